This is an optimization exercise on Yosys and OpenROAD, whose aim is small area, a short achievable clock period and few clock cycles per item, not a production implementation. The RTL was checked by simulation tests, not by an equivalence proof against the original design. The runs stand in the order in which they began. Some may have run side by side, so a run need not build on the results above it, and the first need not be the original design. Not every run is shown, and edits may drop behaviour that the tests do not exercise. Power and IR drop assume default switching activity.

<file path="design.v">
`default_nettype none
package tega_pkg;
    localparam int GROUP_SIZE = 10;
    localparam int RAW_W      = 16;
    localparam int SUM_W      = 21;    
    localparam int MEAN_W     = 17;
    localparam int MSD_W      = 7;
    localparam int CFG_ADDR_W = 3;
    localparam int CFG_DATA_W = 17;
    localparam int S_DATA_W   = 32;
    localparam int M_DATA_W   = 24;
    localparam int M_USER_W   = 2;
    localparam logic [CFG_ADDR_W-1:0] CFG_OFFSET_Y      = 3'd0;
    localparam logic [CFG_ADDR_W-1:0] CFG_OFFSET_Z      = 3'd1;
    localparam logic [CFG_ADDR_W-1:0] CFG_BAND_UPPER    = 3'd2;
    localparam logic [CFG_ADDR_W-1:0] CFG_BAND_LOWER    = 3'd3;
    localparam logic [CFG_ADDR_W-1:0] CFG_MIN_SIGN_DIFF = 3'd4;
    localparam logic signed [MEAN_W-1:0] BAND_UPPER_RST    = 17'sd134;
    localparam logic signed [MEAN_W-1:0] BAND_LOWER_RST    = -17'sd17;
    localparam logic [MSD_W-1:0]         MIN_SIGN_DIFF_RST = 7'd5;
endpackage
`default_nettype wire
`default_nettype none
import tega_pkg::*;
module tega_prep
(
    input  wire logic                    aclk,
    input  wire logic                    aresetn,
    input  wire logic                    take,      
    input  wire logic [S_DATA_W-1:0]     s_tdata,
    input  wire logic signed [RAW_W-1:0] off_y,
    input  wire logic signed [RAW_W-1:0] off_z,
    output logic                         t_v,       
    output logic [2:0]                   t_zc,      
    output logic                         t_neg,     
    output logic [RAW_W-1:0]             t_z        
);
    function automatic logic ult8(input logic [7:0] a, input logic [7:0] b);
        logic [7:0] l0, e0;
        logic [3:0] l1, e1;
        logic [1:0] l2, e2;
        for (int i = 0; i < 8; i++) begin
            l0[i] = !a[i] && b[i];
            e0[i] = a[i] == b[i];
        end
        for (int i = 0; i < 4; i++) begin
            l1[i] = l0[2*i+1] || (e0[2*i+1] && l0[2*i]);
            e1[i] = e0[2*i+1] && e0[2*i];
        end
        for (int i = 0; i < 2; i++) begin
            l2[i] = l1[2*i+1] || (e1[2*i+1] && l1[2*i]);
            e2[i] = e1[2*i+1] && e1[2*i];
        end
        ult8 = l2[1] || (e2[1] && l2[0]);
    endfunction
    logic [RAW_W-1:0] y_ob, oy_ob, z_ob, oz_ob;
    logic             y_lt_hi, y_lt_lo, z_gt_hi, z_lt_lo;
    always_comb begin
        y_ob    = {~s_tdata[RAW_W-1], s_tdata[RAW_W-2:0]};
        oy_ob   = {~off_y[RAW_W-1], off_y[RAW_W-2:0]};
        z_ob    = {~s_tdata[2*RAW_W-1], s_tdata[2*RAW_W-2:RAW_W]};
        oz_ob   = {~off_z[RAW_W-1], off_z[RAW_W-2:0]};
        y_lt_hi = ult8(y_ob[15:8], oy_ob[15:8]);
        y_lt_lo = ult8(y_ob[7:0], oy_ob[7:0]);
        z_gt_hi = ult8(oz_ob[15:8], z_ob[15:8]);
        z_lt_lo = ult8(z_ob[7:0], oz_ob[7:0]);
    end
    always_ff @(posedge aclk) begin
        if (!aresetn) begin
            t_v <= 1'b0;
        end else begin
            t_v <= take;
        end
    end
    always_ff @(posedge aclk) begin
        t_neg <= y_lt_hi || (y_ob[15:8] == oy_ob[15:8] && y_lt_lo);
        t_z   <= s_tdata[2*RAW_W-1:RAW_W];
        t_zc  <= {z_gt_hi, z_ob[15:8] == oz_ob[15:8], !z_lt_lo};
    end
endmodule
`default_nettype wire
`default_nettype none
import tega_pkg::*;
module tega_accum
(
    input  wire logic                  aclk,
    input  wire logic                  aresetn,
    input  wire logic                  s_tvalid,
    input  wire logic                  t_v,
    input  wire logic [2:0]            t_zc,
    input  wire logic                  t_neg,
    input  wire logic [RAW_W-1:0]      t_z,
    input  wire logic signed [RAW_W-1:0] off_z,
    input  wire logic [2:0]            msd_c,     
    input  wire logic                  busy_n,    
    output logic                       s_tready,
    output logic                       take,
    output logic                       close,
    output logic signed [SUM_W-1:0]    sum,
    output logic                       osc
);
    logic                    rdy;
    logic signed [SUM_W-1:0] acc;
    logic [3:0]              cnt;
    logic [3:0]              ncnt;
    logic                    ok;
    logic                    last;
    logic [3:0]              cnt_n;
    logic [3:0]              ncnt_sum;
    logic [2:0]              hdiff;    
    logic [SUM_W-1:0]        opa, opb, cs_s, cs_c;
    always_comb begin
        take     = s_tvalid && rdy;
        ok       = t_v && (t_zc[2] || (t_zc[1] && t_zc[0]));    
        last     = (cnt == 4'd9);
        close    = ok && last;
        cnt_n    = ok ? (last ? 4'd0 : cnt + 4'd1) : cnt;
        opa      = SUM_W'($signed(t_z ^ {RAW_W{t_neg}}));
        opb      = SUM_W'($signed(off_z ^ {RAW_W{!t_neg}}));
        cs_s     = acc ^ opa ^ opb;
        cs_c     = {(acc[SUM_W-2:0] & opa[SUM_W-2:0]) | (acc[SUM_W-2:0] & opb[SUM_W-2:0])
                    | (opa[SUM_W-2:0] & opb[SUM_W-2:0]), 1'b1};
        sum      = cs_s + cs_c;
        ncnt_sum = ncnt + 4'(t_neg);
        hdiff    = (ncnt_sum >= 4'd5) ? 3'(ncnt_sum - 4'd5) : 3'(4'd5 - ncnt_sum);
        osc      = hdiff < msd_c;
    end
    always_ff @(posedge aclk) begin
        if (!aresetn) begin
            rdy  <= 1'b1;
            acc  <= '0;
            cnt  <= '0;
            ncnt <= '0;
        end else begin
            rdy <= !((cnt_n == 4'd9 || (cnt_n == 4'd8 && take)) && busy_n);
            cnt <= cnt_n;
            if (ok) begin
                acc  <= last ? '0 : sum;
                ncnt <= last ? '0 : ncnt_sum;
            end
        end
    end
    assign s_tready = rdy;
endmodule
`default_nettype wire
`default_nettype none
import tega_pkg::*;
module tega_close
(
    input  wire logic                     aclk,
    input  wire logic                     aresetn,
    input  wire logic                     close,
    input  wire logic signed [SUM_W-1:0]  sum,
    input  wire logic                     osc,
    input  wire logic signed [MEAN_W-1:0] band_hi,
    input  wire logic signed [MEAN_W-1:0] band_lo,
    input  wire logic                     m_tready,
    output logic                          busy_n,
    output logic                          m_tvalid,
    output logic [MEAN_W-1:0]             mean,
    output logic                          in_band,
    output logic                          oscillating
);
    localparam int QW = SUM_W - 1;    
    logic [QW-1:0] g;           
    logic [3:0]    rem;
    logic [2:0]    ph;
    logic          vld;
    logic          osc_r;
    logic          inb_r;       
    logic          hi_lt, hi_eq, hi_m1;
    logic          lo_gt, lo_eq;
    function automatic logic [4:0] div_bit(input logic [3:0] r, input logic b);
        logic       q;
        logic [2:0] d;    
        q    = r[3] || (r[2] && (r[1] || r[0]));
        d[2] = (!r[3] && r[2] && !r[1] && !r[0]) || (r[3] && r[0]);
        d[1] = (!r[3] && !r[2] && r[1]) || (r[2] && r[1] && r[0]) || (r[3] && !r[0]);
        d[0] = (!r[3] && !r[2] && r[0]) || (r[2] && r[1] && !r[0]) || (r[3] && !r[0]);
        div_bit = {q, d, b};
    endfunction
    logic [QW-1:0] hi_ob, lo_ob;
    assign hi_ob = {~band_hi[MEAN_W-1], {(QW-MEAN_W){band_hi[MEAN_W-1]}}, band_hi[MEAN_W-2:0]};
    assign lo_ob = {~band_lo[MEAN_W-1], {(QW-MEAN_W){band_lo[MEAN_W-1]}}, band_lo[MEAN_W-2:0]};
    logic [3:0]  qb;
    logic [3:0]  rem_n;
    logic [3:0]  hb, lb;
    logic        hi_lt_n, hi_eq_n, hi_m1_n, lo_gt_n, lo_eq_n;
    logic        rnd;
    logic        inb;
    logic [MEAN_W-1:0] m_inc;
    logic [2:0]  ph_n;
    logic        vld_n;
    always_comb begin
        logic [4:0] s;
        logic [3:0] r;
        logic       a;
        logic       cy, c;
        r = rem;
        for (int i = 0; i < 4; i++) begin
            s = div_bit(r, g[QW-1-i]);
            qb[3-i] = s[4];
            r = s[3:0];
        end
        rem_n = r;
        case (ph)
            3'd2:    begin hb = hi_ob[19:16]; lb = lo_ob[19:16]; end
            3'd3:    begin hb = hi_ob[15:12]; lb = lo_ob[15:12]; end
            3'd4:    begin hb = hi_ob[11:8];  lb = lo_ob[11:8];  end
            3'd5:    begin hb = hi_ob[7:4];   lb = lo_ob[7:4];   end
            default: begin hb = hi_ob[3:0];   lb = lo_ob[3:0];   end
        endcase
        hi_lt_n = hi_lt; hi_eq_n = hi_eq; hi_m1_n = hi_m1;
        lo_gt_n = lo_gt; lo_eq_n = lo_eq;
        for (int i = 3; i >= 0; i--) begin
            a = (ph == 3'd2 && i == 3) ? !g[i] : g[i];
            hi_m1_n = (hi_eq_n && !a && hb[i]) || (hi_m1_n && a && !hb[i]);
            hi_lt_n = hi_lt_n || (hi_eq_n && !a && hb[i]);
            hi_eq_n = hi_eq_n && (a == hb[i]);
            lo_gt_n = lo_gt_n || (lo_eq_n && a && !lb[i]);
            lo_eq_n = lo_eq_n && (a == lb[i]);
        end
        rnd   = g[QW-1] && (rem != 4'd0);    
        inb   = (rnd ? (hi_lt_n && !hi_m1_n) : hi_lt_n) && (rnd ? (lo_gt_n || lo_eq_n) : lo_gt_n);
        cy = rnd;
        for (int k = 0; k < (MEAN_W + 3) / 4; k++) begin
            c = cy;
            for (int i = 4 * k; i < 4 * k + 4 && i < MEAN_W; i++) begin
                m_inc[i] = g[i] ^ c;
                c        = c && g[i];
            end
            if (4 * k + 4 <= MEAN_W) cy = cy && (&g[4*k +: 4]);
        end
        ph_n   = close ? 3'd1 : (ph == 3'd6) ? 3'd0 : (ph != 3'd0) ? ph + 3'd1 : 3'd0;
        vld_n  = (ph == 3'd6) || (vld && !m_tready);
        busy_n = (ph_n != 3'd0) || vld_n;
    end
    always_ff @(posedge aclk) begin
        if (close) begin
            g     <= osc ? '0 : sum[QW-1:0];
            rem   <= (!osc && sum[SUM_W-1]) ? 4'd9 : 4'd0;
            osc_r <= osc;
            hi_lt <= 1'b0; hi_eq <= 1'b1; hi_m1 <= 1'b0;
            lo_gt <= 1'b0; lo_eq <= 1'b1;
        end else if (ph >= 3'd1 && ph <= 3'd5) begin
            g     <= {g[QW-5:0], qb};
            rem   <= rem_n;
            if (ph != 3'd1) begin
                hi_lt <= hi_lt_n; hi_eq <= hi_eq_n; hi_m1 <= hi_m1_n;
                lo_gt <= lo_gt_n; lo_eq <= lo_eq_n;
            end
        end else if (ph == 3'd6) begin
            g[MEAN_W-1:0] <= (inb && inb_r) ? '0 : m_inc;
        end
    end
    always_ff @(posedge aclk) begin
        if (!aresetn) begin
            ph       <= '0;
            vld      <= 1'b0;
            inb_r    <= 1'b0;
        end else begin
            ph  <= ph_n;
            vld <= vld_n;
            if (ph == 3'd6) inb_r <= inb;
        end
    end
    assign m_tvalid    = vld;
    assign mean        = g[MEAN_W-1:0];
    assign in_band     = inb_r;
    assign oscillating = osc_r;
endmodule
`default_nettype wire
`default_nettype none
import tega_pkg::*;
module tilt_error_group_averager
(
    input  wire logic                  aclk,
    input  wire logic                  aresetn,
    input  wire logic                  cfg_we,
    input  wire logic [CFG_ADDR_W-1:0] cfg_addr,
    input  wire logic [CFG_DATA_W-1:0] cfg_wdata,
    input  wire logic                  s_tvalid,
    output logic                       s_tready,
    input  wire logic [S_DATA_W-1:0]   s_tdata,    
    output logic                       m_tvalid,
    input  wire logic                  m_tready,
    output logic [M_DATA_W-1:0]        m_tdata,    
    output logic [M_USER_W-1:0]        m_tuser     
);
    logic signed [RAW_W-1:0]  off_y;
    logic signed [RAW_W-1:0]  off_z;
    logic signed [MEAN_W-1:0] band_hi;
    logic signed [MEAN_W-1:0] band_lo;
    logic [2:0]               msd_c;    
    function automatic logic [2:0] msd_class(input logic [MSD_W-1:0] v);
        logic sat;    
        sat = (v[6:4] != 3'd0) || (v[3] && (v[2] || (v[1] && v[0])));
        msd_class = sat ? 3'd6 : v[3:1] + 3'(v[0]);
    endfunction
    logic [CFG_DATA_W-1:0] wd;
    logic [4:0]            upd;
    always_comb begin
        wd = aresetn ? cfg_wdata : '0;
        for (int k = 0; k < 5; k++) begin
            upd[k] = !aresetn || (cfg_we && cfg_addr == CFG_ADDR_W'(k));
        end
    end
    always_ff @(posedge aclk) begin
        if (upd[CFG_OFFSET_Y])      off_y   <= wd[RAW_W-1:0];
        if (upd[CFG_OFFSET_Z])      off_z   <= wd[RAW_W-1:0];
        if (upd[CFG_BAND_UPPER])    band_hi <= aresetn ? wd[MEAN_W-1:0] : BAND_UPPER_RST;
        if (upd[CFG_BAND_LOWER])    band_lo <= aresetn ? wd[MEAN_W-1:0] : BAND_LOWER_RST;
        if (upd[CFG_MIN_SIGN_DIFF]) msd_c   <= aresetn ? msd_class(cfg_wdata[MSD_W-1:0])
                                                       : msd_class(MIN_SIGN_DIFF_RST);
    end
    logic                    busy_n;
    logic                    take;
    logic                    t_v, t_neg;
    logic [2:0]              t_zc;
    logic [RAW_W-1:0]        t_z;
    logic                    close;
    logic signed [SUM_W-1:0] sum;
    logic                    osc;
    logic [MEAN_W-1:0]       mean;
    logic                    in_band, oscillating;
    tega_prep u_prep (
        .aclk     (aclk),
        .aresetn  (aresetn),
        .take     (take),
        .s_tdata  (s_tdata),
        .off_y    (off_y),
        .off_z    (off_z),
        .t_v      (t_v),
        .t_zc     (t_zc),
        .t_neg    (t_neg),
        .t_z      (t_z)
    );
    tega_accum u_accum (
        .aclk     (aclk),
        .aresetn  (aresetn),
        .s_tvalid (s_tvalid),
        .t_v      (t_v),
        .t_zc     (t_zc),
        .t_neg    (t_neg),
        .t_z      (t_z),
        .off_z    (off_z),
        .msd_c    (msd_c),
        .busy_n   (busy_n),
        .s_tready (s_tready),
        .take     (take),
        .close    (close),
        .sum      (sum),
        .osc      (osc)
    );
    tega_close u_close (
        .aclk        (aclk),
        .aresetn     (aresetn),
        .close       (close),
        .sum         (sum),
        .osc         (osc),
        .band_hi     (band_hi),
        .band_lo     (band_lo),
        .m_tready    (m_tready),
        .busy_n      (busy_n),
        .m_tvalid    (m_tvalid),
        .mean        (mean),
        .in_band     (in_band),
        .oscillating (oscillating)
    );
    assign m_tdata = {{(M_DATA_W-MEAN_W){1'b0}}, mean};
    assign m_tuser = {oscillating, in_band};
endmodule
`default_nettype wire
</file>
<file path="flow/run.sh">
#!/bin/bash
# Standard ORFS layout with three changes to how it is made:
#  - synthesis maps the logic with an area-only ABC script (flow/abc_area.script); the
#    registers and every other synthesis step are those of the standard synthesis;
#  - the port buffers are buf_1 cells;
#  - timing repair aims for extra setup slack (flow/extra.mk).
# Each step's full output is in synth.log and standard.log here, and ORFS's own logs.
set -euo pipefail
cp -r "$FLOW_HOME/scripts" scripts_area
cp flow/abc_area.script scripts_area/abc_area.script
cat flow/extra.mk >> config.mk
bash standard.sh SCRIPTS_DIR="$PWD/scripts_area" synth > synth.log 2>&1
bash standard.sh > standard.log 2>&1
</file>
<file path="flow/abc_area.script">
strash
dch
map -a
topo
stime -c
buffer -c
upsize -c
dnsize -c
</file>
<file path="flow/extra.mk">
export BUFFER_PORTS_ARGS = -buffer_cell sky130_fd_sc_hd__buf_1
export SETUP_SLACK_MARGIN = 8.5
export TNS_END_PERCENT = 100
</file>
<file path="standard.sh">
#!/bin/bash
# synth_recipe.tcl (not shown) runs the flow's synth.tcl, then flattens the netlist and writes it again
# the make line also repeats each setting of config.mk as NAME=value (left out here)
make -C /OpenROAD-flow-scripts/flow DESIGN_CONFIG=/design/flow/config.mk WORK_HOME=/design/flow/orfs CLKGATE_MAP_FILE= SYNTH_SCRIPT=/design/flow/synth_recipe.tcl "${@:-finish}"
</file>
<file path="config.mk">
export PLATFORM = sky130hd
export DESIGN_NAME = tilt_error_group_averager
export DESIGN_NICKNAME = tilt_error_group_averager
export VERILOG_FILES = /design/flow/design.v
export SDC_FILE = /design/flow/constraint.sdc
export NUM_CORES = 4
export LEC_CHECK = 0
export ABC_AREA = 1
export CAP_MARGIN = 20
export CORE_MARGIN = 2
export CORE_UTILIZATION = 40
export CTS_BUF_LIST = sky130_fd_sc_hd__clkbuf_8
export SLEW_MARGIN = 20
export BUFFER_PORTS_ARGS = -buffer_cell sky130_fd_sc_hd__buf_1
export SETUP_SLACK_MARGIN = 8.5
export TNS_END_PERCENT = 100
</file>
<file path="constraint.sdc">
create_clock -name core_clock -period 12.0 [get_ports {aclk}]
set_input_delay 2.4000 -clock core_clock [delete_from_list [all_inputs] [get_ports {aclk}]]
set_output_delay 2.4000 -clock core_clock [all_outputs]
set_load 0.01 [all_outputs]
</file>
==> impl_metrics.yaml, run 1 <==
detailed_routing:
  vias_per_cell: 5.11
  routed_wl_mm: 23.4
  vias: 7206
  wire_per_inst_um: 16.6
  drc_errors: 0
  firstDrtPassIters: 7
  ant_nets: 0
  drt_iter0_markers: 425
pwr:
  p_int_mw: 1.18
  p_switching_mw: 0.794
  sw_frac_of_total_pct: 40.3
  peakVddDrop_v: 0.000115
  powerDensity_nw_per_um2: 179
  combPwrFrac_pct: 47.9
  sequentialPowerShare_pct: 32.5
  p_leak_nw: 4.70
  pwr-share-clk_pct: 19.6
finish:
  drive_gt1_share_pct: 15.8
  areaGrowthSynthToFinish_pct: 18.6
  mostFrequentLayoutCell: "inv_1"
  final_nets: 1267
  n_antenna_cell: 0
  layout_common_cells: "inv_1 (136), nor2_1 (112), nand2_1 (112)"
  final_core_util_pct: 48.5
global_route:
  antenna_found_initial: 0
  overflow: 0
  grt_util_all_layers_pct: 19.0
  grt_pass1_vias: 6696
  grt_pass1_wl_mm: 35.6
  grt_max_degree: 41
floorplan:
  die_h_um: 156
  die_w_um: 156
  dieArea_sq_um: 24500
  pin_count: 85
  start_util_pct: 40.9
  coreArea_sq_um: 22700
  fp-row-count: 55
sta:
  rsz0062_at_grt: "true"
  hold_viol: 0
  tns_ps: 0
  tightest_slew_ps: 682
  max_freq_mhz: 286
  finalWorstSetupSlack_ps: 8510
  holdWs_ps: 473
  relSlewSlack_pct: 54.5
  finalCritPeriodShare_pct: 29.1
  fin_crit_ps: 3490
  skew_ps: 16.1
  setup_viol: 0
  report.final.slew_viol_count: 0
critical_path:
  r2r_slack_ps: 8510
  worst_setup_path_end_kind: "register"
  reg2reg_to: "u_accum.acc[19]"
  r2r-start: "u_prep.t_neg"
  worst-setup-path-type: "register to register"
  cp.arrival_ps: 3840
  worstPathRequired_ps: 12350
  cp_max_fo: 8
  rr_worst_depth: 20
  start_kind: "register"
worst_hold_path:
  holdPathEnd: "u_accum.acc[3]"
  hp-start: "u_accum.acc[3]"
  hold_class: "register to register"
  hold_depth: 2
logic_synthesis:
  yosysWarningCount: 4
  synthesis.area_sq_um: 9290
  avgSynthCellArea_sq_um: 9.17
  async_flop_share_pct: 0
  synth-main-ff-cell: "edfxtp_1"
  ys_seq_elements: 155
  syn_inst: 1013
  synth_edf_count: 94
  yosysUniqueCellTypes: 46
  yosysSeqAreaShare_pct: 43.5
place:
  place_ws_ps: 7790
  dp_hpwl_mm: 16.5
  routabilityCongestion: 0.857
  port_buffers: 77
outcome:
  status: "complete, no violations"
clocking:
  cts_tree: "built"
  cts_buffer_depth: 2
  clk_latency_ps: 460
  clkTransAtPathRegs_ps: 100
  ctsRootBufferMaster: "clkbuf_8"
  cts.sinks: 155
  ctsHoldBuffers: 0
  numCtsBuffers: 17
  htreeDepth: 4
run:
  maxCapViolCount: 0
timing repair:
| item | CTS | global route |
|---|---|---|
| setup buffers | 22 | 25 |
| endpoints found under the hold margin | 0 | 0 |
| pin swaps | 11 | 20 |
| gates resized for setup | 32 | 59 |
| gates cloned | 0 | 2 |
| endpoints found under the setup margin | 45 | 32 |
cell usage after synthesis (all sizes together) (26+ instances only):
master	number	area (sq um)
a22oi	31	233
a21oi	65	325
nand3	26	130
xor2	44	385
inv	148	556
edfxtp	94	2820
o21ai	50	254
ha	77	963
dfxtp	61	1220
nand2	115	432
nor2	116	459
buf	30	214
clkbuf	32	121
metal layers:
layer	up-vias	GRT usage (%)	wire [um]
met5	-	0	0
met4	0	6.29	454
met3	38	2.74	1270
met2	220	30.3	11200
met1	3387	26.6	10600
li1	3561	-	-
power groups by stage:
stage	clock, mW	combinational, mW	sequential [mW]
after floorplan	0	0.540	0.641
after global placement	0	0.706	0.657
after global routing	0.416	1.03	0.645
final	0.387	0.944	0.640
after detailed placement	0	0.714	0.657
after CTS	0.397	0.832	0.639
worst max-delay path, stage by stage, from the launching register on:
cell and delay (ps):
dfxtp_4 380, buf_12 150, xor2_2 180, fa_1 520
ha_4 300, inv_2 60, o31ai_2 280, a31oi_2 70
inv_1 90, a21oi_2 70, o31ai_2 290, nand3_1 120
nand2_1 110, nand3_1 70, nand2_1 100, a21o_1 130
a21oi_2 60, xor2_2 160, inv_1 60, a22oi_1 140
nor2_1 50
area by class of cell:
class,count,area (sq um)
Fill cell,2123,11700
Tap cell,285,357
Clock inverter,14,138
Timing Repair Buffer,134,776
Clock buffer,17,234
Timing Repair inverter,1,8.76
Multi-Input combinational cell,654,4860
Inverter,149,587
Sequential cell,155,4060
stage by stage:
stage | instances | power, mW | area, sq um
6_report | 1409 | 1.97 | 11000
5_1_grt | 1409 | 2.09 | 11000
4_1_cts | 1382 | 1.87 | 10500
3_5_place_dp | 1329 | 1.37 | 9760
3_3_place_gp | 1329 | 1.36 | 9760
2_1_floorplan | 1019 | 1.18 | 9390
how the worst max path moves through the flow:
stage               cells past startpoint  slack, ps         endpoint         start
CTS                                    17       8490   u_close.rem[0]  u_prep.t_neg
floorplan                               3       8240       band_hi[0]   cfg_addr[2]
finish                                 20       8510  u_accum.acc[19]  u_prep.t_neg
global placement                       20       7890  u_accum.acc[19]  u_prep.t_neg
global route                           21       8270  u_accum.acc[19]  u_prep.t_neg
detailed placement                     16       7790   u_close.rem[0]  u_prep.t_neg
logic make-up after synthesis:
family | Yosys count | synth area share, %
adder cells (fa/ha/maj) | 98 | 14.9
AO/OA/AOI/OAI | 201 | 13.1
other | 1 | 0.0404
buffers and inverters | 211 | 9.63
XOR/XNOR | 63 | 5.94
AND/OR/NAND/NOR | 284 | 12.8
flip-flops | 155 | 43.5
flip-flops by register name (all words and copies together) (netlist names), 16 cells and up:
name and cells:
u_accum.acc 21, band_lo 17, band_hi 17, u_prep.t_z 16
off_y 16, off_z 16, u_close.g 20
Testbench counts, summed over its fixed seeds: cycles 25,664, samples 25,600.
==> run 2, diff against run 1 <==
==> flow/run.sh (replaced) <==
#!/bin/bash
# Standard ORFS layout with three changes to how it is made:
#  - synthesis maps the logic with an area-only ABC script (flow/abc_area.script) and leaves
#    adders to ABC instead of mapping full and half adders first; the registers and every
#    other synthesis step are those of the standard synthesis;
#  - the port buffers are buf_1 cells;
#  - timing repair aims for extra setup slack (flow/extra.mk).
# Each step's full output is in synth.log and standard.log here, and ORFS's own logs.
set -euo pipefail
cp -r "$FLOW_HOME/scripts" scripts_area
cp flow/abc_area.script scripts_area/abc_area.script
cat flow/extra.mk >> config.mk
bash standard.sh SCRIPTS_DIR="$PWD/scripts_area" ADDER_MAP_FILE= synth > synth.log 2>&1
bash standard.sh > standard.log 2>&1
==> run 2 against run 1 <==
Still clean. Critical path depth down 19. Die area up 1.9%. Routed wire length up 1.6%. Highest routed layer unchanged. Maximum frequency about the same. Clock power up 2%. Synthesized cell count up 21%.
==> impl_metrics.yaml, run 2 <==
logic_synthesis:
  yosys-top-cells-area: "edfxtp_1 (30%), dfxtp_1 (13%), nor2_1 (9.9%)"
  async_flop_share_pct: 0
  synthesis.area_sq_um: 9460
  yosysUniqueCellTypes: 70
  yosysSeqAreaShare_pct: 42.7
  ys_seq_elements: 155
  synth_edf_count: 94
  synth-main-ff-cell: "edfxtp_1"
  synth_commonest_cells: "nor2_1 (250), inv_1 (195), nand2_1 (169)"
  yosysWarningCount: 4
  avgSynthCellArea_sq_um: 7.73
  syn_inst: 1224
  yosysTopAreaCell: "edfxtp_1"
  synth_top_area_share_pct: 29.8
  synth_most_common_cell: "nor2_1"
pwr:
  combPwrFrac_pct: 38.3
  p_switching_mw: 0.673
  peakVddDrop_v: 0.0000660
  p_leak_nw: 4.66
  sw_frac_of_total_pct: 40.2
  pwr-share-clk_pct: 23.6
  powerDensity_nw_per_um2: 154
  p_int_mw: 1.00
  sequentialPowerShare_pct: 38.1
critical_path:
  cp_num_buf_inv: 1
  cp_num_cells: 1
  max_stage_delay_ps: 480
  r2r-start: "u_prep.t_neg"
  r2r_slack_ps: 8610
  crit_family: "flip-flops"
  cp_max_fo: 2
  worst-setup-path-type: "register to output pin"
  rr_worst_depth: 22
  cp.arrival_ps: 1090
  worstPathRequired_ps: 9600
  cpMaxStageDelayCell: "edfxtp_1"
  reg2reg_to: "u_close.g[18]"
  worst_setup_path_end_kind: "output pin"
  start_kind: "register"
  cp_cell_sequence: "buf_1"
detailed_routing:
  ant_nets: 0
  firstDrtPassIters: 5
  vias_per_cell: 4.86
  drc_errors: 0
  wire_per_inst_um: 14.5
  vias: 7991
  drt_iter0_markers: 702
  routed_wl_mm: 23.8
sta:
  finalWorstSetupSlack_ps: 8510
  skew_ps: 24.6
  relSlewSlack_pct: 55.8
  tightest_slew_ps: 657
  report.final.slew_viol_count: 0
  fin_crit_ps: 3490
  holdWs_ps: 460
  setup_viol: 0
  finalCritPeriodShare_pct: 29.1
  tns_ps: 0
  max_freq_mhz: 286
  hold_viol: 0
  rsz0062_at_grt: "true"
floorplan:
  dieArea_sq_um: 24900
  pin_count: 85
  coreArea_sq_um: 23300
  start_util_pct: 40.6
  fp-row-count: 56
  die_w_um: 158
  die_h_um: 158
finish:
  drive_gt1_share_pct: 14.8
  top_regs: "u_accum.acc (21), u_close.g (20)"
  n_antenna_cell: 0
  multi_input_area_sq_um: 4450
  layout_common_cells: "nor2_1 (237), inv_1 (195), nand2_1 (166)"
  areaGrowthSynthToFinish_pct: 14.7
  largest_register_ffs: 21
  seq_area_sq_um: 4050
  regMostFlops: "u_accum.acc"
  final_nets: 1370
  fillers: 2356
  mostFrequentLayoutCell: "nor2_1"
place:
  routabilityCongestion: 0.830
  port_buffers: 77
  place_ws_ps: 7980
  dp_hpwl_mm: 17.5
run:
  maxCapViolCount: 0
clocking:
  ctsRootBufferMaster: "clkbuf_8"
  cts_tree: "built"
  clkTransAtPathRegs_ps: 90
  numCtsBuffers: 17
  cts_buffer_depth: 2
  cts.sinks: 155
  htreeDepth: 4
  clk_latency_ps: 470
worst_hold_path:
  hold_depth: 2
  hp-start: "u_accum.rdy"
  hold_class: "register to register"
  holdPathEnd: "u_prep.t_v"
global_route:
  grt_pass1_wl_mm: 36.1
  antenna_found_initial: 0
  grt_use_met1_pct: 26.3
  grt_util_all_layers_pct: 18.9
  grt_max_degree: 52
  grt_pass1_vias: 7052
  grt_util_met3_pct: 2.74
  grt_util_met2_pct: 29.9
  busiest_layer: "met2"
  overflow: 0
outcome:
  status: "complete, no violations"
run 2: final cells by class:
class | count | area share [%]
Sequential cell | 155 | 37.3
Multi-Input combinational cell | 792 | 41.0
Inverter | 219 | 7.64
Tap cell | 319 | 3.68
Clock buffer | 17 | 2.16
Clock inverter | 15 | 1.46
Timing Repair Buffer | 128 | 6.73
run 2: how the worst max path moves through the flow:
stage                             from              end  slack, ps
after detailed placement       aresetn       band_hi[4]       7980
after global placement         aresetn         off_z[4]       8030
after CTS                 u_close.g[0]       m_tdata[0]       8480
after floorplan            cfg_addr[2]       band_hi[0]       8240
after global routing      u_prep.t_neg  u_accum.acc[19]       8380
final                     u_close.g[3]       m_tdata[3]       8510
run 2: worst min-delay path, cell delays in order (launching register included):
cell and delay, ps:
dfxtp_1 320, nand2_1 60, nor2_1 50
run 2: kinds of logic after synthesis:
group / after synthesis / share of synthesized area (%)
and+or+nand+nor: 494 / 22.1
other: 1 / 0.0396
DFF: 155 / 42.7
AOI/OAI and AO/OA: 234 / 16.6
xor gates and xnor gates: 55 / 5.72
buffers and inverters: 283 / 12.6
adders and majority gates: 2 / 0.212
run 2: metal layers:
layer | vias to the layer above | share of wire (%)
met2 | 197 | 45
met1 | 3643 | 47
met4 | 0 | 2.3
li1 | 4125 | -
met3 | 26 | 5.2
met5 | - | 0
run 2: power by group through the flow:
stage | logic (mW) | registers [mW] | clock network (mW)
global placement | 0.567 | 0.648 | 0
global route | 0.713 | 0.642 | 0.422
detailed placement | 0.571 | 0.648 | 0
CTS | 0.574 | 0.636 | 0.401
finish | 0.641 | 0.638 | 0.396
floorplan | 0.458 | 0.636 | 0
run 2: through the flow:
step	total power [mW]	utilization [%]	area, sq um	cells
6_report	1.67	46.5	10900	1645
2_1_floorplan	1.09	-	9510	1230
3_5_place_dp	1.22	42.4	9880	1571
5_1_grt	1.78	46.5	10900	1645
3_3_place_gp	1.22	42.4	9880	1571
4_1_cts	1.61	44.6	10400	1616
run 2: what timing repair did:
item | CTS | global route
hold buffers | 0 | 0
hold endpoints to repair | 0 | 0
setup buffers | 13 | 28
resized for setup | 6 | 49
cloned | 0 | 1
endpoints found under the setup margin | 35 | 38
pin swaps | 1 | 16
==> run 3, diff against run 2 <==
==> flow/extra.mk (replaced) <==
export BUFFER_PORTS_ARGS = -buffer_cell sky130_fd_sc_hd__buf_1
export SETUP_SLACK_MARGIN = 8.4
export TNS_END_PERCENT = 100
--- a/config.mk
+++ b/config.mk
@@ -12,5 +12,5 @@
 export CTS_BUF_LIST = sky130_fd_sc_hd__clkbuf_8
 export SLEW_MARGIN = 20
 export BUFFER_PORTS_ARGS = -buffer_cell sky130_fd_sc_hd__buf_1
-export SETUP_SLACK_MARGIN = 8.5
+export SETUP_SLACK_MARGIN = 8.4
 export TNS_END_PERCENT = 100
==> run 3 against run 2 <==
Core utilization fell by 1.2 points. Non-clock buffer count fell by 24. Via count fell by 2.0%. Routed wire length fell by 2.2%. Register-to-register slack barely moved. Hold slack improved by 27 ps. Die area did not move. Clock power rose by 6.3%. Still clean. Cell area fell by 2.6%. Sequential share of layout area rose by 0.95 points. Worst setup slack got worse by 43 ps.
==> impl_metrics.yaml, run 3 <==
outcome:
  status: "complete, no violations"
logic_synthesis:
  yosysUniqueCellTypes: 70
  yosysTopAreaCell: "edfxtp_1"
  ys_seq_elements: 155
  avgSynthCellArea_sq_um: 7.73
  yosysSeqAreaShare_pct: 42.7
  yosysWarningCount: 4
  yosys-top-cells-area: "edfxtp_1 (30%), dfxtp_1 (13%), nor2_1 (9.9%)"
  async_flop_share_pct: 0
  synth_top_area_share_pct: 29.8
  synth_commonest_cells: "nor2_1 (250), inv_1 (195), nand2_1 (169)"
  synth_edf_count: 94
  synth_most_common_cell: "nor2_1"
  synth-main-ff-cell: "edfxtp_1"
  synthesis.area_sq_um: 9460
  syn_inst: 1224
clocking:
  cts_buffer_depth: 2
  cts.sinks: 155
  ctsHoldBuffers: 0
  ctsRootBufferMaster: "clkbuf_8"
  htreeDepth: 4
  clkTransAtPathRegs_ps: 120
  numCtsBuffers: 17
  cts_tree: "built"
  clk_latency_ps: 470
floorplan:
  fp-row-count: 56
  die_w_um: 158
  pin_count: 85
  start_util_pct: 40.6
  coreArea_sq_um: 23300
  dieArea_sq_um: 24900
  die_h_um: 158
finish:
  n_antenna_cell: 0
  drive_gt1_share_pct: 11.6
  seq_area_sq_um: 4050
  regMostFlops: "u_accum.acc"
  largest_register_ffs: 21
  top_regs: "u_accum.acc (21), u_close.g (20)"
  fillers: 2359
  final_nets: 1346
  mostFrequentLayoutCell: "nor2_1"
  multi_input_area_sq_um: 4340
  layout_common_cells: "nor2_1 (245), inv_1 (195), nand2_1 (168)"
  areaGrowthSynthToFinish_pct: 11.7
  final_core_util_pct: 45.3
pwr:
  pwr-share-clk_pct: 25.6
  p_int_mw: 0.977
  combPwrFrac_pct: 35.8
  p_leak_nw: 4.51
  sw_frac_of_total_pct: 40.5
  p_switching_mw: 0.666
  sequentialPowerShare_pct: 38.5
  peakVddDrop_v: 0.0000587
  powerDensity_nw_per_um2: 155
critical_path:
  crit_path_end: "m_tdata[10]"
  worst-setup-path-type: "register to output pin"
  crit_start: "u_close.g[10]"
  cp_num_buf_inv: 1
  r2r-start: "u_close.ph[2]"
  crit_family: "flip-flops"
  max_stage_delay_ps: 500
  reg2reg_to: "u_close.g[11]"
  start_kind: "register"
  cp.arrival_ps: 1130
  cp_num_cells: 1
  cpMaxStageDelayCell: "edfxtp_1"
  worst_setup_path_end_kind: "output pin"
  r2r_slack_ps: 8600
  worstPathRequired_ps: 9600
  cp_max_fo: 5
  cp_cell_sequence: "buf_1"
  rr_worst_depth: 20
global_route:
  grt_pass1_wl_mm: 36.8
  grt_max_degree: 46
  antenna_found_initial: 0
  overflow: 0
  grt_pass1_vias: 7056
  grt_util_all_layers_pct: 19.2
place:
  dp_hpwl_mm: 17.6
  port_buffers: 77
  routabilityCongestion: 0.859
sta:
  tns_ps: 0
  relSlewSlack_pct: 42.3
  fin_crit_ps: 3530
  tightest_slew_ps: 860
  hold_viol: 0
  rsz0062_at_grt: "true"
  finalCritPeriodShare_pct: 29.5
  report.final.slew_viol_count: 0
  setup_viol: 0
  skew_ps: 28.3
  max_freq_mhz: 283
detailed_routing:
  firstDrtPassIters: 5
  ant_nets: 0
  vias_per_cell: 4.83
  drc_errors: 0
  drt_iter0_markers: 563
  routed_wl_mm: 23.3
  wire_per_inst_um: 14.4
  vias: 7830
worst_hold_path:
  hold_class: "register to register"
run:
  maxCapViolCount: 0
==> run 3: cells by family after synthesis <==
logic type | after synthesis | share of synthesized area, %
flip-flops | 155 | 42.7
XOR/XNOR | 55 | 5.72
AO/OA/AOI/OAI | 234 | 16.6
AND/OR/NAND/NOR | 494 | 22.1
other | 1 | 0.0396
buffers and inverters | 283 | 12.6
adder cells (fa/ha/maj) | 2 | 0.212
==> run 3: stage by stage <==
step           hold slack [ps]  worst slack [ps]  area, sq um  cells  power [mW]
2_1_floorplan              434              8240         9500   1230        1.09
3_3_place_gp               462              8160         9880   1571        1.21
3_5_place_dp               466              8130         9880   1571        1.21
4_1_cts                    484              8420        10400   1607        1.63
5_1_grt                    502              8350        10600   1621        1.76
6_report                   487              8470        10600   1621        1.64
==> run 3: final cells by class <==
type | instances | area share (%)
multi-input combinational | 792 | 41.0
sequential | 155 | 38.3
inverter | 219 | 7.80
timing repair buffer | 104 | 4.89
tap | 319 | 3.77
clock buffer | 17 | 2.21
clock inverter | 15 | 2.02
==> run 3: how the worst min path moves through the flow <==
stage	startpoint	end	slack, ps	depth (start not counted)
floorplan	u_close.hi_lt	u_close.hi_lt	430	2
global placement	u_close.hi_lt	u_close.hi_lt	460	2
detailed placement	u_close.hi_lt	u_close.hi_lt	470	2
CTS	u_close.hi_lt	u_close.hi_lt	480	2
global route	u_close.hi_lt	u_close.hi_lt	500	2
finish	u_close.hi_lt	u_close.hi_lt	490	2
==> run 3: power by group through the flow <==
stage	sequential (mW)	combinational, mW	clock, mW
CTS	0.633	0.572	0.429
global route	0.639	0.667	0.450
finish	0.633	0.589	0.421
global placement	0.646	0.563	0
floorplan	0.636	0.457	0
detailed placement	0.645	0.569	0
==> run 3: what timing repair did <==
action	4_1_cts	5_1_grt
hold endpoints to repair	0	0
pin swaps	0	8
setup buffers	4	14
setup endpoints to repair	13	28
gates resized for setup	1	21
==> run 3: per-layer routing <==
metal	routed length [um]	GRT usage, %	share of wire (%)
met5	0	0	0
met4	487	6.67	2.1
met1	11300	27.4	48
met2	10300	29.2	44
met3	1200	3.15	5.2
==> run 4, diff against run 3 <==
==> flow/abc_area.script (replaced) <==
strash
dc2
dch -f
map -a
topo
stime -c
buffer -c
upsize -c
dnsize -c
==> flow/extra.mk (replaced) <==
export BUFFER_PORTS_ARGS = -buffer_cell sky130_fd_sc_hd__buf_1
export SETUP_SLACK_MARGIN = 8.5
export TNS_END_PERCENT = 100
--- a/config.mk
+++ b/config.mk
@@ -12,5 +12,5 @@
 export CTS_BUF_LIST = sky130_fd_sc_hd__clkbuf_8
 export SLEW_MARGIN = 20
 export BUFFER_PORTS_ARGS = -buffer_cell sky130_fd_sc_hd__buf_1
-export SETUP_SLACK_MARGIN = 8.4
+export SETUP_SLACK_MARGIN = 8.5
 export TNS_END_PERCENT = 100
==> run 4 against run 3 <==
Clock-buffer cell count stayed put. Sequential share of layout area about the same. Critical path depth up 31. Still clean. Synthesized cell count decreased by 9.5%. Hold slack got worse by 38 ps. Power is 1.4% higher. Global-route usage grew 0.56 points. Sequential power about the same. Register-to-register slack lost 860 ps. Largest power group is now combinational logic. Clock power decreased by 5.2%. Routed wire length decreased by 0.50%. Cell count shrank 6.0%.
==> impl_metrics.yaml, run 4 <==
pwr:
  powerDensity_nw_per_um2: 158
  peakVddDrop_v: 0.0000788
  p_leak_nw: 4.50
  finalPower_mw: 1.67
logic_synthesis:
  synthesis.area_sq_um: 8840
  ys_seq_elements: 155
  synth_edf_count: 94
  yosysWarningCount: 4
  async_flop_share_pct: 0
  avgSynthCellArea_sq_um: 7.98
  yosysSeqAreaShare_pct: 45.7
  yosysTopAreaCell: "edfxtp_1"
  synth-main-ff-cell: "edfxtp_1"
  synth_top_area_share_pct: 31.9
  synth_commonest_cells: "nand2_1 (195), nor2_1 (193), inv_1 (157)"
  syn_inst: 1108
  yosysUniqueCellTypes: 59
  synth_most_common_cell: "nand2_1"
  yosys-top-cells-area: "edfxtp_1 (32%), dfxtp_1 (14%), nand2_1 (8.3%)"
detailed_routing:
  routed_wl_mm: 23.2
  drc_errors: 0
  ant_nets: 0
  wire_per_inst_um: 15.2
  vias: 7596
  vias_per_cell: 4.98
  drt_iter0_markers: 377
  firstDrtPassIters: 5
critical_path:
  cp_max_fo: 8
  rr_worst_depth: 32
  cp_num_cells: 32
  cp_num_buf_inv: 17
  r2r_slack_ps: 7740
  cpMaxStageDelayCell: "dfxtp_4"
  worst_setup_path_end_kind: "register"
  reg2reg_to: "u_close.g[6]"
  cpMostUsedCell: "buf_4"
  worstPathRequired_ps: 12190
  crit_start: "u_prep.t_neg"
  worst-setup-path-type: "register to register"
  crit_family: "buffers and inverters"
  r2r-start: "u_prep.t_neg"
  start_kind: "register"
  cp.arrival_ps: 4450
  max_stage_delay_ps: 370
run:
  maxCapViolCount: 0
worst_hold_path:
  hp-start: "u_accum.rdy"
  hold_depth: 2
  hold_class: "register to register"
  holdPathEnd: "u_prep.t_v"
finish:
  fillers: 2131
  final_nets: 1288
  final_core_util_pct: 48.6
  largest_register_ffs: 21
  top_regs: "u_accum.acc (21), u_close.g (20)"
  layout_common_cells: "nand2_1 (186), nor2_1 (180), inv_1 (151)"
  n_antenna_cell: 0
  final_cells: 1524
  areaGrowthSynthToFinish_pct: 19.6
  drive_gt1_share_pct: 17.0
  mostFrequentLayoutCell: "nand2_1"
  regMostFlops: "u_accum.acc"
  fin_area_sq_um: 10600
outcome:
  status: "complete, no violations"
global_route:
  overflow: 0
  grt_max_degree: 29
  grt_pass1_wl_mm: 36.3
  antenna_found_initial: 0
  grt_pass1_vias: 7156
  grt_util_all_layers_pct: 19.7
place:
  place_ws_ps: 7610
  routabilityCongestion: 0.838
  dp_hpwl_mm: 16.4
  port_buffers: 77
  place_area_sq_um: 9290
  place_inst: 1414
floorplan:
  die_h_um: 153
  pin_count: 85
  start_util_pct: 40.6
  dieArea_sq_um: 23300
  die_w_um: 153
  coreArea_sq_um: 21800
  fp-row-count: 54
sta:
  max_freq_mhz: 235
  skew_ps: 10.2
  hold_viol: 0
  holdWs_ps: 449
  finalCritPeriodShare_pct: 35.5
  setup_viol: 0
  relSlewSlack_pct: 38.7
  tightest_slew_ps: 917
  finalWorstSetupSlack_ps: 7740
  rsz0062_at_grt: "true"
  report.final.slew_viol_count: 0
  tns_ps: 0
  fin_crit_ps: 4260
clocking:
  cts.sinks: 155
  clkTransAtPathRegs_ps: 100
  cts_tree: "built"
  ctsRootBufferMaster: "clkbuf_8"
  numCtsBuffers: 17
  cts_buffer_depth: 2
  ctsHoldBuffers: 0
  clk_latency_ps: 460
  htreeDepth: 4
[run 4: cell count changes in the layout (fill, tap and decap cells not counted), moves of 10 or more]
cell | before | now
nand2_2 | 1 | 12
inv_1 | 195 | 151
a22oi_1 | 41 | 31
xor2_1 | 39 | 28
inv_2 | 21 | 9
nand2_1 | 168 | 186
a21oi_1 | 49 | 30
o21ai_0 | 51 | 36
nor2_1 | 245 | 180
buf_4 | 25 | 77
xnor2_1 | 8 | 19
[run 4: cells by family after synthesis]
logic type / Yosys count / share of synthesized area (%)
other: 1 / 0.0424
adders and majority gates: 2 / 0.241
buffers and inverters: 225 / 10.8
AOI/OAI and AO/OA: 191 / 14.7
DFF: 155 / 45.7
xor gates and xnor gates: 58 / 6.00
and+or+nand+nor: 476 / 22.4
[run 4: tightest hold or removal path: stages, from the launching register on]
cell	delay, ps
dfxtp_1	330
inv_1	50
nor3_1	40
[run 4: area by class of cell]
type                       instances  area (sq um)  area share, %
inverter                         163           619           5.86
clock buffer                      17           234           2.21
sequential                       155          4050           38.3
clock inverter                    15           156           1.48
multi-input combinational        734          4170           39.5
timing repair buffer             159           986           9.32
timing repair inverter             1          7.51         0.0710
tap                              280           350           3.31
[run 4: metal layers]
layer  routed length [um]  part of all wire, %  vias up  track usage [%]
li1                     -                    -     3864                -
met1                 9980                   43     3538             24.2
met2                11800                   51      163             35.0
met3                  904                  3.9       31             3.58
met4                  525                  2.3        0             6.35
met5                    0                    0        -                0
[run 4: worst max-delay path by stage]
| stage | endpoint | slack, ps |
|---|---|---|
| floorplan | u_close.rem[0] | 8120 |
| global placement | u_close.rem[3] | 7700 |
| detailed placement | u_close.rem[0] | 7610 |
| CTS | u_accum.acc[20] | 7840 |
| global route | u_accum.acc[20] | 7590 |
| finish | u_close.g[6] | 7740 |
[run 4: report_power, final]
part           total (mW)  switching, mW  internal, mW  leakage, nW
logic               0.635          0.336         0.299         2.90
registers           0.633         0.0271         0.606         1.40
clock network       0.399          0.227         0.172        0.199
[run 4: repair_timing]
item	4_1_cts	5_1_grt
setup buffers	50	26
pin swaps	27	32
endpoints found under the setup margin	69	98
cloned	2	0
gates resized for setup	30	41
==> run 5, diff against run 4 <==
==> flow/abc_area.script (replaced) <==
strash
dch
map -a
amap
topo
stime -c
buffer -c
upsize -c
dnsize -c
==> run 5 against run 4 <==
Highest routed layer unchanged. Register-to-register slack improved by 660 ps. Maximum frequency grew 17%. Flip-flop and latch count unchanged. Synthesized cell count fell by 0.99%. Critical path type is now input port to register. Via count up 4.6%.
==> impl_metrics.yaml, run 5 <==
finish:
  final_core_util_pct: 49.4
  mostFrequentLayoutCell: "nor2_1"
  n_antenna_cell: 0
  drive_gt1_share_pct: 20.2
  fillers: 2112
  layout_common_cells: "nor2_1 (162), inv_1 (138), edfxtp_1 (94)"
  top_regs: "u_accum.acc (21), u_close.g (20)"
  areaGrowthSynthToFinish_pct: 20.9
  regMostFlops: "u_accum.acc"
  final_nets: 1254
  largest_register_ffs: 21
place:
  dp_hpwl_mm: 17.2
  port_buffers: 77
  routabilityCongestion: 0.842
  place_ws_ps: 7610
critical_path:
  crit_start: "s_tdata[1]"
  cp.arrival_ps: 3970
  cp_max_fo: 2
  r2r_slack_ps: 8400
  start_kind: "input port"
  reg2reg_to: "u_close.rem[3]"
  crit_path_end: "u_prep.t_neg"
  worst-setup-path-type: "input port to register"
  worst_setup_path_end_kind: "register"
  r2r-start: "u_prep.t_neg"
  worstPathRequired_ps: 12340
  rr_worst_depth: 24
logic_synthesis:
  yosysSeqAreaShare_pct: 45.4
  synth_commonest_cells: "nor2_1 (180), inv_1 (144), nand2_1 (97)"
  syn_inst: 1097
  synth_top_area_share_pct: 31.7
  async_flop_share_pct: 0
  synthesis.area_sq_um: 8910
  synth_most_common_cell: "nor2_1"
  yosysWarningCount: 4
  yosysTopAreaCell: "edfxtp_1"
  yosysUniqueCellTypes: 67
  avgSynthCellArea_sq_um: 8.13
  synth-main-ff-cell: "edfxtp_1"
  synth_edf_count: 94
  ys_seq_elements: 155
  yosys-top-cells-area: "edfxtp_1 (32%), dfxtp_1 (14%), nor2_1 (7.6%)"
detailed_routing:
  vias: 7943
  routed_wl_mm: 24.6
  firstDrtPassIters: 6
  drc_errors: 0
  vias_per_cell: 5.33
  drt_iter0_markers: 536
  ant_nets: 0
  wire_per_inst_um: 16.5
pwr:
  p_leak_nw: 4.15
  peakVddDrop_v: 0.0000965
  finalPower_mw: 1.59
  powerDensity_nw_per_um2: 148
floorplan:
  start_util_pct: 40.8
  die_h_um: 153
  coreArea_sq_um: 21800
  pin_count: 85
  fp-row-count: 54
  dieArea_sq_um: 23500
  die_w_um: 153
clocking:
  htreeDepth: 4
  clkTransAtPathRegs_ps: 80
  cts_tree: "built"
  numCtsBuffers: 17
  clk_latency_ps: 460
  cts.sinks: 155
  ctsRootBufferMaster: "clkbuf_8"
  cts_buffer_depth: 2
  ctsHoldBuffers: 0
sta:
  finalWorstSetupSlack_ps: 8370
  setup_viol: 0
  relSlewSlack_pct: 29.2
  tns_ps: 0
  max_freq_mhz: 276
  fin_crit_ps: 3630
  skew_ps: 18.9
  report.final.slew_viol_count: 0
  hold_viol: 0
  tightest_slew_ps: 1060
  rsz0062_at_grt: "true"
  finalCritPeriodShare_pct: 30.2
  holdWs_ps: 495
worst_hold_path:
  hold_class: "register to register"
run:
  maxCapViolCount: 0
global_route:
  grt_pass1_vias: 7143
  grt_pass1_wl_mm: 37.7
  antenna_found_initial: 0
  grt_util_all_layers_pct: 20.2
  grt_max_degree: 64
  overflow: 0
outcome:
  status: "complete, no violations"
-- run 5: per-stage QoR --
stage          cell area (sq um)  std cells
2_1_floorplan               8940       1103
3_3_place_gp                9230       1395
3_5_place_dp                9230       1395
4_1_cts                    10100       1462
5_1_grt                    10800       1490
6_report                   10800       1490
-- run 5: cell families (layout without fill, tap and decap cells) --
| kind of cell | Yosys count | in the layout | share of synthesized area, % |
|---|---|---|---|
| flip-flops | 155 | 155 | 45.4 |
| buffers and inverters | 215 | 322 | 10.3 |
| AND/OR/NAND/NOR | 376 | 376 | 18.5 |
| AO/OA/AOI/OAI | 342 | 342 | 25.0 |
| other | 1 | 7 | 0.0421 |
| XOR/XNOR | 8 | 8 | 0.786 |
-- run 5: final cells by class --
class | count | area, sq um | area share [%]
Tap cell | 280 | 350 | 3.25
Clock inverter | 15 | 87.6 | 0.813
Sequential cell | 155 | 4050 | 37.6
Timing Repair inverter | 2 | 12.5 | 0.116
Inverter | 148 | 566 | 5.25
Timing Repair Buffer | 140 | 875 | 8.12
Clock buffer | 17 | 234 | 2.17
Multi-Input combinational cell | 733 | 4600 | 42.7
-- run 5: timing repair --
action | 4_1_cts | 5_1_grt
pin swaps | 20 | 45
endpoints found under the setup margin | 162 | 56
setup buffers | 33 | 27
gates cloned | 2 | 1
resized for setup | 53 | 125
-- run 5: critical path, cell delays in order --
cell and delay [ps]:
buf_1 60, inv_1 50, a22oi_2 170, o22ai_1 90, a21boi_2 160, o22ai_2 90
o21ai_1 80, a222oi_1 250, o221ai_1 180, o2111ai_1 130, o211ai_1 140, nand3_1 100
nand2_1 50
-- run 5: layer usage --
layer	share of wire [%]	up-vias	global-route usage (%)
li1	-	4011	-
met1	46	3655	28.5
met2	47	240	32.0
met3	5.0	37	3.06
met4	2.3	0	6.70
met5	0	-	0
-- run 5: worst min path at each step --
stage                                from              end  slack, ps  cells after the start
after floorplan            u_accum.acc[9]   u_accum.acc[9]        450                      2
after global placement    u_accum.acc[18]  u_accum.acc[18]        470                      2
after detailed placement  u_accum.acc[19]  u_accum.acc[19]        480                      2
after CTS                 u_accum.acc[19]  u_accum.acc[19]        500                      2
after global routing      u_accum.acc[19]  u_accum.acc[19]        530                      2
final                     u_accum.acc[19]  u_accum.acc[19]        490                      2
-- run 5: power breakdown --
group          total (mW)  leakage, nW  switching (mW)  internal (mW)
sequential          0.629         1.40          0.0244          0.605
clock               0.338        0.166           0.200          0.138
combinational       0.627         2.58           0.371          0.256
==> run 6, diff against run 5 <==
--- a/design.v
+++ b/design.v
@@ -32,7 +32,7 @@
     input  wire logic signed [RAW_W-1:0] off_z,
     output logic                         t_v,       
     output logic [2:0]                   t_zc,      
-    output logic                         t_neg,     
+    output logic [2:0]                   t_yc,      
     output logic [RAW_W-1:0]             t_z        
 );
     function automatic logic ult8(input logic [7:0] a, input logic [7:0] b);
@@ -73,7 +73,7 @@
         end
     end
     always_ff @(posedge aclk) begin
-        t_neg <= y_lt_hi || (y_ob[15:8] == oy_ob[15:8] && y_lt_lo);
+        t_yc  <= {y_lt_hi, y_ob[15:8] == oy_ob[15:8], y_lt_lo};
         t_z   <= s_tdata[2*RAW_W-1:RAW_W];
         t_zc  <= {z_gt_hi, z_ob[15:8] == oz_ob[15:8], !z_lt_lo};
     end
@@ -88,7 +88,7 @@
     input  wire logic                  s_tvalid,
     input  wire logic                  t_v,
     input  wire logic [2:0]            t_zc,
-    input  wire logic                  t_neg,
+    input  wire logic [2:0]            t_yc,
     input  wire logic [RAW_W-1:0]      t_z,
     input  wire logic signed [RAW_W-1:0] off_z,
     input  wire logic [2:0]            msd_c,     
@@ -109,8 +109,10 @@
     logic [3:0]              ncnt_sum;
     logic [2:0]              hdiff;    
     logic [SUM_W-1:0]        opa, opb, cs_s, cs_c;
+    logic                    t_neg;    
     always_comb begin
         take     = s_tvalid && rdy;
+        t_neg    = t_yc[2] || (t_yc[1] && t_yc[0]);
         ok       = t_v && (t_zc[2] || (t_zc[1] && t_zc[0]));    
         last     = (cnt == 4'd9);
         close    = ok && last;
@@ -315,7 +317,8 @@
     end
     logic                    busy_n;
     logic                    take;
-    logic                    t_v, t_neg;
+    logic                    t_v;
+    logic [2:0]              t_yc;
     logic [2:0]              t_zc;
     logic [RAW_W-1:0]        t_z;
     logic                    close;
@@ -332,7 +335,7 @@
         .off_z    (off_z),
         .t_v      (t_v),
         .t_zc     (t_zc),
-        .t_neg    (t_neg),
+        .t_yc     (t_yc),
         .t_z      (t_z)
     );
     tega_accum u_accum (
@@ -341,7 +344,7 @@
         .s_tvalid (s_tvalid),
         .t_v      (t_v),
         .t_zc     (t_zc),
-        .t_neg    (t_neg),
+        .t_yc     (t_yc),
         .t_z      (t_z),
         .off_z    (off_z),
         .msd_c    (msd_c),
==> flow/abc_area.script (replaced) <==
strash
dch
map -a
topo
stime -c
buffer -c
upsize -c
dnsize -c
==> flow/extra.mk (replaced) <==
export BUFFER_PORTS_ARGS = -buffer_cell sky130_fd_sc_hd__buf_1
export SETUP_SLACK_MARGIN = 8.4
export TNS_END_PERCENT = 100
--- a/config.mk
+++ b/config.mk
@@ -12,5 +12,5 @@
 export CTS_BUF_LIST = sky130_fd_sc_hd__clkbuf_8
 export SLEW_MARGIN = 20
 export BUFFER_PORTS_ARGS = -buffer_cell sky130_fd_sc_hd__buf_1
-export SETUP_SLACK_MARGIN = 8.5
+export SETUP_SLACK_MARGIN = 8.4
 export TNS_END_PERCENT = 100
==> run 6 against run 5 <==
Register-to-register slack better by 300 ps. Global-route usage down 0.095 points. Critical path depth is 12 lower. Sequential share of layout area increased by 2.0 points. Combinational power down 29%. First-iteration DRC count decreased by 14%. Core utilization decreased by 4.1 points. Critical path type is now register to output pin. Largest power group unchanged.
==> impl_metrics.yaml, run 6 <==
outcome:
  status: "complete, no violations"
pwr:
  p_leak_nw: 4.36
  powerDensity_nw_per_um2: 144
  peakVddDrop_v: 0.0000725
logic_synthesis:
  synth_commonest_cells: "nor2_1 (248), nand2_1 (204), inv_1 (178)"
  yosysSeqAreaShare_pct: 43.8
  ys_seq_elements: 157
  synth-xor-area-share_pct: 4.29
  synth_comb_area_leader: "simple AND/OR/NAND/NOR gates"
  yosysUniqueCellTypes: 64
  synthesis.area_sq_um: 9330
  synthAdderAreaFrac_pct: 0
  syn_inst: 1229
  synthMuxAreaShare_pct: 0
  yosysTopAreaCell: "edfxtp_1"
  yosysWarningCount: 4
  synth-simple-area-share_pct: 24.1
  synth_edf_count: 94
  synth_top_area_share_pct: 30.3
  async_flop_share_pct: 0
  synth_compound_area_share_pct: 16.1
  avgSynthCellArea_sq_um: 7.59
  synth-main-ff-cell: "edfxtp_1"
  synth_most_common_cell: "nor2_1"
  yosys-top-cells-area: "edfxtp_1 (30%), dfxtp_1 (14%), nor2_1 (10%)"
detailed_routing:
  wire_per_inst_um: 14.7
  vias_per_cell: 4.93
  vias: 7959
  drt_iter0_markers: 461
  drc_errors: 0
  firstDrtPassIters: 6
  routed_wl_mm: 23.8
  ant_nets: 0
clocking:
  ctsRootBufferMaster: "clkbuf_8"
  numCtsBuffers: 17
  ctsHoldBuffers: 0
  clk_latency_ps: 470
  cts_tree: "built"
  clkTransAtPathRegs_ps: 90
  cts.sinks: 157
  cts_buffer_depth: 2
  htreeDepth: 4
finish:
  regMostFlops: "u_accum.acc"
  mostFrequentLayoutCell: "nor2_1"
  largest_register_ffs: 21
  final_core_util_pct: 45.3
  drive_gt1_share_pct: 9.36
  top_regs: "u_accum.acc (21), u_close.g (20)"
  final_nets: 1347
  layout_common_cells: "nor2_1 (247), nand2_1 (203), inv_1 (178)"
  areaGrowthSynthToFinish_pct: 10.5
  n_antenna_cell: 0
sta:
  fin_crit_ps: 3550
  hold_viol: 0
  relSlewSlack_pct: 39.4
  report.final.slew_viol_count: 0
  tns_ps: 0
  setup_viol: 0
  rsz0062_at_grt: "true"
  skew_ps: 10.2
  finalWorstSetupSlack_ps: 8450
  tightest_slew_ps: 908
  max_freq_mhz: 282
  holdWs_ps: 495
  finalCritPeriodShare_pct: 29.5
critical_path:
  worst_setup_path_end_kind: "output pin"
  r2r-start: "u_prep.t_yc[1]"
  cp_max_fo: 6
  cp_cell_sequence: "clkbuf_2"
  crit_start: "u_close.g[6]"
  cpMaxStageDelayCell: "edfxtp_1"
  max_stage_delay_ps: 500
  worst-setup-path-type: "register to output pin"
  cp_num_buf_inv: 1
  cp.arrival_ps: 1150
  start_kind: "register"
  worstPathRequired_ps: 9600
  crit_family: "flip-flops"
place:
  place_ws_ps: 7920
  port_buffers: 77
  routabilityCongestion: 0.864
  dp_hpwl_mm: 18.2
global_route:
  grt_max_degree: 45
  grt_pass1_wl_mm: 38.2
  grt_pass1_vias: 7422
  grt_util_all_layers_pct: 20.1
  overflow: 0
  antenna_found_initial: 0
floorplan:
  die_h_um: 157
  die_w_um: 157
  coreArea_sq_um: 22800
  dieArea_sq_um: 24600
  pin_count: 85
  start_util_pct: 41.0
  fp-row-count: 55
worst_hold_path:
  hold_class: "register to register"
  hp-start: "u_close.hi_eq"
run:
  maxCapViolCount: 0
## run 6: changes by cell type after synthesis, sizes merged, moves of 12 or more
cell    delta
or2       -13
a21oi     -17
o22ai     -42
o21a      -13
inv       +44
xnor2     +13
nor2      +75
a22oi     +39
nand2    +110
a222oi    -12
nand3     +19
nor2b     -28
xor2      +23
o21ai     -42
## run 6: layout make-up
class	instances	area (sq um)
well taps	313	392
repair buffers	99	480
clock buffers	19	262
fillers	2294	12500
multi-input cells	821	4230
flip-flops and latches	157	4080
inverters	194	728
clock inverters	13	129
## run 6: metrics by stage
step	instances	instance area, sq um	power, mW
final	1616	10300	1.48
after CTS	1604	10200	1.48
after detailed placement	1570	9760	1.09
after floorplan	1235	9370	0.973
after global placement	1570	9760	1.09
after global routing	1616	10300	1.57
## run 6: cells by family after synthesis
kind of cell / Yosys count
AOI/OAI and AO/OA: 231
xor gates and xnor gates: 44
buffers and inverters: 257
DFF: 157
other: 1
and+or+nand+nor: 539
## run 6: path summary, 6_finish.rpt
path                           to  slack (ps)  cells after the start
setup / recovery       m_tdata[6]        8450                      1
setup reg to reg  u_accum.acc[13]        8700                     19
hold reg to reg     u_close.hi_eq         500                      2
hold / removal      u_close.hi_eq         500                      2
## run 6: what timing repair did
| item | 4_1_cts | 5_1_grt |
|---|---|---|
| endpoints found under the hold margin | 0 | 0 |
| pin swaps | 0 | 3 |
| setup buffers | 2 | 12 |
| resized for setup | 0 | 10 |
| endpoints found under the setup margin | 2 | 36 |
## run 6: where the power goes
part	leakage, nW	switching, mW	internal (mW)
Clock	0.188	0.219	0.179
Sequential	1.42	0.0256	0.613
Combinational	2.75	0.292	0.152
## run 6: routing by layer
layer	part of all wire [%]	global-route usage, %	vias up
li1	-	-	4102
met4	2.8	7.82	0
met2	46	32.9	212
met1	47	26.6	3606
met5	0	0	-
met3	4.5	3.38	39
Testbench counts for the RTL of run 6, summed over its fixed seeds: cycles 25,664, samples 25,600.
==> run 7, diff against run 6 <==
==> flow/extra.mk (replaced) <==
export BUFFER_PORTS_ARGS = -buffer_cell sky130_fd_sc_hd__buf_1
export SETUP_SLACK_MARGIN = 8.45
export TNS_END_PERCENT = 100
--- a/config.mk
+++ b/config.mk
@@ -12,5 +12,5 @@
 export CTS_BUF_LIST = sky130_fd_sc_hd__clkbuf_8
 export SLEW_MARGIN = 20
 export BUFFER_PORTS_ARGS = -buffer_cell sky130_fd_sc_hd__buf_1
-export SETUP_SLACK_MARGIN = 8.4
+export SETUP_SLACK_MARGIN = 8.45
 export TNS_END_PERCENT = 100
==> run 7 against run 6 <==
Still clean on timing, DRC and antenna. Global-route usage hardly changed. Cell count up 0.56%. Core utilization grew 0.84 points. Flip-flop and latch count did not move. Sequential power barely moved. Routed wire length increased by 0.88%. Power is 2.6% higher. Synthesized cell count stayed put. Synthesized area unchanged. Largest power group unchanged.
==> impl_metrics.yaml, run 7 <==
detailed_routing:
  vias_per_cell: 4.86
  drc_errors: 0
  wire_per_inst_um: 14.8
  drt_iter0_markers: 444
  vias: 7894
  routed_wl_mm: 24.0
  ant_nets: 0
  firstDrtPassIters: 5
pwr:
  pwr-share-clk_pct: 26.4
  p_leak_nw: 4.44
  peakVddDrop_v: 0.0000741
  combPwrFrac_pct: 31.6
  p_int_mw: 0.961
  p_switching_mw: 0.558
  powerDensity_nw_per_um2: 145
  finalPower_mw: 1.52
  sw_frac_of_total_pct: 36.7
  sequentialPowerShare_pct: 42.1
finish:
  regMostFlops: "u_accum.acc"
  multi_input_area_sq_um: 4330
  largest_register_ffs: 21
  drive_gt1_share_pct: 10.6
  layout_common_cells: "nor2_1 (247), nand2_1 (202), inv_1 (177)"
  areaGrowthSynthToFinish_pct: 12.5
  fin_area_sq_um: 10500
  n_antenna_cell: 0
  final_nets: 1356
  fillers: 2273
  seq_area_sq_um: 4090
  top_regs: "u_accum.acc (21), u_close.g (20)"
  mostFrequentLayoutCell: "nor2_1"
global_route:
  overflow: 0
  grt_pass1_vias: 7547
  grt_max_degree: 52
  antenna_found_initial: 0
  grt_pass1_wl_mm: 38.4
  grt_util_all_layers_pct: 20.1
logic_synthesis:
  yosysTopAreaCell: "edfxtp_1"
  synthesis.area_sq_um: 9330
  async_flop_share_pct: 0
  synth_edf_count: 94
  ys_seq_elements: 157
  synth_top_area_share_pct: 30.3
  yosysWarningCount: 4
  yosysSeqAreaShare_pct: 43.8
  avgSynthCellArea_sq_um: 7.59
  synth_commonest_cells: "nor2_1 (248), nand2_1 (204), inv_1 (178)"
  synth_most_common_cell: "nor2_1"
  syn_inst: 1229
  synth-main-ff-cell: "edfxtp_1"
  yosys-top-cells-area: "edfxtp_1 (30%), dfxtp_1 (14%), nor2_1 (10%)"
  yosysUniqueCellTypes: 64
place:
  place_ws_ps: 7920
  dp_hpwl_mm: 18.0
  port_buffers: 77
  routabilityCongestion: 0.825
  place_area_sq_um: 9760
sta:
  rsz0062_at_grt: "false"
  skew_ps: 12.6
  finalCritPeriodShare_pct: 29.3
  fin_crit_ps: 3510
  hold_viol: 0
  setup_viol: 0
  tightest_slew_ps: 919
  tns_ps: 0
  relSlewSlack_pct: 38.7
  report.final.slew_viol_count: 0
  max_freq_mhz: 285
  finalWorstSetupSlack_ps: 8490
run:
  maxCapViolCount: 0
clocking:
  htreeDepth: 4
  numCtsBuffers: 17
  clkTransAtPathRegs_ps: 90
  cts_buffer_depth: 2
  cts_tree: "built"
  cts.sinks: 157
  ctsRootBufferMaster: "clkbuf_8"
  clk_latency_ps: 470
critical_path:
  cp_num_buf_inv: 1
  max_stage_delay_ps: 480
  rr_worst_depth: 15
  r2r-start: "u_prep.t_yc[0]"
  cp.arrival_ps: 1110
  worstPathRequired_ps: 9600
  cp_cell_sequence: "buf_1"
  cp_max_fo: 4
  crit_family: "flip-flops"
  cpMaxStageDelayCell: "edfxtp_1"
  r2r_slack_ps: 8700
  worst-setup-path-type: "register to output pin"
  start_kind: "register"
  reg2reg_to: "u_close.g[19]"
  worst_setup_path_end_kind: "output pin"
floorplan:
  fp-row-count: 55
  coreArea_sq_um: 22800
  dieArea_sq_um: 24600
  die_h_um: 157
  start_util_pct: 41.0
  pin_count: 85
  die_w_um: 157
outcome:
  status: "complete, no violations"
worst_hold_path:
  hold_class: "register to register"
  hold_depth: 2
  holdPathEnd: "u_close.lo_eq"
  hp-start: "u_close.lo_eq"
## run 7: cells by family after synthesis
logic type             count (synthesis)  share of synthesized area, %
AO/OA/AOI/OAI                        231                          16.1
XOR/XNOR                              44                          4.29
buffers and inverters                257                          11.7
flip-flops                           157                          43.8
other                                  1                        0.0402
AND/OR/NAND/NOR                      539                          24.1
## run 7: cell type report
class | instances | area share (%)
clock inverter | 14 | 1.43
multi-input combinational | 821 | 41.2
inverter | 194 | 6.96
tap | 313 | 3.73
timing repair buffer | 108 | 5.37
sequential | 157 | 38.9
clock buffer | 18 | 2.36
## run 7: worst max path at each step
stage / startpoint / end / cells after the start
floorplan: cfg_addr[2] / band_hi[0] / 3
global placement: aresetn / u_accum.rdy / 6
detailed placement: aresetn / u_accum.rdy / 6
CTS: u_close.g[8] / m_tdata[8] / 1
global route: u_prep.t_yc[0] / u_accum.acc[18] / 22
finish: u_close.g[5] / m_tdata[5] / 1
## run 7: power groups by stage
stage | Combinational [mW] | Clock, mW | Sequential (mW)
final | 0.479 | 0.400 | 0.639
after global routing | 0.537 | 0.432 | 0.644
after CTS | 0.440 | 0.407 | 0.639
after detailed placement | 0.438 | 0 | 0.650
after global placement | 0.436 | 0 | 0.651
after floorplan | 0.334 | 0 | 0.640
## run 7: layer usage
layer	GRT usage, %	up-vias	routed length (um)
li1	-	4112	-
met1	27.2	3570	11400
met2	32.3	175	10900
met3	3.32	37	949
met4	7.51	0	657
met5	0	-	0
## run 7: repair_timing
action / 4_1_cts / 5_1_grt
pin swaps: 0 / 8
gates resized for setup: 1 / 23
gates cloned: 0 / 1
setup endpoints to repair: 7 / 35
hold buffers: 0 / 0
setup buffers: 6 / 17
## run 7: metrics by stage
stage               cells  util (%)  hold WS, ps
CTS                  1607      44.8          512
detailed placement   1569      42.8          499
finish               1625      46.1          507
global placement     1569      42.8          491
floorplan            1235         -          466
global route         1625      46.1          539
==> run 8, diff against run 7 <==
--- a/design.v
+++ b/design.v
@@ -108,7 +108,7 @@
     logic [3:0]              cnt_n;
     logic [3:0]              ncnt_sum;
     logic [2:0]              hdiff;    
-    logic [SUM_W-1:0]        opa, opb, cs_s, cs_c;
+    logic [SUM_W-1:0]        opa, opb;
     logic                    t_neg;    
     always_comb begin
         take     = s_tvalid && rdy;
@@ -119,10 +119,7 @@
         cnt_n    = ok ? (last ? 4'd0 : cnt + 4'd1) : cnt;
         opa      = SUM_W'($signed(t_z ^ {RAW_W{t_neg}}));
         opb      = SUM_W'($signed(off_z ^ {RAW_W{!t_neg}}));
-        cs_s     = acc ^ opa ^ opb;
-        cs_c     = {(acc[SUM_W-2:0] & opa[SUM_W-2:0]) | (acc[SUM_W-2:0] & opb[SUM_W-2:0])
-                    | (opa[SUM_W-2:0] & opb[SUM_W-2:0]), 1'b1};
-        sum      = cs_s + cs_c;
+        sum      = acc + opa + opb + SUM_W'(1);
         ncnt_sum = ncnt + 4'(t_neg);
         hdiff    = (ncnt_sum >= 4'd5) ? 3'(ncnt_sum - 4'd5) : 3'(4'd5 - ncnt_sum);
         osc      = hdiff < msd_c;
==> flow/extra.mk (replaced) <==
export BUFFER_PORTS_ARGS = -buffer_cell sky130_fd_sc_hd__buf_1
export SETUP_SLACK_MARGIN = 8.4
export TNS_END_PERCENT = 100
--- a/config.mk
+++ b/config.mk
@@ -9,8 +9,8 @@
 export CAP_MARGIN = 20
 export CORE_MARGIN = 2
 export CORE_UTILIZATION = 40
-export CTS_BUF_LIST = sky130_fd_sc_hd__clkbuf_8
+export CTS_BUF_LIST = sky130_fd_sc_hd__clkbuf_4 sky130_fd_sc_hd__clkbuf_8
 export SLEW_MARGIN = 20
 export BUFFER_PORTS_ARGS = -buffer_cell sky130_fd_sc_hd__buf_1
-export SETUP_SLACK_MARGIN = 8.45
+export SETUP_SLACK_MARGIN = 8.4
 export TNS_END_PERCENT = 100
==> run 8 against run 7 <==
Non-clock buffer count rose by 1. Via count fell by 1.4%. Global-route usage fell by 0.43 points. Synthesized cell count fell by 2.8%. Hold slack got worse by 20 ps. First-iteration DRC count rose by 0.90%. Cell area fell by 2.6%. Register-to-register slack got worse by 70 ps. Critical path type unchanged. Largest cell class is now registers. Highest routed layer unchanged.
==> impl_metrics.yaml, run 8 <==
global_route:
  grt_max_degree: 43
  grt_use_met1_pct: 25.7
  grt_util_met3_pct: 3.59
  grt_util_all_layers_pct: 19.7
  antenna_found_initial: 0
  grt_pass1_vias: 7294
  overflow: 0
  busiest_layer: "met2"
  grt_pass1_wl_mm: 36.8
  grt_util_met2_pct: 33.1
sta:
  report.final.slew_viol_count: 0
  rsz0062_at_grt: "true"
  setup_viol: 0
  skew_ps: 16.4
  holdWs_ps: 487
  max_freq_mhz: 282
  relSlewSlack_pct: 37.7
  finalCritPeriodShare_pct: 29.6
  hold_viol: 0
  fin_crit_ps: 3550
  tightest_slew_ps: 931
  tns_ps: 0
critical_path:
  worstPathRequired_ps: 9600
  worst-setup-path-type: "register to output pin"
  cpMaxStageDelayCell: "edfxtp_1"
  cp_max_fo: 5
  cp_cell_sequence: "clkbuf_2"
  worst_setup_path_end_kind: "output pin"
  cp_num_buf_inv: 1
  cp.arrival_ps: 1150
  start_kind: "register"
  max_stage_delay_ps: 510
  crit_family: "flip-flops"
logic_synthesis:
  synthAdderAreaFrac_pct: 0
  ys_seq_elements: 157
  async_flop_share_pct: 0
  synth_most_common_cell: "nor2_1"
  yosysWarningCount: 4
  synthMuxAreaShare_pct: 0
  synth_comb_area_leader: "simple AND/OR/NAND/NOR gates"
  synthesis.area_sq_um: 9090
  syn_inst: 1194
  synth_edf_count: 94
  synth-main-ff-cell: "edfxtp_1"
  yosysTopAreaCell: "edfxtp_1"
  synth-xor-area-share_pct: 4.03
  yosys-top-cells-area: "edfxtp_1 (31%), dfxtp_1 (14%), nor2_1 (10%)"
  synth_top_area_share_pct: 31.1
  synth-simple-area-share_pct: 22.7
  synth_commonest_cells: "nor2_1 (244), inv_1 (195), nand2_1 (190)"
  avgSynthCellArea_sq_um: 7.61
  yosysUniqueCellTypes: 56
  synth_compound_area_share_pct: 16.2
  yosysSeqAreaShare_pct: 44.9
run:
  maxCapViolCount: 0
finish:
  mostFrequentLayoutCell: "nor2_1"
  fillers: 2248
  fin_area_sq_um: 10200
  n_antenna_cell: 0
  drive_gt1_share_pct: 9.14
  regMostFlops: "u_accum.acc"
  areaGrowthSynthToFinish_pct: 12.5
  largest_register_ffs: 21
  layout_common_cells: "nor2_1 (237), inv_1 (195), nand2_1 (189)"
  top_regs: "u_accum.acc (21), u_close.g (20)"
  final_nets: 1324
clocking:
  htreeDepth: 4
  ctsRootBufferMaster: "clkbuf_8"
  cts_tree: "built"
  clkTransAtPathRegs_ps: 100
  clk_latency_ps: 460
  ctsHoldBuffers: 0
  cts.sinks: 157
  cts_buffer_depth: 2
  numCtsBuffers: 17
detailed_routing:
  drt_iter0_markers: 448
  routed_wl_mm: 23.3
  ant_nets: 0
  drc_errors: 0
  vias_per_cell: 4.98
  vias: 7786
  firstDrtPassIters: 5
  wire_per_inst_um: 14.9
floorplan:
  start_util_pct: 40.4
  die_h_um: 155
  die_w_um: 155
  coreArea_sq_um: 22500
  dieArea_sq_um: 23900
  fp-row-count: 55
  pin_count: 85
pwr:
  peakVddDrop_v: 0.0000695
  p_leak_nw: 4.45
  finalPower_mw: 1.40
  powerDensity_nw_per_um2: 137
place:
  port_buffers: 77
  place_area_sq_um: 9490
  dp_hpwl_mm: 17.2
  routabilityCongestion: 0.850
outcome:
  status: "complete, no violations"
worst_hold_path:
  hold_class: "register to register"
==> run 8: path summary, 6_finish.rpt <==
| kind | start | to | slack (ps) | cells past startpoint |
|---|---|---|---|---|
| worst min register to register | u_close.hi_lt | u_close.hi_lt | 490 | 2 |
| worst min-delay path | u_close.hi_lt | u_close.hi_lt | 490 | 2 |
| worst max-delay path | u_close.g[6] | m_tdata[6] | 8450 | 1 |
| worst max register to register | u_prep.t_yc[1] | u_close.rem[3] | 8630 | 21 |
==> run 8: cell families after synthesis <==
logic type / count (synthesis)
other: 1
DFF: 157
and+or+nand+nor: 509
xor gates and xnor gates: 41
AOI/OAI and AO/OA: 221
buffers and inverters: 265
==> run 8: cell type report <==
| cell class | count | area [sq um] | share of cell area [%] |
|---|---|---|---|
| clock buffers | 17 | 234 | 2.29 |
| clock inverters | 15 | 173 | 1.69 |
| inverters | 204 | 769 | 7.52 |
| multi-input cells | 778 | 4050 | 39.6 |
| flip-flops and latches | 157 | 4080 | 39.9 |
| well taps | 285 | 357 | 3.49 |
| repair buffers | 109 | 556 | 5.43 |
==> run 8: report_power, final <==
part / leakage, nW / switching, mW / internal, mW
Combinational: 2.83 / 0.235 / 0.128
Clock: 0.199 / 0.240 / 0.158
Sequential: 1.42 / 0.0251 / 0.611
==> run 8: timing repair <==
action / CTS / global route
resized for setup: 1 / 26
pin swaps: 1 / 10
setup buffers: 8 / 17
endpoints found under the setup margin: 20 / 28
==> run 8: layer usage <==
layer / vias to the layer above / wire, um
li1: 4019 / -
met1: 3541 / 10700
met2: 191 / 10900
met3: 35 / 1040
met4: 0 / 572
met5: - / 0
==> run 8: metrics by stage <==
stage,utilization [%],std cells,setup slack (ps)
global route,45.4,1565,8320
detailed placement,42.2,1508,8110
floorplan,-,1200,8240
CTS,44.3,1548,8410
global placement,42.2,1508,8160
finish,45.4,1565,8450
Testbench counts for the RTL of run 8, summed over its fixed seeds: cycles 25,664, samples 25,600.
==> run 9, diff against run 8 <==
--- a/config.mk
+++ b/config.mk
@@ -9,7 +9,7 @@
 export CAP_MARGIN = 20
 export CORE_MARGIN = 2
 export CORE_UTILIZATION = 40
-export CTS_BUF_LIST = sky130_fd_sc_hd__clkbuf_4 sky130_fd_sc_hd__clkbuf_8
+export CTS_BUF_LIST = sky130_fd_sc_hd__clkbuf_16
 export SLEW_MARGIN = 20
 export BUFFER_PORTS_ARGS = -buffer_cell sky130_fd_sc_hd__buf_1
 export SETUP_SLACK_MARGIN = 8.4
==> run 9 against run 8 <==
Cell count hardly changed. Still clean. Synthesized cell count stayed put. Worst setup slack worse by 18 ps. Flip-flop and latch count stayed put. Clock power is 35% higher. Via count is 0.27% lower. Clock-buffer cell count stayed put. Hold slack worse by 6.4 ps. Power is 10% higher. Critical endpoint is now m_tdata[2]. Sequential share of layout area is 0.74 points lower. Clock skew is 0.58 ps lower. Non-clock buffer count is 2 lower.
==> impl_metrics.yaml, run 9 <==
finish:
  final_core_util_pct: 46.3
  regMostFlops: "u_accum.acc"
  final_nets: 1323
  largest_register_ffs: 21
  layout_common_cells: "nor2_1 (237), inv_1 (195), nand2_1 (188)"
  mostFrequentLayoutCell: "nor2_1"
  fillers: 2210
  n_antenna_cell: 0
  areaGrowthSynthToFinish_pct: 14.7
  drive_gt1_share_pct: 9.07
  top_regs: "u_accum.acc (21), u_close.g (20)"
detailed_routing:
  firstDrtPassIters: 5
  ant_nets: 0
  drt_iter0_markers: 424
  vias: 7765
  routed_wl_mm: 23.3
  wire_per_inst_um: 14.9
  drc_errors: 0
  vias_per_cell: 4.96
outcome:
  status: "complete, no violations"
pwr:
  p_leak_nw: 4.52
  peakVddDrop_v: 0.0000809
  powerDensity_nw_per_um2: 148
logic_synthesis:
  yosysUniqueCellTypes: 56
  synth_most_common_cell: "nor2_1"
  async_flop_share_pct: 0
  yosysSeqAreaShare_pct: 44.9
  yosysTopAreaCell: "edfxtp_1"
  yosysWarningCount: 4
  yosys-top-cells-area: "edfxtp_1 (31%), dfxtp_1 (14%), nor2_1 (10%)"
  synthesis.area_sq_um: 9090
  ys_seq_elements: 157
  avgSynthCellArea_sq_um: 7.61
  synth_commonest_cells: "nor2_1 (244), inv_1 (195), nand2_1 (190)"
  synth_edf_count: 94
  syn_inst: 1194
  synth-main-ff-cell: "edfxtp_1"
  synth_top_area_share_pct: 31.1
critical_path:
  worst-setup-path-type: "register to output pin"
  start_kind: "register"
  cp_max_fo: 8
  crit_family: "flip-flops"
  cpMaxStageDelayCell: "edfxtp_1"
  worstPathRequired_ps: 9600
  r2r-start: "u_prep.t_yc[1]"
  cp_num_buf_inv: 1
  worst_setup_path_end_kind: "output pin"
  cp.arrival_ps: 1170
  max_stage_delay_ps: 530
  crit_start: "u_close.g[2]"
  cp_cell_sequence: "buf_1"
place:
  port_buffers: 77
  place_ws_ps: 8110
  dp_hpwl_mm: 17.2
  routabilityCongestion: 0.850
floorplan:
  dieArea_sq_um: 23900
  die_h_um: 155
  coreArea_sq_um: 22500
  die_w_um: 155
  start_util_pct: 40.4
  fp-row-count: 55
  pin_count: 85
global_route:
  grt_max_degree: 43
  grt_util_all_layers_pct: 19.6
  grt_pass1_wl_mm: 36.7
  grt_pass1_vias: 7293
  overflow: 0
  antenna_found_initial: 0
sta:
  fin_crit_ps: 3570
  skew_ps: 15.8
  tightest_slew_ps: 936
  report.final.slew_viol_count: 0
  rsz0062_at_grt: "true"
  tns_ps: 0
  hold_viol: 0
  setup_viol: 0
  holdWs_ps: 481
  relSlewSlack_pct: 37.4
  finalCritPeriodShare_pct: 29.7
  max_freq_mhz: 280
  finalWorstSetupSlack_ps: 8430
clocking:
  cts.sinks: 157
  cts_tree: "built"
  ctsRootBufferMaster: "clkbuf_16"
  clkTransAtPathRegs_ps: 70
  cts_buffer_depth: 2
  numCtsBuffers: 17
  htreeDepth: 4
  clk_latency_ps: 430
worst_hold_path:
  hold_class: "register to register"
  hp-start: "u_close.hi_lt"
run:
  maxCapViolCount: 0
-- run 9: cell counts after synthesis --
Identical to the previous run, type by type.
-- run 9: kinds of logic (layout without fill, tap and decap cells) --
group                     after synthesis  in the layout  share of synthesized area, %
AOI/OAI and AO/OA                     221            222                          16.2
xor gates and xnor gates               41             41                          4.03
buffers and inverters                 265            343                          12.1
DFF                                   157            157                          44.9
other                                   1              7                        0.0413
and+or+nand+nor                       509            509                          22.7
-- run 9: worst paths after layout --
check / end / slack, ps / cells after the start
worst max register to register: u_close.rem[3] / 8650 / 21
worst min register to register: u_close.hi_lt / 480 / 2
worst min-delay path: u_close.hi_lt / 480 / 2
worst max-delay path: m_tdata[2] / 8430 / 1
-- run 9: layout make-up --
type	count	area (sq um)	area share, %
clock buffers	17	425	4.08
clock inverters	15	173	1.66
inverters	204	769	7.38
multi-input cells	779	4070	39.0
flip-flops and latches	157	4080	39.2
well taps	285	357	3.42
repair buffers	107	543	5.21
-- run 9: power by group --
group | switching [mW] | total [mW] | internal [mW] | leakage [nW]
Sequential | 0.0250 | 0.636 | 0.611 | 1.42
Clock | 0.257 | 0.538 | 0.280 | 0.286
Combinational | 0.238 | 0.366 | 0.128 | 2.82
-- run 9: repair_timing --
item	in CTS	in global routing
gates cloned	0	1
setup endpoints to repair	18	27
hold buffers	0	0
setup buffers	4	19
pin swaps	1	10
resized for setup	2	27
hold endpoints to repair	0	0
-- run 9: stage by stage --
stage,power [mW],instance area (sq um),std cells
after floorplan,0.896,9130,1200
after global placement,0.986,9490,1508
after detailed placement,0.987,9490,1508
after CTS,1.53,10100,1544
after global routing,1.62,10400,1564
final,1.54,10400,1564
-- run 9: metal layers --
layer  GRT usage [%]  vias up  part of all wire (%)
met5               0        -                     0
met4            7.28        0                   2.7
met3            3.17       35                   4.4
met2            33.1      183                    47
met1            25.5     3522                    46
li1                -     4025                     -
==> run 10, diff against run 9 <==
--- a/config.mk
+++ b/config.mk
@@ -8,8 +8,9 @@
 export ABC_AREA = 1
 export CAP_MARGIN = 20
 export CORE_MARGIN = 2
-export CORE_UTILIZATION = 40
-export CTS_BUF_LIST = sky130_fd_sc_hd__clkbuf_16
+export CORE_UTILIZATION = 55
+export CTS_BUF_LIST = sky130_fd_sc_hd__clkbuf_8
+export PLACE_DENSITY = 0.7
 export SLEW_MARGIN = 20
 export BUFFER_PORTS_ARGS = -buffer_cell sky130_fd_sc_hd__buf_1
 export SETUP_SLACK_MARGIN = 8.4
==> run 10 against run 9 <==
Still clean. Critical path depth increased by 19. Hold slack got worse by 3.0 ps. Clock skew is 4.2 ps lower. Cell count decreased by 4.2%. Largest cell class is now multi-input gates. Flip-flop and latch count unchanged. Via count grew 2.2%. Sequential power about the same. Synthesized area unchanged.
==> impl_metrics.yaml, run 10 <==
outcome:
  status: "complete, no violations"
finish:
  fillers: 1467
  layout_common_cells: "nor2_1 (234), inv_1 (195), nand2_1 (187)"
  areaGrowthSynthToFinish_pct: 12.9
  largest_register_ffs: 21
  final_nets: 1326
  final_core_util_pct: 64.1
  n_antenna_cell: 0
  mostFrequentLayoutCell: "nor2_1"
  top_regs: "u_accum.acc (21), u_close.g (20)"
  regMostFlops: "u_accum.acc"
  drive_gt1_share_pct: 10.1
detailed_routing:
  ant_nets: 0
  drc_errors: 0
  routed_wl_mm: 22.4
  wire_per_inst_um: 14.9
  vias: 7932
  vias_per_cell: 5.30
  firstDrtPassIters: 6
  drt_iter0_markers: 588
floorplan:
  coreArea_sq_um: 16000
  die_h_um: 133
  fp-row-count: 46
  pin_count: 85
  dieArea_sq_um: 17600
  die_w_um: 133
  start_util_pct: 56.8
sta:
  tightest_slew_ps: 842
  relSlewSlack_pct: 43.7
  report.final.slew_viol_count: 0
  hold_viol: 0
  tns_ps: 0
  rsz0062_at_grt: "true"
  fin_crit_ps: 3580
  setup_viol: 0
  max_freq_mhz: 280
  finalCritPeriodShare_pct: 29.8
  skew_ps: 11.6
clocking:
  numCtsBuffers: 17
  cts_tree: "built"
  ctsRootBufferMaster: "clkbuf_8"
  htreeDepth: 4
  ctsHoldBuffers: 0
  clk_latency_ps: 470
  cts.sinks: 157
  clkTransAtPathRegs_ps: 100
  cts_buffer_depth: 2
logic_synthesis:
  synth-main-ff-cell: "edfxtp_1"
  synth_most_common_cell: "nor2_1"
  avgSynthCellArea_sq_um: 7.61
  yosysTopAreaCell: "edfxtp_1"
  yosysSeqAreaShare_pct: 44.9
  ys_seq_elements: 157
  synthesis.area_sq_um: 9090
  yosysWarningCount: 4
  synth_top_area_share_pct: 31.1
  yosys-top-cells-area: "edfxtp_1 (31%), dfxtp_1 (14%), nor2_1 (10%)"
  synth_commonest_cells: "nor2_1 (244), inv_1 (195), nand2_1 (190)"
  synth_edf_count: 94
  syn_inst: 1194
  async_flop_share_pct: 0
  yosysUniqueCellTypes: 56
critical_path:
  cp_max_fo: 6
  start_kind: "register"
  cp.arrival_ps: 3870
  worst-setup-path-type: "register to register"
  cpMaxStageDelayCell: "o41ai_4"
  crit_family: "compound AO/OA/AOI/OAI gates"
  worst_setup_path_end_kind: "register"
  rr_worst_depth: 20
  cp_num_buf_inv: 4
  r2r-start: "u_prep.t_yc[1]"
  cpMostUsedCell: "o21ai_4"
  cp_cell_sequence: "a21oi_4 > buf_12 > xor2_4 > nand2_1 > inv_2 > buf_6 > o21ai_4 > o21ai_4 > nand2_2 > o21ai_2 > inv_2 > o41ai_4 > nand3_2 > and3_4 > o21ai_4 > a221oi_4 > o21ai_2 > xor2_2 > nand2_1 > o21ai_1"
  reg2reg_to: "u_close.rem[3]"
  max_stage_delay_ps: 390
  worstPathRequired_ps: 12300
  r2r_slack_ps: 8420
global_route:
  grt_max_degree: 37
  grt_pass1_wl_mm: 35.7
  grt_util_all_layers_pct: 25.7
  overflow: 0
  grt_pass1_vias: 7225
  antenna_found_initial: 0
worst_hold_path:
  holdPathEnd: "u_prep.t_v"
  hold_depth: 2
  hold_class: "register to register"
  hp-start: "u_accum.rdy"
run:
  maxCapViolCount: 0
place:
  dp_hpwl_mm: 16.3
  port_buffers: 77
  routabilityCongestion: 0.921
pwr:
  p_leak_nw: 4.48
  peakVddDrop_v: 0.0000904
  powerDensity_nw_per_um2: 140
run 10: cell counts after synthesis:
No cell type changed its count.
run 10: cells by family after synthesis:
logic type	count (synthesis)	synth area share, %
and+or+nand+nor	509	22.7
buffers and inverters	265	12.1
AOI/OAI and AO/OA	221	16.2
xor gates and xnor gates	41	4.03
DFF	157	44.9
other	1	0.0413
run 10: layout make-up:
cell class	instances	area, sq um	area share, %
Clock buffer	17	234	2.28
Clock inverter	15	173	1.68
Inverter	204	769	7.50
Multi-Input combinational cell	778	4140	40.3
Sequential cell	157	4090	39.8
Tap cell	216	270	2.63
Timing Repair Buffer	111	589	5.74
run 10: tightest hold or removal path: stages (launching register included):
cell     delay (ps)
dfxtp_1         320
nand2_1          60
nor2_1           50
run 10: metrics by stage:
step | instance area (sq um) | setup WS (ps) | hold slack (ps) | total power, mW | std cells
after detailed placement | 9400 | 7930 | 462 | 0.978 | 1439
final | 10300 | 8420 | 478 | 1.44 | 1498
after global placement | 9400 | 7950 | 448 | 0.974 | 1439
after global routing | 10300 | 8250 | 513 | 1.52 | 1498
after floorplan | 9130 | 8240 | 437 | 0.896 | 1200
after CTS | 9890 | 8400 | 483 | 1.39 | 1476
run 10: worst max path at each step:
stage | depth (start not counted) | start | slack, ps | end
detailed placement | 5 | aresetn | 7930 | band_hi[4]
finish | 20 | u_prep.t_yc[1] | 8420 | u_close.rem[3]
CTS | 1 | u_close.g[1] | 8400 | m_tdata[1]
global placement | 5 | aresetn | 7950 | band_hi[4]
floorplan | 3 | cfg_addr[2] | 8240 | band_hi[0]
global route | 20 | u_prep.t_yc[1] | 8250 | u_close.rem[3]
run 10: where the power goes:
| group | internal [mW] | switching (mW) |
|---|---|---|
| logic | 0.146 | 0.247 |
| clock network | 0.192 | 0.220 |
| registers | 0.611 | 0.0240 |
run 10: routing by layer:
layer  up-vias  wire, um  GRT usage, %
met5         -         0             0
met4         0       451          7.47
met3        35      1180          4.75
met2       225     10400          41.2
met1      3649     10400          35.6
li1       4023         -             -
run 10: what timing repair did:
action,in CTS,in global routing
resized for setup,5,40
pin swaps,1,20
setup endpoints to repair,28,75
setup buffers,5,22
==> run 11, diff against run 10 <==
==> flow/extra.mk (replaced) <==
export BUFFER_PORTS_ARGS = -buffer_cell sky130_fd_sc_hd__buf_1
export SETUP_SLACK_MARGIN = 8.35
export TNS_END_PERCENT = 100
--- a/config.mk
+++ b/config.mk
@@ -8,10 +8,9 @@
 export ABC_AREA = 1
 export CAP_MARGIN = 20
 export CORE_MARGIN = 2
-export CORE_UTILIZATION = 55
+export CORE_UTILIZATION = 40
 export CTS_BUF_LIST = sky130_fd_sc_hd__clkbuf_8
-export PLACE_DENSITY = 0.7
 export SLEW_MARGIN = 20
 export BUFFER_PORTS_ARGS = -buffer_cell sky130_fd_sc_hd__buf_1
-export SETUP_SLACK_MARGIN = 8.4
+export SETUP_SLACK_MARGIN = 8.35
 export TNS_END_PERCENT = 100
==> run 11 against run 10 <==
Synthesized cell count did not move. Clock skew increased by 1.4 ps. Cell area fell by 0.38%. Worst setup slack worse by 4.0 ps. First-iteration DRC count up 12%. Register-to-register slack improved by 170 ps. Clock power is 1% higher. Largest cell class is now registers. Largest power group unchanged. Highest routed layer unchanged.
==> impl_metrics.yaml, run 11 <==
outcome:
  status: "complete, no violations"
floorplan:
  die_h_um: 155
  fp-row-count: 55
  start_util_pct: 40.4
  die_w_um: 155
  pin_count: 85
  coreArea_sq_um: 22500
  dieArea_sq_um: 23900
critical_path:
  start_kind: "register"
  r2r-start: "u_prep.t_yc[1]"
  worstPathRequired_ps: 9600
  r2r_slack_ps: 8590
  cp_max_fo: 6
  worst-setup-path-type: "register to output pin"
  cp_num_buf_inv: 1
  rr_worst_depth: 18
  cp_cell_sequence: "buf_1"
  reg2reg_to: "u_close.rem[3]"
  crit_start: "u_close.g[1]"
  cp.arrival_ps: 1180
  cp_num_cells: 1
  worst_setup_path_end_kind: "output pin"
  max_stage_delay_ps: 530
  crit_path_end: "m_tdata[1]"
  cpMaxStageDelayCell: "edfxtp_1"
  crit_family: "flip-flops"
pwr:
  pwr-share-clk_pct: 29.2
  p_leak_nw: 4.44
  combPwrFrac_pct: 26.3
  sw_frac_of_total_pct: 35.2
  p_switching_mw: 0.504
  sequentialPowerShare_pct: 44.5
  powerDensity_nw_per_um2: 140
  peakVddDrop_v: 0.0000596
  p_int_mw: 0.926
  finalPower_mw: 1.43
detailed_routing:
  drt_iter0_markers: 661
  vias: 7816
  ant_nets: 0
  firstDrtPassIters: 5
  vias_per_cell: 5.01
  drc_errors: 0
  wire_per_inst_um: 15.0
  routed_wl_mm: 23.5
logic_synthesis:
  synth_most_common_cell: "nor2_1"
  yosysWarningCount: 4
  ys_seq_elements: 157
  synth_edf_count: 94
  yosys-top-cells-area: "edfxtp_1 (31%), dfxtp_1 (14%), nor2_1 (10%)"
  async_flop_share_pct: 0
  avgSynthCellArea_sq_um: 7.61
  synth_top_area_share_pct: 31.1
  synth_commonest_cells: "nor2_1 (244), inv_1 (195), nand2_1 (190)"
  yosysSeqAreaShare_pct: 44.9
  syn_inst: 1194
  yosysTopAreaCell: "edfxtp_1"
  yosysUniqueCellTypes: 56
  synth-main-ff-cell: "edfxtp_1"
  synthesis.area_sq_um: 9090
sta:
  fin_crit_ps: 3580
  hold_viol: 0
  skew_ps: 13.0
  tns_ps: 0
  finalWorstSetupSlack_ps: 8420
  tightest_slew_ps: 865
  max_freq_mhz: 279
  report.final.slew_viol_count: 0
  relSlewSlack_pct: 42.1
  setup_viol: 0
  rsz0062_at_grt: "true"
  finalCritPeriodShare_pct: 29.8
  holdWs_ps: 482
finish:
  final_core_util_pct: 45.4
  top_regs: "u_accum.acc (21), u_close.g (20)"
  largest_register_ffs: 21
  n_antenna_cell: 0
  final_nets: 1320
  areaGrowthSynthToFinish_pct: 12.5
  regMostFlops: "u_accum.acc"
  layout_common_cells: "nor2_1 (234), inv_1 (195), nand2_1 (190)"
  drive_gt1_share_pct: 9.01
  mostFrequentLayoutCell: "nor2_1"
place:
  port_buffers: 77
  routabilityCongestion: 0.861
  place_ws_ps: 7960
  dp_hpwl_mm: 17.5
clocking:
  cts_tree: "built"
  clk_latency_ps: 480
  htreeDepth: 4
  cts_buffer_depth: 2
  cts.sinks: 157
  numCtsBuffers: 17
  clkTransAtPathRegs_ps: 100
  ctsRootBufferMaster: "clkbuf_8"
global_route:
  grt_pass1_wl_mm: 36.9
  overflow: 0
  grt_max_degree: 38
  grt_util_all_layers_pct: 19.9
  antenna_found_initial: 0
  grt_pass1_vias: 7221
run:
  maxCapViolCount: 0
worst_hold_path:
  hold_class: "register to register"
## run 11: changes by cell type in the layout (fill, tap and decap cells not counted), moves of 2 or more
cell / previous run / this run
a22oi_1: 54 / 56
inv_6: 5 / 3
nand2_1: 187 / 190
a22oi_2: 3 / 1
clkinv_8: 0 / 3
nand2_2: 3 / 1
buf_4: 29 / 24
## run 11: final cells by class
class	count	area [sq um]
Timing Repair Buffer	105	532
Inverter	204	769
Tap cell	285	357
Fill cell	2262	12300
Multi-Input combinational cell	778	4060
Sequential cell	157	4080
Clock inverter	14	173
Clock buffer	18	248
## run 11: timing repair
item / CTS / global route
setup endpoints to repair: 19 / 27
gates resized for setup: 1 / 29
setup buffers: 5 / 16
hold buffers: 0 / 0
pin swaps: 1 / 7
hold endpoints to repair: 0 / 0
## run 11: layer usage
metal	vias up	track usage [%]	part of all wire (%)
met5	-	0	0
met4	0	6.13	1.9
met3	29	3.31	5.2
met2	205	32.9	47
met1	3578	26.8	46
li1	4004	-	-
## run 11: cells by family after synthesis
kind of cell	share of synthesized area, %
other	0.0413
and+or+nand+nor	22.7
AOI/OAI and AO/OA	16.2
xor gates and xnor gates	4.03
buffers and inverters	12.1
DFF	44.9
## run 11: per-stage QoR
step | cell area, sq um | instances
finish | 10200 | 1561
CTS | 9960 | 1545
floorplan | 9120 | 1200
global route | 10200 | 1561
global placement | 9490 | 1508
detailed placement | 9490 | 1508
## run 11: worst min-delay path by stage
stage / from / endpoint / slack (ps) / depth (start not counted)
after floorplan: u_close.hi_lt / u_close.hi_lt / 440 / 2
after global placement: u_close.hi_lt / u_close.hi_lt / 450 / 2
after detailed placement: u_close.hi_lt / u_close.hi_lt / 470 / 2
after CTS: u_close.hi_lt / u_close.hi_lt / 490 / 2
after global routing: u_close.hi_eq / u_close.hi_eq / 510 / 2
final: u_close.hi_lt / u_close.hi_lt / 480 / 2
## run 11: power groups by stage
| stage | Clock, mW | Combinational (mW) | Sequential, mW |
|---|---|---|---|
| floorplan | 0 | 0.260 | 0.636 |
| global placement | 0 | 0.339 | 0.649 |
| detailed placement | 0 | 0.342 | 0.648 |
| CTS | 0.425 | 0.350 | 0.637 |
| global route | 0.448 | 0.420 | 0.641 |
| finish | 0.417 | 0.376 | 0.637 |
## run 11: worst register-to-register path: stages, from the launching register on
cell and delay (ps):
dfxtp_1 340, a21oi_4 240, buf_4 160, buf_6 120, xnor2_1 200, o21ai_2 170, o21ai_4 200, nand2_1 80
o21ai_2 160, inv_2 60, o41ai_4 360, nand3_2 100, and3_4 190, o21ai_4 140, a221oi_2 110, o21ai_2 160
xor2_1 220, nand2_1 130, o21ai_1 110
==> run 12, diff against run 11 <==
==> flow/extra.mk (replaced) <==
export BUFFER_PORTS_ARGS = -buffer_cell sky130_fd_sc_hd__buf_1
export SETUP_SLACK_MARGIN = 8.4
export TNS_END_PERCENT = 100
--- a/config.mk
+++ b/config.mk
@@ -6,11 +6,11 @@
 export NUM_CORES = 4
 export LEC_CHECK = 0
 export ABC_AREA = 1
-export CAP_MARGIN = 20
+export CAP_MARGIN = 0
 export CORE_MARGIN = 2
 export CORE_UTILIZATION = 40
 export CTS_BUF_LIST = sky130_fd_sc_hd__clkbuf_8
-export SLEW_MARGIN = 20
+export SLEW_MARGIN = 0
 export BUFFER_PORTS_ARGS = -buffer_cell sky130_fd_sc_hd__buf_1
-export SETUP_SLACK_MARGIN = 8.35
+export SETUP_SLACK_MARGIN = 8.4
 export TNS_END_PERCENT = 100
==> run 12 against run 11 <==
Die area is the same. Routed wire length shrank 0.94%. Critical path depth unchanged. Worst setup slack better by 32 ps. Power decreased by 2.3%. First-iteration DRC count fell by 32%. Hold slack improved by 5.0 ps. Non-clock buffer count increased by 4.
==> impl_metrics.yaml, run 12 <==
outcome:
  status: "complete, no violations"
sta:
  fin_crit_ps: 3550
  tightest_slew_ps: 931
  relSlewSlack_pct: 37.7
  setup_viol: 0
  finalCritPeriodShare_pct: 29.6
  tns_ps: 0
  skew_ps: 16.4
  rsz0062_at_grt: "true"
  hold_viol: 0
  holdWs_ps: 487
  max_freq_mhz: 282
  report.final.slew_viol_count: 0
logic_synthesis:
  synthesis.area_sq_um: 9090
  syn_inst: 1194
  yosys-top-cells-area: "edfxtp_1 (31%), dfxtp_1 (14%), nor2_1 (10%)"
  synth_edf_count: 94
  yosysTopAreaCell: "edfxtp_1"
  synth-main-ff-cell: "edfxtp_1"
  synth-simple-area-share_pct: 22.7
  synth_comb_area_leader: "simple AND/OR/NAND/NOR gates"
  yosysSeqAreaShare_pct: 44.9
  synth_compound_area_share_pct: 16.2
  synth-xor-area-share_pct: 4.03
  synth_top_area_share_pct: 31.1
  ys_seq_elements: 157
  avgSynthCellArea_sq_um: 7.61
  synth_commonest_cells: "nor2_1 (244), inv_1 (195), nand2_1 (190)"
  synthAdderAreaFrac_pct: 0
  yosysWarningCount: 4
  synthMuxAreaShare_pct: 0
  synth_most_common_cell: "nor2_1"
  yosysUniqueCellTypes: 56
  async_flop_share_pct: 0
clocking:
  numCtsBuffers: 17
  ctsHoldBuffers: 0
  clk_latency_ps: 460
  htreeDepth: 4
  ctsRootBufferMaster: "clkbuf_8"
  clkTransAtPathRegs_ps: 100
  cts.sinks: 157
  cts_tree: "built"
  cts_buffer_depth: 2
global_route:
  grt_max_degree: 43
  antenna_found_initial: 0
  grt_util_all_layers_pct: 19.7
  grt_pass1_vias: 7294
  overflow: 0
  grt_pass1_wl_mm: 36.8
finish:
  regMostFlops: "u_accum.acc"
  n_antenna_cell: 0
  final_nets: 1324
  largest_register_ffs: 21
  final_core_util_pct: 45.4
  layout_common_cells: "nor2_1 (237), inv_1 (195), nand2_1 (189)"
  mostFrequentLayoutCell: "nor2_1"
  top_regs: "u_accum.acc (21), u_close.g (20)"
  fillers: 2248
  drive_gt1_share_pct: 9.14
  areaGrowthSynthToFinish_pct: 12.5
  final_cells: 1565
pwr:
  powerDensity_nw_per_um2: 137
  p_leak_nw: 4.45
  finalPower_mw: 1.40
  peakVddDrop_v: 0.0000695
place:
  routabilityCongestion: 0.850
  place_inst: 1508
  port_buffers: 77
  dp_hpwl_mm: 17.2
detailed_routing:
  drc_errors: 0
  vias: 7786
  firstDrtPassIters: 5
  drt_iter0_markers: 448
  ant_nets: 0
  wire_per_inst_um: 14.9
  routed_wl_mm: 23.3
  vias_per_cell: 4.98
floorplan:
  coreArea_sq_um: 22500
  pin_count: 85
  die_w_um: 155
  fp-row-count: 55
  die_h_um: 155
  start_util_pct: 40.4
  dieArea_sq_um: 23900
run:
  maxCapViolCount: 0
critical_path:
  cp.arrival_ps: 1150
  max_stage_delay_ps: 510
  start_kind: "register"
  cpMaxStageDelayCell: "edfxtp_1"
  cp_max_fo: 5
  cp_cell_sequence: "clkbuf_2"
  worst_setup_path_end_kind: "output pin"
  worst-setup-path-type: "register to output pin"
  worstPathRequired_ps: 9600
  crit_family: "flip-flops"
  cp_num_buf_inv: 1
worst_hold_path:
  hold_class: "register to register"
## run 12: logic make-up after synthesis
logic type | Yosys count
XOR/XNOR | 41
flip-flops | 157
buffers and inverters | 265
AND/OR/NAND/NOR | 509
other | 1
AO/OA/AOI/OAI | 221
## run 12: through the flow
stage / cell area, sq um / setup WS [ps]
2_1_floorplan: 9130 / 8240
3_3_place_gp: 9490 / 8160
3_5_place_dp: 9490 / 8110
4_1_cts: 9960 / 8410
5_1_grt: 10200 / 8320
6_report: 10200 / 8450
## run 12: final timing paths
kind                   from  slack (ps)  cells after the start              to
max reg2reg  u_prep.t_yc[1]        8630                     21  u_close.rem[3]
min           u_close.hi_lt         490                      2   u_close.hi_lt
max            u_close.g[6]        8450                      1      m_tdata[6]
min reg2reg   u_close.hi_lt         490                      2   u_close.hi_lt
## run 12: cell type report
type	instances	area, sq um	area share (%)
clock buffers	17	234	2.29
clock inverters	15	173	1.69
inverters	204	769	7.52
multi-input cells	778	4050	39.6
flip-flops and latches	157	4080	39.9
well taps	285	357	3.49
repair buffers	109	556	5.43
## run 12: power by group
| group | leakage (nW) | internal (mW) | switching, mW |
|---|---|---|---|
| Sequential | 1.42 | 0.611 | 0.0251 |
| Clock | 0.199 | 0.158 | 0.240 |
| Combinational | 2.83 | 0.128 | 0.235 |
| Total | 4.45 | 0.897 | 0.500 |
## run 12: repair_timing
item / CTS / global route
setup buffers: 8 / 17
setup endpoints to repair: 20 / 28
pin swaps: 1 / 10
resized for setup: 1 / 26
gates cloned: 0 / 0
## run 12: layer usage
metal	vias up	share of wire [%]	global-route usage [%]
met3	35	4.5	3.59
met4	0	2.5	6.35
li1	4019	-	-
met5	-	0	0
met2	191	47	33.1
met1	3541	46	25.7
==> run 13, diff against run 12 <==
--- a/config.mk
+++ b/config.mk
@@ -6,11 +6,11 @@
 export NUM_CORES = 4
 export LEC_CHECK = 0
 export ABC_AREA = 1
-export CAP_MARGIN = 0
+export CAP_MARGIN = 20
 export CORE_MARGIN = 2
 export CORE_UTILIZATION = 40
 export CTS_BUF_LIST = sky130_fd_sc_hd__clkbuf_8
-export SLEW_MARGIN = 0
+export SLEW_MARGIN = 20
 export BUFFER_PORTS_ARGS = -buffer_cell sky130_fd_sc_hd__buf_1
 export SETUP_SLACK_MARGIN = 8.4
 export TNS_END_PERCENT = 100
==> run 13 against run 12 <==
Flip-flop and latch count did not move. Non-clock buffer count stayed put. First-iteration DRC count unchanged. Combinational power is essentially flat. Hold slack is the same. Largest power group unchanged.
==> impl_metrics.yaml, run 13 <==
finish:
  regMostFlops: "u_accum.acc"
  areaGrowthSynthToFinish_pct: 12.5
  final_core_util_pct: 45.4
  largest_register_ffs: 21
  n_antenna_cell: 0
  top_regs: "u_accum.acc (21), u_close.g (20)"
  mostFrequentLayoutCell: "nor2_1"
  layout_common_cells: "nor2_1 (237), inv_1 (195), nand2_1 (189)"
  drive_gt1_share_pct: 9.14
  final_nets: 1324
  multi_input_area_sq_um: 4050
  fillers: 2248
  seq_area_sq_um: 4080
critical_path:
  crit_start: "u_close.g[6]"
  rr_worst_depth: 21
  cp.arrival_ps: 1150
  worst-setup-path-type: "register to output pin"
  max_stage_delay_ps: 510
  crit_family: "flip-flops"
  worstPathRequired_ps: 9600
  cp_num_cells: 1
  worst_setup_path_end_kind: "output pin"
  cpMaxStageDelayCell: "edfxtp_1"
  r2r-start: "u_prep.t_yc[1]"
  cp_num_buf_inv: 1
  cp_max_fo: 5
  start_kind: "register"
  cp_cell_sequence: "clkbuf_2"
global_route:
  grt_util_met3_pct: 3.59
  grt_pass1_wl_mm: 36.8
  antenna_found_initial: 0
  busiest_layer: "met2"
  grt_util_all_layers_pct: 19.7
  overflow: 0
  grt_use_met1_pct: 25.7
  grt_util_met2_pct: 33.1
  grt_max_degree: 43
  grt_pass1_vias: 7294
sta:
  hold_viol: 0
  rsz0062_at_grt: "true"
  finalWorstSetupSlack_ps: 8450
  tns_ps: 0
  fin_crit_ps: 3550
  tightest_slew_ps: 931
  relSlewSlack_pct: 37.7
  setup_viol: 0
  finalCritPeriodShare_pct: 29.6
  report.final.slew_viol_count: 0
  skew_ps: 16.4
  max_freq_mhz: 282
detailed_routing:
  ant_nets: 0
  drc_errors: 0
  firstDrtPassIters: 5
  vias: 7786
  routed_wl_mm: 23.3
  wire_per_inst_um: 14.9
  vias_per_cell: 4.98
  drt_iter0_markers: 448
logic_synthesis:
  async_flop_share_pct: 0
  synth-main-ff-cell: "edfxtp_1"
  syn_inst: 1194
  synth_most_common_cell: "nor2_1"
  synth_commonest_cells: "nor2_1 (244), inv_1 (195), nand2_1 (190)"
  synthesis.area_sq_um: 9090
  avgSynthCellArea_sq_um: 7.61
  yosysTopAreaCell: "edfxtp_1"
  yosys-top-cells-area: "edfxtp_1 (31%), dfxtp_1 (14%), nor2_1 (10%)"
  yosysSeqAreaShare_pct: 44.9
  ys_seq_elements: 157
  yosysUniqueCellTypes: 56
  synth_top_area_share_pct: 31.1
  yosysWarningCount: 4
  synth_edf_count: 94
clocking:
  cts_tree: "built"
  clk_latency_ps: 460
  cts.sinks: 157
  htreeDepth: 4
  cts_buffer_depth: 2
  numCtsBuffers: 17
  ctsHoldBuffers: 0
  clkTransAtPathRegs_ps: 100
  ctsRootBufferMaster: "clkbuf_8"
worst_hold_path:
  hold_depth: 2
  hp-start: "u_close.hi_lt"
  hold_class: "register to register"
place:
  port_buffers: 77
  place_ws_ps: 8110
  dp_hpwl_mm: 17.2
  routabilityCongestion: 0.850
pwr:
  p_leak_nw: 4.45
  peakVddDrop_v: 0.0000695
  powerDensity_nw_per_um2: 137
outcome:
  status: "complete, no violations"
floorplan:
  pin_count: 85
  die_w_um: 155
  dieArea_sq_um: 23900
  start_util_pct: 40.4
  die_h_um: 155
  coreArea_sq_um: 22500
  fp-row-count: 55
run:
  maxCapViolCount: 0
==> run 13: metrics by stage <==
stage	instances	total power, mW	instance area [sq um]	hold WS [ps]
after floorplan	1200	0.896	9130	437
after global placement	1508	0.986	9490	458
after detailed placement	1508	0.987	9490	470
after CTS	1548	1.39	9960	496
after global routing	1565	1.48	10200	542
final	1565	1.40	10200	487
==> run 13: logic make-up (layout without fill, tap and decap cells) <==
logic type,count (synthesis),count (layout),synth area share [%]
flip-flops,157,157,44.9
buffers and inverters,265,345,12.1
AO/OA/AOI/OAI,221,221,16.2
XOR/XNOR,41,41,4.03
other,1,7,0.0413
AND/OR/NAND/NOR,509,509,22.7
==> run 13: worst min-delay path, stage by stage (launching register included) <==
cell,delay [ps]
dfxtp_1,340
a21oi_1,40
nor2_1,70
==> run 13: layer usage <==
layer  share of wire (%)  up-vias
met4                 2.5        0
met1                  46     3541
met3                 4.5       35
met5                   0        -
li1                    -     4019
met2                  47      191
==> run 13: where the power goes <==
| part | total (mW) | switching [mW] | internal (mW) | leakage (nW) |
|---|---|---|---|---|
| Clock | 0.398 | 0.240 | 0.158 | 0.199 |
| Sequential | 0.636 | 0.0251 | 0.611 | 1.42 |
| Combinational | 0.363 | 0.235 | 0.128 | 2.83 |
| Total | 1.40 | 0.500 | 0.897 | 4.45 |
==> run 13: what timing repair did <==
item                       CTS  global route
setup endpoints to repair   20            28
pin swaps                    1            10
gates resized for setup      1            26
cloned                       0             0
setup buffers                8            17
==> run 13: cell type report <==
class                           instances  share of cell area, %
Clock buffer                           17                   2.29
Clock inverter                         15                   1.69
Inverter                              204                   7.52
Multi-Input combinational cell        778                   39.6
Sequential cell                       157                   39.9
Tap cell                              285                   3.49
Timing Repair Buffer                  109                   5.43
==> run 13: final timing paths <==
path	end	slack [ps]
worst min-delay path	u_close.hi_lt	490
worst max-delay path	m_tdata[6]	8450
worst min register to register	u_close.hi_lt	490
worst max register to register	u_close.rem[3]	8630
==> run 14, diff against run 13 <==
--- a/flow/run.sh
+++ b/flow/run.sh
@@ -1,6 +1,6 @@
 #!/bin/bash
 # Standard ORFS layout with three changes to how it is made:
-#  - synthesis maps the logic with an area-only ABC script (flow/abc_area.script) and leaves
+#  - synthesis maps the logic with an area-oriented ABC script (flow/abc_area.script) and leaves
 #    adders to ABC instead of mapping full and half adders first; the registers and every
 #    other synthesis step are those of the standard synthesis;
 #  - the port buffers are buf_1 cells;
==> flow/abc_area.script (replaced) <==
strash
dch
amap
topo
stime -c
buffer -c
upsize -c
dnsize -c
==> run 14 against run 13 <==
Still clean. Register-to-register slack worse by 290 ps. Cell count is 6.9% lower. Maximum frequency fell by 3.0%. Clock skew shrank 4.8 ps. First-iteration DRC count increased by 4.5%. Via count shrank 2.1%. Combinational power increased by 4%. Core utilization increased by 3.8 points. Die area down 4.9%. Clock-buffer cell count did not move. Non-clock buffer count up 22. Sequential power hardly changed. Critical endpoint is now u_close.g[3]. Largest cell class is now multi-input gates.
==> impl_metrics.yaml, run 14 <==
finish:
  areaGrowthSynthToFinish_pct: 20.4
  regMostFlops: "u_accum.acc"
  n_antenna_cell: 0
  fillers: 2071
  top_regs: "u_accum.acc (21), u_close.g (20)"
  drive_gt1_share_pct: 19.0
  final_core_util_pct: 49.3
  largest_register_ffs: 21
  mostFrequentLayoutCell: "nor2_1"
  final_cells: 1457
  final_nets: 1227
  layout_common_cells: "nor2_1 (170), inv_1 (102), nand2_1 (97)"
  fin_area_sq_um: 10400
logic_synthesis:
  synth-main-ff-cell: "edfxtp_1"
  avgSynthCellArea_sq_um: 8.03
  synthMuxAreaShare_pct: 0
  synth_compound_area_share_pct: 23.6
  synth_most_common_cell: "nor2_1"
  async_flop_share_pct: 0
  syn_inst: 1074
  synth-simple-area-share_pct: 19.7
  ys_seq_elements: 157
  synthesis.area_sq_um: 8630
  synth_top_area_share_pct: 32.7
  synthAdderAreaFrac_pct: 0
  yosysWarningCount: 4
  yosysTopAreaCell: "edfxtp_1"
  synth_edf_count: 94
  yosysUniqueCellTypes: 58
  synth-xor-area-share_pct: 0
  yosysSeqAreaShare_pct: 47.3
  yosys-top-cells-area: "edfxtp_1 (33%), dfxtp_1 (15%), nor2_1 (8.1%)"
  synth_comb_area_leader: "compound AO/OA/AOI/OAI gates"
  synth_commonest_cells: "nor2_1 (187), inv_1 (115), o21ai_0 (112)"
outcome:
  status: "complete, no violations"
sta:
  fin_crit_ps: 3660
  finalCritPeriodShare_pct: 30.5
  setup_viol: 0
  max_freq_mhz: 273
  relSlewSlack_pct: 33.7
  hold_viol: 0
  skew_ps: 11.6
  rsz0062_at_grt: "true"
  tightest_slew_ps: 992
  tns_ps: 0
  report.final.slew_viol_count: 0
critical_path:
  worst-setup-path-type: "register to register"
  cpMaxStageDelayCell: "or3_4"
  crit_start: "u_close.ph[2]"
  cp_cell_sequence: "inv_4 > nor2_1 > nand2_1 > inv_4 > a221oi_4 > a21boi_4 > o211ai_1 > or3_4 > nor2_1 > nand2_1 > or3_4 > o31ai_4 > o21ai_2 > nor2_2 > nor3_2 > buf_4 > nand2_8 > nand2_8 > o32a_1 > o22ai_1"
  cp_max_fo: 8
  worst_setup_path_end_kind: "register"
  cp.arrival_ps: 3950
  start_kind: "register"
  worstPathRequired_ps: 12300
  max_stage_delay_ps: 390
  r2r-start: "u_close.ph[2]"
run:
  maxCapViolCount: 0
floorplan:
  die_w_um: 151
  pin_count: 85
  start_util_pct: 40.9
  die_h_um: 151
  fp-row-count: 53
  dieArea_sq_um: 22800
  coreArea_sq_um: 21100
global_route:
  grt_pass1_wl_mm: 35.8
  overflow: 0
  grt_pass1_vias: 6872
  grt_max_degree: 70
  grt_util_all_layers_pct: 20.6
  antenna_found_initial: 0
pwr:
  pwr-share-clk_pct: 29.1
  p_int_mw: 0.959
  p_switching_mw: 0.468
  p_leak_nw: 3.99
  combPwrFrac_pct: 26.4
  sequentialPowerShare_pct: 44.5
  peakVddDrop_v: 0.0000775
  sw_frac_of_total_pct: 32.8
  powerDensity_nw_per_um2: 137
place:
  port_buffers: 77
  place_inst: 1371
  dp_hpwl_mm: 16.6
  routabilityCongestion: 0.810
  place_area_sq_um: 8960
clocking:
  clkTransAtPathRegs_ps: 90
  ctsRootBufferMaster: "clkbuf_8"
  cts_tree: "built"
  cts_buffer_depth: 2
  cts.sinks: 157
  htreeDepth: 4
  clk_latency_ps: 470
  numCtsBuffers: 17
detailed_routing:
  ant_nets: 0
  routed_wl_mm: 23.3
  vias: 7621
  drt_iter0_markers: 468
  firstDrtPassIters: 5
  drc_errors: 0
  wire_per_inst_um: 16.0
  vias_per_cell: 5.23
worst_hold_path:
  hp-start: "u_accum.acc[10]"
  hold_class: "register to register"
## run 14: power groups by stage
| stage | Sequential, mW | Combinational (mW) | Clock [mW] |
|---|---|---|---|
| after floorplan | 0.636 | 0.216 | 0 |
| after global placement | 0.646 | 0.282 | 0 |
| after detailed placement | 0.645 | 0.283 | 0 |
| after CTS | 0.634 | 0.300 | 0.422 |
| after global routing | 0.639 | 0.421 | 0.441 |
| final | 0.635 | 0.377 | 0.415 |
## run 14: critical path: cells and delay by family (launching register included)
kind                   cells  cell delay, ps
AND/OR/NAND/NOR           10            1510
buffers and inverters      3             300
AO/OA/AOI/OAI              7            1290
flip-flops                 1             380
## run 14: routing by layer
metal | routed length (um) | vias to the layer above | GRT usage [%]
li1 | - | 3886 | -
met1 | 10500 | 3475 | 27.7
met2 | 11100 | 234 | 33.9
met3 | 1300 | 26 | 3.86
met4 | 377 | 0 | 5.89
met5 | 0 | - | 0
## run 14: logic make-up after synthesis
logic type	count (synthesis)
AOI/OAI and AO/OA	341
other	1
DFF	157
buffers and inverters	185
and+or+nand+nor	390
## run 14: worst paths after layout
check / slack, ps / endpoint / cells past startpoint
worst max register to register: 8340 / u_close.g[3] / 20
worst min register to register: 500 / u_accum.acc[10] / 2
worst max-delay path: 8340 / u_close.g[3] / 20
worst min-delay path: 500 / u_accum.acc[10] / 2
## run 14: layout make-up
class                      count  area, sq um  share of cell area (%)
clock buffer                  17          234                    2.25
inverter                     122          477                    4.59
clock inverter                14          169                    1.63
timing repair inverter         1         7.51                  0.0723
tap                          275          344                    3.31
timing repair buffer         131          718                    6.91
multi-input combinational    740         4340                    41.8
sequential                   157         4090                    39.4
## run 14: stage by stage
step           worst slack (ps)  hold slack [ps]  power [mW]
4_1_cts                    8330              499        1.36
2_1_floorplan              8370              454       0.852
5_1_grt                    8170              534        1.50
3_3_place_gp               7800              467       0.928
6_report                   8340              497        1.43
3_5_place_dp               7700              480       0.929
## run 14: timing repair
action                                  4_1_cts  5_1_grt
endpoints found under the setup margin       49       41
pin swaps                                    16       51
gates cloned                                  3        0
setup buffers                                19       33
gates resized for setup                      37      136
hold buffers                                  0        0
hold endpoints to repair                      0        0
==> run 15, diff against run 14 <==
--- a/flow/run.sh
+++ b/flow/run.sh
@@ -1,6 +1,6 @@
 #!/bin/bash
 # Standard ORFS layout with three changes to how it is made:
-#  - synthesis maps the logic with an area-oriented ABC script (flow/abc_area.script) and leaves
+#  - synthesis maps the logic with an area-only ABC script (flow/abc_area.script) and leaves
 #    adders to ABC instead of mapping full and half adders first; the registers and every
 #    other synthesis step are those of the standard synthesis;
 #  - the port buffers are buf_1 cells;
==> flow/abc_area.script (replaced) <==
strash
dch
map -a
strash
dch
map -a
topo
stime -c
buffer -c
upsize -c
dnsize -c
==> run 15 against run 14 <==
First-iteration DRC count up 29%. Register-to-register slack gained 80 ps. Hold slack worse by 22 ps. Die area up 3.8%. Sequential power up 5.4%. Combinational power up 39%. Clock-buffer cell count unchanged. Via count rose by 1.0%. Flip-flop and latch count is the same. Worst setup slack better by 77 ps. Cell area is 1.0% lower. Critical endpoint is now u_accum.acc[14]. Largest cell class unchanged.
==> impl_metrics.yaml, run 15 <==
sta:
  hold_viol: 0
  setup_viol: 0
  rsz0062_at_grt: "true"
  max_freq_mhz: 279
  tns_ps: 0
  report.final.slew_viol_count: 0
  fin_crit_ps: 3580
  finalCritPeriodShare_pct: 29.8
  relSlewSlack_pct: 34.2
  skew_ps: 18.0
  tightest_slew_ps: 987
detailed_routing:
  wire_per_inst_um: 15.7
  drt_iter0_markers: 606
  vias: 7697
  ant_nets: 0
  vias_per_cell: 5.02
  routed_wl_mm: 24.0
  firstDrtPassIters: 6
  drc_errors: 0
pwr:
  powerDensity_nw_per_um2: 150
  p_int_mw: 0.967
  sequentialPowerShare_pct: 43.3
  combPwrFrac_pct: 34.0
  sw_frac_of_total_pct: 37.5
  peakVddDrop_v: 0.0000786
  p_leak_nw: 4.41
  p_switching_mw: 0.579
  finalPower_mw: 1.55
  pwr-share-clk_pct: 22.8
logic_synthesis:
  yosysWarningCount: 4
  yosysUniqueCellTypes: 62
  synthesis.area_sq_um: 8960
  synth_edf_count: 94
  syn_inst: 1152
  synth-main-ff-cell: "edfxtp_1"
  synth_top_area_share_pct: 31.5
  avgSynthCellArea_sq_um: 7.78
  yosysSeqAreaShare_pct: 45.6
  synth_commonest_cells: "nor2_1 (217), inv_1 (189), nand2_1 (169)"
  yosys-top-cells-area: "edfxtp_1 (31%), dfxtp_1 (14%), nor2_1 (9.1%)"
  synth_most_common_cell: "nor2_1"
  ys_seq_elements: 157
  async_flop_share_pct: 0
  yosysTopAreaCell: "edfxtp_1"
critical_path:
  cp_num_buf_inv: 5
  cp_cell_sequence: "a21oi_4 > buf_6 > xor2_2 > nor2_2 > inv_2 > nand2_2 > nand2_4 > o21ai_4 > nand2_2 > nand3_2 > nand4_4 > a31oi_4 > a21oi_2 > or4_1 > nand2_2 > inv_2 > nor4_4 > a2111oi_4 > xnor2_1 > buf_4 > inv_2 > a22oi_2 > nor2_1"
  worst_setup_path_end_kind: "register"
  max_stage_delay_ps: 420
  cp.arrival_ps: 3910
  worstPathRequired_ps: 12330
  cp_max_fo: 4
  crit_family: "simple AND/OR/NAND/NOR gates"
  worst-setup-path-type: "register to register"
  start_kind: "register"
  cpMaxStageDelayCell: "or4_1"
floorplan:
  die_h_um: 154
  die_w_um: 154
  dieArea_sq_um: 23600
  fp-row-count: 54
  start_util_pct: 40.9
  coreArea_sq_um: 21900
  pin_count: 85
global_route:
  grt_util_all_layers_pct: 19.4
  grt_pass1_wl_mm: 36.1
  grt_pass1_vias: 6863
  overflow: 0
  grt_max_degree: 48
  antenna_found_initial: 0
run:
  maxCapViolCount: 0
place:
  dp_hpwl_mm: 17.3
  routabilityCongestion: 0.875
  place_inst: 1458
  port_buffers: 77
finish:
  final_cells: 1532
  layout_common_cells: "nor2_1 (201), inv_1 (187), nand2_1 (164)"
  areaGrowthSynthToFinish_pct: 14.7
  top_regs: "u_accum.acc (21), u_close.g (20)"
  drive_gt1_share_pct: 12.9
  regMostFlops: "u_accum.acc"
  largest_register_ffs: 21
  final_nets: 1296
  n_antenna_cell: 0
  mostFrequentLayoutCell: "nor2_1"
clocking:
  numCtsBuffers: 17
  ctsHoldBuffers: 0
  clkTransAtPathRegs_ps: 90
  cts_tree: "built"
  ctsRootBufferMaster: "clkbuf_8"
  cts_buffer_depth: 2
  htreeDepth: 4
  cts.sinks: 157
  clk_latency_ps: 470
outcome:
  status: "complete, no violations"
worst_hold_path:
  hold_class: "register to register"
## run 15: cell count changes in the layout (fill, tap and decap cells not counted), moves of 9 or more
cell,delta
a22oi_1,+22
inv_1,+85
nand2_1,+67
o21ai_0,-32
nor2_1,+31
nand3_1,+10
nor2b_1,-23
xor2_1,+27
a21oi_1,-43
o21ai_1,-9
## run 15: repair_timing
action | in CTS | in global routing
gates cloned | 0 | 1
setup buffers | 4 | 37
endpoints found under the setup margin | 30 | 30
resized for setup | 7 | 70
pin swaps | 2 | 23
## run 15: cell type report
class / count / area, sq um
timing repair inverter: 1 / 7.51
fill: 2184 / 11600
sequential: 157 / 4090
clock buffer: 17 / 234
clock inverter: 15 / 103
timing repair buffer: 122 / 639
tap: 280 / 350
inverter: 197 / 752
multi-input combinational: 743 / 4110
## run 15: cells by family (layout without fill, tap and decap cells)
logic type / count (synthesis) / count (layout) / share of synthesized area, %
AND/OR/NAND/NOR: 465 / 465 / 21.9
buffers and inverters: 258 / 352 / 11.9
AO/OA/AOI/OAI: 235 / 235 / 17.0
flip-flops: 157 / 157 / 45.6
XOR/XNOR: 36 / 36 / 3.52
other: 1 / 7 / 0.0418
## run 15: metrics by stage
stage	cell area [sq um]	worst slack (ps)	hold slack, ps	util [%]
3_5_place_dp	9350	7940	457	42.7
4_1_cts	9740	8410	475	44.5
3_3_place_gp	9350	8050	449	42.7
5_1_grt	10300	8210	513	47.0
6_report	10300	8420	475	47.0
2_1_floorplan	9010	8410	432	-
## run 15: metal layers
metal	vias to the layer above	track usage, %	part of all wire, %
li1	3951	-	-
met1	3516	27.4	46
met2	204	30.5	47
met3	26	3.58	5.4
met4	0	5.59	1.5
met5	-	0	0
## run 15: worst paths after layout
kind,endpoint,startpoint,cells past startpoint,slack [ps]
worst max-delay path,u_accum.acc[14],u_prep.t_yc[1],23,8420
worst min-delay path,u_close.lo_eq,u_close.lo_eq,2,470
worst max register to register,u_accum.acc[14],u_prep.t_yc[1],23,8420
worst min register to register,u_close.lo_eq,u_close.lo_eq,2,470
## run 15: worst min-delay path, delay by kind of cell (launching register included)
| kind | cells | cell delay [ps] |
|---|---|---|
| AO/OA/AOI/OAI | 2 | 120 |
| flip-flops | 1 | 330 |
## run 15: power by group through the flow
stage,clock [mW],sequential [mW],combinational [mW]
after detailed placement,0,0.680,0.443
after global placement,0,0.681,0.437
after global routing,0.376,0.675,0.585
after floorplan,0,0.665,0.353
final,0.352,0.669,0.525
after CTS,0.357,0.668,0.454
==> run 16, diff against run 15 <==
==> flow/abc_area.script (replaced) <==
strash
dch
map -a
topo
stime -c
upsize -c
dnsize -c
==> run 16 against run 15 <==
Die area up 0.46%. Clock-buffer cell count did not move. Maximum frequency grew 0.62%.
==> impl_metrics.yaml, run 16 <==
place:
  dp_hpwl_mm: 17.5
  place_ws_ps: 7850
  routabilityCongestion: 0.858
  port_buffers: 77
clocking:
  cts_buffer_depth: 2
  ctsRootBufferMaster: "clkbuf_8"
  clkTransAtPathRegs_ps: 100
  cts.sinks: 157
  htreeDepth: 4
  numCtsBuffers: 17
  clk_latency_ps: 480
  cts_tree: "built"
pwr:
  peakVddDrop_v: 0.0000701
  p_leak_nw: 3.84
  powerDensity_nw_per_um2: 139
critical_path:
  cp.arrival_ps: 1160
  cp_cell_sequence: "buf_1"
  start_kind: "register"
  cpMaxStageDelayCell: "dfxtp_2"
  cp_num_buf_inv: 1
  worst_setup_path_end_kind: "output pin"
  r2r_slack_ps: 8570
  cp_max_fo: 5
  crit_family: "flip-flops"
  max_stage_delay_ps: 500
  worstPathRequired_ps: 9600
  worst-setup-path-type: "register to output pin"
sta:
  relSlewSlack_pct: 40.8
  hold_viol: 0
  rsz0062_at_grt: "true"
  skew_ps: 23.3
  setup_viol: 0
  finalWorstSetupSlack_ps: 8440
  tightest_slew_ps: 887
  max_freq_mhz: 281
  report.final.slew_viol_count: 0
  tns_ps: 0
  fin_crit_ps: 3560
  finalCritPeriodShare_pct: 29.7
logic_synthesis:
  yosysUniqueCellTypes: 53
  yosysSeqAreaShare_pct: 45.4
  yosysWarningCount: 4
  yosysTopAreaCell: "edfxtp_1"
  synth-main-ff-cell: "edfxtp_1"
  synth_most_common_cell: "nor2_1"
  syn_inst: 1172
  synthesis.area_sq_um: 9000
  async_flop_share_pct: 0
  synth_edf_count: 94
  ys_seq_elements: 157
  synth_commonest_cells: "nor2_1 (248), clkinv_1 (196), nand2_1 (190)"
  synth_top_area_share_pct: 31.3
  avgSynthCellArea_sq_um: 7.68
  yosys-top-cells-area: "edfxtp_1 (31%), dfxtp_1 (14%), nor2_1 (10%)"
finish:
  n_antenna_cell: 0
  largest_register_ffs: 21
  drive_gt1_share_pct: 10.3
  layout_common_cells: "nor2_1 (233), nand2_1 (190), clkinv_1 (189)"
  areaGrowthSynthToFinish_pct: 14.4
  final_nets: 1325
  regMostFlops: "u_accum.acc"
  top_regs: "u_accum.acc (21), u_close.g (20)"
  final_core_util_pct: 46.9
  mostFrequentLayoutCell: "nor2_1"
detailed_routing:
  drt_iter0_markers: 623
  vias_per_cell: 5.07
  firstDrtPassIters: 8
  vias: 7913
  drc_errors: 0
  routed_wl_mm: 23.5
  ant_nets: 0
  wire_per_inst_um: 15.1
global_route:
  antenna_found_initial: 0
  overflow: 0
  grt_util_all_layers_pct: 19.7
  grt_max_degree: 52
  grt_pass1_wl_mm: 36.9
  grt_pass1_vias: 6969
run:
  maxCapViolCount: 0
floorplan:
  die_w_um: 154
  coreArea_sq_um: 22000
  die_h_um: 154
  dieArea_sq_um: 23700
  start_util_pct: 41.0
  pin_count: 85
  fp-row-count: 54
worst_hold_path:
  hold_class: "register to register"
outcome:
  status: "complete, no violations"
==> run 16: cell count changes after synthesis, moves of 5 or more <==
cell,delta
nand3_1,+12
buf_1,+10
nor2_1,+31
o22ai_1,-7
nand2_2,-5
a22oi_1,+18
a32oi_1,-5
nand2_1,+21
o21ai_0,-18
clkbuf_1,-30
inv_1,-188
clkinv_1,+192
==> run 16: layout make-up <==
type                       instances  area, sq um
clock buffer                      17          234
clock inverter                    15          176
fill                            2184        11700
inverter                         204          779
multi-input combinational        780         4150
sequential                       157         4090
tap                              280          350
timing repair buffer             108          526
==> run 16: report_power, final <==
group / internal (mW) / switching, mW / leakage [nW]
Sequential: 0.611 / 0.0255 / 1.42
Combinational: 0.132 / 0.244 / 2.21
Clock: 0.177 / 0.239 / 0.210
==> run 16: worst min-delay path: stages (launching register included) <==
cell     delay, ps
dfxtp_1        350
a21oi_1         40
nor2_1          70
==> run 16: kinds of logic (layout without fill, tap and decap cells) <==
group,count (synthesis),after routing,synth area share [%]
DFF,157,157,45.4
other,1,7,0.0416
AOI/OAI and AO/OA,221,223,16.5
xor gates and xnor gates,41,41,4.07
buffers and inverters,243,344,11.3
and+or+nand+nor,509,509,22.8
==> run 16: final timing paths <==
path | end | cells past startpoint | from
hold reg to reg | u_close.hi_lt | 2 | u_close.hi_lt
setup reg to reg | u_accum.acc[19] | 22 | u_prep.t_yc[0]
setup / recovery | m_tuser[0] | 1 | u_close.inb_r
hold / removal | u_close.hi_lt | 2 | u_close.hi_lt
==> run 16: what timing repair did <==
item,CTS,global route
cloned,0,2
endpoints found under the hold margin,0,0
setup buffers,8,17
resized for setup,15,33
hold buffers,0,0
pin swaps,2,13
endpoints found under the setup margin,68,26
==> run 16: per-layer routing <==
layer	vias to the layer above	routed length, um	GRT usage [%]
met3	26	1110	3.24
met1	3637	11400	28.3
li1	4053	-	-
met4	0	396	5.38
met5	-	0	0
met2	197	10700	30.9
==> run 16: metrics by stage <==
step                total power, mW  hold WS (ps)  instances  instance area, sq um
CTS                            1.40           486       1542                 10000
global route                   1.50           513       1561                 10300
floorplan                     0.900           437       1178                  9040
detailed placement            0.992           461       1502                  9490
global placement              0.989           454       1502                  9490
finish                         1.43           487       1561                 10300
==> run 17, diff against run 16 <==
==> flow/abc_area.script (replaced) <==
strash
dch
map -a
topo
stime -c
buffer -c
upsize -c
dnsize -c
--- a/config.mk
+++ b/config.mk
@@ -10,6 +10,7 @@
 export CORE_MARGIN = 2
 export CORE_UTILIZATION = 40
 export CTS_BUF_LIST = sky130_fd_sc_hd__clkbuf_8
+export GPL_ROUTABILITY_DRIVEN = 0
 export SLEW_MARGIN = 20
 export BUFFER_PORTS_ARGS = -buffer_cell sky130_fd_sc_hd__buf_1
 export SETUP_SLACK_MARGIN = 8.4
==> run 17 against run 16 <==
Largest cell class unchanged. Routed wire length fell by 1.7%. Clock skew fell by 5.2 ps. Clock power rose by 2%. Flip-flop and latch count did not move. Maximum frequency fell by 0.67%.
==> impl_metrics.yaml, run 17 <==
logic_synthesis:
  syn_inst: 1194
  avgSynthCellArea_sq_um: 7.61
  synth-main-ff-cell: "edfxtp_1"
  async_flop_share_pct: 0
  yosys-top-cells-area: "edfxtp_1 (31%), dfxtp_1 (14%), nor2_1 (10%)"
  yosysWarningCount: 4
  yosysTopAreaCell: "edfxtp_1"
  ys_seq_elements: 157
  yosysUniqueCellTypes: 56
  synth_top_area_share_pct: 31.1
  synth_most_common_cell: "nor2_1"
  synthesis.area_sq_um: 9090
  synth_commonest_cells: "nor2_1 (244), inv_1 (195), nand2_1 (190)"
  synth_edf_count: 94
  yosysSeqAreaShare_pct: 44.9
sta:
  fin_crit_ps: 3580
  rsz0062_at_grt: "true"
  holdWs_ps: 482
  tns_ps: 0
  hold_viol: 0
  setup_viol: 0
  report.final.slew_viol_count: 0
  finalCritPeriodShare_pct: 29.8
  skew_ps: 18.1
  tightest_slew_ps: 887
  relSlewSlack_pct: 40.7
  max_freq_mhz: 279
worst_hold_path:
  hold_class: "register to register"
critical_path:
  worstPathRequired_ps: 9600
  worst_setup_path_end_kind: "output pin"
  cp_cell_sequence: "buf_1"
  max_stage_delay_ps: 520
  worst-setup-path-type: "register to output pin"
  cp_max_fo: 4
  cp_num_buf_inv: 1
  start_kind: "register"
  cpMaxStageDelayCell: "dfxtp_1"
  cp.arrival_ps: 1180
  crit_family: "flip-flops"
finish:
  final_nets: 1325
  largest_register_ffs: 21
  mostFrequentLayoutCell: "nor2_1"
  seq_area_sq_um: 4080
  fillers: 2256
  areaGrowthSynthToFinish_pct: 13.6
  drive_gt1_share_pct: 9.99
  layout_common_cells: "nor2_1 (234), inv_1 (193), nand2_1 (189)"
  n_antenna_cell: 0
  top_regs: "u_accum.acc (21), u_close.g (20)"
  regMostFlops: "u_accum.acc"
  multi_input_area_sq_um: 4120
clocking:
  numCtsBuffers: 17
  cts.sinks: 157
  cts_buffer_depth: 2
  htreeDepth: 4
  clk_latency_ps: 470
  cts_tree: "built"
  ctsRootBufferMaster: "clkbuf_8"
  clkTransAtPathRegs_ps: 110
floorplan:
  pin_count: 85
  fp-row-count: 55
  die_w_um: 155
  dieArea_sq_um: 23900
  coreArea_sq_um: 22500
  die_h_um: 155
  start_util_pct: 40.4
global_route:
  grt_util_all_layers_pct: 19.3
  antenna_found_initial: 0
  overflow: 0
  grt_max_degree: 33
  grt_pass1_wl_mm: 36.4
  grt_pass1_vias: 7122
run:
  maxCapViolCount: 0
detailed_routing:
  ant_nets: 0
  vias: 7802
  routed_wl_mm: 23.2
  vias_per_cell: 4.98
  drt_iter0_markers: 604
  wire_per_inst_um: 14.8
  firstDrtPassIters: 5
  drc_errors: 0
pwr:
  powerDensity_nw_per_um2: 140
  peakVddDrop_v: 0.0000639
  p_leak_nw: 4.46
place:
  port_buffers: 77
  dp_hpwl_mm: 16.9
outcome:
  status: "complete, no violations"
==> run 17: final timing paths <==
| check | startpoint | endpoint | slack [ps] | depth (start not counted) |
|---|---|---|---|---|
| worst max-delay path | u_close.inb_r | m_tuser[0] | 8420 | 1 |
| worst min-delay path | u_close.hi_lt | u_close.hi_lt | 480 | 2 |
| worst max register to register | off_z[15] | u_accum.acc[19] | 8640 | 18 |
| worst min register to register | u_close.hi_lt | u_close.hi_lt | 480 | 2 |
==> run 17: metrics by stage <==
step	cells	setup slack [ps]	util (%)	instance area [sq um]	total power, mW
global placement	1508	7940	42.2	9490	0.985
detailed placement	1508	7880	42.2	9490	0.987
CTS	1545	8410	44.3	9970	1.41
global route	1566	8320	45.9	10300	1.52
finish	1566	8420	45.9	10300	1.44
floorplan	1200	8240	-	9130	0.896
==> run 17: routing by layer <==
layer  routed length, um  share of wire, %  track usage [%]
met2               10700                46             32.2
met4                 384               1.7             5.07
met1               10900                47             26.4
met3                1130               4.9             3.08
met5                   0                 0                0
==> run 17: area by class of cell <==
| cell class | count | area share (%) |
|---|---|---|
| multi-input combinational | 779 | 40.0 |
| timing repair inverter | 1 | 0.0485 |
| inverter | 204 | 7.49 |
| clock buffer | 17 | 2.27 |
| tap | 285 | 3.45 |
| sequential | 157 | 39.6 |
| clock inverter | 15 | 1.89 |
| timing repair buffer | 108 | 5.33 |
==> run 17: kinds of logic (layout without fill, tap and decap cells) <==
kind of cell           after synthesis  count (layout)  share of synthesized area (%)
AO/OA/AOI/OAI                      221             222                           16.2
other                                1               7                         0.0413
AND/OR/NAND/NOR                    509             509                           22.7
buffers and inverters              265             345                           12.1
flip-flops                         157             157                           44.9
XOR/XNOR                            41              41                           4.03
==> run 17: timing repair <==
action | 4_1_cts | 5_1_grt
gates cloned | 0 | 2
endpoints found under the setup margin | 46 | 52
pin swaps | 1 | 10
hold buffers | 0 | 0
setup buffers | 5 | 19
gates resized for setup | 2 | 39
==> run 17: power by group <==
part           switching (mW)  leakage (nW)  total, mW  internal, mW
clock                   0.246         0.213      0.425         0.179
combinational           0.244          2.82      0.381         0.138
sequential             0.0251          1.42      0.636         0.611
total                   0.514          4.46       1.44         0.928
==> run 18, diff against run 17 <==
==> flow/extra.mk (replaced) <==
export BUFFER_PORTS_ARGS = -buffer_cell sky130_fd_sc_hd__buf_1
export SETUP_SLACK_MARGIN = 8.4
export TNS_END_PERCENT = 50
--- a/config.mk
+++ b/config.mk
@@ -10,8 +10,7 @@
 export CORE_MARGIN = 2
 export CORE_UTILIZATION = 40
 export CTS_BUF_LIST = sky130_fd_sc_hd__clkbuf_8
-export GPL_ROUTABILITY_DRIVEN = 0
 export SLEW_MARGIN = 20
 export BUFFER_PORTS_ARGS = -buffer_cell sky130_fd_sc_hd__buf_1
 export SETUP_SLACK_MARGIN = 8.4
-export TNS_END_PERCENT = 100
+export TNS_END_PERCENT = 50
==> run 18 against run 17 <==
Maximum frequency decreased by 2.4%. Worst setup slack got worse by 90 ps. Die area unchanged. Cell count increased by 0.13%. Register-to-register slack about the same. Critical path type unchanged. Via count increased by 0.42%. Still clean.
==> impl_metrics.yaml, run 18 <==
outcome:
  status: "complete, no violations"
floorplan:
  fp-row-count: 55
  dieArea_sq_um: 23900
  die_w_um: 155
  pin_count: 85
  coreArea_sq_um: 22500
  start_util_pct: 40.4
  die_h_um: 155
pwr:
  powerDensity_nw_per_um2: 140
  p_leak_nw: 4.47
  p_int_mw: 0.936
  combPwrFrac_pct: 26.8
  p_switching_mw: 0.519
  sw_frac_of_total_pct: 35.7
  sequentialPowerShare_pct: 43.8
  pwr-share-clk_pct: 29.4
  peakVddDrop_v: 0.0000767
worst_hold_path:
  hold_class: "register to register"
  hold_depth: 2
  holdPathEnd: "u_close.hi_eq"
  hp-start: "u_close.hi_eq"
logic_synthesis:
  yosysTopAreaCell: "edfxtp_1"
  ys_seq_elements: 157
  yosysSeqAreaShare_pct: 44.9
  synth_top_area_share_pct: 31.1
  async_flop_share_pct: 0
  synth-xor-area-share_pct: 4.03
  synth_most_common_cell: "nor2_1"
  synth_compound_area_share_pct: 16.2
  synthAdderAreaFrac_pct: 0
  yosysUniqueCellTypes: 56
  synth_edf_count: 94
  yosysWarningCount: 4
  synth-main-ff-cell: "edfxtp_1"
  synthMuxAreaShare_pct: 0
  synthesis.area_sq_um: 9090
  syn_inst: 1194
  synth-simple-area-share_pct: 22.7
  synth_comb_area_leader: "simple AND/OR/NAND/NOR gates"
  synth_commonest_cells: "nor2_1 (244), inv_1 (195), nand2_1 (190)"
  yosys-top-cells-area: "edfxtp_1 (31%), dfxtp_1 (14%), nor2_1 (10%)"
  avgSynthCellArea_sq_um: 7.61
run:
  maxCapViolCount: 0
finish:
  regMostFlops: "u_accum.acc"
  largest_register_ffs: 21
  drive_gt1_share_pct: 10.1
  areaGrowthSynthToFinish_pct: 14.2
  n_antenna_cell: 0
  layout_common_cells: "nor2_1 (234), inv_1 (194), nand2_1 (188)"
  multi_input_area_sq_um: 4170
  mostFrequentLayoutCell: "nor2_1"
  top_regs: "u_accum.acc (21), u_close.g (20)"
  seq_area_sq_um: 4090
  fillers: 2237
  final_nets: 1327
detailed_routing:
  drt_iter0_markers: 684
  vias_per_cell: 5.00
  drc_errors: 0
  wire_per_inst_um: 15.1
  vias: 7835
  firstDrtPassIters: 7
  ant_nets: 0
  routed_wl_mm: 23.6
clocking:
  ctsRootBufferMaster: "clkbuf_8"
  cts_buffer_depth: 2
  clk_latency_ps: 470
  cts_tree: "built"
  ctsHoldBuffers: 0
  clkTransAtPathRegs_ps: 110
  numCtsBuffers: 17
  cts.sinks: 157
  htreeDepth: 4
sta:
  holdWs_ps: 490
  skew_ps: 14.7
  max_freq_mhz: 272
  tightest_slew_ps: 940
  setup_viol: 0
  tns_ps: 0
  relSlewSlack_pct: 37.2
  report.final.slew_viol_count: 0
  finalCritPeriodShare_pct: 30.6
  fin_crit_ps: 3670
  hold_viol: 0
  rsz0062_at_grt: "true"
critical_path:
  cpMaxStageDelayCell: "dfxtp_1"
  r2r-start: "u_prep.t_yc[1]"
  reg2reg_to: "u_accum.acc[18]"
  worst-setup-path-type: "register to output pin"
  cp_num_buf_inv: 1
  cp_max_fo: 5
  max_stage_delay_ps: 610
  worstPathRequired_ps: 9600
  crit_family: "flip-flops"
  cp_cell_sequence: "buf_1"
  start_kind: "register"
  cp.arrival_ps: 1270
  r2r_slack_ps: 8630
  worst_setup_path_end_kind: "output pin"
  rr_worst_depth: 22
global_route:
  grt_pass1_wl_mm: 36.6
  grt_pass1_vias: 7173
  grt_max_degree: 34
  grt_util_all_layers_pct: 19.7
  overflow: 0
  antenna_found_initial: 0
place:
  dp_hpwl_mm: 17.4
  port_buffers: 77
  routabilityCongestion: 0.843
## run 18: power groups by stage
| stage | Combinational (mW) | Clock [mW] | Sequential [mW] |
|---|---|---|---|
| 2_1_floorplan | 0.260 | 0 | 0.636 |
| 3_3_place_gp | 0.336 | 0 | 0.650 |
| 3_5_place_dp | 0.338 | 0 | 0.649 |
| 4_1_cts | 0.344 | 0.434 | 0.638 |
| 5_1_grt | 0.434 | 0.459 | 0.642 |
| 6_report | 0.390 | 0.428 | 0.638 |
## run 18: cells by family after synthesis
group           Yosys count
simple gates            509
buf+inv                 265
compound gates          221
flops                   157
xor+xnor                 41
other cells               1
## run 18: stage by stage
stage	setup WS (ps)	cells	utilization [%]	instance area [sq um]	total power, mW
global route	8270	1568	46.1	10400	1.54
floorplan	8240	1200	-	9120	0.896
finish	8330	1568	46.1	10400	1.46
detailed placement	7900	1507	42.2	9490	0.987
CTS	8350	1543	44.3	9970	1.42
global placement	7950	1507	42.2	9490	0.986
## run 18: per-layer routing
metal	up-vias	GRT usage (%)	part of all wire, %
met5	-	0	0
met4	0	6.13	1.9
met3	28	3.03	4.7
met2	209	32.6	47
met1	3563	26.7	46
li1	4035	-	-
## run 18: worst max path at each step
stage	cells after the start	endpoint	slack (ps)	from
6_report	1	m_tuser[0]	8330	u_close.inb_r
5_1_grt	1	m_tuser[0]	8270	u_close.inb_r
4_1_cts	1	m_tdata[2]	8350	u_close.g[2]
3_5_place_dp	5	off_z[4]	7900	aresetn
3_3_place_gp	5	off_y[4]	7950	aresetn
2_1_floorplan	3	band_hi[0]	8240	cfg_addr[2]
## run 18: area by class of cell
| class | count | area share, % |
|---|---|---|
| multi-input combinational | 780 | 40.2 |
| sequential | 157 | 39.4 |
| inverter | 204 | 7.43 |
| timing repair buffer | 110 | 5.34 |
| tap | 285 | 3.44 |
| clock buffer | 17 | 2.26 |
| clock inverter | 15 | 2.00 |
## run 18: timing repair
item / in CTS / in global routing
resized for setup: 1 / 41
cloned: 0 / 2
hold endpoints to repair: 0 / 0
setup buffers: 4 / 23
endpoints found under the setup margin: 29 / 80
pin swaps: 1 / 12

afterwards: timing with drivers on the ports:
In the flow no input, the clock included, has a driving cell. The finished layouts below were timed again as built, in two steps.
Step 1: set_driving_cell puts a clkbuf_16 on aclk and a buf_2 on each other input, an assumption about the parent block.
Step 2 times the ports against the registers' clock, not the clock port: input delays grow and output delays shrink by t, the midpoint of the rising clock arrivals with the driver on.
Slacks: ideal ports / drivers / drivers and shift; pairs: ideal ports / drivers.
run	shift t [ns]	setup slack, ns	hold slack, ns	latest minus earliest clock arrival (ns)	pins driven straight from the clock port
run 1	0.498	8.506 / 8.487 / 8.166	0.473 / 0.473 / 0.473	0.017 / 0.017	1
run 2	0.497	8.509 / 8.468 / 8.247	0.460 / 0.460 / 0.460	0.026 / 0.025	1
run 3	0.493	8.466 / 8.426 / 8.100	0.487 / 0.487 / 0.487	0.029 / 0.029	1
run 4	0.500	7.742 / 7.742 / 7.742	0.449 / 0.449 / 0.449	0.011 / 0.011	1
run 5	0.489	8.371 / 8.386 / 7.897	0.495 / 0.495 / 0.495	0.020 / 0.020	1
run 6	0.503	8.455 / 8.418 / 8.094	0.495 / 0.495 / 0.495	0.010 / 0.010	1
run 7	0.497	8.485 / 8.449 / 8.085	0.507 / 0.507 / 0.507	0.014 / 0.014	1
run 8	0.498	8.452 / 8.410 / 8.108	0.487 / 0.487 / 0.487	0.017 / 0.017	1
run 9	0.471	8.434 / 8.387 / 8.105	0.481 / 0.481 / 0.481	0.017 / 0.016	1
run 10	0.501	8.424 / 8.423 / 8.064	0.478 / 0.478 / 0.478	0.012 / 0.012	1
run 11	0.512	8.420 / 8.378 / 7.983	0.482 / 0.482 / 0.482	0.013 / 0.013	1
run 12	0.498	8.452 / 8.410 / 8.108	0.487 / 0.487 / 0.487	0.017 / 0.017	1
run 13	0.498	8.452 / 8.410 / 8.108	0.487 / 0.487 / 0.487	0.017 / 0.017	1
run 14	0.503	8.343 / 8.343 / 8.102	0.497 / 0.497 / 0.497	0.012 / 0.012	1
run 15	0.498	8.420 / 8.420 / 8.054	0.475 / 0.475 / 0.475	0.018 / 0.018	1
run 16	0.504	8.442 / 8.404 / 8.211	0.487 / 0.487 / 0.487	0.023 / 0.024	1
run 17	0.501	8.418 / 8.377 / 8.083	0.482 / 0.482 / 0.482	0.018 / 0.018	1
run 18	0.502	8.328 / 8.287 / 8.214	0.490 / 0.490 / 0.490	0.016 / 0.015	1
After both steps every run listed still meets setup and hold. The setup slack of run 5, which loses most, moves by +0.015 ns with the drivers and by -0.474 ns with both steps.
